What follows belongs to an exercise in optimizing a design on an open flow for small area; a production flow would make more cautious choices.
RTL that was checked went through simulation tests only; none was proved equivalent to the original.
The runs stand in the order in which they began. Some may have run side by side, so a run need not build on the results above it, and the first need not be the original design.
The series may have gaps, and a smaller design here may also do less where the tests do not look.
Only the layout flow was run in runs 5, 13 and 14; the RTL was not checked for function there.
Power and IR drop assume default switching activity.

### config.mk
export PLATFORM = sky130hd
export DESIGN_NAME = cad_top
export DESIGN_NICKNAME = cad_top
export VERILOG_FILES = /design/flow/design.v
export SDC_FILE = /design/flow/constraint.sdc
export NUM_CORES = 4
export LEC_CHECK = 0
export CAP_MARGIN = 20
export CORE_MARGIN = 2
export CORE_UTILIZATION = 40
export PLACE_DENSITY = 0.6
export SLEW_MARGIN = 20
### constraint.sdc
create_clock -name core_clock -period 12.0 [get_ports {clk}]
set_input_delay 2.4000 -clock core_clock [delete_from_list [all_inputs] [get_ports {clk}]]
set_output_delay 2.4000 -clock core_clock [all_outputs]
set_load 0.01 [all_outputs]
### design.v
package cad_pkg;
  localparam int DATA_W = 8;
  localparam int PROD_W = 16;
  localparam int ACC_W = 20;
  localparam int KER_SIDE = 5;
  localparam int KER_TAPS = KER_SIDE * KER_SIDE;
  localparam int POOL_SIDE = 2;
  typedef logic signed [DATA_W-1:0] data_t;
  typedef logic signed [ACC_W-1:0] acc_t;
endpackage
`timescale 1ns/10ps
module cad_top #(
  parameter int IMG_SIDE = 8,
  parameter int IMG_COUNT = 2,
  parameter int KER_COUNT = 2,
  localparam int IMG_IDX_W = (IMG_COUNT > 1) ? $clog2(IMG_COUNT) : 1,
  localparam int KER_IDX_W = (KER_COUNT > 1) ? $clog2(KER_COUNT) : 1
) (
  input  logic                 clk,
  input  logic                 rst_n,
  input  logic                 i_in_valid,
  input  cad_pkg::data_t       i_matrix,
  input  logic                 i_start,
  input  logic [IMG_IDX_W-1:0] i_img_idx,
  input  logic [KER_IDX_W-1:0] i_ker_idx,
  output logic                 o_busy,
  output logic                 o_out_valid,
  output logic                 o_out_value
);
  localparam logic [2:0] S_IDLE = 3'd0;
  localparam logic [2:0] S_INIT = 3'd1;
  localparam logic [2:0] S_KAL  = 3'd2;
  localparam logic [2:0] S_SW1  = 3'd3;
  localparam logic [2:0] S_COMP = 3'd4;
  localparam logic [2:0] S_SW2  = 3'd5;
  localparam logic [2:0] S_KUN  = 3'd6;
  logic [511:0] img0;
  logic [511:0] img1;
  logic [199:0] ker0;
  logic [199:0] ker1;
  logic [7:0] img0_tail;
  logic [7:0] img1_tail;
  logic [7:0] ker0_tail;
  logic [7:0] ker1_tail;
  assign img0_tail = img0[511:504];
  assign img1_tail = img1[511:504];
  assign ker0_tail = ker0[199:192];
  assign ker1_tail = ker1[199:192];
  logic [2:0] state;
  logic       busy;
  logic       img_sel;
  logic       ker_sel;
  logic [1:0] wseg;      
  logic [5:0] woff;      
  logic [5:0] rpos;      
  logic [4:0] kpos;      
  logic [4:0] outi;      
  logic       mac_run;
  logic       cmp;
  logic       out_valid;
  logic [4:0] sc;
  logic signed [19:0] acc;
  logic signed [19:0] mx;
  logic wr;
  logic [5:0] rpos_init;
  logic [4:0] kpos_init;
  logic [5:0] rpos_inc;
  logic [4:0] kpos_inc;
  logic rpos_wrap;
  logic [5:0] target;
  logic mac_now;
  logic img_step;
  logic swap_step;
  logic ker_step;
  logic [2:0] row;
  logic signed [7:0] pix;
  logic signed [7:0] kval;
  logic signed [15:0] prod;
  assign wr = i_in_valid && !busy;
  assign rpos_init = (wseg == {1'b0, img_sel}) ? woff : 6'd0;
  assign kpos_init = (wseg == {1'b1, ker_sel}) ? woff[4:0] : 5'd0;
  assign rpos_inc = rpos + 6'd1;
  assign kpos_inc = (kpos == 5'd24) ? 5'd0 : kpos + 5'd1;
  assign rpos_wrap = (rpos_inc == rpos_init);
  assign target = {outi[0], outi[3], ~outi[1], 1'b0, outi[2], ~outi[0]};
  assign mac_now = (state == S_COMP) && !outi[4] && (mac_run || (rpos == target));
  assign img_step = (state == S_COMP) || swap_step;
  assign swap_step = (state == S_SW1) || (state == S_SW2);
  assign ker_step = mac_now
                 || (state == S_KAL && kpos != 5'd0)
                 || (state == S_KUN && kpos != kpos_init);
  always_ff @(posedge clk) begin
    if ((wr && wseg == 2'd0) || img_step) begin
      img0 <= {img0[503:0], wr ? i_matrix : (swap_step ? img1_tail : img0_tail)};
    end
    if ((wr && wseg == 2'd1) || swap_step) begin
      img1 <= {img1[503:0], wr ? i_matrix : img0_tail};
    end
    if ((wr && wseg == 2'd2) || ker_step) begin
      ker0 <= {ker0[191:0], wr ? i_matrix : ker0_tail};
    end
    if ((wr && wseg == 2'd3) || ker_step) begin
      ker1 <= {ker1[191:0], wr ? i_matrix : ker1_tail};
    end
  end
  always_ff @(posedge clk or negedge rst_n) begin
    if (!rst_n) begin
      wseg <= 2'd0;
      woff <= 6'd0;
    end else if (wr) begin
      if (woff == (wseg[1] ? 6'd24 : 6'd63)) begin
        woff <= 6'd0;
        wseg <= wseg + 2'd1;
      end else begin
        woff <= woff + 6'd1;
      end
    end
  end
  always_comb begin
    if (kpos < 5'd5) row = 3'd0;
    else if (kpos < 5'd10) row = 3'd1;
    else if (kpos < 5'd15) row = 3'd2;
    else if (kpos < 5'd20) row = 3'd3;
    else row = 3'd4;
  end
  always_comb begin
    case ({outi[0], row})
      4'b0_000: pix = img0[511:504];
      4'b0_001: pix = img0[487:480];
      4'b0_010: pix = img0[463:456];
      4'b0_011: pix = img0[439:432];
      4'b0_100: pix = img0[415:408];
      4'b1_000: pix = img0[255:248];
      4'b1_001: pix = img0[231:224];
      4'b1_010: pix = img0[207:200];
      4'b1_011: pix = img0[183:176];
      default:  pix = img0[159:152];
    endcase
  end
  assign kval = ker_sel ? ker1_tail : ker0_tail;
  assign prod = kval * pix;
  always_ff @(posedge clk) begin
    acc <= ((kpos == 5'd0) ? 20'sd0 : acc) + prod;
  end
  always_ff @(posedge clk or negedge rst_n) begin
    if (!rst_n) begin
      state <= S_IDLE;
      busy <= 1'b0;
      outi <= 5'd0;
      mac_run <= 1'b0;
      cmp <= 1'b0;
    end else begin
      cmp <= 1'b0;
      case (state)
        S_IDLE: begin
          if (i_start) begin
            state <= S_INIT;
            busy <= 1'b1;
            outi <= 5'd0;
            mac_run <= 1'b0;
          end
        end
        S_INIT: state <= S_KAL;
        S_KAL: begin
          if (kpos == 5'd0) state <= img_sel ? S_SW1 : S_COMP;
        end
        S_SW1: begin
          if (rpos_wrap) state <= S_COMP;
        end
        S_COMP: begin
          if (mac_now) begin
            if (kpos == 5'd24) begin
              mac_run <= 1'b0;
              outi <= outi + 5'd1;
              cmp <= 1'b1;
            end else begin
              mac_run <= 1'b1;
            end
          end
          if (outi[4] && rpos_wrap) state <= img_sel ? S_SW2 : S_KUN;
        end
        S_SW2: begin
          if (rpos_wrap) state <= S_KUN;
        end
        S_KUN: begin
          if (kpos == kpos_init && !cmp && (!out_valid || sc == 5'd0)) begin
            state <= S_IDLE;
            busy <= 1'b0;
          end
        end
        default: state <= S_IDLE;
      endcase
    end
  end
  always_ff @(posedge clk) begin
    if (state == S_IDLE && i_start) begin
      img_sel <= i_img_idx;
      ker_sel <= i_ker_idx;
    end
    if (state == S_INIT) begin
      rpos <= rpos_init;
      kpos <= kpos_init;
    end else begin
      if (img_step) rpos <= rpos_inc;
      if (ker_step) kpos <= kpos_inc;
    end
  end
  always_ff @(posedge clk) begin
    if (cmp && (outi[1:0] == 2'd1 || acc > mx)) begin
      mx <= acc;
    end else if (out_valid) begin
      mx <= mx >>> 1;
    end
    if (cmp) begin
      sc <= 5'd19;
    end else if (out_valid) begin
      sc <= sc - 5'd1;
    end
  end
  always_ff @(posedge clk or negedge rst_n) begin
    if (!rst_n) begin
      out_valid <= 1'b0;
    end else if (cmp && outi[1:0] == 2'd0) begin
      out_valid <= 1'b1;
    end else if (out_valid && sc == 5'd0) begin
      out_valid <= 1'b0;
    end
  end
  assign o_busy = busy;
  assign o_out_valid = out_valid;
  assign o_out_value = mx[0];
endmodule
### run.sh
#!/bin/bash
# synth_recipe.tcl (not shown) runs the flow's synth.tcl, then flattens the netlist and writes it again
# the make line also repeats each setting of config.mk as NAME=value (left out here)
make -C /OpenROAD-flow-scripts/flow DESIGN_CONFIG=/design/flow/config.mk WORK_HOME=/design/flow/orfs CLKGATE_MAP_FILE= SYNTH_SCRIPT=/design/flow/synth_recipe.tcl finish
==> results.json, run 1 <==
{
  "synth_area_leaders": "edfxtp_1, fa_1, ha_1",
  "clock_path_buffers": 3,
  "slowest_stage": "and2_1",
  "syn2layout_area_growth_pct": 13.6,
  "final-hold-violation-count": 0,
  "die_h_um": 364,
  "drtPass1Iterations": 7,
  "cts_max_level": 4,
  "insertion_delay_ns": 0.72,
  "nFillCells": 10600,
  "grt_usage": 0.117,
  "detailed_place_hpwl_um": 44300,
  "critPathArrivalTime_ns": 8.49,
  "grt_pass1_wl_um": 121000,
  "clkTransAtPathRegs_ns": 0.06,
  "setup_viol": 0,
  "yosys_most_used_dff": "edfxtp_1",
  "synth_top_area_frac": 0.846,
  "clock-sinks": 1502,
  "clockRootBuffer": "clkbuf_16",
  "final_cell_mix": "edfxtp_1, clkbuf_16, inv_1, nand2_1, fa_1",
  "worstPathMaxFanout": 15,
  "fin_skew_ns": 0.0320,
  "final_common_cell": "edfxtp_1",
  "yosysWarningCount": 1,
  "critPathCaptureType": "flop",
  "synthesis.instances": 2411,
  "cpPeakStageDelay_ns": 0.83,
  "cts_resized": 0,
  "grt-ovfl-total": 0,
  "layout_worst_path_cycle_share": 0.656,
  "crit_type": "reg -> reg",
  "viasPerCell": 4.74,
  "tritoncts": "done",
  "antenna_found_initial": 2,
  "drt-initial-drc-count": 2282,
  "cts_setup_buffers": 0,
  "cap_violations": 0,
  "num_io_pins": 17,
  "hp-class": "reg -> reg",
  "drc_errors": 0,
  "synth_top_area_cell": "edfxtp_1",
  "wl_per_cell_um": 17.6,
  "syn-num-nets": 2591,
  "max_freq_mhz": 127,
  "relSlewSlack": 0.245,
  "worstMarginPinSlew_ns": 1.13,
  "grt_max_degree": 212,
  "wl_um": 77300,
  "avgSynthCellArea_um2": 21.4,
  "startpoint_type": "flop",
  "rsz0062_at_grt": "no",
  "port-buffer-count": 16,
  "synth_cell_types": 65,
  "path_cells": "o21ai_0 > or2_2 > a21oi_1 > and2_1 > a22oi_1 > a31oi_1 > and2_1 > fa_1 > fa_1 > fa_1 > fa_1 > fa_1 > ha_1 > a21oi_1 > o21bai_1 > a2111o_1 > a31o_2 > a21oi_1 > xnor2_1",
  "numCtsBuffers": 146,
  "ys_seq_area_frac": 0.865,
  "synth_edf_count": 1457,
  "cts_hold_buffers": 0,
  "status": "timing/DRC/antenna clean",
  "finalCriticalPeriod_ns": 7.88,
  "setup_tns_ns": 0,
  "slew_viol_final": 0,
  "coreArea_um2": 128000,
  "syn_area_um2": 51700,
  "critPathRequiredTime_ns": 12.62,
  "vias": 20900,
  "grt_pass1_vias": 20800,
  "crit_path_frequent_cell": "fa_1",
  "ant_nets": 0,
  "die_w_um": 364,
  "critPathTopFamily": "adder cells",
  "rows": 131,
  "synthArstFlopShare": 0.0133,
  "nets": 2741,
  "cp_num_buf_inv": 0,
  "gp_congestion": 0.863,
  "dieArea_um2": 132000,
  "initial_core_util": 0.404,
  "drive_above_1_share": 0.0958,
  "ys_seq_elements": 1502
}
-- metal layers --
layer,wire (um),global-route usage
met1,37900,0.180
met2,32700,0.162
met5,0,0
met4,1970,0.0424
met3,4710,0.0274
-- registers in the layout, indices dropped and copies added, names as in the netlist --
register,flops
img0,512
ker0,200
sc,5
busy,1
state,3
img_sel,1
kpos,5
acc,20
outi,5
out_valid,1
woff,6
mx,20
mac_run,1
wseg,2
rpos,6
cmp,1
ker1,200
ker_sel,1
img1,512
-- cells by family (layout without fill, tap and decap cells) --
family | after synthesis | count (layout) | synth area share
buffers and inverters | 162 | 422 | 0.0121
and+or+nand+nor | 315 | 315 | 0.0283
AOI/OAI and AO/OA | 170 | 170 | 0.0219
DFF | 1502 | 1502 | 0.865
adders and majority gates | 166 | 166 | 0.0531
xor gates and xnor gates | 47 | 47 | 0.00796
other | 0 | 2 | 0
muxes | 49 | 49 | 0.0112
-- final timing paths --
check,from,to,slack (ns),cells past startpoint
max,kpos[2]$_DFFE_PP_,acc[16]$_DFF_P_,4.12,19
min,ker1[179]$_DFFE_PP_,ker1[187]$_DFFE_PP_,0.40,0
max reg2reg,kpos[2]$_DFFE_PP_,acc[16]$_DFF_P_,4.12,19
min reg2reg,ker1[179]$_DFFE_PP_,ker1[187]$_DFFE_PP_,0.40,0
max in group asynchronous,rst_n,outi[4]$_DFFE_PN0P_,9.66,2
min in group asynchronous,rst_n,woff[5]$_DFFE_PN0P_,1.93,1
-- cell usage after synthesis (14+ instances only) --
library cell and number:
o21ai_0 53, a22oi_1 16, nand2_1 126, dfrtp_1 20, nand3_1 14, dfxtp_1 25, nand2b_1 19, and2_1 20
edfxtp_1 1457, xnor2_1 29, fa_1 89, mux2_4 16, xor2_1 18, mux2i_1 25, a21oi_1 28, inv_1 124
nor2_1 79, clkbuf_1 26, ha_1 77
-- stage by stage --
stage          setup slack, ns  instance area [um2]  utilization  cells  hold slack (ns)
6_report                  4.12                58700        0.459   4402            0.400
5_1_grt                   3.75                58700        0.459   4400            0.406
4_1_cts                   4.14                58700        0.458   4397            0.394
3_5_place_dp              4.17                54100        0.423   4139            0.405
3_3_place_gp              4.41                54100        0.423   4139            0.401
2_1_floorplan             2.30                51700            -   2411            0.400
-- cell type report --
type	instances	area, um2	area share
Sequential cell	1502	44800	0.762
Multi-Input combinational cell	747	6390	0.109
Clock buffer	190	3890	0.0663
Tap cell	1729	2160	0.0368
Clock inverter	68	671	0.0114
Inverter	125	469	0.00799
Timing Repair Buffer	39	400	0.00682
Antenna cell	2	5.00	0.0000852
Power of run 1 is not shown: default switching activity piles up to over one toggle a cycle in this logic, so the estimate is an artifact.
==> run 2: changes to the inputs <==
==> design.v (replaced) <==
package cad_pkg;
  localparam int DATA_W = 8;
  localparam int PROD_W = 16;
  localparam int ACC_W = 20;
  localparam int KER_SIDE = 5;
  localparam int KER_TAPS = KER_SIDE * KER_SIDE;
  localparam int POOL_SIDE = 2;
  typedef logic signed [DATA_W-1:0] data_t;
  typedef logic signed [ACC_W-1:0] acc_t;
endpackage
`timescale 1ns/10ps
module cad_top #(
  parameter int IMG_SIDE = 8,
  parameter int IMG_COUNT = 2,
  parameter int KER_COUNT = 2,
  localparam int IMG_IDX_W = (IMG_COUNT > 1) ? $clog2(IMG_COUNT) : 1,
  localparam int KER_IDX_W = (KER_COUNT > 1) ? $clog2(KER_COUNT) : 1
) (
  input  logic                 clk,
  input  logic                 rst_n,
  input  logic                 i_in_valid,
  input  cad_pkg::data_t       i_matrix,
  input  logic                 i_start,
  input  logic [IMG_IDX_W-1:0] i_img_idx,
  input  logic [KER_IDX_W-1:0] i_ker_idx,
  output logic                 o_busy,
  output logic                 o_out_valid,
  output logic                 o_out_value
);
  logic [511:0] img0;
  logic [511:0] img1;
  logic [199:0] ker0;
  logic [199:0] ker1;
  logic [7:0] img0_tail;
  logic [7:0] img1_tail;
  logic [7:0] ker0_tail;
  logic [7:0] ker1_tail;
  assign img0_tail = img0[511:504];
  assign img1_tail = img1[511:504];
  assign ker0_tail = ker0[199:192];
  assign ker1_tail = ker1[199:192];
  logic       busy;
  logic       comp;      
  logic       img_sel;
  logic       ker_sel;
  logic [1:0] wseg;      
  logic [5:0] woff;      
  logic [5:0] rpos;      
  logic [4:0] kpos;      
  logic [4:0] outi;      
  logic       run;       
  logic [1:0] gap;       
  logic       cmp;
  logic       out_valid;
  logic [4:0] sc;
  logic signed [19:0] acc;
  logic signed [19:0] mx;
  logic wr;
  logic [5:0] rpos_init;
  logic [4:0] kpos_init;
  logic [4:0] kpos_goal;
  logic [6:0] sched;
  logic start_out;
  logic mac;
  logic img_step;
  logic ker_step;
  logic row_end;
  logic signed [7:0] pix;
  logic signed [7:0] kval;
  assign wr = i_in_valid && !busy;
  assign rpos_init = (wseg == {1'b0, img_sel}) ? woff : 6'd0;
  assign kpos_init = (wseg == {1'b1, ker_sel}) ? woff[4:0] : 5'd0;
  assign kpos_goal = outi[4] ? kpos_init : 5'd0;
  always_comb begin
    case (outi[3:0])
      4'd0:  sched = {1'b0, 6'd0};    
      4'd1:  sched = {1'b1, 6'd39};   
      4'd2:  sched = {1'b1, 6'd31};   
      4'd3:  sched = {1'b0, 6'd8};    
      4'd4:  sched = {1'b0, 6'd2};    
      4'd5:  sched = {1'b1, 6'd41};   
      4'd6:  sched = {1'b1, 6'd33};   
      4'd7:  sched = {1'b0, 6'd10};   
      4'd8:  sched = {1'b1, 6'd47};   
      4'd9:  sched = {1'b0, 6'd25};   
      4'd10: sched = {1'b0, 6'd16};   
      4'd11: sched = {1'b1, 6'd54};   
      4'd12: sched = {1'b0, 6'd27};   
      4'd13: sched = {1'b0, 6'd19};   
      4'd14: sched = {1'b1, 6'd56};   
      default: sched = {1'b1, 6'd48};   
    endcase
  end
  assign start_out = comp && !outi[4] && !run && kpos == 5'd0 && rpos == sched[5:0];
  assign mac = (run && gap == 2'd0) || start_out;
  assign img_step = comp && !(outi[4] && rpos == rpos_init);
  assign ker_step = mac || (comp && !run && kpos != kpos_goal);
  assign row_end = (kpos == 5'd4) || (kpos == 5'd9) || (kpos == 5'd14) || (kpos == 5'd19);
  always_ff @(posedge clk) begin
    if ((wr && wseg == 2'd0) || img_step) begin
      img0 <= {img0[503:0], wr ? i_matrix : img0_tail};
    end
    if ((wr && wseg == 2'd1) || img_step) begin
      img1 <= {img1[503:0], wr ? i_matrix : img1_tail};
    end
    if ((wr && wseg == 2'd2) || ker_step) begin
      ker0 <= {ker0[191:0], wr ? i_matrix : ker0_tail};
    end
    if ((wr && wseg == 2'd3) || ker_step) begin
      ker1 <= {ker1[191:0], wr ? i_matrix : ker1_tail};
    end
  end
  always_ff @(posedge clk or negedge rst_n) begin
    if (!rst_n) begin
      wseg <= 2'd0;
      woff <= 6'd0;
    end else if (wr) begin
      if (woff == (wseg[1] ? 6'd24 : 6'd63)) begin
        woff <= 6'd0;
        wseg <= wseg + 2'd1;
      end else begin
        woff <= woff + 6'd1;
      end
    end
  end
  always_comb begin
    case ({img_sel, sched[6]})
      2'b00: pix = img0[511:504];
      2'b01: pix = img0[239:232];
      2'b10: pix = img1[511:504];
      default: pix = img1[239:232];
    endcase
    if (!mac) pix = 8'sd0;
  end
  assign kval = ker_sel ? ker1_tail : ker0_tail;
  localparam logic [19:0] BW_K = 20'hF8100;
  localparam logic [19:0] ACC_START = 20'(37 * BW_K);
  logic [19:0] acc_fb;
  logic [19:0] acc_nxt;
  assign acc_fb = (kpos == 5'd0) ? ACC_START : acc;
  logic pp_0_0, pp_0_1, pp_0_2, pp_0_3, pp_0_4, pp_0_5, pp_0_6, pp_0_7, pp_1_0, pp_1_1, pp_1_2, pp_1_3, pp_1_4, pp_1_5, pp_1_6, pp_1_7, pp_2_0, pp_2_1, pp_2_2, pp_2_3, pp_2_4, pp_2_5, pp_2_6, pp_2_7, pp_3_0, pp_3_1, pp_3_2, pp_3_3, pp_3_4, pp_3_5, pp_3_6, pp_3_7, pp_4_0, pp_4_1, pp_4_2, pp_4_3, pp_4_4, pp_4_5, pp_4_6, pp_4_7, pp_5_0, pp_5_1, pp_5_2, pp_5_3, pp_5_4, pp_5_5, pp_5_6, pp_5_7, pp_6_0, pp_6_1, pp_6_2, pp_6_3, pp_6_4, pp_6_5, pp_6_6, pp_6_7, pp_7_0, pp_7_1, pp_7_2, pp_7_3, pp_7_4, pp_7_5, pp_7_6, pp_7_7, hs1, hc2, fs3, fc4, hs5, hc6, fs7, fc8, fs9, fc10, hs11, hc12, fs13, fc14, fs15, fc16, hs17, hc18, fs19, fc20, fs21, fc22, fs23, fc24, hs25, hc26, fs27, fc28, hs29, hc30, fs31, fc32, fs33, fc34, fs35, fc36, fs37, fc38, fs39, fc40, fs41, fc42, fs43, fc44, fs45, fc46, fs47, fc48, fs49, fc50, fs51, fc52, fs53, fc54, fs55, fc56, fs57, fc58, fs59, fc60, hs61, hc62, fs63, fc64, fs65, fc66, fs67, fc68, fs69, fc70, fs71, fc72, fs73, fc74, fs75, fc76, fs77, fc78, fs79, fc80, fs81, fc82, fs83, fc84, hs85, hc86, fs87, fc88, fs89, fc90, fs91, fc92, fs93, fc94, fs95, fc96, fs97, fc98, fs99, fc100, fs101, fc102, fs103, fc104, fs105, fc106, fs107, fc108, fs109, fc110, fs111, fc112, hs113, hc114, fs115, fc116, fs117, fc118, fs119, fc120, fs121, fc122, fs123, fc124, fs125, fc126, fs127, fc128, fs129, fc130, fs131, fc132, fs133, fc134, fs135, fc136, fs137, fc138, fs139, fc140, fs141, fc142, fs143, fc144, hs145, hc146, hs147, hc148, hs149, hc150, hs151, hc152;
  assign pp_0_0 = (pix[0] & kval[0]);
  assign pp_0_1 = (pix[0] & kval[1]);
  assign pp_0_2 = (pix[0] & kval[2]);
  assign pp_0_3 = (pix[0] & kval[3]);
  assign pp_0_4 = (pix[0] & kval[4]);
  assign pp_0_5 = (pix[0] & kval[5]);
  assign pp_0_6 = (pix[0] & kval[6]);
  assign pp_0_7 = ~(pix[0] & kval[7]);
  assign pp_1_0 = (pix[1] & kval[0]);
  assign pp_1_1 = (pix[1] & kval[1]);
  assign pp_1_2 = (pix[1] & kval[2]);
  assign pp_1_3 = (pix[1] & kval[3]);
  assign pp_1_4 = (pix[1] & kval[4]);
  assign pp_1_5 = (pix[1] & kval[5]);
  assign pp_1_6 = (pix[1] & kval[6]);
  assign pp_1_7 = ~(pix[1] & kval[7]);
  assign pp_2_0 = (pix[2] & kval[0]);
  assign pp_2_1 = (pix[2] & kval[1]);
  assign pp_2_2 = (pix[2] & kval[2]);
  assign pp_2_3 = (pix[2] & kval[3]);
  assign pp_2_4 = (pix[2] & kval[4]);
  assign pp_2_5 = (pix[2] & kval[5]);
  assign pp_2_6 = (pix[2] & kval[6]);
  assign pp_2_7 = ~(pix[2] & kval[7]);
  assign pp_3_0 = (pix[3] & kval[0]);
  assign pp_3_1 = (pix[3] & kval[1]);
  assign pp_3_2 = (pix[3] & kval[2]);
  assign pp_3_3 = (pix[3] & kval[3]);
  assign pp_3_4 = (pix[3] & kval[4]);
  assign pp_3_5 = (pix[3] & kval[5]);
  assign pp_3_6 = (pix[3] & kval[6]);
  assign pp_3_7 = ~(pix[3] & kval[7]);
  assign pp_4_0 = (pix[4] & kval[0]);
  assign pp_4_1 = (pix[4] & kval[1]);
  assign pp_4_2 = (pix[4] & kval[2]);
  assign pp_4_3 = (pix[4] & kval[3]);
  assign pp_4_4 = (pix[4] & kval[4]);
  assign pp_4_5 = (pix[4] & kval[5]);
  assign pp_4_6 = (pix[4] & kval[6]);
  assign pp_4_7 = ~(pix[4] & kval[7]);
  assign pp_5_0 = (pix[5] & kval[0]);
  assign pp_5_1 = (pix[5] & kval[1]);
  assign pp_5_2 = (pix[5] & kval[2]);
  assign pp_5_3 = (pix[5] & kval[3]);
  assign pp_5_4 = (pix[5] & kval[4]);
  assign pp_5_5 = (pix[5] & kval[5]);
  assign pp_5_6 = (pix[5] & kval[6]);
  assign pp_5_7 = ~(pix[5] & kval[7]);
  assign pp_6_0 = (pix[6] & kval[0]);
  assign pp_6_1 = (pix[6] & kval[1]);
  assign pp_6_2 = (pix[6] & kval[2]);
  assign pp_6_3 = (pix[6] & kval[3]);
  assign pp_6_4 = (pix[6] & kval[4]);
  assign pp_6_5 = (pix[6] & kval[5]);
  assign pp_6_6 = (pix[6] & kval[6]);
  assign pp_6_7 = ~(pix[6] & kval[7]);
  assign pp_7_0 = ~(pix[7] & kval[0]);
  assign pp_7_1 = ~(pix[7] & kval[1]);
  assign pp_7_2 = ~(pix[7] & kval[2]);
  assign pp_7_3 = ~(pix[7] & kval[3]);
  assign pp_7_4 = ~(pix[7] & kval[4]);
  assign pp_7_5 = ~(pix[7] & kval[5]);
  assign pp_7_6 = ~(pix[7] & kval[6]);
  assign pp_7_7 = (pix[7] & kval[7]);
  assign hs1 = pp_0_5 ^ pp_1_4;
  assign hc2 = pp_0_5 & pp_1_4;
  assign fs3 = pp_0_6 ^ pp_1_5 ^ pp_2_4;
  assign fc4 = (pp_0_6 & pp_1_5) | (pp_0_6 & pp_2_4) | (pp_1_5 & pp_2_4);
  assign hs5 = pp_3_3 ^ pp_4_2;
  assign hc6 = pp_3_3 & pp_4_2;
  assign fs7 = pp_0_7 ^ pp_1_6 ^ pp_2_5;
  assign fc8 = (pp_0_7 & pp_1_6) | (pp_0_7 & pp_2_5) | (pp_1_6 & pp_2_5);
  assign fs9 = pp_3_4 ^ pp_4_3 ^ pp_5_2;
  assign fc10 = (pp_3_4 & pp_4_3) | (pp_3_4 & pp_5_2) | (pp_4_3 & pp_5_2);
  assign hs11 = pp_6_1 ^ pp_7_0;
  assign hc12 = pp_6_1 & pp_7_0;
  assign fs13 = pp_1_7 ^ pp_2_6 ^ pp_3_5;
  assign fc14 = (pp_1_7 & pp_2_6) | (pp_1_7 & pp_3_5) | (pp_2_6 & pp_3_5);
  assign fs15 = pp_4_4 ^ pp_5_3 ^ pp_6_2;
  assign fc16 = (pp_4_4 & pp_5_3) | (pp_4_4 & pp_6_2) | (pp_5_3 & pp_6_2);
  assign hs17 = pp_7_1 ^ acc_fb[8];
  assign hc18 = pp_7_1 & acc_fb[8];
  assign fs19 = pp_2_7 ^ pp_3_6 ^ pp_4_5;
  assign fc20 = (pp_2_7 & pp_3_6) | (pp_2_7 & pp_4_5) | (pp_3_6 & pp_4_5);
  assign fs21 = pp_5_4 ^ pp_6_3 ^ pp_7_2;
  assign fc22 = (pp_5_4 & pp_6_3) | (pp_5_4 & pp_7_2) | (pp_6_3 & pp_7_2);
  assign fs23 = pp_3_7 ^ pp_4_6 ^ pp_5_5;
  assign fc24 = (pp_3_7 & pp_4_6) | (pp_3_7 & pp_5_5) | (pp_4_6 & pp_5_5);
  assign hs25 = pp_0_3 ^ pp_1_2;
  assign hc26 = pp_0_3 & pp_1_2;
  assign fs27 = pp_0_4 ^ pp_1_3 ^ pp_2_2;
  assign fc28 = (pp_0_4 & pp_1_3) | (pp_0_4 & pp_2_2) | (pp_1_3 & pp_2_2);
  assign hs29 = pp_3_1 ^ pp_4_0;
  assign hc30 = pp_3_1 & pp_4_0;
  assign fs31 = pp_2_3 ^ pp_3_2 ^ pp_4_1;
  assign fc32 = (pp_2_3 & pp_3_2) | (pp_2_3 & pp_4_1) | (pp_3_2 & pp_4_1);
  assign fs33 = pp_5_0 ^ acc_fb[5] ^ hs1;
  assign fc34 = (pp_5_0 & acc_fb[5]) | (pp_5_0 & hs1) | (acc_fb[5] & hs1);
  assign fs35 = pp_5_1 ^ pp_6_0 ^ acc_fb[6];
  assign fc36 = (pp_5_1 & pp_6_0) | (pp_5_1 & acc_fb[6]) | (pp_6_0 & acc_fb[6]);
  assign fs37 = fs3 ^ hs5 ^ hc2;
  assign fc38 = (fs3 & hs5) | (fs3 & hc2) | (hs5 & hc2);
  assign fs39 = acc_fb[7] ^ fs7 ^ fs9;
  assign fc40 = (acc_fb[7] & fs7) | (acc_fb[7] & fs9) | (fs7 & fs9);
  assign fs41 = hs11 ^ fc4 ^ hc6;
  assign fc42 = (hs11 & fc4) | (hs11 & hc6) | (fc4 & hc6);
  assign fs43 = fs13 ^ fs15 ^ hs17;
  assign fc44 = (fs13 & fs15) | (fs13 & hs17) | (fs15 & hs17);
  assign fs45 = fc8 ^ fc10 ^ hc12;
  assign fc46 = (fc8 & fc10) | (fc8 & hc12) | (fc10 & hc12);
  assign fs47 = acc_fb[9] ^ fs19 ^ fs21;
  assign fc48 = (acc_fb[9] & fs19) | (acc_fb[9] & fs21) | (fs19 & fs21);
  assign fs49 = fc14 ^ fc16 ^ hc18;
  assign fc50 = (fc14 & fc16) | (fc14 & hc18) | (fc16 & hc18);
  assign fs51 = pp_6_4 ^ pp_7_3 ^ acc_fb[10];
  assign fc52 = (pp_6_4 & pp_7_3) | (pp_6_4 & acc_fb[10]) | (pp_7_3 & acc_fb[10]);
  assign fs53 = fs23 ^ fc20 ^ fc22;
  assign fc54 = (fs23 & fc20) | (fs23 & fc22) | (fc20 & fc22);
  assign fs55 = pp_4_7 ^ pp_5_6 ^ pp_6_5;
  assign fc56 = (pp_4_7 & pp_5_6) | (pp_4_7 & pp_6_5) | (pp_5_6 & pp_6_5);
  assign fs57 = pp_7_4 ^ acc_fb[11] ^ fc24;
  assign fc58 = (pp_7_4 & acc_fb[11]) | (pp_7_4 & fc24) | (acc_fb[11] & fc24);
  assign fs59 = pp_5_7 ^ pp_6_6 ^ pp_7_5;
  assign fc60 = (pp_5_7 & pp_6_6) | (pp_5_7 & pp_7_5) | (pp_6_6 & pp_7_5);
  assign hs61 = pp_0_2 ^ pp_1_1;
  assign hc62 = pp_0_2 & pp_1_1;
  assign fs63 = pp_2_1 ^ pp_3_0 ^ acc_fb[3];
  assign fc64 = (pp_2_1 & pp_3_0) | (pp_2_1 & acc_fb[3]) | (pp_3_0 & acc_fb[3]);
  assign fs65 = acc_fb[4] ^ fs27 ^ hs29;
  assign fc66 = (acc_fb[4] & fs27) | (acc_fb[4] & hs29) | (fs27 & hs29);
  assign fs67 = fs31 ^ fs33 ^ fc28;
  assign fc68 = (fs31 & fs33) | (fs31 & fc28) | (fs33 & fc28);
  assign fs69 = fs35 ^ fs37 ^ fc32;
  assign fc70 = (fs35 & fs37) | (fs35 & fc32) | (fs37 & fc32);
  assign fs71 = fs39 ^ fs41 ^ fc36;
  assign fc72 = (fs39 & fs41) | (fs39 & fc36) | (fs41 & fc36);
  assign fs73 = fs43 ^ fs45 ^ fc40;
  assign fc74 = (fs43 & fs45) | (fs43 & fc40) | (fs45 & fc40);
  assign fs75 = fs47 ^ fs49 ^ fc44;
  assign fc76 = (fs47 & fs49) | (fs47 & fc44) | (fs49 & fc44);
  assign fs77 = fs51 ^ fs53 ^ fc48;
  assign fc78 = (fs51 & fs53) | (fs51 & fc48) | (fs53 & fc48);
  assign fs79 = fs55 ^ fs57 ^ fc52;
  assign fc80 = (fs55 & fs57) | (fs55 & fc52) | (fs57 & fc52);
  assign fs81 = acc_fb[12] ^ fs59 ^ fc56;
  assign fc82 = (acc_fb[12] & fs59) | (acc_fb[12] & fc56) | (fs59 & fc56);
  assign fs83 = pp_6_7 ^ pp_7_6 ^ acc_fb[13];
  assign fc84 = (pp_6_7 & pp_7_6) | (pp_6_7 & acc_fb[13]) | (pp_7_6 & acc_fb[13]);
  assign hs85 = pp_0_1 ^ pp_1_0;
  assign hc86 = pp_0_1 & pp_1_0;
  assign fs87 = pp_2_0 ^ acc_fb[2] ^ hs61;
  assign fc88 = (pp_2_0 & acc_fb[2]) | (pp_2_0 & hs61) | (acc_fb[2] & hs61);
  assign fs89 = hs25 ^ fs63 ^ hc62;
  assign fc90 = (hs25 & fs63) | (hs25 & hc62) | (fs63 & hc62);
  assign fs91 = hc26 ^ fs65 ^ fc64;
  assign fc92 = (hc26 & fs65) | (hc26 & fc64) | (fs65 & fc64);
  assign fs93 = hc30 ^ fs67 ^ fc66;
  assign fc94 = (hc30 & fs67) | (hc30 & fc66) | (fs67 & fc66);
  assign fs95 = fc34 ^ fs69 ^ fc68;
  assign fc96 = (fc34 & fs69) | (fc34 & fc68) | (fs69 & fc68);
  assign fs97 = fc38 ^ fs71 ^ fc70;
  assign fc98 = (fc38 & fs71) | (fc38 & fc70) | (fs71 & fc70);
  assign fs99 = fc42 ^ fs73 ^ fc72;
  assign fc100 = (fc42 & fs73) | (fc42 & fc72) | (fs73 & fc72);
  assign fs101 = fc46 ^ fs75 ^ fc74;
  assign fc102 = (fc46 & fs75) | (fc46 & fc74) | (fs75 & fc74);
  assign fs103 = fc50 ^ fs77 ^ fc76;
  assign fc104 = (fc50 & fs77) | (fc50 & fc76) | (fs77 & fc76);
  assign fs105 = fc54 ^ fs79 ^ fc78;
  assign fc106 = (fc54 & fs79) | (fc54 & fc78) | (fs79 & fc78);
  assign fs107 = fc58 ^ fs81 ^ fc80;
  assign fc108 = (fc58 & fs81) | (fc58 & fc80) | (fs81 & fc80);
  assign fs109 = fc60 ^ fs83 ^ fc82;
  assign fc110 = (fc60 & fs83) | (fc60 & fc82) | (fs83 & fc82);
  assign fs111 = pp_7_7 ^ acc_fb[14] ^ fc84;
  assign fc112 = (pp_7_7 & acc_fb[14]) | (pp_7_7 & fc84) | (acc_fb[14] & fc84);
  assign hs113 = pp_0_0 ^ acc_fb[0];
  assign hc114 = pp_0_0 & acc_fb[0];
  assign fs115 = acc_fb[1] ^ hs85 ^ hc114;
  assign fc116 = (acc_fb[1] & hs85) | (acc_fb[1] & hc114) | (hs85 & hc114);
  assign fs117 = fs87 ^ hc86 ^ fc116;
  assign fc118 = (fs87 & hc86) | (fs87 & fc116) | (hc86 & fc116);
  assign fs119 = fs89 ^ fc88 ^ fc118;
  assign fc120 = (fs89 & fc88) | (fs89 & fc118) | (fc88 & fc118);
  assign fs121 = fs91 ^ fc90 ^ fc120;
  assign fc122 = (fs91 & fc90) | (fs91 & fc120) | (fc90 & fc120);
  assign fs123 = fs93 ^ fc92 ^ fc122;
  assign fc124 = (fs93 & fc92) | (fs93 & fc122) | (fc92 & fc122);
  assign fs125 = fs95 ^ fc94 ^ fc124;
  assign fc126 = (fs95 & fc94) | (fs95 & fc124) | (fc94 & fc124);
  assign fs127 = fs97 ^ fc96 ^ fc126;
  assign fc128 = (fs97 & fc96) | (fs97 & fc126) | (fc96 & fc126);
  assign fs129 = fs99 ^ fc98 ^ fc128;
  assign fc130 = (fs99 & fc98) | (fs99 & fc128) | (fc98 & fc128);
  assign fs131 = fs101 ^ fc100 ^ fc130;
  assign fc132 = (fs101 & fc100) | (fs101 & fc130) | (fc100 & fc130);
  assign fs133 = fs103 ^ fc102 ^ fc132;
  assign fc134 = (fs103 & fc102) | (fs103 & fc132) | (fc102 & fc132);
  assign fs135 = fs105 ^ fc104 ^ fc134;
  assign fc136 = (fs105 & fc104) | (fs105 & fc134) | (fc104 & fc134);
  assign fs137 = fs107 ^ fc106 ^ fc136;
  assign fc138 = (fs107 & fc106) | (fs107 & fc136) | (fc106 & fc136);
  assign fs139 = fs109 ^ fc108 ^ fc138;
  assign fc140 = (fs109 & fc108) | (fs109 & fc138) | (fc108 & fc138);
  assign fs141 = fs111 ^ fc110 ^ fc140;
  assign fc142 = (fs111 & fc110) | (fs111 & fc140) | (fc110 & fc140);
  assign fs143 = acc_fb[15] ^ fc112 ^ fc142;
  assign fc144 = (acc_fb[15] & fc112) | (acc_fb[15] & fc142) | (fc112 & fc142);
  assign hs145 = acc_fb[16] ^ fc144;
  assign hc146 = acc_fb[16] & fc144;
  assign hs147 = acc_fb[17] ^ hc146;
  assign hc148 = acc_fb[17] & hc146;
  assign hs149 = acc_fb[18] ^ hc148;
  assign hc150 = acc_fb[18] & hc148;
  assign hs151 = acc_fb[19] ^ hc150;
  assign hc152 = acc_fb[19] & hc150;
  assign acc_nxt = {hs151, hs149, hs147, hs145, fs143, fs141, fs139, fs137, fs135, fs133, fs131, fs129, fs127, fs125, fs123, fs121, fs119, fs117, fs115, hs113};
  always_ff @(posedge clk) begin
    acc <= acc_nxt;
  end
  always_ff @(posedge clk or negedge rst_n) begin
    if (!rst_n) begin
      busy <= 1'b0;
      comp <= 1'b0;
      outi <= 5'd0;
      run <= 1'b0;
      gap <= 2'd0;
      cmp <= 1'b0;
    end else begin
      cmp <= 1'b0;
      if (!busy) begin
        if (i_start) begin
          busy <= 1'b1;
          outi <= 5'd0;
          run <= 1'b0;
          gap <= 2'd0;
        end
      end else if (!comp) begin
        comp <= 1'b1;
      end else begin
        if (mac) begin
          if (kpos == 5'd24) begin
            run <= 1'b0;
            outi <= outi + 5'd1;
            cmp <= 1'b1;
          end else begin
            run <= 1'b1;
            if (row_end) gap <= 2'd3;
          end
        end else if (gap != 2'd0) begin
          gap <= gap - 2'd1;
        end
        if (outi[4] && !img_step && kpos == kpos_init && !cmp
            && (!out_valid || sc == 5'd0)) begin
          busy <= 1'b0;
          comp <= 1'b0;
        end
      end
    end
  end
  always_ff @(posedge clk) begin
    if (!busy && i_start) begin
      img_sel <= i_img_idx;
      ker_sel <= i_ker_idx;
    end
    if (busy && !comp) begin
      rpos <= rpos_init;
      kpos <= kpos_init;
    end else begin
      if (img_step) rpos <= rpos + 6'd1;
      if (ker_step) kpos <= (kpos == 5'd24) ? 5'd0 : kpos + 5'd1;
    end
  end
  logic acc_gt;
  always_comb begin
    acc_gt = 1'b0;
    for (int i = 0; i < 19; i++) begin
      acc_gt = (acc[i] & ~mx[i]) | (~(acc[i] ^ mx[i]) & acc_gt);
    end
    acc_gt = (~acc[19] & mx[19]) | (~(acc[19] ^ mx[19]) & acc_gt);
  end
  always_ff @(posedge clk) begin
    if (cmp && (outi[1:0] == 2'd1 || acc_gt)) begin
      mx <= acc;
    end else if (out_valid) begin
      mx <= mx >>> 1;
    end
    if (cmp) begin
      sc <= 5'd19;
    end else if (out_valid) begin
      sc <= sc - 5'd1;
    end
  end
  always_ff @(posedge clk or negedge rst_n) begin
    if (!rst_n) begin
      out_valid <= 1'b0;
    end else if (cmp && outi[1:0] == 2'd0) begin
      out_valid <= 1'b1;
    end else if (out_valid && sc == 5'd0) begin
      out_valid <= 1'b0;
    end
  end
  assign o_busy = busy;
  assign o_out_valid = out_valid;
  assign o_out_value = mx[0];
endmodule
--- a/config.mk
+++ b/config.mk
@@ -9,4 +9,6 @@
 export CORE_MARGIN = 2
-export CORE_UTILIZATION = 40
-export PLACE_DENSITY = 0.6
+export CORE_UTILIZATION = 70
+export CTS_CLUSTER_DIAMETER = 60
+export CTS_CLUSTER_SIZE = 20
+export PLACE_DENSITY = 0.8
 export SLEW_MARGIN = 20
==> run 2 against run 1 <==
  * Non-clock buffer count is 1 lower
  * Global-route usage is 12 points higher
  * Sequential cell count did not move
  * Die area down 44%
  * Area after synthesis down 3.5%
  * Worst setup slack worse by 2.2 ns
  * Wire length up 9.1%
  * Design area down 8.1%
  * Critical endpoint is now acc[19]$_DFF_P_
==> results.json, run 2 <==
{
  "status": "timing/DRC/antenna clean",
  "grt_max_degree": 161,
  "synth_compound_area_frac": 0.0115,
  "fin_cells": 3258,
  "worstMarginPinSlew_ns": 1.06,
  "cts_setup_buffers": 0,
  "numCtsBuffers": 91,
  "finalCriticalPeriod_ns": 10.09,
  "synth_top_area_cell": "edfxtp_1",
  "sw_frac_of_total": 0.284,
  "worstHoldEndpoint": "ker1[56]$_DFFE_PP_",
  "die_w_um": 271,
  "clockRootBuffer": "clkbuf_16",
  "syn-num-nets": 2317,
  "grt_pass1_vias": 20000,
  "synthesis.instances": 2192,
  "wl_um": 84400,
  "detailed_place_hpwl_um": 42400,
  "setup_viol": 0,
  "top_regs": "img0 x512, img1 x512",
  "r2r_start": "outi[1]$_DFFE_PN0P_",
  "gp_congestion": 0.791,
  "antenna_cells": 0,
  "slowest_stage": "a21boi_2",
  "synthArstFlopShare": 0.0133,
  "num_io_pins": 17,
  "ys_seq_area_frac": 0.896,
  "ys_seq_elements": 1502,
  "yosysWarningCount": 1,
  "rrSetupSlack_ns": 1.91,
  "critPathArrivalTime_ns": 10.64,
  "drt-initial-drc-count": 2333,
  "clkTransAtPathRegs_ns": 0.08,
  "grt_pass1_wl_um": 127000,
  "rsz0062_at_grt": "no",
  "setup_tns_ns": 0,
  "worstPathMaxFanout": 9,
  "cap_violations": 0,
  "drtPass1Iterations": 6,
  "avgSynthCellArea_um2": 22.8,
  "ff2ff_path_depth": 29,
  "synth_xor_area_frac": 0.00509,
  "die_h_um": 271,
  "wl_per_cell_um": 25.9,
  "ant_nets": 0,
  "hp-class": "reg -> reg",
  "synth_common_cells": "edfxtp_1, nand2_1, inv_1, fa_1, nor2_1",
  "viasPerCell": 5.91,
  "critPathRequiredTime_ns": 12.54,
  "final_cell_mix": "edfxtp_1, nand2_1, inv_1, clkbuf_16, fa_1",
  "crit_type": "reg -> reg",
  "syn_area_um2": 49900,
  "fin_skew_ns": 0.0390,
  "hold-path-cell-count": 0,
  "antenna_found_initial": 2,
  "cts_resized": 0,
  "dp_cells": 3137,
  "relSlewSlack": 0.296,
  "cpPeakStageDelay_ns": 0.63,
  "grt_usage": 0.236,
  "port-buffer-count": 16,
  "final_core_util": 0.768,
  "syn2layout_area_growth_pct": 8.14,
  "clock-sinks": 1502,
  "drive_above_1_share": 0.0781,
  "p_seq_frac": 0.564,
  "tritoncts": "done",
  "p_clk_frac": 0.235,
  "synth_comb_area_leader": "adder cells",
  "dieArea_um2": 73500,
  "drc_errors": 0,
  "rr_endpoint": "acc[19]$_DFF_P_",
  "power.total_mw": 13.3,
  "rows": 97,
  "power_switching_mw": 3.78,
  "synthMuxAreaShare": 0.0115,
  "synth_cell_types": 65,
  "yosys.area_share.simple": 0.0273,
  "synth_area_leaders": "edfxtp_1, fa_1, ha_1",
  "cts_hold_buffers": 0,
  "coreArea_um2": 70300,
  "clock_path_buffers": 3,
  "min_from": "ker1[48]$_DFFE_PP_",
  "layout_worst_path_cycle_share": 0.841,
  "startpoint_type": "flop",
  "initial_core_util": 0.711,
  "cts_max_level": 3,
  "critPathCaptureType": "flop",
  "nets": 2415,
  "grt-ovfl-total": 0,
  "synth_edf_count": 1457,
  "yosys_most_used_dff": "edfxtp_1",
  "max_freq_mhz": 99.1,
  "p_int_mw": 9.55,
  "final-hold-violation-count": 0,
  "peakVddDrop_v": 0.000321,
  "powerDensity_nw_per_um2": 247,
  "p_comb_frac": 0.201,
  "slew_viol_final": 0,
  "final_common_cell": "edfxtp_1",
  "p_leak_nw": 16.8,
  "synth_top_area_frac": 0.876,
  "nFillCells": 3509,
  "insertion_delay_ns": 0.66,
  "synth.most_common_cell": "edfxtp_1",
  "vias": 19300,
  "crit_path_frequent_cell": "fa_1",
  "synthAdderAreaFrac": 0.0373
}
## run 2: cell types whose count changed after synthesis, moves of 11 or more
cell / change
fa_1: -26
mux2_4: -16
a22oi_1: -15
nor2_1: -20
ha_1: -29
o21ai_0: -28
a21oi_1: -11
nand3_1: +11
mux2_2: +14
xor2_1: -11
inv_1: -25
mux2i_1: -11
## run 2: layout make-up
type,count,area (um2),area share
clock buffers,98,2320,0.0431
clock inverters,23,329,0.00609
inverters,100,375,0.00695
multi-input cells,557,4670,0.0866
flip-flops and latches,1502,44800,0.829
well taps,940,1180,0.0218
repair buffers,38,358,0.00663
## run 2: cells by family after synthesis
kind of cell,Yosys count
flops,1502
simple gates,288
buf+inv,133
fa+ha+maj,111
compound gates,85
mux,44
xor+xnor,29
## run 2: worst max-delay path, delay by kind of cell (launching register included)
| kind | cells | cell delay [ns] |
|---|---|---|
| compound gates | 2 | 0.72 |
| xor+xnor | 1 | 0.12 |
| fa+ha+maj | 19 | 7.22 |
| buf+inv | 3 | 0.22 |
| flops | 1 | 0.53 |
| mux | 1 | 0.60 |
| simple gates | 3 | 0.54 |
## run 2: power groups by stage
stage	sequential (mW)	clock, mW	combinational (mW)
after detailed placement	7.59	0	2.68
after global routing	7.60	3.38	3.11
final	7.52	3.13	2.69
after floorplan	7.64	0	1.87
after CTS	7.54	3.23	2.74
after global placement	7.52	0	2.61
## run 2: how the worst max path moves through the flow
| stage | startpoint | cells after the start | slack (ns) | to |
|---|---|---|---|---|
| 6_report | outi[1]$_DFFE_PN0P_ | 29 | 1.91 | acc[19]$_DFF_P_ |
| 5_1_grt | outi[1]$_DFFE_PN0P_ | 29 | 1.48 | acc[19]$_DFF_P_ |
| 4_1_cts | outi[1]$_DFFE_PN0P_ | 29 | 1.88 | acc[19]$_DFF_P_ |
| 3_5_place_dp | outi[1]$_DFFE_PN0P_ | 28 | 2.06 | acc[19]$_DFF_P_ |
| 3_3_place_gp | outi[1]$_DFFE_PN0P_ | 28 | 2.28 | acc[19]$_DFF_P_ |
| 2_1_floorplan | i_in_valid | 3 | 2.40 | img1[0]$_DFFE_PP_ |
## run 2: per-stage QoR
stage	worst slack, ns	area, um2	hold slack [ns]
6_report	1.91	54000	0.400
5_1_grt	1.48	54000	0.410
4_1_cts	1.88	54000	0.401
3_5_place_dp	2.06	51300	0.405
3_3_place_gp	2.28	51300	0.400
2_1_floorplan	2.40	49900	0.400
## run 2: layer usage
layer  routed length (um)  vias up  track usage
li1                     -     8482            -
met1                35500    10000        0.340
met2                42600      605        0.389
met3                 3820      136       0.0335
met4                 2370        4       0.0675
met5                   64        -            0
==> run 3: changes to the inputs <==
--- a/config.mk
+++ b/config.mk
@@ -10,4 +10,4 @@
 export CORE_UTILIZATION = 70
-export CTS_CLUSTER_DIAMETER = 60
-export CTS_CLUSTER_SIZE = 20
+export CTS_CLUSTER_DIAMETER = 80
+export CTS_CLUSTER_SIZE = 25
 export PLACE_DENSITY = 0.8
==> run 3 against run 2 <==
  * Sequential share of layout area up 0.84 points
  * Count of clock-buffer cells in the layout down 19
  * Final cell count down 0.92%
  * Wire length down 3.1%
  * Still clean on timing, DRC and antenna
  * Power down 3.2%
  * Largest cell class unchanged
  * Area after synthesis unchanged
==> results.json, run 3 <==
{
  "status": "timing/DRC/antenna clean",
  "cts_resized": 0,
  "startpoint_type": "flop",
  "critPathCaptureType": "flop",
  "hp-class": "reg -> reg",
  "viasPerCell": 5.90,
  "cts_hold_buffers": 0,
  "drive_above_1_share": 0.0673,
  "ys_seq_area_frac": 0.896,
  "avgSynthCellArea_um2": 22.8,
  "drt-initial-drc-count": 2340,
  "numCtsBuffers": 72,
  "min_from": "ker1[171]$_DFFE_PP_",
  "ff2ff_path_depth": 28,
  "slowest_stage": "a21boi_2",
  "ys_seq_elements": 1502,
  "hold-path-cell-count": 0,
  "cpPeakStageDelay_ns": 0.62,
  "final_cell_mix": "edfxtp_1, nand2_1, inv_1, clkbuf_16, fa_1",
  "coreArea_um2": 70300,
  "setup_tns_ns": 0,
  "die_h_um": 271,
  "critPathTopFamily": "adder cells",
  "synth.most_common_cell": "edfxtp_1",
  "initial_core_util": 0.711,
  "yosys_most_used_dff": "edfxtp_1",
  "port-buffer-count": 16,
  "rrSetupSlack_ns": 1.99,
  "fin_skew_ns": 0.0424,
  "insertion_delay_ns": 0.66,
  "grt_pass1_vias": 19600,
  "synthesis.instances": 2192,
  "final_common_cell": "edfxtp_1",
  "syn_area_um2": 49900,
  "grt-ovfl-total": 0,
  "num_io_pins": 17,
  "drc_errors": 0,
  "crit_type": "reg -> reg",
  "grt_max_degree": 161,
  "gp_congestion": 0.791,
  "setup_viol": 0,
  "worstMarginPinSlew_ns": 1.02,
  "dieArea_um2": 73500,
  "p_leak_nw": 16.5,
  "drtPass1Iterations": 5,
  "clock_path_buffers": 3,
  "die_w_um": 271,
  "cts_setup_buffers": 0,
  "grt_usage": 0.228,
  "clock-sinks": 1502,
  "worstHoldEndpoint": "ker1[179]$_DFFE_PP_",
  "peakVddDrop_v": 0.000298,
  "nFillCells": 3604,
  "rsz0062_at_grt": "no",
  "ant_nets": 0,
  "synth_top_area_frac": 0.876,
  "nets": 2397,
  "clockRootBuffer": "clkbuf_16",
  "synthArstFlopShare": 0.0133,
  "wl_per_cell_um": 25.3,
  "stdcell_area_um2": 53500,
  "seq_area_um2": 44800,
  "syn2layout_area_growth_pct": 7.06,
  "final-hold-violation-count": 0,
  "synth_common_cells": "edfxtp_1, nand2_1, inv_1, fa_1, nor2_1",
  "relSlewSlack": 0.318,
  "top_regs": "img0 x512, img1 x512",
  "crit_path_frequent_cell": "fa_1",
  "critPathArrivalTime_ns": 10.55,
  "multi_input_area_um2": 4670,
  "clkTransAtPathRegs_ns": 0.10,
  "synth_edf_count": 1457,
  "slew_viol_final": 0,
  "finalCriticalPeriod_ns": 10.01,
  "layout_worst_path_cycle_share": 0.834,
  "cp_num_buf_inv": 3,
  "dpl_cell_area_um2": 51300,
  "yosysWarningCount": 1,
  "synth_top_area_cell": "edfxtp_1",
  "synth_area_leaders": "edfxtp_1, fa_1, ha_1",
  "antenna_found_initial": 1,
  "critPathRequiredTime_ns": 12.54,
  "worstPathMaxFanout": 9,
  "synth_cell_types": 65,
  "cap_violations": 0,
  "cts_max_level": 3,
  "vias": 19100,
  "wl_um": 81800,
  "detailed_place_hpwl_um": 42400,
  "syn-num-nets": 2317,
  "powerDensity_nw_per_um2": 241,
  "max_freq_mhz": 99.9,
  "grt_pass1_wl_um": 122000,
  "tritoncts": "done",
  "r2r_start": "outi[1]$_DFFE_PN0P_",
  "rows": 97,
  "rr_endpoint": "acc[19]$_DFF_P_"
}
-- run 3: cell counts after synthesis --
No cell type changed its count.
-- run 3: metrics by stage --
stage	worst slack, ns	power, mW	hold WS [ns]	cells	utilization
6_report	1.99	12.9	0.405	3228	0.761
5_1_grt	1.60	13.6	0.421	3227	0.761
4_1_cts	2.02	13.0	0.406	3226	0.760
3_5_place_dp	2.06	10.3	0.405	3137	0.730
3_3_place_gp	2.28	10.1	0.400	3137	0.730
2_1_floorplan	2.40	9.51	0.400	2192	-
-- run 3: logic make-up (layout without fill, tap and decap cells) --
logic type | after synthesis | count (layout) | share of synthesized area
compound gates | 85 | 85 | 0.0115
xor+xnor | 29 | 29 | 0.00509
fa+ha+maj | 111 | 111 | 0.0373
buf+inv | 133 | 228 | 0.0110
flops | 1502 | 1502 | 0.896
mux | 44 | 44 | 0.0115
other cells | 0 | 1 | 0
simple gates | 288 | 288 | 0.0273
-- run 3: layout make-up --
type,instances,area share
sequential,1502,0.837
multi-input combinational,557,0.0875
clock buffer,79,0.0354
tap,940,0.0220
timing repair buffer,39,0.00728
inverter,100,0.00702
clock inverter,10,0.00353
antenna,1,0.0000468
-- run 3: routing by layer --
| layer | up-vias | track usage | part of all wire |
|---|---|---|---|
| li1 | 8425 | - | - |
| met1 | 9936 | 0.332 | 0.43 |
| met2 | 560 | 0.373 | 0.50 |
| met3 | 129 | 0.0305 | 0.043 |
| met4 | 0 | 0.0635 | 0.028 |
| met5 | - | 0 | 0 |
-- run 3: where the power goes --
group	switching (mW)	internal (mW)	total [mW]	leakage [nW]
combinational	1.73	0.956	2.68	2.71
clock	1.54	1.18	2.71	1.01
sequential	0.375	7.13	7.51	12.8
-- run 3: worst reg2reg max path: cells and delay by family, from the launching register on --
family                     cells  cell delay (ns)
buffers and inverters          3             0.22
adders and majority gates     19             7.28
DFF                            1             0.52
muxes                          1             0.60
xor gates and xnor gates       1             0.13
AOI/OAI and AO/OA              1             0.62
and+or+nand+nor                3             0.55
-- run 3: worst max-delay path by stage --
| stage | from | endpoint | cells after the start |
|---|---|---|---|
| 2_1_floorplan | i_in_valid | img1[0]$_DFFE_PP_ | 3 |
| 3_3_place_gp | outi[1]$_DFFE_PN0P_ | acc[19]$_DFF_P_ | 28 |
| 3_5_place_dp | outi[1]$_DFFE_PN0P_ | acc[19]$_DFF_P_ | 28 |
| 4_1_cts | outi[1]$_DFFE_PN0P_ | acc[19]$_DFF_P_ | 28 |
| 5_1_grt | outi[1]$_DFFE_PN0P_ | acc[19]$_DFF_P_ | 29 |
| 6_report | outi[1]$_DFFE_PN0P_ | acc[19]$_DFF_P_ | 28 |
==> run 4: changes to the inputs <==
--- a/config.mk
+++ b/config.mk
@@ -9,6 +9,6 @@
 export CORE_MARGIN = 2
-export CORE_UTILIZATION = 70
-export CTS_CLUSTER_DIAMETER = 80
-export CTS_CLUSTER_SIZE = 25
-export PLACE_DENSITY = 0.8
+export CORE_UTILIZATION = 85
+export CTS_CLUSTER_DIAMETER = 60
+export CTS_CLUSTER_SIZE = 30
+export PLACE_DENSITY = 0.92
 export SLEW_MARGIN = 20
==> run 4 against run 3 <==
  * The flow now stops in 3_5_place_dp
  * Area after synthesis unchanged
  * Synthesized cell count did not move
==> results.json, run 4 <==
{
  "synthArstFlopShare": 0.0133,
  "status": "did not finish",
  "avgSynthCellArea_um2": 22.8,
  "initial_core_util": 0.862,
  "yosysWarningCount": 1,
  "num_io_pins": 17,
  "die_h_um": 246,
  "synth_cell_types": 65,
  "firstError": "Error: detail_place.tcl, 38 bad optional access",
  "syn_area_um2": 49900,
  "yosys_most_used_dff": "edfxtp_1",
  "ys_seq_area_frac": 0.896,
  "ys_seq_elements": 1502,
  "die_w_um": 246,
  "synth_area_leaders": "edfxtp_1, fa_1, ha_1",
  "synth_top_area_frac": 0.876,
  "synth_edf_count": 1457,
  "syn-num-nets": 2317,
  "gp_congestion": 0.832,
  "rows": 88,
  "synth_top_area_cell": "edfxtp_1",
  "lastStage": "3_5_place_dp",
  "port-buffer-count": 16,
  "synth.most_common_cell": "edfxtp_1",
  "synth_common_cells": "edfxtp_1, nand2_1, inv_1, fa_1, nor2_1",
  "synthesis.instances": 2192
}
-- run 4: cell counts after synthesis --
No cell type changed its count.
-- run 4: cells by family after synthesis --
group | count (synthesis) | share of synthesized area
flip-flops | 1502 | 0.896
multiplexers | 44 | 0.0115
AO/OA/AOI/OAI | 85 | 0.0115
AND/OR/NAND/NOR | 288 | 0.0273
XOR/XNOR | 29 | 0.00509
adder cells (fa/ha/maj) | 111 | 0.0373
buffers and inverters | 133 | 0.0110
-- run 4: worst min path at each step --
stage / startpoint / endpoint / cells past startpoint
2_1_floorplan: img0[92]$_DFFE_PP_ / img0[100]$_DFFE_PP_ / 0
3_3_place_gp: ker1[61]$_DFFE_PP_ / ker1[69]$_DFFE_PP_ / 0
-- run 4: through the flow --
| step | area [um2] | instances | setup WS (ns) |
|---|---|---|---|
| after floorplan | 49900 | 2192 | 2.40 |
| after global placement | 51100 | 2958 | 2.21 |
==> run 5: changes to the inputs <==
--- a/design.v
+++ b/design.v
@@ -54,5 +54,4 @@
   logic       out_valid;
-  logic [4:0] sc;
   logic signed [19:0] acc;
-  logic signed [19:0] mx;
+  logic [20:0] mx;        
   logic wr;
@@ -394,3 +393,3 @@
         if (outi[4] && !img_step && kpos == kpos_init && !cmp
-            && (!out_valid || sc == 5'd0)) begin
+            && (!out_valid || mx_last)) begin
           busy <= 1'b0;
@@ -414,2 +413,4 @@
   end
+  logic mx_last;
+  assign mx_last = (mx[20:2] == 19'd0) && mx[1];
   logic acc_gt;
@@ -424,10 +425,5 @@
     if (cmp && (outi[1:0] == 2'd1 || acc_gt)) begin
-      mx <= acc;
+      mx <= {1'b1, acc};
     end else if (out_valid) begin
-      mx <= mx >>> 1;
-    end
-    if (cmp) begin
-      sc <= 5'd19;
-    end else if (out_valid) begin
-      sc <= sc - 5'd1;
+      mx <= {1'b0, mx[20:1]};
     end
@@ -439,3 +435,3 @@
       out_valid <= 1'b1;
-    end else if (out_valid && sc == 5'd0) begin
+    end else if (out_valid && mx_last) begin
       out_valid <= 1'b0;
--- a/config.mk
+++ b/config.mk
@@ -9,6 +9,6 @@
 export CORE_MARGIN = 2
-export CORE_UTILIZATION = 85
-export CTS_CLUSTER_DIAMETER = 60
+export CORE_UTILIZATION = 70
+export CTS_CLUSTER_DIAMETER = 50
 export CTS_CLUSTER_SIZE = 30
-export PLACE_DENSITY = 0.92
+export PLACE_DENSITY = 0.8
 export SLEW_MARGIN = 20
==> run 5 against run 4 <==
  * The run now finishes clean
  * Synthesized cell count down 0.46%
  * Area after synthesis down 0.29%
==> results.json, run 5 <==
{
  "status": "timing/DRC/antenna clean",
  "port-buffer-count": 16,
  "cap_violations": 0,
  "dpl_worst_slack_ns": 1.48,
  "ant_nets": 0,
  "top_regs": "img0 x512, img1 x512",
  "antenna_cells": 0,
  "setup_viol": 0,
  "final-hold-violation-count": 0,
  "slew_viol_final": 0,
  "initial_core_util": 0.708,
  "drc_errors": 0,
  "synthArstFlopShare": 0.0134,
  "nets": 2408,
  "grt_max_degree": 176,
  "final_cell_mix": "edfxtp_1, nand2_1, clkbuf_16, inv_1, fa_1",
  "relSlewSlack": 0.256,
  "final_common_cell": "edfxtp_1",
  "ys_seq_elements": 1498,
  "slowest_stage": "or4b_1",
  "clock_path_buffers": 3,
  "startpoint_type": "flop",
  "avgSynthCellArea_um2": 22.8,
  "syn_area_um2": 49800,
  "syn-num-nets": 2305,
  "min_from": "img1[301]$_DFFE_PP_",
  "coreArea_um2": 70300,
  "p_leak_nw": 17.2,
  "synth.most_common_cell": "edfxtp_1",
  "critPathRequiredTime_ns": 12.52,
  "insertion_delay_ns": 0.70,
  "synth_top_area_frac": 0.879,
  "crit_path_frequent_cell": "fa_1",
  "viasPerCell": 6.01,
  "antenna_found_initial": 1,
  "clock-sinks": 1498,
  "wl_per_cell_um": 26.9,
  "cts_setup_buffers": 0,
  "critPathTopFamily": "adder cells",
  "cts_hold_buffers": 0,
  "fin_ws_ns": 1.40,
  "critPathCaptureType": "flop",
  "die_w_um": 271,
  "finalCriticalPeriod_ns": 10.60,
  "synth_edf_count": 1457,
  "synth_area_leaders": "edfxtp_1, fa_1, ha_1",
  "clockRootBuffer": "clkbuf_16",
  "cts_max_level": 3,
  "synth_cell_types": 62,
  "drt-initial-drc-count": 2480,
  "grt_pass1_wl_um": 132000,
  "rows": 97,
  "cts_resized": 0,
  "fin_skew_ns": 0.0734,
  "rsz0062_at_grt": "no",
  "cpPeakStageDelay_ns": 0.76,
  "tritoncts": "done",
  "synth_common_cells": "edfxtp_1, nand2_1, inv_1, fa_1, nor2_1",
  "detailed_place_hpwl_um": 43400,
  "hp-class": "reg -> reg",
  "ys_seq_area_frac": 0.897,
  "rrSetupSlack_ns": 1.40,
  "layout_worst_path_cycle_share": 0.883,
  "worstMarginPinSlew_ns": 1.09,
  "drtPass1Iterations": 5,
  "yosysWarningCount": 1,
  "gp_congestion": 0.825,
  "grt_usage": 0.249,
  "worstHoldEndpoint": "img1[309]$_DFFE_PP_",
  "yosys_most_used_dff": "edfxtp_1",
  "max_freq_mhz": 94.4,
  "drive_above_1_share": 0.108,
  "cp_num_buf_inv": 5,
  "r2r_start": "kpos[0]$_DFFE_PP_",
  "clkTransAtPathRegs_ns": 0.09,
  "hold-path-cell-count": 0,
  "crit_type": "reg -> reg",
  "rr_endpoint": "acc[19]$_DFF_P_",
  "wl_um": 89100,
  "critPathArrivalTime_ns": 11.12,
  "worstPathMaxFanout": 19,
  "syn2layout_area_growth_pct": 10.2,
  "setup_tns_ns": 0,
  "nFillCells": 3251,
  "vias": 19900,
  "synthesis.instances": 2182,
  "ff2ff_path_depth": 31,
  "powerDensity_nw_per_um2": 255,
  "die_h_um": 271,
  "dieArea_um2": 73300,
  "grt-ovfl-total": 0,
  "num_io_pins": 17,
  "synth_top_area_cell": "edfxtp_1",
  "numCtsBuffers": 101,
  "peakVddDrop_v": 0.000260,
  "grt_pass1_vias": 20400
}
-- run 5: metal layers --
metal  wire length, um  global-route usage  vias up
met5                 0                   0        -
met4              2990              0.0887        0
met3              5660              0.0349      183
met2             44700               0.410      922
met1             35800               0.353    10200
li1                  -                   -     8539
-- run 5: how the worst max path moves through the flow --
stage / startpoint / endpoint / cells past startpoint / slack, ns
6_report: kpos[0]$_DFFE_PP_ / acc[19]$_DFF_P_ / 31 / 1.40
2_1_floorplan: i_in_valid / img0[0]$_DFFE_PP_ / 5 / -2.82
3_3_place_gp: kpos[0]$_DFFE_PP_ / acc[19]$_DFF_P_ / 31 / 1.66
3_5_place_dp: kpos[0]$_DFFE_PP_ / acc[19]$_DFF_P_ / 31 / 1.48
5_1_grt: kpos[0]$_DFFE_PP_ / acc[19]$_DFF_P_ / 31 / 1.03
4_1_cts: kpos[0]$_DFFE_PP_ / acc[19]$_DFF_P_ / 31 / 1.44
-- run 5: kinds of logic after synthesis --
logic type,Yosys count,share of synthesized area
muxes,50,0.0127
AOI/OAI and AO/OA,80,0.0107
adders and majority gates,109,0.0369
buffers and inverters,128,0.0101
DFF,1498,0.897
xor gates and xnor gates,24,0.00422
and+or+nand+nor,293,0.0280
-- run 5: final cells by class --
| class | count | area (um2) | share of cell area |
|---|---|---|---|
| clock buffers | 107 | 2590 | 0.0472 |
| clock inverters | 81 | 1130 | 0.0206 |
| inverters | 93 | 349 | 0.00636 |
| multi-input cells | 556 | 4640 | 0.0846 |
| flip-flops and latches | 1498 | 44700 | 0.814 |
| well taps | 940 | 1180 | 0.0214 |
| repair buffers | 35 | 318 | 0.00579 |
-- run 5: stage by stage --
stage | util | hold WS (ns) | power [mW] | instance area (um2) | instances
floorplan | - | 0.400 | 9.32 | 49800 | 2182
global placement | 0.728 | 0.400 | 9.90 | 51200 | 3122
detailed placement | 0.728 | 0.405 | 10.0 | 51200 | 3122
CTS | 0.781 | 0.383 | 14.1 | 54900 | 3310
global route | 0.781 | 0.381 | 14.6 | 54900 | 3310
finish | 0.781 | 0.389 | 14.0 | 54900 | 3310
-- run 5: where the power goes --
part | internal, mW | switching, mW | total, mW
logic | 0.938 | 1.70 | 2.64
registers | 7.06 | 0.428 | 7.49
clock network | 1.87 | 2.00 | 3.87
total | 9.87 | 4.13 | 14.0
==> run 6: changes to the inputs <==
--- a/design.v
+++ b/design.v
@@ -97,15 +97,33 @@
   assign row_end = (kpos == 5'd4) || (kpos == 5'd9) || (kpos == 5'd14) || (kpos == 5'd19);
+  logic pol;
+  logic wr_q;
+  logic [7:0] wdata_q;
+  logic en_i0, en_i1, en_k0, en_k1;
+  logic en_i0_n, en_i1_n, en_k0_n, en_k1_n;
+  logic [7:0] head_i0, head_i1, head_k0, head_k1;
+  always_ff @(posedge clk or negedge rst_n) begin
+    if (!rst_n) pol <= 1'b0;
+    else pol <= ~pol;
+  end
   always_ff @(posedge clk) begin
-    if ((wr && wseg == 2'd0) || img_step) begin
-      img0 <= {img0[503:0], wr ? i_matrix : img0_tail};
-    end
-    if ((wr && wseg == 2'd1) || img_step) begin
-      img1 <= {img1[503:0], wr ? i_matrix : img1_tail};
-    end
-    if ((wr && wseg == 2'd2) || ker_step) begin
-      ker0 <= {ker0[191:0], wr ? i_matrix : ker0_tail};
-    end
-    if ((wr && wseg == 2'd3) || ker_step) begin
-      ker1 <= {ker1[191:0], wr ? i_matrix : ker1_tail};
-    end
+    wr_q <= wr;
+    wdata_q <= i_matrix;
+    en_i0 <= (wr && wseg == 2'd0) || img_step;
+    en_i1 <= (wr && wseg == 2'd1) || img_step;
+    en_k0 <= (wr && wseg == 2'd2) || ker_step;
+    en_k1 <= (wr && wseg == 2'd3) || ker_step;
+    en_i0_n <= !((wr && wseg == 2'd0) || img_step);
+    en_i1_n <= !((wr && wseg == 2'd1) || img_step);
+    en_k0_n <= !((wr && wseg == 2'd2) || ker_step);
+    en_k1_n <= !((wr && wseg == 2'd3) || ker_step);
+  end
+  assign head_i0 = wr_q ? (wdata_q ^ {8{pol}}) : img0_tail;
+  assign head_i1 = wr_q ? (wdata_q ^ {8{pol}}) : img1_tail;
+  assign head_k0 = wr_q ? (wdata_q ^ {8{pol}}) : ker0_tail;
+  assign head_k1 = wr_q ? (wdata_q ^ {8{pol}}) : ker1_tail;
+  always_ff @(posedge clk) begin
+    img0 <= ~(({512{en_i0_n}} | {img0[503:0], head_i0}) & ({512{en_i0}} | img0));
+    img1 <= ~(({512{en_i1_n}} | {img1[503:0], head_i1}) & ({512{en_i1}} | img1));
+    ker0 <= ~(({200{en_k0_n}} | {ker0[191:0], head_k0}) & ({200{en_k0}} | ker0));
+    ker1 <= ~(({200{en_k1_n}} | {ker1[191:0], head_k1}) & ({200{en_k1}} | ker1));
   end
@@ -124,4 +142,13 @@
   end
+  logic mac_q;
+  logic tap_q;
+  logic first_q;
+  logic cmp_q;
+  always_ff @(posedge clk) begin
+    mac_q <= mac;
+    tap_q <= sched[6];
+    first_q <= (kpos == 5'd0);
+  end
   always_comb begin
-    case ({img_sel, sched[6]})
+    case ({img_sel, tap_q})
       2'b00: pix = img0[511:504];
@@ -131,5 +158,6 @@
     endcase
-    if (!mac) pix = 8'sd0;
+    pix = pix ^ {8{pol}};
+    if (!mac_q) pix = 8'sd0;
   end
-  assign kval = ker_sel ? ker1_tail : ker0_tail;
+  assign kval = (ker_sel ? ker1_tail : ker0_tail) ^ {8{pol}};
   localparam logic [19:0] BW_K = 20'hF8100;
@@ -138,3 +166,3 @@
   logic [19:0] acc_nxt;
-  assign acc_fb = (kpos == 5'd0) ? ACC_START : acc;
+  assign acc_fb = first_q ? ACC_START : acc;
   logic pp_0_0, pp_0_1, pp_0_2, pp_0_3, pp_0_4, pp_0_5, pp_0_6, pp_0_7, pp_1_0, pp_1_1, pp_1_2, pp_1_3, pp_1_4, pp_1_5, pp_1_6, pp_1_7, pp_2_0, pp_2_1, pp_2_2, pp_2_3, pp_2_4, pp_2_5, pp_2_6, pp_2_7, pp_3_0, pp_3_1, pp_3_2, pp_3_3, pp_3_4, pp_3_5, pp_3_6, pp_3_7, pp_4_0, pp_4_1, pp_4_2, pp_4_3, pp_4_4, pp_4_5, pp_4_6, pp_4_7, pp_5_0, pp_5_1, pp_5_2, pp_5_3, pp_5_4, pp_5_5, pp_5_6, pp_5_7, pp_6_0, pp_6_1, pp_6_2, pp_6_3, pp_6_4, pp_6_5, pp_6_6, pp_6_7, pp_7_0, pp_7_1, pp_7_2, pp_7_3, pp_7_4, pp_7_5, pp_7_6, pp_7_7, hs1, hc2, fs3, fc4, hs5, hc6, fs7, fc8, fs9, fc10, hs11, hc12, fs13, fc14, fs15, fc16, hs17, hc18, fs19, fc20, fs21, fc22, fs23, fc24, hs25, hc26, fs27, fc28, hs29, hc30, fs31, fc32, fs33, fc34, fs35, fc36, fs37, fc38, fs39, fc40, fs41, fc42, fs43, fc44, fs45, fc46, fs47, fc48, fs49, fc50, fs51, fc52, fs53, fc54, fs55, fc56, fs57, fc58, fs59, fc60, hs61, hc62, fs63, fc64, fs65, fc66, fs67, fc68, fs69, fc70, fs71, fc72, fs73, fc74, fs75, fc76, fs77, fc78, fs79, fc80, fs81, fc82, fs83, fc84, hs85, hc86, fs87, fc88, fs89, fc90, fs91, fc92, fs93, fc94, fs95, fc96, fs97, fc98, fs99, fc100, fs101, fc102, fs103, fc104, fs105, fc106, fs107, fc108, fs109, fc110, fs111, fc112, hs113, hc114, fs115, fc116, fs117, fc118, fs119, fc120, fs121, fc122, fs123, fc124, fs125, fc126, fs127, fc128, fs129, fc130, fs131, fc132, fs133, fc134, fs135, fc136, fs137, fc138, fs139, fc140, fs141, fc142, fs143, fc144, hs145, hc146, hs147, hc148, hs149, hc150, hs151, hc152;
@@ -368,4 +396,6 @@
       cmp <= 1'b0;
+      cmp_q <= 1'b0;
     end else begin
       cmp <= 1'b0;
+      cmp_q <= cmp;
       if (!busy) begin
@@ -392,3 +422,3 @@
         end
-        if (outi[4] && !img_step && kpos == kpos_init && !cmp
+        if (outi[4] && !img_step && kpos == kpos_init && !cmp && !cmp_q
             && (!out_valid || mx_last)) begin
@@ -424,3 +454,3 @@
   always_ff @(posedge clk) begin
-    if (cmp && (outi[1:0] == 2'd1 || acc_gt)) begin
+    if (cmp_q && (outi[1:0] == 2'd1 || acc_gt)) begin
       mx <= {1'b1, acc};
@@ -433,3 +463,3 @@
       out_valid <= 1'b0;
-    end else if (cmp && outi[1:0] == 2'd0) begin
+    end else if (cmp_q && outi[1:0] == 2'd0) begin
       out_valid <= 1'b1;
--- a/config.mk
+++ b/config.mk
@@ -7,2 +7,3 @@
 export LEC_CHECK = 0
+export ABC_AREA = 1
 export CAP_MARGIN = 20
@@ -10,4 +11,4 @@
 export CORE_UTILIZATION = 70
-export CTS_CLUSTER_DIAMETER = 50
-export CTS_CLUSTER_SIZE = 30
+export CTS_CLUSTER_DIAMETER = 80
+export CTS_CLUSTER_SIZE = 25
 export PLACE_DENSITY = 0.8
==> run 6 against run 5 <==
  * Worst setup slack better by 0.66 ns
  * Synthesized cell count is 90% higher
  * Critical path type unchanged
  * First-iteration DRC count is 13% lower
  * Power is 22% lower
  * Highest routed layer unchanged
  * Still clean
==> results.json, run 6 <==
{
  "yosys_most_used_dff": "dfxtp_1",
  "critPathArrivalTime_ns": 10.48,
  "antenna_found_initial": 0,
  "die_h_um": 261,
  "ys_seq_area_frac": 0.667,
  "synth_cell_types": 38,
  "power.total_mw": 11.0,
  "grt_max_degree": 290,
  "grt_pass1_vias": 26600,
  "synth_top_area_frac": 0.634,
  "nets": 4029,
  "synth_edf_count": 33,
  "grt_usage": 0.234,
  "max_freq_mhz": 101,
  "tritoncts": "done",
  "syn-num-nets": 4262,
  "critPathCaptureType": "flop",
  "synth.most_common_cell": "dfxtp_1",
  "top_regs": "img0 x512, img1 x512",
  "dieArea_um2": 68200,
  "coreArea_um2": 65600,
  "setup_tns_ns": 0,
  "rows": 94,
  "p_leak_nw": 19.1,
  "relSlewSlack": 0.268,
  "p_clk_frac": 0.238,
  "insertion_delay_ns": 0.64,
  "crit_path_frequent_cell": "fa_1",
  "rsz0062_at_grt": "no",
  "startpoint_type": "flop",
  "num_io_pins": 17,
  "fin_skew_ns": 0.0233,
  "wl_per_cell_um": 17.1,
  "worstPathMaxFanout": 11,
  "synthesis.instances": 4139,
  "numCtsBuffers": 71,
  "yosysWarningCount": 1,
  "viasPerCell": 6.16,
  "layout_worst_path_cycle_share": 0.828,
  "initial_core_util": 0.705,
  "status": "timing/DRC/antenna clean",
  "p_comb_frac": 0.167,
  "drive_above_1_share": 0.0331,
  "power_switching_mw": 3.08,
  "sw_frac_of_total": 0.281,
  "setup_viol": 0,
  "final_common_cell": "dfxtp_1",
  "worstMarginPinSlew_ns": 1.10,
  "p_int_mw": 7.89,
  "drtPass1Iterations": 6,
  "port-buffer-count": 16,
  "cap_violations": 0,
  "cts_setup_buffers": 0,
  "detailed_place_hpwl_um": 49200,
  "synth_common_cells": "dfxtp_1, o22ai_1, clkbuf_1, inv_1, nand2_1",
  "final_core_util": 0.738,
  "fin_ws_ns": 2.06,
  "synthArstFlopShare": 0.0145,
  "worst_hold_slack_ns": 0.377,
  "gp_congestion": 0.842,
  "hp-class": "reg -> reg",
  "grt_pass1_wl_um": 133000,
  "synth_area_leaders": "dfxtp_1, o22ai_1, fa_1",
  "crit_type": "reg -> reg",
  "clkTransAtPathRegs_ns": 0.10,
  "slowest_stage": "edfxtp_1",
  "cts_hold_buffers": 0,
  "syn2layout_area_growth_pct": 4.70,
  "critPathRequiredTime_ns": 12.54,
  "cts_resized": 0,
  "finalCriticalPeriod_ns": 9.94,
  "ys_seq_elements": 1520,
  "final_cell_mix": "dfxtp_1, o22ai_1, inv_1, nand2_1, nor2_1",
  "clock-sinks": 1520,
  "final-hold-violation-count": 0,
  "drt-initial-drc-count": 2160,
  "dpl_worst_slack_ns": 2.04,
  "avgSynthCellArea_um2": 11.2,
  "die_w_um": 261,
  "synth_top_area_cell": "dfxtp_1",
  "powerDensity_nw_per_um2": 226,
  "cts_max_level": 3,
  "vias": 29500,
  "p_seq_frac": 0.595,
  "slew_viol_final": 0,
  "wl_um": 81900,
  "syn_area_um2": 46300,
  "clockRootBuffer": "clkbuf_16",
  "drc_errors": 0,
  "clock_path_buffers": 3,
  "grt-ovfl-total": 0,
  "cpPeakStageDelay_ns": 0.55,
  "peakVddDrop_v": 0.000194,
  "ant_nets": 0
}
==> run 6: changes by cell type in the layout (fill, tap and decap cells not counted), moves of 36 or more <==
cell / change
inv_1: +116
nand2_1: +74
edfxtp_1: -1424
dfxtp_1: +1436
o22ai_1: +1394
nor2_1: +75
nand3_1: +36
==> run 6: area by class of cell <==
cell class / instances / area [um2]
inverters: 213 / 800
clock buffers: 86 / 1910
fillers: 4463 / 17200
diodes: 1 / 2.50
multi-input cells: 2062 / 13300
flip-flops and latches: 1520 / 30900
well taps: 864 / 1080
repair buffers: 38 / 407
clock inverters: 5 / 70.1
==> run 6: metal layers <==
metal | up-vias | global-route usage | part of all wire
met5 | - | 0 | 0
met3 | 115 | 0.0317 | 0.031
met2 | 378 | 0.353 | 0.45
met4 | 0 | 0.0641 | 0.023
li1 | 14900 | - | -
met1 | 14100 | 0.356 | 0.50
==> run 6: worst max-delay path, delay by kind of cell, from the launching register on <==
| kind | cells | cell delay (ns) |
|---|---|---|
| AO/OA/AOI/OAI | 2 | 0.26 |
| XOR/XNOR | 1 | 0.12 |
| adder cells (fa/ha/maj) | 18 | 7.40 |
| buffers and inverters | 4 | 0.56 |
| flip-flops | 1 | 0.55 |
| AND/OR/NAND/NOR | 5 | 0.93 |
==> run 6: final timing paths <==
path | start | slack [ns] | endpoint | cells past startpoint
max reg2reg | img_sel$_DFFE_PP_ | 2.06 | acc[19]$_DFF_P_ | 30
max | img_sel$_DFFE_PP_ | 2.06 | acc[19]$_DFF_P_ | 30
max in group asynchronous | rst_n | 9.57 | outi[4]$_DFFE_PN0P_ | 2
min | cmp$_DFF_PN0_ | 0.38 | cmp_q$_DFF_PN0_ | 0
min in group asynchronous | rst_n | 2.16 | woff[1]$_DFFE_PN0P_ | 2
min reg2reg | cmp$_DFF_PN0_ | 0.38 | cmp_q$_DFF_PN0_ | 0
==> run 6: logic make-up (layout without fill, tap and decap cells) <==
group	count (synthesis)	in the layout	synth area share
DFF	1520	1520	0.667
buffers and inverters	557	342	0.0458
and+or+nand+nor	415	415	0.0369
AOI/OAI and AO/OA	1510	1510	0.205
adders and majority gates	109	109	0.0397
xor gates and xnor gates	28	28	0.00530
other	0	1	0
==> run 6: power groups by stage <==
stage	Combinational [mW]	Clock, mW	Sequential (mW)
2_1_floorplan	1.59	0	6.35
3_3_place_gp	1.71	0	6.63
3_5_place_dp	1.81	0	6.66
4_1_cts	1.83	2.67	6.55
5_1_grt	2.15	2.84	6.65
6_report	1.83	2.61	6.53
==> run 6: stage by stage <==
stage	instance area (um2)	instances
after floorplan	46300	4139
after global placement	46400	4695
after detailed placement	46400	4695
after CTS	48400	4786
after global routing	48500	4788
final	48500	4789
==> run 7: changes to the inputs <==
--- a/config.mk
+++ b/config.mk
@@ -11,4 +11,4 @@
 export CORE_UTILIZATION = 70
-export CTS_CLUSTER_DIAMETER = 80
-export CTS_CLUSTER_SIZE = 25
+export CTS_CLUSTER_DIAMETER = 60
+export CTS_CLUSTER_SIZE = 30
 export PLACE_DENSITY = 0.8
==> run 7 against run 6 <==
  * Still clean
  * Design area rose by 0.51%
  * Sequential power barely moved
  * Worst setup slack got worse by 0.032 ns
  * First-iteration DRC count fell by 4.6%
  * Register-to-register slack got worse by 0.03 ns
  * Power rose by 1.2%
  * Clock power rose by 5%
  * Via count rose by 0.21%
==> results.json, run 7 <==
{
  "status": "timing/DRC/antenna clean",
  "rows": 94,
  "cpPeakStageDelay_ns": 0.55,
  "insertion_delay_ns": 0.65,
  "p_leak_nw": 19.2,
  "slowest_stage": "edfxtp_1",
  "initial_core_util": 0.705,
  "clock-sinks": 1520,
  "synth_edf_count": 33,
  "nets": 4028,
  "critPathRequiredTime_ns": 12.52,
  "final_core_util": 0.742,
  "gp_congestion": 0.842,
  "ant_nets": 0,
  "wl_per_cell_um": 16.9,
  "critPathCaptureType": "flop",
  "clkTransAtPathRegs_ns": 0.09,
  "dieArea_um2": 68200,
  "cts_setup_buffers": 0,
  "ys_seq_elements": 1520,
  "syn_area_um2": 46300,
  "cts_hold_buffers": 0,
  "vias": 29600,
  "grt_pass1_wl_um": 133000,
  "detailed_place_hpwl_um": 49200,
  "synth_common_cells": "dfxtp_1, o22ai_1, clkbuf_1, inv_1, nand2_1",
  "grt_max_degree": 290,
  "grt_usage": 0.232,
  "grt_pass1_vias": 26600,
  "drt-initial-drc-count": 2061,
  "critPathArrivalTime_ns": 10.49,
  "drc_errors": 0,
  "syn-num-nets": 4262,
  "synth_top_area_frac": 0.634,
  "slew_viol_final": 0,
  "setup_tns_ns": 0,
  "synth_cell_types": 38,
  "worstMarginPinSlew_ns": 1.09,
  "crit_path_frequent_cell": "fa_1",
  "finalCriticalPeriod_ns": 9.97,
  "layout_worst_path_cycle_share": 0.831,
  "hp-class": "reg -> reg",
  "die_h_um": 261,
  "fin_skew_ns": 0.0412,
  "syn2layout_area_growth_pct": 5.24,
  "drtPass1Iterations": 5,
  "num_io_pins": 17,
  "power.total_mw": 11.1,
  "relSlewSlack": 0.273,
  "fin_ws_ns": 2.03,
  "viasPerCell": 6.15,
  "numCtsBuffers": 70,
  "yosysWarningCount": 1,
  "rsz0062_at_grt": "no",
  "synth.most_common_cell": "dfxtp_1",
  "worstPathMaxFanout": 11,
  "synthesis.instances": 4139,
  "dpl_worst_slack_ns": 2.04,
  "antenna_found_initial": 0,
  "final-hold-violation-count": 0,
  "avgSynthCellArea_um2": 11.2,
  "grt-ovfl-total": 0,
  "ys_seq_area_frac": 0.667,
  "cts_max_level": 3,
  "drive_above_1_share": 0.0393,
  "crit_type": "reg -> reg",
  "peakVddDrop_v": 0.000240,
  "coreArea_um2": 65600,
  "clock_path_buffers": 3,
  "clockRootBuffer": "clkbuf_16",
  "setup_viol": 0,
  "wl_um": 81100,
  "cts_resized": 0,
  "cap_violations": 0,
  "final_common_cell": "dfxtp_1",
  "yosys_most_used_dff": "dfxtp_1",
  "max_freq_mhz": 100,
  "synth_area_leaders": "dfxtp_1, o22ai_1, fa_1",
  "tritoncts": "done",
  "final_cell_mix": "dfxtp_1, o22ai_1, inv_1, nand2_1, nor2_1",
  "synth_top_area_cell": "dfxtp_1",
  "port-buffer-count": 16,
  "synthArstFlopShare": 0.0145,
  "startpoint_type": "flop",
  "die_w_um": 261,
  "top_regs": "img0 x512, img1 x512",
  "powerDensity_nw_per_um2": 228
}
## run 7: cell counts after synthesis
No cell type changed its count.
## run 7: final timing paths
path                                         from  slack, ns                  end  depth (start not counted)
worst max-delay path            img_sel$_DFFE_PP_       2.03      acc[19]$_DFF_P_                         30
worst min-delay path                cmp$_DFF_PN0_       0.38      cmp_q$_DFF_PN0_                          0
worst max register to register  img_sel$_DFFE_PP_       2.03      acc[19]$_DFF_P_                         30
worst min register to register      cmp$_DFF_PN0_       0.38      cmp_q$_DFF_PN0_                          0
max in group asynchronous                   rst_n       9.55  outi[1]$_DFFE_PN0P_                          2
min in group asynchronous                   rst_n       2.15  wseg[0]$_DFFE_PN0P_                          2
## run 7: final cells by class
class	count	area (um2)
Clock buffer	77	1810
Inverter	213	800
Antenna cell	1	2.50
Clock inverter	34	423
Timing Repair Buffer	38	399
Sequential cell	1520	30900
Multi-Input combinational cell	2062	13300
Tap cell	864	1080
Fill cell	4444	16900
## run 7: metal layers
layer,track usage,routed length [um],up-vias
li1,-,-,14900
met5,0,0,-
met1,0.354,40600,14100
met2,0.351,36100,379
met4,0.0603,1750,0
met3,0.0316,2680,107
## run 7: cell families (layout without fill, tap and decap cells)
group                    after synthesis  in the layout  synth area share
adder cells (fa/ha/maj)              109            109            0.0397
XOR/XNOR                              28             28           0.00530
AND/OR/NAND/NOR                      415            415            0.0369
AO/OA/AOI/OAI                       1510           1510             0.205
other                                  0              1                 0
buffers and inverters                557            362            0.0458
flip-flops                          1520           1520             0.667
## run 7: through the flow
stage                     hold slack, ns  area, um2  std cells
after floorplan                    0.355      46300       4139
after global placement             0.361      46400       4695
after detailed placement           0.367      46400       4695
after CTS                          0.378      48600       4806
after global routing               0.389      48700       4808
final                              0.378      48700       4809
## run 7: critical path, delay by kind of cell, from the launching register on
family	cells	cell delay, ns
XOR/XNOR	1	0.12
adder cells (fa/ha/maj)	18	7.39
AND/OR/NAND/NOR	5	0.97
flip-flops	1	0.55
buffers and inverters	4	0.56
AO/OA/AOI/OAI	2	0.26
## run 7: report_power, final
part | internal [mW] | switching (mW)
clock network | 1.17 | 1.58
registers | 5.93 | 0.605
logic | 0.822 | 1.01
total | 7.92 | 3.19
==> run 8: changes to the inputs <==
--- a/design.v
+++ b/design.v
@@ -98,6 +98,6 @@
   logic pol;
-  logic wr_q;
-  logic [7:0] wdata_q;
+  logic img_rot, img_rot_n, ker_rot, ker_rot_n;
   logic en_i0, en_i1, en_k0, en_k1;
   logic en_i0_n, en_i1_n, en_k0_n, en_k1_n;
+  logic [7:0] wdata;
   logic [7:0] head_i0, head_i1, head_k0, head_k1;
@@ -108,17 +108,20 @@
   always_ff @(posedge clk) begin
-    wr_q <= wr;
-    wdata_q <= i_matrix;
-    en_i0 <= (wr && wseg == 2'd0) || img_step;
-    en_i1 <= (wr && wseg == 2'd1) || img_step;
-    en_k0 <= (wr && wseg == 2'd2) || ker_step;
-    en_k1 <= (wr && wseg == 2'd3) || ker_step;
-    en_i0_n <= !((wr && wseg == 2'd0) || img_step);
-    en_i1_n <= !((wr && wseg == 2'd1) || img_step);
-    en_k0_n <= !((wr && wseg == 2'd2) || ker_step);
-    en_k1_n <= !((wr && wseg == 2'd3) || ker_step);
+    img_rot <= img_step;
+    img_rot_n <= !img_step;
+    ker_rot <= ker_step;
+    ker_rot_n <= !ker_step;
   end
-  assign head_i0 = wr_q ? (wdata_q ^ {8{pol}}) : img0_tail;
-  assign head_i1 = wr_q ? (wdata_q ^ {8{pol}}) : img1_tail;
-  assign head_k0 = wr_q ? (wdata_q ^ {8{pol}}) : ker0_tail;
-  assign head_k1 = wr_q ? (wdata_q ^ {8{pol}}) : ker1_tail;
+  assign en_i0 = (wr && wseg == 2'd0) || img_rot;
+  assign en_i1 = (wr && wseg == 2'd1) || img_rot;
+  assign en_k0 = (wr && wseg == 2'd2) || ker_rot;
+  assign en_k1 = (wr && wseg == 2'd3) || ker_rot;
+  assign en_i0_n = !(wr && wseg == 2'd0) && img_rot_n;
+  assign en_i1_n = !(wr && wseg == 2'd1) && img_rot_n;
+  assign en_k0_n = !(wr && wseg == 2'd2) && ker_rot_n;
+  assign en_k1_n = !(wr && wseg == 2'd3) && ker_rot_n;
+  assign wdata = i_matrix ^ {8{pol}};
+  assign head_i0 = wr ? wdata : img0_tail;
+  assign head_i1 = wr ? wdata : img1_tail;
+  assign head_k0 = wr ? wdata : ker0_tail;
+  assign head_k1 = wr ? wdata : ker1_tail;
   always_ff @(posedge clk) begin
--- a/config.mk
+++ b/config.mk
@@ -11,4 +11,4 @@
 export CORE_UTILIZATION = 70
-export CTS_CLUSTER_DIAMETER = 60
-export CTS_CLUSTER_SIZE = 30
+export CTS_CLUSTER_DIAMETER = 80
+export CTS_CLUSTER_SIZE = 25
 export PLACE_DENSITY = 0.8
==> run 8 against run 7 <==
  * Still clean
  * Register-to-register slack better by 0.13 ns
  * Non-clock buffer count is 5 lower
  * Area after synthesis decreased by 0.79%
  * Wire length down 0.97%
  * Global-route usage is 0.19 points higher
  * Hold slack better by 0.0080 ns
  * Sequential share of layout area increased by 0.22 points
  * Critical path type unchanged
  * Largest power group unchanged
  * Highest routed layer is now met5
==> results.json, run 8 <==
{
  "die_h_um": 260,
  "numCtsBuffers": 71,
  "crit_path_frequent_cell": "fa_1",
  "die_w_um": 260,
  "cts_resized": 0,
  "power.total_mw": 11.5,
  "synthesis.instances": 4111,
  "port-buffer-count": 16,
  "worstHoldEndpoint": "cmp_q$_DFF_PN0_",
  "detailed_place_hpwl_um": 48400,
  "powerDensity_nw_per_um2": 240,
  "synth_comb_area_leader": "compound AO/OA/AOI/OAI gates",
  "rows": 93,
  "fin_skew_ns": 0.0295,
  "critPathArrivalTime_ns": 10.39,
  "vias": 29300,
  "clock-sinks": 1507,
  "syn2layout_area_growth_pct": 4.72,
  "antenna_found_initial": 3,
  "synth_cell_types": 38,
  "final_common_cell": "dfxtp_1",
  "critPathTopFamily": "adder cells",
  "hold-path-cell-count": 0,
  "wl_per_cell_um": 16.9,
  "num_io_pins": 17,
  "synthAdderAreaFrac": 0.0400,
  "max_freq_mhz": 102,
  "p_leak_nw": 19.0,
  "cpPeakStageDelay_ns": 0.63,
  "hp-class": "reg -> reg",
  "synth_top_area_cell": "dfxtp_1",
  "met1Wirelength_um": 39500,
  "rrSetupSlack_ns": 2.16,
  "worstMarginPinSlew_ns": 1.10,
  "multi_input_area_um2": 13300,
  "synth_top_area_frac": 0.633,
  "synth.most_common_cell": "dfxtp_1",
  "finalCriticalPeriod_ns": 9.84,
  "tritoncts": "done",
  "nFillCells": 4414,
  "seq_area_um2": 30600,
  "clock_path_buffers": 3,
  "relSlewSlack": 0.264,
  "startpoint_type": "flop",
  "yosys.area_share.simple": 0.0369,
  "dieArea_um2": 67600,
  "cts_max_level": 3,
  "ff2ff_path_depth": 25,
  "synthArstFlopShare": 0.0146,
  "synth_xor_area_frac": 0.00668,
  "synth_compound_area_frac": 0.206,
  "rsz0062_at_grt": "no",
  "worstPathMaxFanout": 25,
  "slowest_stage": "inv_1",
  "top_layer": "met5",
  "critPathCaptureType": "flop",
  "drtPass1Iterations": 5,
  "cts_setup_buffers": 0,
  "initial_core_util": 0.710,
  "antenna_cells": 0,
  "layout_worst_path_cycle_share": 0.820,
  "viasPerCell": 6.16,
  "crit_type": "reg -> reg",
  "top_regs": "img0 x512, img1 x512",
  "syn_area_um2": 45900,
  "synth_common_cells": "dfxtp_1, o22ai_1, clkbuf_1, nand2_1, inv_1",
  "grt_pass1_wl_um": 133000,
  "avgSynthCellArea_um2": 11.2,
  "final_cell_mix": "dfxtp_1, o22ai_1, nand2_1, inv_1, nor2_1",
  "grt_usage": 0.234,
  "synthMuxAreaShare": 0,
  "synth_area_leaders": "dfxtp_1, o22ai_1, fa_1",
  "critPathRequiredTime_ns": 12.54,
  "drt-initial-drc-count": 2277,
  "wl_met2_um": 36300,
  "setup_tns_ns": 0,
  "nets": 4009,
  "syn-num-nets": 4234,
  "insertion_delay_ns": 0.65,
  "cts_hold_buffers": 0,
  "rr_endpoint": "acc[19]$_DFF_P_",
  "ys_seq_area_frac": 0.667,
  "met3_length_um": 2750,
  "clockRootBuffer": "clkbuf_16",
  "slew_viol_final": 0,
  "status": "timing/DRC/antenna clean",
  "synth_edf_count": 33,
  "yosysWarningCount": 1,
  "min_from": "cmp$_DFF_PN0_",
  "yosys_most_used_dff": "dfxtp_1",
  "ant_nets": 0,
  "wl_um": 80300,
  "cap_violations": 0,
  "grt_max_degree": 278,
  "final-hold-violation-count": 0,
  "drc_errors": 0,
  "gp_congestion": 0.861,
  "setup_viol": 0,
  "coreArea_um2": 64700,
  "r2r_start": "pol$_DFF_PN0_",
  "drive_above_1_share": 0.0325,
  "cp_num_buf_inv": 4,
  "ys_seq_elements": 1507,
  "grt_pass1_vias": 26800,
  "clkTransAtPathRegs_ns": 0.10,
  "peakVddDrop_v": 0.000190,
  "grt-ovfl-total": 0
}
## run 8: cell types whose count changed after synthesis, moves of 4 or more
cell	before	now
xnor2_1	5	11
inv_1	209	192
buf_1	4	36
nand3_1	59	46
o32ai_1	33	1
dfxtp_1	1465	1452
o22ai_1	1395	1428
nand2_1	187	235
a21oi_1	19	10
clkbuf_1	333	291
nor3_1	10	6
o21ai_0	40	58
nor2_1	134	96
## run 8: per-layer routing
layer | vias to the layer above | GRT usage
li1 | 14800 | -
met1 | 14000 | 0.350
met5 | - | 0
met4 | 6 | 0.0638
met3 | 121 | 0.0330
met2 | 374 | 0.359
## run 8: logic make-up (layout without fill, tap and decap cells)
logic type	count (synthesis)	in the layout
simple gates	413	413
buf+inv	528	320
xor+xnor	35	35
compound gates	1519	1519
flops	1507	1507
fa+ha+maj	109	109
## run 8: worst max-delay path by stage
stage / from / to / slack [ns] / cells after the start
3_5_place_dp: pol$_DFF_PN0_ / acc[19]$_DFF_P_ / 2.10 / 25
4_1_cts: pol$_DFF_PN0_ / acc[19]$_DFF_P_ / 2.07 / 25
6_report: pol$_DFF_PN0_ / acc[19]$_DFF_P_ / 2.16 / 25
5_1_grt: pol$_DFF_PN0_ / acc[19]$_DFF_P_ / 1.72 / 25
2_1_floorplan: pol$_DFF_PN0_ / acc[19]$_DFF_P_ / 2.80 / 26
3_3_place_gp: pol$_DFF_PN0_ / acc[19]$_DFF_P_ / 2.25 / 25
## run 8: stage by stage
| stage | cell area, um2 | hold slack [ns] | setup slack [ns] | util | std cells |
|---|---|---|---|---|---|
| final | 48100 | 0.386 | 2.16 | 0.743 | 4758 |
| after global routing | 48100 | 0.405 | 1.72 | 0.743 | 4758 |
| after CTS | 48100 | 0.384 | 2.07 | 0.743 | 4758 |
| after detailed placement | 46100 | 0.363 | 2.10 | 0.712 | 4668 |
| after global placement | 46100 | 0.360 | 2.25 | 0.712 | 4668 |
| after floorplan | 45900 | 0.355 | 2.80 | - | 4111 |
## run 8: report_power, final
part / switching [mW] / internal (mW) / total [mW]
Clock: 1.48 / 1.12 / 2.60
Combinational: 1.40 / 1.14 / 2.54
Sequential: 0.490 / 5.90 / 6.39
## run 8: final cells by class
type	count	share of cell area
inverters	197	0.0158
clock inverters	10	0.00278
clock buffers	80	0.0385
well taps	855	0.0223
multi-input cells	2076	0.277
flip-flops and latches	1507	0.637
repair buffers	33	0.00677
## run 8: worst register-to-register path, delay by kind of cell (launching register included)
kind / cells / cell delay [ns]
and+or+nand+nor: 1 / 0.40
DFF: 1 / 0.55
adders and majority gates: 18 / 7.47
xor gates and xnor gates: 2 / 0.52
buffers and inverters: 4 / 0.81
==> run 9: changes to the inputs <==
--- a/config.mk
+++ b/config.mk
@@ -8,3 +8,3 @@
 export ABC_AREA = 1
-export CAP_MARGIN = 20
+export CAP_MARGIN = 0
 export CORE_MARGIN = 2
@@ -14,2 +14,2 @@
 export PLACE_DENSITY = 0.8
-export SLEW_MARGIN = 20
+export SLEW_MARGIN = 0
==> run 9 against run 8 <==
  * Via count did not move
  * Area after synthesis is the same
  * Critical endpoint unchanged
  * Core utilization stayed put
==> results.json, run 9 <==
{
  "dieArea_um2": 67600,
  "num_io_pins": 17,
  "startpoint_type": "flop",
  "max_freq_mhz": 102,
  "slowest_stage": "inv_1",
  "grt_pass1_wl_um": 133000,
  "clkTransAtPathRegs_ns": 0.10,
  "syn2layout_area_growth_pct": 4.72,
  "layout_worst_path_cycle_share": 0.820,
  "drtPass1Iterations": 5,
  "status": "timing/DRC/antenna clean",
  "rsz0062_at_grt": "no",
  "synth_edf_count": 33,
  "yosys_most_used_dff": "dfxtp_1",
  "top_regs": "img0 x512, img1 x512",
  "worst_hold_slack_ns": 0.386,
  "cap_violations": 0,
  "critPathArrivalTime_ns": 10.39,
  "grt-ovfl-total": 0,
  "powerDensity_nw_per_um2": 240,
  "final_core_util": 0.743,
  "ys_seq_elements": 1507,
  "cts_max_level": 3,
  "grt_max_degree": 278,
  "setup_tns_ns": 0,
  "grt_usage": 0.234,
  "crit_type": "reg -> reg",
  "relSlewSlack": 0.264,
  "cts_hold_buffers": 0,
  "nets": 4009,
  "rows": 93,
  "drt-initial-drc-count": 2277,
  "final_common_cell": "dfxtp_1",
  "r2r_start": "pol$_DFF_PN0_",
  "clockRootBuffer": "clkbuf_16",
  "wl_um": 80300,
  "critPathRequiredTime_ns": 12.54,
  "antenna_cells": 0,
  "synth.most_common_cell": "dfxtp_1",
  "initial_core_util": 0.710,
  "synth_common_cells": "dfxtp_1, o22ai_1, clkbuf_1, nand2_1, inv_1",
  "drive_above_1_share": 0.0325,
  "power.total_mw": 11.5,
  "cpPeakStageDelay_ns": 0.63,
  "insertion_delay_ns": 0.65,
  "numCtsBuffers": 71,
  "worstPathMaxFanout": 25,
  "critPathTopFamily": "adder cells",
  "crit_path_frequent_cell": "fa_1",
  "synth_cell_types": 38,
  "hp-class": "reg -> reg",
  "die_h_um": 260,
  "grt_pass1_vias": 26800,
  "avgSynthCellArea_um2": 11.2,
  "synthesis.instances": 4111,
  "slew_viol_final": 0,
  "peakVddDrop_v": 0.000190,
  "syn_area_um2": 45900,
  "crit_start": "pol$_DFF_PN0_",
  "min_from": "cmp$_DFF_PN0_",
  "setup_viol": 0,
  "ant_nets": 0,
  "clock_path_buffers": 3,
  "wl_per_cell_um": 16.9,
  "detailed_place_hpwl_um": 48400,
  "clock-sinks": 1507,
  "synth_top_area_cell": "dfxtp_1",
  "finalCriticalPeriod_ns": 9.84,
  "worstMarginPinSlew_ns": 1.10,
  "ys_seq_area_frac": 0.667,
  "synthArstFlopShare": 0.0146,
  "syn-num-nets": 4234,
  "gp_congestion": 0.861,
  "synth_top_area_frac": 0.633,
  "coreArea_um2": 64700,
  "final-hold-violation-count": 0,
  "critPathCaptureType": "flop",
  "final_cell_mix": "dfxtp_1, o22ai_1, nand2_1, inv_1, nor2_1",
  "synth_area_leaders": "dfxtp_1, o22ai_1, fa_1",
  "drc_errors": 0,
  "cts_resized": 0,
  "die_w_um": 260,
  "tritoncts": "done",
  "antenna_found_initial": 3,
  "p_leak_nw": 19.0,
  "fin_skew_ns": 0.0295,
  "port-buffer-count": 16,
  "yosysWarningCount": 1,
  "vias": 29300,
  "cp_num_buf_inv": 4,
  "viasPerCell": 6.16,
  "cts_setup_buffers": 0
}
## run 9: cell counts in the layout (fill, tap and decap cells not counted)
Identical to the previous run, type by type.
## run 9: worst paths after layout
kind / slack (ns) / endpoint / cells past startpoint
setup / recovery: 2.16 / acc[19]$_DFF_P_ / 25
hold / removal: 0.39 / cmp_q$_DFF_PN0_ / 0
setup reg to reg: 2.16 / acc[19]$_DFF_P_ / 25
hold reg to reg: 0.39 / cmp_q$_DFF_PN0_ / 0
max in group asynchronous: 9.61 / woff[1]$_DFFE_PN0P_ / 2
min in group asynchronous: 2.12 / wseg[0]$_DFFE_PN0P_ / 2
## run 9: power breakdown
| part | switching (mW) | total (mW) | leakage, nW | internal (mW) |
|---|---|---|---|---|
| Sequential | 0.490 | 6.39 | 13.6 | 5.90 |
| Clock | 1.48 | 2.60 | 0.970 | 1.12 |
| Combinational | 1.40 | 2.54 | 4.53 | 1.14 |
## run 9: layout make-up
| cell class | count | area (um2) |
|---|---|---|
| Inverter | 197 | 759 |
| Sequential cell | 1507 | 30600 |
| Clock inverter | 10 | 134 |
| Tap cell | 855 | 1070 |
| Timing Repair Buffer | 33 | 325 |
| Multi-Input combinational cell | 2076 | 13300 |
| Clock buffer | 80 | 1850 |
| Fill cell | 4414 | 16600 |
## run 9: worst reg2reg max path, stage by stage (launching register included)
cell and delay, ns:
dfrtp_1 0.55, inv_1 0.63, xor2_1 0.40, or2_2 0.40, fa_1 0.57, inv_1 0.07, fa_1 0.50, inv_1 0.05
fa_1 0.51, fa_1 0.17, inv_1 0.06, fa_1 0.44, fa_1 0.46, fa_1 0.46, fa_1 0.50, fa_1 0.48
fa_1 0.46, fa_1 0.46, fa_1 0.46, fa_1 0.47, fa_1 0.48, fa_1 0.44, ha_1 0.21, ha_1 0.20
ha_1 0.20, xnor2_1 0.12
## run 9: through the flow
| stage | std cells | worst slack, ns | cell area, um2 |
|---|---|---|---|
| finish | 4758 | 2.16 | 48100 |
| global route | 4758 | 1.72 | 48100 |
| CTS | 4758 | 2.07 | 48100 |
| detailed placement | 4668 | 2.10 | 46100 |
| global placement | 4668 | 2.25 | 46100 |
| floorplan | 4111 | 2.80 | 45900 |
## run 9: logic make-up (layout without fill, tap and decap cells)
| group | Yosys count | after routing | synth area share |
|---|---|---|---|
| buffers and inverters | 528 | 320 | 0.0437 |
| AO/OA/AOI/OAI | 1519 | 1519 | 0.206 |
| flip-flops | 1507 | 1507 | 0.667 |
| adder cells (fa/ha/maj) | 109 | 109 | 0.0400 |
| AND/OR/NAND/NOR | 413 | 413 | 0.0369 |
| XOR/XNOR | 35 | 35 | 0.00668 |
## run 9: routing by layer
metal / vias to the layer above / track usage / part of all wire
li1: 14800 / - / -
met5: - / 0 / 0.00044
met4: 6 / 0.0638 / 0.022
met3: 121 / 0.0330 / 0.034
met1: 14000 / 0.350 / 0.49
met2: 374 / 0.359 / 0.45
==> run 10: changes to the inputs <==
--- a/config.mk
+++ b/config.mk
@@ -8,3 +8,3 @@
 export ABC_AREA = 1
-export CAP_MARGIN = 0
+export CAP_MARGIN = 20
 export CORE_MARGIN = 2
@@ -13,3 +13,5 @@
 export CTS_CLUSTER_SIZE = 25
+export GPL_ROUTABILITY_DRIVEN = 0
+export GPL_TIMING_DRIVEN = 0
 export PLACE_DENSITY = 0.8
-export SLEW_MARGIN = 0
+export SLEW_MARGIN = 20
==> run 10 against run 9 <==
  * Design area increased by 2.0%
  * Clock skew decreased by 0.0035 ns
  * Area after synthesis unchanged
  * Fmax decreased by 3.2%
  * Register-to-register slack got worse by 0.33 ns
==> results.json, run 10 <==
{
  "status": "timing/DRC/antenna clean",
  "setup_viol": 0,
  "final-hold-violation-count": 0,
  "die_w_um": 260,
  "final_cell_mix": "dfxtp_1, o22ai_1, clkbuf_1, nand2_1, inv_1",
  "setup_tns_ns": 0,
  "synth_cell_types": 38,
  "synth_area_leaders": "dfxtp_1, o22ai_1, fa_1",
  "die_h_um": 260,
  "vias": 31400,
  "powerDensity_nw_per_um2": 236,
  "power.total_mw": 11.6,
  "grt-ovfl-total": 0,
  "rows": 93,
  "p_comb_frac": 0.224,
  "cap_violations": 0,
  "syn_area_um2": 45900,
  "critPathArrivalTime_ns": 10.73,
  "avgSynthCellArea_um2": 11.2,
  "detailed_place_hpwl_um": 60100,
  "critPathCaptureType": "flop",
  "grt_pass1_vias": 29900,
  "synthArstFlopShare": 0.0146,
  "grt_usage": 0.259,
  "ys_seq_elements": 1507,
  "p_seq_frac": 0.554,
  "rsz0062_at_grt": "no",
  "synth_edf_count": 33,
  "dieArea_um2": 67600,
  "coreArea_um2": 64700,
  "tritoncts": "done",
  "peakVddDrop_v": 0.000245,
  "yosys_most_used_dff": "dfxtp_1",
  "num_io_pins": 17,
  "grt_pass1_wl_um": 146000,
  "synth_common_cells": "dfxtp_1, o22ai_1, clkbuf_1, nand2_1, inv_1",
  "final_common_cell": "dfxtp_1",
  "initial_core_util": 0.710,
  "worstPathMaxFanout": 10,
  "layout_worst_path_cycle_share": 0.848,
  "p_int_mw": 8.15,
  "critPathRequiredTime_ns": 12.55,
  "ant_nets": 0,
  "fin_cells": 5066,
  "nets": 4322,
  "cts_resized": 0,
  "slowest_stage": "fa_1",
  "numCtsBuffers": 70,
  "antenna_cells": 0,
  "synth_top_area_frac": 0.633,
  "viasPerCell": 6.20,
  "sw_frac_of_total": 0.296,
  "p_clk_frac": 0.222,
  "drc_errors": 0,
  "p_leak_nw": 19.3,
  "yosysWarningCount": 1,
  "wl_per_cell_um": 17.5,
  "drive_above_1_share": 0.0252,
  "crit_path_frequent_cell": "fa_1",
  "insertion_delay_ns": 0.65,
  "finalCriticalPeriod_ns": 10.17,
  "crit_type": "reg -> reg",
  "grt_max_degree": 27,
  "clock-sinks": 1507,
  "cts_hold_buffers": 0,
  "slew_viol_final": 0,
  "synth.most_common_cell": "dfxtp_1",
  "cpPeakStageDelay_ns": 0.59,
  "synthesis.instances": 4111,
  "top_regs": "img0 x512, img1 x512",
  "hp-class": "reg -> reg",
  "worstMarginPinSlew_ns": 0.832,
  "ys_seq_area_frac": 0.667,
  "max_freq_mhz": 98.3,
  "dp_cells": 4982,
  "drtPass1Iterations": 7,
  "synth_top_area_cell": "dfxtp_1",
  "syn2layout_area_growth_pct": 6.82,
  "cts_max_level": 3,
  "port-buffer-count": 16,
  "cts_setup_buffers": 0,
  "clock_path_buffers": 3,
  "drt-initial-drc-count": 2399,
  "syn-num-nets": 4234,
  "power_switching_mw": 3.42,
  "antenna_found_initial": 0,
  "clockRootBuffer": "clkbuf_16",
  "fin_skew_ns": 0.0260,
  "startpoint_type": "flop",
  "wl_um": 88400,
  "clkTransAtPathRegs_ns": 0.10,
  "relSlewSlack": 0.444
}
run 10: cell counts after synthesis:
No cell type changed its count.
run 10: cell families (layout without fill, tap and decap cells):
kind of cell | Yosys count | count (layout) | synth area share
compound gates | 1519 | 1519 | 0.206
xor+xnor | 35 | 35 | 0.00668
fa+ha+maj | 109 | 109 | 0.0400
buf+inv | 528 | 628 | 0.0437
flops | 1507 | 1507 | 0.667
simple gates | 413 | 413 | 0.0369
run 10: metal layers:
metal	vias up	share of wire	global-route usage
met4	0	0.022	0.0710
li1	15400	-	-
met3	150	0.044	0.0337
met5	-	0	0
met2	621	0.48	0.429
met1	15200	0.46	0.361
run 10: path summary, 6_finish.rpt:
check                           slack, ns               from  cells after the start            endpoint
min in group asynchronous            1.72              rst_n                      1  gap[1]$_DFFE_PN0P_
worst min-delay path                 0.40      cmp$_DFF_PN0_                      0     cmp_q$_DFF_PN0_
max in group asynchronous            9.92              rst_n                      1       pol$_DFF_PN0_
worst max register to register       1.83  img_sel$_DFFE_PP_                     28     acc[19]$_DFF_P_
worst min register to register       0.40      cmp$_DFF_PN0_                      0     cmp_q$_DFF_PN0_
worst max-delay path                 1.83  img_sel$_DFFE_PP_                     28     acc[19]$_DFF_P_
run 10: layout make-up:
cell class	count	area, um2
fillers	4318	15700
plain buffers	331	1260
flip-flops and latches	1507	30600
well taps	855	1070
multi-input cells	2076	13300
inverters	197	739
clock inverters	9	114
repair buffers	16	155
clock buffers	75	1790
run 10: power by group through the flow:
stage | sequential, mW | combinational, mW | clock, mW
2_1_floorplan | 6.32 | 2.03 | 0
3_3_place_gp | 6.48 | 2.39 | 0
3_5_place_dp | 6.50 | 2.60 | 0
4_1_cts | 6.40 | 2.62 | 2.62
5_1_grt | 6.50 | 2.98 | 2.79
6_report | 6.41 | 2.59 | 2.57
run 10: stage by stage:
stage               worst slack (ns)  hold WS [ns]  instance area [um2]   util
detailed placement              1.91         0.372                47100  0.729
global placement                1.97         0.359                47100  0.729
CTS                             1.87         0.391                49000  0.758
global route                    1.38         0.406                49000  0.758
floorplan                       2.80         0.355                45900      -
finish                          1.83         0.402                49000  0.758
run 10: worst max-delay path, delay by kind of cell, from the launching register on:
family / cells / cell delay, ns
adders and majority gates: 18 / 7.52
and+or+nand+nor: 4 / 0.96
DFF: 1 / 0.54
buffers and inverters: 4 / 0.48
xor gates and xnor gates: 1 / 0.12
AOI/OAI and AO/OA: 1 / 0.46
==> run 11: changes to the inputs <==
--- a/config.mk
+++ b/config.mk
@@ -10,8 +10,6 @@
 export CORE_MARGIN = 2
-export CORE_UTILIZATION = 70
+export CORE_UTILIZATION = 75
 export CTS_CLUSTER_DIAMETER = 80
 export CTS_CLUSTER_SIZE = 25
-export GPL_ROUTABILITY_DRIVEN = 0
-export GPL_TIMING_DRIVEN = 0
-export PLACE_DENSITY = 0.8
+export PLACE_DENSITY = 0.86
 export SLEW_MARGIN = 20
==> run 11 against run 10 <==
  * Still clean
  * Sequential share of layout area rose by 1.4 points
  * Non-clock buffer count decreased by 308
  * Design area shrank 2.2%
  * Sequential cell count is the same
  * Count of clock-buffer cells in the layout up 5
  * Synthesized cell count stayed put
  * Critical endpoint unchanged
==> results.json, run 11 <==
{
  "powerDensity_nw_per_um2": 239,
  "clockRootBuffer": "clkbuf_16",
  "cts_setup_buffers": 0,
  "relSlewSlack": 0.221,
  "synthArstFlopShare": 0.0146,
  "critPathRequiredTime_ns": 12.52,
  "drive_above_1_share": 0.0328,
  "crit_type": "reg -> reg",
  "cts_hold_buffers": 0,
  "coreArea_um2": 60500,
  "vias": 30100,
  "syn2layout_area_growth_pct": 4.44,
  "dieArea_um2": 63200,
  "nFillCells": 3682,
  "cts_max_level": 3,
  "grt_max_degree": 272,
  "startpoint_type": "flop",
  "power.total_mw": 11.5,
  "syn_area_um2": 45900,
  "max_freq_mhz": 102,
  "peakVddDrop_v": 0.000244,
  "dpl_cell_area_um2": 46000,
  "cap_violations": 0,
  "synth_area_leaders": "dfxtp_1, o22ai_1, fa_1",
  "top_regs": "img0 x512, img1 x512",
  "avgSynthCellArea_um2": 11.2,
  "synth.most_common_cell": "dfxtp_1",
  "final_core_util": 0.793,
  "worstPathMaxFanout": 25,
  "tritoncts": "done",
  "synth_cell_types": 38,
  "dpl_worst_slack_ns": 2.15,
  "detailed_place_hpwl_um": 51400,
  "num_io_pins": 17,
  "worstMarginPinSlew_ns": 1.17,
  "die_h_um": 251,
  "ys_seq_elements": 1507,
  "antenna_cells": 0,
  "viasPerCell": 6.43,
  "critPathArrivalTime_ns": 10.29,
  "synth_edf_count": 33,
  "grt_pass1_vias": 28100,
  "slew_viol_final": 0,
  "synth_top_area_cell": "dfxtp_1",
  "numCtsBuffers": 70,
  "die_w_um": 251,
  "insertion_delay_ns": 0.63,
  "drc_errors": 0,
  "synthesis.instances": 4111,
  "syn-num-nets": 4234,
  "drt-initial-drc-count": 2582,
  "setup_viol": 0,
  "ant_nets": 0,
  "critPathCaptureType": "flop",
  "cts_resized": 0,
  "fin_ws_ns": 2.23,
  "final_common_cell": "dfxtp_1",
  "drtPass1Iterations": 6,
  "ys_seq_area_frac": 0.667,
  "clock_path_buffers": 3,
  "final_cell_mix": "dfxtp_1, o22ai_1, nand2_1, inv_1, nor2_1",
  "initial_core_util": 0.759,
  "synth_common_cells": "dfxtp_1, o22ai_1, clkbuf_1, nand2_1, inv_1",
  "grt_pass1_wl_um": 140000,
  "p_leak_nw": 19.0,
  "wl_per_cell_um": 18.3,
  "hp-class": "reg -> reg",
  "yosys_most_used_dff": "dfxtp_1",
  "rsz0062_at_grt": "no",
  "synth_top_area_frac": 0.633,
  "layout_worst_path_cycle_share": 0.814,
  "antenna_found_initial": 1,
  "clock-sinks": 1507,
  "stdcell_area_um2": 47900,
  "rows": 90,
  "gp_congestion": 0.875,
  "wl_um": 85900,
  "port-buffer-count": 16,
  "yosysWarningCount": 1,
  "grt_usage": 0.266,
  "finalCriticalPeriod_ns": 9.77,
  "status": "timing/DRC/antenna clean",
  "nets": 4014,
  "final-hold-violation-count": 0,
  "clkTransAtPathRegs_ns": 0.10,
  "setup_tns_ns": 0,
  "fin_skew_ns": 0.0185,
  "grt-ovfl-total": 0
}
==> run 11: cell counts after synthesis <==
No cell type changed its count.
==> run 11: layout make-up <==
class | count | area (um2) | area share
timing repair buffer | 39 | 358 | 0.00746
multi-input combinational | 2076 | 13300 | 0.278
clock inverter | 5 | 62.6 | 0.00130
tap | 782 | 978 | 0.0204
clock buffer | 80 | 1850 | 0.0386
sequential | 1507 | 30600 | 0.638
inverter | 197 | 759 | 0.0158
==> run 11: per-stage QoR <==
step / instances / hold WS (ns)
2_1_floorplan: 4111 / 0.355
3_3_place_gp: 4601 / 0.361
3_5_place_dp: 4601 / 0.377
4_1_cts: 4686 / 0.404
5_1_grt: 4686 / 0.400
6_report: 4686 / 0.399
==> run 11: power by group <==
part | internal [mW] | switching [mW] | total (mW) | leakage, nW
registers | 5.90 | 0.497 | 6.39 | 13.6
clock network | 1.11 | 1.46 | 2.57 | 0.938
logic | 1.13 | 1.38 | 2.51 | 4.55
==> run 11: kinds of logic (layout without fill, tap and decap cells) <==
logic type	after synthesis	after routing	share of synthesized area
AO/OA/AOI/OAI	1519	1519	0.206
XOR/XNOR	35	35	0.00668
adder cells (fa/ha/maj)	109	109	0.0400
buffers and inverters	528	321	0.0437
flip-flops	1507	1507	0.667
AND/OR/NAND/NOR	413	413	0.0369
==> run 11: critical path, stage by stage, from the launching register on <==
cell     delay (ns)
dfrtp_1        0.64
inv_1          0.50
xor2_1         0.76
nor2_1         0.12
ha_1           0.34
fa_1           0.53
inv_1          0.05
fa_1           0.50
inv_1          0.05
fa_1           0.46
fa_1           0.41
fa_1           0.46
fa_1           0.46
fa_1           0.48
fa_1           0.46
fa_1           0.46
fa_1           0.46
fa_1           0.46
fa_1           0.46
fa_1           0.46
fa_1           0.43
ha_1           0.20
ha_1           0.19
ha_1           0.20
xnor2_1        0.12
==> run 11: per-layer routing <==
layer	share of wire	global-route usage
met4	0.026	0.0784
met3	0.045	0.0413
met2	0.48	0.436
met5	0.00010	0
met1	0.45	0.371
==> run 11: worst paths after layout <==
| check | start | endpoint | slack [ns] | depth (start not counted) |
|---|---|---|---|---|
| worst min-delay path | cmp$_DFF_PN0_ | cmp_q$_DFF_PN0_ | 0.40 | 0 |
| min in group asynchronous | rst_n | outi[2]$_DFFE_PN0P_ | 2.15 | 2 |
| worst min register to register | cmp$_DFF_PN0_ | cmp_q$_DFF_PN0_ | 0.40 | 0 |
| worst max-delay path | pol$_DFF_PN0_ | acc[19]$_DFF_P_ | 2.23 | 24 |
| max in group asynchronous | rst_n | cmp$_DFF_PN0_ | 9.57 | 2 |
| worst max register to register | pol$_DFF_PN0_ | acc[19]$_DFF_P_ | 2.23 | 24 |
==> run 12: changes to the inputs <==
--- a/design.v
+++ b/design.v
@@ -53,2 +53,4 @@
   logic       cmp;
+  logic       cmp_q;
+  logic       mx_last;
   logic       out_valid;
@@ -96,2 +98,4 @@
   assign ker_step = mac || (comp && !run && kpos != kpos_goal);
+  logic restored;
+  assign restored = outi[4] && !img_step && kpos == kpos_init && !cmp && !cmp_q;
   assign row_end = (kpos == 5'd4) || (kpos == 5'd9) || (kpos == 5'd14) || (kpos == 5'd19);
@@ -148,3 +152,2 @@
   logic first_q;
-  logic cmp_q;
   always_ff @(posedge clk) begin
@@ -425,4 +428,3 @@
         end
-        if (outi[4] && !img_step && kpos == kpos_init && !cmp && !cmp_q
-            && (!out_valid || mx_last)) begin
+        if (restored && out_valid && mx_last) begin
           busy <= 1'b0;
@@ -446,3 +448,2 @@
   end
-  logic mx_last;
   assign mx_last = (mx[20:2] == 19'd0) && mx[1];
@@ -466,3 +467,5 @@
       out_valid <= 1'b0;
-    end else if (cmp_q && outi[1:0] == 2'd0) begin
+    end else if (cmp_q && outi[1:0] == 2'd0 && !outi[4]) begin
+      out_valid <= 1'b1;
+    end else if (comp && restored && !out_valid) begin
       out_valid <= 1'b1;
==> run 12 against run 11 <==
  * Still clean on timing, DRC and antenna
  * Fmax is 2.3% lower
  * Sequential cell count stayed put
  * Non-clock buffer count is 6 lower
  * Via count is 0.96% lower
  * First-iteration DRC count is 2.3% higher
  * Register-to-register slack worse by 0.23 ns
  * Wire length is 2.0% lower
  * Global-route usage is 0.38 points lower
  * Clock power is 3% higher
  * Area after synthesis is 0.19% higher
  * Critical path type unchanged
  * Critical endpoint unchanged
==> results.json, run 12 <==
{
  "syn2layout_area_growth_pct": 4.63,
  "grt_usage": 0.263,
  "worstMarginPinSlew_ns": 1.07,
  "cts_hold_buffers": 0,
  "hp-class": "reg -> reg",
  "syn_area_um2": 46000,
  "relSlewSlack": 0.285,
  "cp-endpoint": "acc[19]$_DFF_P_",
  "max_freq_mhz": 100,
  "status": "timing/DRC/antenna clean",
  "insertion_delay_ns": 0.64,
  "finalCriticalPeriod_ns": 10.0,
  "synth_top_area_cell": "dfxtp_1",
  "synth.most_common_cell": "dfxtp_1",
  "worstPathMaxFanout": 25,
  "coreArea_um2": 60500,
  "drt-initial-drc-count": 2641,
  "layout_worst_path_cycle_share": 0.833,
  "yosys_most_used_dff": "dfxtp_1",
  "synth_cell_types": 43,
  "clockRootBuffer": "clkbuf_16",
  "yosysWarningCount": 1,
  "slew_viol_final": 0,
  "startpoint_type": "flop",
  "synth_top_area_frac": 0.632,
  "detailed_place_hpwl_um": 49600,
  "vias": 29800,
  "antenna_found_initial": 0,
  "drive_above_1_share": 0.0354,
  "synthesis.instances": 4112,
  "drtPass1Iterations": 6,
  "nets": 4009,
  "r2r_start": "pol$_DFF_PN0_",
  "setup_viol": 0,
  "met3_length_um": 4050,
  "gp_congestion": 0.909,
  "nFillCells": 3624,
  "cts_resized": 0,
  "drc_errors": 0,
  "viasPerCell": 6.37,
  "critPathArrivalTime_ns": 10.53,
  "grt_max_degree": 292,
  "avgSynthCellArea_um2": 11.2,
  "p_leak_nw": 19.1,
  "cap_violations": 0,
  "port-buffer-count": 16,
  "ys_seq_area_frac": 0.665,
  "synth_area_leaders": "dfxtp_1, o22ai_1, fa_1",
  "tritoncts": "done",
  "wl_per_cell_um": 18.0,
  "die_w_um": 252,
  "met1Wirelength_um": 40300,
  "rrSetupSlack_ns": 2.00,
  "crit_type": "reg -> reg",
  "dpl_cell_area_um2": 46100,
  "stdcell_area_um2": 48100,
  "grt_pass1_vias": 27500,
  "critPathCaptureType": "flop",
  "cts_max_level": 3,
  "clkTransAtPathRegs_ns": 0.10,
  "worst_hold_slack_ns": 0.413,
  "setup_tns_ns": 0,
  "rsz0062_at_grt": "no",
  "ff2ff_path_depth": 25,
  "synth_common_cells": "dfxtp_1, o22ai_1, clkbuf_1, nand2_1, inv_1",
  "synthArstFlopShare": 0.0146,
  "final-hold-violation-count": 0,
  "crit_start": "pol$_DFF_PN0_",
  "clock_path_buffers": 3,
  "rr_endpoint": "acc[19]$_DFF_P_",
  "final_cell_mix": "dfxtp_1, o22ai_1, nand2_1, inv_1, nor2_1",
  "final_common_cell": "dfxtp_1",
  "grt-ovfl-total": 0,
  "top_layer": "met4",
  "antenna_cells": 0,
  "ant_nets": 0,
  "peakVddDrop_v": 0.000286,
  "critPathRequiredTime_ns": 12.53,
  "rows": 90,
  "top_regs": "img0 x512, img1 x512",
  "clock-sinks": 1507,
  "num_io_pins": 17,
  "die_h_um": 252,
  "grt_pass1_wl_um": 139000,
  "dieArea_um2": 63300,
  "initial_core_util": 0.761,
  "numCtsBuffers": 72,
  "powerDensity_nw_per_um2": 243,
  "cts_setup_buffers": 0,
  "wl_met2_um": 38200,
  "syn-num-nets": 4235,
  "wl_um": 84200,
  "fin_skew_ns": 0.0335,
  "ys_seq_elements": 1507,
  "synth_edf_count": 33
}
## run 12: final cells by class
type	count	area, um2	area share
clock buffer	79	1910	0.0397
clock inverter	9	120	0.00250
inverter	199	767	0.0159
multi-input combinational	2073	13400	0.278
sequential	1507	30600	0.636
tap	782	978	0.0203
timing repair buffer	33	353	0.00733
## run 12: how the worst min path moves through the flow
stage | cells past startpoint | to | start
CTS | 0 | cmp_q$_DFF_PN0_ | cmp$_DFF_PN0_
floorplan | 0 | cmp_q$_DFF_PN0_ | cmp$_DFF_PN0_
global route | 0 | cmp_q$_DFF_PN0_ | cmp$_DFF_PN0_
finish | 0 | cmp_q$_DFF_PN0_ | cmp$_DFF_PN0_
detailed placement | 0 | cmp_q$_DFF_PN0_ | cmp$_DFF_PN0_
global placement | 0 | cmp_q$_DFF_PN0_ | cmp$_DFF_PN0_
## run 12: per-stage QoR
| stage | utilization | setup WS (ns) | instances | power (mW) |
|---|---|---|---|---|
| 6_report | 0.796 | 2.00 | 4682 | 11.7 |
| 5_1_grt | 0.796 | 1.58 | 4682 | 12.4 |
| 4_1_cts | 0.795 | 1.97 | 4681 | 11.7 |
| 3_5_place_dp | 0.762 | 1.99 | 4593 | 9.08 |
| 3_3_place_gp | 0.762 | 2.11 | 4593 | 8.94 |
| 2_1_floorplan | - | 2.80 | 4112 | 8.37 |
## run 12: logic make-up (layout without fill, tap and decap cells)
family | count (synthesis) | after routing | share of synthesized area
DFF | 1507 | 1507 | 0.665
xor gates and xnor gates | 35 | 35 | 0.00666
and+or+nand+nor | 407 | 407 | 0.0371
adders and majority gates | 109 | 109 | 0.0399
AOI/OAI and AO/OA | 1522 | 1522 | 0.207
buffers and inverters | 532 | 320 | 0.0442
## run 12: report_power, final
part           internal, mW  switching (mW)
Combinational          1.18            1.47
Sequential             5.90           0.499
Clock                  1.16            1.48
## run 12: critical path: stages, from the launching register on
cell     delay, ns
dfrtp_1       0.54
inv_1         0.69
xor2_1        0.45
or2_2         0.42
fa_1          0.55
inv_1         0.07
fa_1          0.50
inv_1         0.05
fa_1          0.51
fa_1          0.17
inv_1         0.05
fa_1          0.44
fa_1          0.47
fa_1          0.46
fa_1          0.48
fa_1          0.47
fa_1          0.46
fa_1          0.48
fa_1          0.47
fa_1          0.47
fa_1          0.48
fa_1          0.44
ha_1          0.21
ha_1          0.20
ha_1          0.21
xnor2_1       0.13
## run 12: layer usage
| metal | global-route usage | vias to the layer above |
|---|---|---|
| li1 | - | 14800 |
| met1 | 0.397 | 14400 |
| met2 | 0.399 | 580 |
| met3 | 0.0438 | 99 |
| met4 | 0.0612 | 0 |
| met5 | 0 | - |
==> run 13: changes to the inputs <==
--- a/design.v
+++ b/design.v
@@ -94,8 +94,12 @@
   end
-  assign start_out = comp && !outi[4] && !run && kpos == 5'd0 && rpos == sched[5:0];
+  logic rpos_hit;
+  logic kpos_hit;
+  assign rpos_hit = (rpos == (outi[4] ? rpos_init : sched[5:0]));
+  assign kpos_hit = (kpos == kpos_goal);
+  assign start_out = comp && !outi[4] && !run && kpos_hit && rpos_hit;
   assign mac = (run && gap == 2'd0) || start_out;
-  assign img_step = comp && !(outi[4] && rpos == rpos_init);
-  assign ker_step = mac || (comp && !run && kpos != kpos_goal);
+  assign img_step = comp && !(outi[4] && rpos_hit);
+  assign ker_step = mac || (comp && !run && !kpos_hit);
   logic restored;
-  assign restored = outi[4] && !img_step && kpos == kpos_init && !cmp && !cmp_q;
+  assign restored = outi[4] && !img_step && kpos_hit && !cmp && !cmp_q;
   assign row_end = (kpos == 5'd4) || (kpos == 5'd9) || (kpos == 5'd14) || (kpos == 5'd19);
==> run 13 against run 12 <==
  * Clock power is 3% lower
  * Fmax increased by 1.9%
  * Sequential share of layout area grew 0.074 points
  * Non-clock buffer count rose by 2
  * Combinational power is 12% higher
  * Design area down 0.12%
  * Die area hardly changed
  * Global-route usage is 0.38 points lower
  * Hold slack got worse by 0.0056 ns
  * Worst setup slack improved by 0.19 ns
  * Largest cell class unchanged
  * Largest power group unchanged
==> results.json, run 13 <==
{
  "status": "timing/DRC/antenna clean",
  "initial_core_util": 0.760,
  "yosys_most_used_dff": "dfxtp_1",
  "cts_setup_buffers": 0,
  "synth_top_area_frac": 0.633,
  "p_seq_frac": 0.564,
  "syn-num-nets": 4229,
  "grt_max_degree": 240,
  "grt_pass1_vias": 27500,
  "p_leak_nw": 19.0,
  "relSlewSlack": 0.269,
  "finalCriticalPeriod_ns": 9.81,
  "sw_frac_of_total": 0.303,
  "clkTransAtPathRegs_ns": 0.10,
  "critPathRequiredTime_ns": 12.54,
  "critPathArrivalTime_ns": 10.35,
  "dpl_cell_area_um2": 46100,
  "setup_tns_ns": 0,
  "peakVddDrop_v": 0.000268,
  "synth_top_area_cell": "dfxtp_1",
  "ys_seq_elements": 1507,
  "gp_congestion": 0.885,
  "power_switching_mw": 3.85,
  "synth.most_common_cell": "dfxtp_1",
  "cts_max_level": 3,
  "num_io_pins": 17,
  "nets": 4004,
  "ys_seq_area_frac": 0.666,
  "cts_hold_buffers": 0,
  "drtPass1Iterations": 6,
  "cap_violations": 0,
  "insertion_delay_ns": 0.63,
  "layout_worst_path_cycle_share": 0.818,
  "detailed_place_hpwl_um": 49200,
  "rows": 90,
  "yosysWarningCount": 1,
  "synthesis.instances": 4106,
  "fin_skew_ns": 0.0190,
  "p_clk_frac": 0.202,
  "antenna_found_initial": 1,
  "crit_type": "reg -> reg",
  "cts_resized": 0,
  "grt_pass1_wl_um": 137000,
  "port-buffer-count": 16,
  "final_core_util": 0.795,
  "clockRootBuffer": "clkbuf_16",
  "cpPeakStageDelay_ns": 0.66,
  "clock-sinks": 1507,
  "synth_area_leaders": "dfxtp_1, o22ai_1, fa_1",
  "synthArstFlopShare": 0.0146,
  "top_regs": "img0 x512, img1 x512",
  "die_h_um": 252,
  "p_int_mw": 8.86,
  "worstMarginPinSlew_ns": 1.10,
  "final_common_cell": "dfxtp_1",
  "viasPerCell": 6.32,
  "nFillCells": 3594,
  "final-hold-violation-count": 0,
  "final_cell_mix": "dfxtp_1, o22ai_1, nand2_1, inv_1, nor2_1",
  "startpoint_type": "flop",
  "powerDensity_nw_per_um2": 265,
  "die_w_um": 252,
  "tritoncts": "done",
  "drt-initial-drc-count": 2510,
  "setup_viol": 0,
  "syn2layout_area_growth_pct": 4.60,
  "grt_usage": 0.259,
  "worstPathMaxFanout": 25,
  "slew_viol_final": 0,
  "synth_cell_types": 41,
  "synth_common_cells": "dfxtp_1, o22ai_1, clkbuf_1, nand2_1, inv_1",
  "wl_um": 83700,
  "ant_nets": 0,
  "critPathTopFamily": "adder cells",
  "rsz0062_at_grt": "no",
  "coreArea_um2": 60500,
  "grt-ovfl-total": 0,
  "clock_path_buffers": 3,
  "p_comb_frac": 0.233,
  "hp-class": "reg -> reg",
  "avgSynthCellArea_um2": 11.2,
  "vias": 29600,
  "dieArea_um2": 63300,
  "critPathCaptureType": "flop",
  "stdcell_area_um2": 48100,
  "crit_path_frequent_cell": "fa_1",
  "drive_above_1_share": 0.0367,
  "synth_edf_count": 33,
  "numCtsBuffers": 71,
  "max_freq_mhz": 102,
  "cp_num_buf_inv": 4,
  "slowest_stage": "inv_1",
  "drc_errors": 0,
  "wl_per_cell_um": 17.9,
  "syn_area_um2": 46000
}
==> run 13: metrics by stage <==
step	cells	total power [mW]	worst slack [ns]	hold WS, ns
floorplan	4106	9.37	2.80	0.355
global placement	4586	9.99	2.20	0.373
detailed placement	4587	10.2	2.14	0.382
CTS	4675	12.8	2.13	0.395
global route	4678	13.5	1.78	0.418
finish	4679	12.7	2.19	0.407
==> run 13: cell families after synthesis <==
logic type | after synthesis | share of synthesized area
buffers and inverters | 526 | 0.0433
AO/OA/AOI/OAI | 1513 | 0.205
adder cells (fa/ha/maj) | 109 | 0.0400
AND/OR/NAND/NOR | 412 | 0.0382
flip-flops | 1507 | 0.666
XOR/XNOR | 39 | 0.00743
==> run 13: cell type report <==
cell class | instances | area [um2] | area share
diodes | 1 | 2.50 | 0.0000521
repair buffers | 35 | 413 | 0.00859
well taps | 782 | 978 | 0.0204
flip-flops and latches | 1507 | 30600 | 0.637
multi-input cells | 2073 | 13400 | 0.279
clock buffers | 81 | 1840 | 0.0382
clock inverters | 7 | 91.3 | 0.00190
inverters | 193 | 744 | 0.0155
==> run 13: power groups by stage <==
| stage | clock network (mW) | registers [mW] | logic [mW] |
|---|---|---|---|
| 2_1_floorplan | 0 | 6.98 | 2.39 |
| 6_report | 2.57 | 7.18 | 2.96 |
| 3_3_place_gp | 0 | 7.19 | 2.80 |
| 4_1_cts | 2.62 | 7.17 | 3.01 |
| 5_1_grt | 2.79 | 7.32 | 3.41 |
| 3_5_place_dp | 0 | 7.25 | 2.98 |
==> run 13: routing by layer <==
metal	track usage	routed length (um)
met1	0.372	39200
met2	0.415	39300
met3	0.0353	3210
met4	0.0747	2000
met5	0	0
==> run 13: final timing paths <==
check	slack, ns	start	endpoint	cells past startpoint
worst min-delay path	0.41	cmp$_DFF_PN0_	cmp_q$_DFF_PN0_	0
max in group asynchronous	9.34	rst_n	run$_DFFE_PN0P_	2
worst max register to register	2.19	pol$_DFF_PN0_	acc[19]$_DFF_P_	25
min in group asynchronous	2.15	rst_n	pol$_DFF_PN0_	1
worst min register to register	0.41	cmp$_DFF_PN0_	cmp_q$_DFF_PN0_	0
worst max-delay path	2.19	pol$_DFF_PN0_	acc[19]$_DFF_P_	25
==> run 14: changes to the inputs <==
==> design.v (replaced) <==
package cad_pkg;
  localparam int DATA_W = 8;
  localparam int PROD_W = 16;
  localparam int ACC_W = 20;
  localparam int KER_SIDE = 5;
  localparam int KER_TAPS = KER_SIDE * KER_SIDE;
  localparam int POOL_SIDE = 2;
  typedef logic signed [DATA_W-1:0] data_t;
  typedef logic signed [ACC_W-1:0] acc_t;
endpackage
`timescale 1ns/10ps
module cad_top #(
  parameter int IMG_SIDE = 8,
  parameter int IMG_COUNT = 2,
  parameter int KER_COUNT = 2,
  localparam int IMG_IDX_W = (IMG_COUNT > 1) ? $clog2(IMG_COUNT) : 1,
  localparam int KER_IDX_W = (KER_COUNT > 1) ? $clog2(KER_COUNT) : 1
) (
  input  logic                 clk,
  input  logic                 rst_n,
  input  logic                 i_in_valid,
  input  cad_pkg::data_t       i_matrix,
  input  logic                 i_start,
  input  logic [IMG_IDX_W-1:0] i_img_idx,
  input  logic [KER_IDX_W-1:0] i_ker_idx,
  output logic                 o_busy,
  output logic                 o_out_valid,
  output logic                 o_out_value
);
  logic [511:0] img0;
  logic [511:0] img1;
  logic [199:0] ker0;
  logic [199:0] ker1;
  logic [7:0] img0_tail;
  logic [7:0] img1_tail;
  logic [7:0] ker0_tail;
  logic [7:0] ker1_tail;
  assign img0_tail = img0[511:504];
  assign img1_tail = img1[511:504];
  assign ker0_tail = ker0[199:192];
  assign ker1_tail = ker1[199:192];
  logic       busy;
  logic       comp;      
  logic       img_sel;
  logic       ker_sel;
  logic [1:0] wseg;      
  logic [5:0] woff;      
  logic [5:0] rpos;      
  logic [4:0] kpos;      
  logic [4:0] outi;      
  logic       run;       
  logic [1:0] gap;       
  logic       cmp;
  logic       cmp_q;
  logic       mx_last;
  logic       out_valid;
  logic signed [19:0] acc;
  logic [20:0] mx;        
  logic wr;
  logic [5:0] rpos_init;
  logic [4:0] kpos_init;
  logic [4:0] kpos_goal;
  logic [6:0] sched;
  logic start_out;
  logic mac;
  logic img_step;
  logic ker_step;
  logic row_end;
  logic signed [7:0] pix;
  logic signed [7:0] kval;
  assign wr = i_in_valid && !busy;
  assign rpos_init = (wseg == {1'b0, img_sel}) ? woff : 6'd0;
  assign kpos_init = (wseg == {1'b1, ker_sel}) ? woff[4:0] : 5'd0;
  assign kpos_goal = outi[4] ? kpos_init : 5'd0;
  always_comb begin
    case (outi[3:0])
      4'd0:  sched = {1'b0, 6'd0};    
      4'd1:  sched = {1'b1, 6'd39};   
      4'd2:  sched = {1'b1, 6'd31};   
      4'd3:  sched = {1'b0, 6'd8};    
      4'd4:  sched = {1'b0, 6'd2};    
      4'd5:  sched = {1'b1, 6'd41};   
      4'd6:  sched = {1'b1, 6'd33};   
      4'd7:  sched = {1'b0, 6'd10};   
      4'd8:  sched = {1'b1, 6'd47};   
      4'd9:  sched = {1'b0, 6'd25};   
      4'd10: sched = {1'b0, 6'd16};   
      4'd11: sched = {1'b1, 6'd54};   
      4'd12: sched = {1'b0, 6'd27};   
      4'd13: sched = {1'b0, 6'd19};   
      4'd14: sched = {1'b1, 6'd56};   
      default: sched = {1'b1, 6'd48};   
    endcase
  end
  assign start_out = comp && !outi[4] && !run && kpos == 5'd0 && rpos == sched[5:0];
  assign mac = (run && gap == 2'd0) || start_out;
  assign img_step = comp && !(outi[4] && rpos == rpos_init);
  assign ker_step = mac || (comp && !run && kpos != kpos_goal);
  logic restored;
  assign restored = outi[4] && !img_step && kpos == kpos_init && !cmp && !cmp_q;
  assign row_end = (kpos == 5'd4) || (kpos == 5'd9) || (kpos == 5'd14) || (kpos == 5'd19);
  logic pol;
  logic img_rot, img_rot_n, ker_rot, ker_rot_n;
  logic en_i0, en_i1, en_k0, en_k1;
  logic en_i0_n, en_i1_n, en_k0_n, en_k1_n;
  logic [7:0] wdata;
  logic [7:0] head_i0, head_i1, head_k0, head_k1;
  always_ff @(posedge clk or negedge rst_n) begin
    if (!rst_n) pol <= 1'b0;
    else pol <= ~pol;
  end
  always_ff @(posedge clk) begin
    img_rot <= img_step;
    img_rot_n <= !img_step;
    ker_rot <= ker_step;
    ker_rot_n <= !ker_step;
  end
  assign en_i0 = (wr && wseg == 2'd0) || img_rot;
  assign en_i1 = (wr && wseg == 2'd1) || img_rot;
  assign en_k0 = (wr && wseg == 2'd2) || ker_rot;
  assign en_k1 = (wr && wseg == 2'd3) || ker_rot;
  assign en_i0_n = !(wr && wseg == 2'd0) && img_rot_n;
  assign en_i1_n = !(wr && wseg == 2'd1) && img_rot_n;
  assign en_k0_n = !(wr && wseg == 2'd2) && ker_rot_n;
  assign en_k1_n = !(wr && wseg == 2'd3) && ker_rot_n;
  assign wdata = i_matrix ^ {8{pol}};
  assign head_i0 = wr ? wdata : img0_tail;
  assign head_i1 = wr ? wdata : img1_tail;
  assign head_k0 = wr ? wdata : ker0_tail;
  assign head_k1 = wr ? wdata : ker1_tail;
  always_ff @(posedge clk) begin
    img0 <= ~(({512{en_i0_n}} | {img0[503:0], head_i0}) & ({512{en_i0}} | img0));
    img1 <= ~(({512{en_i1_n}} | {img1[503:0], head_i1}) & ({512{en_i1}} | img1));
    ker0 <= ~(({200{en_k0_n}} | {ker0[191:0], head_k0}) & ({200{en_k0}} | ker0));
    ker1 <= ~(({200{en_k1_n}} | {ker1[191:0], head_k1}) & ({200{en_k1}} | ker1));
  end
  always_ff @(posedge clk or negedge rst_n) begin
    if (!rst_n) begin
      wseg <= 2'd0;
      woff <= 6'd0;
    end else if (wr) begin
      if (woff == (wseg[1] ? 6'd24 : 6'd63)) begin
        woff <= 6'd0;
        wseg <= wseg + 2'd1;
      end else begin
        woff <= woff + 6'd1;
      end
    end
  end
  logic mac_q;
  logic tap_q;
  logic first_q;
  always_ff @(posedge clk) begin
    mac_q <= mac;
    tap_q <= sched[6];
    first_q <= (kpos == 5'd0);
  end
  always_comb begin
    case ({img_sel, tap_q})
      2'b00: pix = img0[511:504];
      2'b01: pix = img0[239:232];
      2'b10: pix = img1[511:504];
      default: pix = img1[239:232];
    endcase
    pix = pix ^ {8{pol}};
    if (!mac_q) pix = 8'sd0;
  end
  assign kval = (ker_sel ? ker1_tail : ker0_tail) ^ {8{pol}};
  localparam logic [19:0] BW_K = 20'hF5600;
  localparam logic [19:0] ACC_START = 20'(37 * BW_K);
  logic [19:0] acc_fb;
  logic [19:0] acc_nxt;
  assign acc_fb = first_q ? ACC_START : acc;
  logic b1_0, b2_0, bn_0, bp_0_0, bp_0_1, bp_0_2, bp_0_3, bp_0_4, bp_0_5, bp_0_6, bp_0_7, bp_0_8, bp_0_9, b1_1, b2_1, bn_1, bp_1_0, bp_1_1, bp_1_2, bp_1_3, bp_1_4, bp_1_5, bp_1_6, bp_1_7, bp_1_8, bp_1_9, b1_2, b2_2, bn_2, bp_2_0, bp_2_1, bp_2_2, bp_2_3, bp_2_4, bp_2_5, bp_2_6, bp_2_7, bp_2_8, bp_2_9, b1_3, b2_3, bn_3, bp_3_0, bp_3_1, bp_3_2, bp_3_3, bp_3_4, bp_3_5, bp_3_6, bp_3_7, bp_3_8, bp_3_9, hs1, hc2, hs3, hc4, fs5, fc6, hs7, hc8, fs9, fc10, hs11, hc12, fs13, fc14, hs15, hc16, fs17, fc18, hs19, hc20, fs21, fc22, hs23, hc24, hs25, hc26, hs27, hc28, fs29, fc30, fs31, fc32, fs33, fc34, fs35, fc36, fs37, fc38, fs39, fc40, fs41, fc42, fs43, fc44, fs45, fc46, hs47, hc48, hs49, hc50, hs51, hc52, fs53, fc54, fs55, fc56, fs57, fc58, fs59, fc60, fs61, fc62, fs63, fc64, fs65, fc66, fs67, fc68, fs69, fc70, fs71, fc72, fs73, fc74, fs75, fc76, fs77, fc78, hs79, hc80, hs81, hc82, fs83, fc84, fs85, fc86, fs87, fc88, fs89, fc90, fs91, fc92, fs93, fc94, fs95, fc96, fs97, fc98, fs99, fc100, fs101, fc102, fs103, fc104, fs105, fc106, fs107, fc108, fs109, fc110, fs111, fc112, fs113, fc114, hs115, hc116, hs117, hc118, hs119, hc120;
  assign b1_0 = kval[0] ^ 1'b0;
  assign b2_0 = (kval[1] & ~kval[0] & ~1'b0) | (~kval[1] & kval[0] & 1'b0);
  assign bn_0 = kval[1];
  assign bp_0_0 = ((b1_0 & pix[0]) | (b2_0 & 1'b0)) ^ bn_0;
  assign bp_0_1 = ((b1_0 & pix[1]) | (b2_0 & pix[0])) ^ bn_0;
  assign bp_0_2 = ((b1_0 & pix[2]) | (b2_0 & pix[1])) ^ bn_0;
  assign bp_0_3 = ((b1_0 & pix[3]) | (b2_0 & pix[2])) ^ bn_0;
  assign bp_0_4 = ((b1_0 & pix[4]) | (b2_0 & pix[3])) ^ bn_0;
  assign bp_0_5 = ((b1_0 & pix[5]) | (b2_0 & pix[4])) ^ bn_0;
  assign bp_0_6 = ((b1_0 & pix[6]) | (b2_0 & pix[5])) ^ bn_0;
  assign bp_0_7 = ((b1_0 & pix[7]) | (b2_0 & pix[6])) ^ bn_0;
  assign bp_0_8 = ((b1_0 & pix[7]) | (b2_0 & pix[7])) ^ bn_0;
  assign bp_0_9 = ~(((b1_0 & pix[7]) | (b2_0 & pix[7])) ^ bn_0);
  assign b1_1 = kval[2] ^ kval[1];
  assign b2_1 = (kval[3] & ~kval[2] & ~kval[1]) | (~kval[3] & kval[2] & kval[1]);
  assign bn_1 = kval[3];
  assign bp_1_0 = ((b1_1 & pix[0]) | (b2_1 & 1'b0)) ^ bn_1;
  assign bp_1_1 = ((b1_1 & pix[1]) | (b2_1 & pix[0])) ^ bn_1;
  assign bp_1_2 = ((b1_1 & pix[2]) | (b2_1 & pix[1])) ^ bn_1;
  assign bp_1_3 = ((b1_1 & pix[3]) | (b2_1 & pix[2])) ^ bn_1;
  assign bp_1_4 = ((b1_1 & pix[4]) | (b2_1 & pix[3])) ^ bn_1;
  assign bp_1_5 = ((b1_1 & pix[5]) | (b2_1 & pix[4])) ^ bn_1;
  assign bp_1_6 = ((b1_1 & pix[6]) | (b2_1 & pix[5])) ^ bn_1;
  assign bp_1_7 = ((b1_1 & pix[7]) | (b2_1 & pix[6])) ^ bn_1;
  assign bp_1_8 = ((b1_1 & pix[7]) | (b2_1 & pix[7])) ^ bn_1;
  assign bp_1_9 = ~(((b1_1 & pix[7]) | (b2_1 & pix[7])) ^ bn_1);
  assign b1_2 = kval[4] ^ kval[3];
  assign b2_2 = (kval[5] & ~kval[4] & ~kval[3]) | (~kval[5] & kval[4] & kval[3]);
  assign bn_2 = kval[5];
  assign bp_2_0 = ((b1_2 & pix[0]) | (b2_2 & 1'b0)) ^ bn_2;
  assign bp_2_1 = ((b1_2 & pix[1]) | (b2_2 & pix[0])) ^ bn_2;
  assign bp_2_2 = ((b1_2 & pix[2]) | (b2_2 & pix[1])) ^ bn_2;
  assign bp_2_3 = ((b1_2 & pix[3]) | (b2_2 & pix[2])) ^ bn_2;
  assign bp_2_4 = ((b1_2 & pix[4]) | (b2_2 & pix[3])) ^ bn_2;
  assign bp_2_5 = ((b1_2 & pix[5]) | (b2_2 & pix[4])) ^ bn_2;
  assign bp_2_6 = ((b1_2 & pix[6]) | (b2_2 & pix[5])) ^ bn_2;
  assign bp_2_7 = ((b1_2 & pix[7]) | (b2_2 & pix[6])) ^ bn_2;
  assign bp_2_8 = ((b1_2 & pix[7]) | (b2_2 & pix[7])) ^ bn_2;
  assign bp_2_9 = ~(((b1_2 & pix[7]) | (b2_2 & pix[7])) ^ bn_2);
  assign b1_3 = kval[6] ^ kval[5];
  assign b2_3 = (kval[7] & ~kval[6] & ~kval[5]) | (~kval[7] & kval[6] & kval[5]);
  assign bn_3 = kval[7];
  assign bp_3_0 = ((b1_3 & pix[0]) | (b2_3 & 1'b0)) ^ bn_3;
  assign bp_3_1 = ((b1_3 & pix[1]) | (b2_3 & pix[0])) ^ bn_3;
  assign bp_3_2 = ((b1_3 & pix[2]) | (b2_3 & pix[1])) ^ bn_3;
  assign bp_3_3 = ((b1_3 & pix[3]) | (b2_3 & pix[2])) ^ bn_3;
  assign bp_3_4 = ((b1_3 & pix[4]) | (b2_3 & pix[3])) ^ bn_3;
  assign bp_3_5 = ((b1_3 & pix[5]) | (b2_3 & pix[4])) ^ bn_3;
  assign bp_3_6 = ((b1_3 & pix[6]) | (b2_3 & pix[5])) ^ bn_3;
  assign bp_3_7 = ((b1_3 & pix[7]) | (b2_3 & pix[6])) ^ bn_3;
  assign bp_3_8 = ((b1_3 & pix[7]) | (b2_3 & pix[7])) ^ bn_3;
  assign bp_3_9 = ~(((b1_3 & pix[7]) | (b2_3 & pix[7])) ^ bn_3);
  assign hs1 = bp_0_4 ^ bp_1_2;
  assign hc2 = bp_0_4 & bp_1_2;
  assign hs3 = bp_0_5 ^ bp_1_3;
  assign hc4 = bp_0_5 & bp_1_3;
  assign fs5 = bp_0_6 ^ bp_1_4 ^ bp_2_2;
  assign fc6 = (bp_0_6 & bp_1_4) | (bp_0_6 & bp_2_2) | (bp_1_4 & bp_2_2);
  assign hs7 = bp_3_0 ^ bn_3;
  assign hc8 = bp_3_0 & bn_3;
  assign fs9 = bp_0_7 ^ bp_1_5 ^ bp_2_3;
  assign fc10 = (bp_0_7 & bp_1_5) | (bp_0_7 & bp_2_3) | (bp_1_5 & bp_2_3);
  assign hs11 = bp_3_1 ^ acc_fb[7];
  assign hc12 = bp_3_1 & acc_fb[7];
  assign fs13 = bp_0_8 ^ bp_1_6 ^ bp_2_4;
  assign fc14 = (bp_0_8 & bp_1_6) | (bp_0_8 & bp_2_4) | (bp_1_6 & bp_2_4);
  assign hs15 = bp_3_2 ^ acc_fb[8];
  assign hc16 = bp_3_2 & acc_fb[8];
  assign fs17 = bp_0_9 ^ bp_1_7 ^ bp_2_5;
  assign fc18 = (bp_0_9 & bp_1_7) | (bp_0_9 & bp_2_5) | (bp_1_7 & bp_2_5);
  assign hs19 = bp_3_3 ^ acc_fb[9];
  assign hc20 = bp_3_3 & acc_fb[9];
  assign fs21 = bp_1_8 ^ bp_2_6 ^ bp_3_4;
  assign fc22 = (bp_1_8 & bp_2_6) | (bp_1_8 & bp_3_4) | (bp_2_6 & bp_3_4);
  assign hs23 = bp_1_9 ^ bp_2_7;
  assign hc24 = bp_1_9 & bp_2_7;
  assign hs25 = bp_0_2 ^ bp_1_0;
  assign hc26 = bp_0_2 & bp_1_0;
  assign hs27 = bp_0_3 ^ bp_1_1;
  assign hc28 = bp_0_3 & bp_1_1;
  assign fs29 = bp_2_0 ^ bn_2 ^ acc_fb[4];
  assign fc30 = (bp_2_0 & bn_2) | (bp_2_0 & acc_fb[4]) | (bn_2 & acc_fb[4]);
  assign fs31 = bp_2_1 ^ acc_fb[5] ^ hs3;
  assign fc32 = (bp_2_1 & acc_fb[5]) | (bp_2_1 & hs3) | (acc_fb[5] & hs3);
  assign fs33 = acc_fb[6] ^ fs5 ^ hs7;
  assign fc34 = (acc_fb[6] & fs5) | (acc_fb[6] & hs7) | (fs5 & hs7);
  assign fs35 = fs9 ^ hs11 ^ fc6;
  assign fc36 = (fs9 & hs11) | (fs9 & fc6) | (hs11 & fc6);
  assign fs37 = fs13 ^ hs15 ^ fc10;
  assign fc38 = (fs13 & hs15) | (fs13 & fc10) | (hs15 & fc10);
  assign fs39 = fs17 ^ hs19 ^ fc14;
  assign fc40 = (fs17 & hs19) | (fs17 & fc14) | (hs19 & fc14);
  assign fs41 = acc_fb[10] ^ fs21 ^ fc18;
  assign fc42 = (acc_fb[10] & fs21) | (acc_fb[10] & fc18) | (fs21 & fc18);
  assign fs43 = bp_3_5 ^ acc_fb[11] ^ hs23;
  assign fc44 = (bp_3_5 & acc_fb[11]) | (bp_3_5 & hs23) | (acc_fb[11] & hs23);
  assign fs45 = bp_2_8 ^ bp_3_6 ^ acc_fb[12];
  assign fc46 = (bp_2_8 & bp_3_6) | (bp_2_8 & acc_fb[12]) | (bp_3_6 & acc_fb[12]);
  assign hs47 = bp_2_9 ^ bp_3_7;
  assign hc48 = bp_2_9 & bp_3_7;
  assign hs49 = bp_0_0 ^ bn_0;
  assign hc50 = bp_0_0 & bn_0;
  assign hs51 = bp_0_1 ^ acc_fb[1];
  assign hc52 = bp_0_1 & acc_fb[1];
  assign fs53 = bn_1 ^ acc_fb[2] ^ hs25;
  assign fc54 = (bn_1 & acc_fb[2]) | (bn_1 & hs25) | (acc_fb[2] & hs25);
  assign fs55 = acc_fb[3] ^ hs27 ^ hc26;
  assign fc56 = (acc_fb[3] & hs27) | (acc_fb[3] & hc26) | (hs27 & hc26);
  assign fs57 = hs1 ^ fs29 ^ hc28;
  assign fc58 = (hs1 & fs29) | (hs1 & hc28) | (fs29 & hc28);
  assign fs59 = hc2 ^ fs31 ^ fc30;
  assign fc60 = (hc2 & fs31) | (hc2 & fc30) | (fs31 & fc30);
  assign fs61 = hc4 ^ fs33 ^ fc32;
  assign fc62 = (hc4 & fs33) | (hc4 & fc32) | (fs33 & fc32);
  assign fs63 = hc8 ^ fs35 ^ fc34;
  assign fc64 = (hc8 & fs35) | (hc8 & fc34) | (fs35 & fc34);
  assign fs65 = hc12 ^ fs37 ^ fc36;
  assign fc66 = (hc12 & fs37) | (hc12 & fc36) | (fs37 & fc36);
  assign fs67 = hc16 ^ fs39 ^ fc38;
  assign fc68 = (hc16 & fs39) | (hc16 & fc38) | (fs39 & fc38);
  assign fs69 = hc20 ^ fs41 ^ fc40;
  assign fc70 = (hc20 & fs41) | (hc20 & fc40) | (fs41 & fc40);
  assign fs71 = fc22 ^ fs43 ^ fc42;
  assign fc72 = (fc22 & fs43) | (fc22 & fc42) | (fs43 & fc42);
  assign fs73 = hc24 ^ fs45 ^ fc44;
  assign fc74 = (hc24 & fs45) | (hc24 & fc44) | (fs45 & fc44);
  assign fs75 = acc_fb[13] ^ hs47 ^ fc46;
  assign fc76 = (acc_fb[13] & hs47) | (acc_fb[13] & fc46) | (hs47 & fc46);
  assign fs77 = bp_3_8 ^ acc_fb[14] ^ hc48;
  assign fc78 = (bp_3_8 & acc_fb[14]) | (bp_3_8 & hc48) | (acc_fb[14] & hc48);
  assign hs79 = bp_3_9 ^ acc_fb[15];
  assign hc80 = bp_3_9 & acc_fb[15];
  assign hs81 = acc_fb[0] ^ hs49;
  assign hc82 = acc_fb[0] & hs49;
  assign fs83 = hs51 ^ hc50 ^ hc82;
  assign fc84 = (hs51 & hc50) | (hs51 & hc82) | (hc50 & hc82);
  assign fs85 = fs53 ^ hc52 ^ fc84;
  assign fc86 = (fs53 & hc52) | (fs53 & fc84) | (hc52 & fc84);
  assign fs87 = fs55 ^ fc54 ^ fc86;
  assign fc88 = (fs55 & fc54) | (fs55 & fc86) | (fc54 & fc86);
  assign fs89 = fs57 ^ fc56 ^ fc88;
  assign fc90 = (fs57 & fc56) | (fs57 & fc88) | (fc56 & fc88);
  assign fs91 = fs59 ^ fc58 ^ fc90;
  assign fc92 = (fs59 & fc58) | (fs59 & fc90) | (fc58 & fc90);
  assign fs93 = fs61 ^ fc60 ^ fc92;
  assign fc94 = (fs61 & fc60) | (fs61 & fc92) | (fc60 & fc92);
  assign fs95 = fs63 ^ fc62 ^ fc94;
  assign fc96 = (fs63 & fc62) | (fs63 & fc94) | (fc62 & fc94);
  assign fs97 = fs65 ^ fc64 ^ fc96;
  assign fc98 = (fs65 & fc64) | (fs65 & fc96) | (fc64 & fc96);
  assign fs99 = fs67 ^ fc66 ^ fc98;
  assign fc100 = (fs67 & fc66) | (fs67 & fc98) | (fc66 & fc98);
  assign fs101 = fs69 ^ fc68 ^ fc100;
  assign fc102 = (fs69 & fc68) | (fs69 & fc100) | (fc68 & fc100);
  assign fs103 = fs71 ^ fc70 ^ fc102;
  assign fc104 = (fs71 & fc70) | (fs71 & fc102) | (fc70 & fc102);
  assign fs105 = fs73 ^ fc72 ^ fc104;
  assign fc106 = (fs73 & fc72) | (fs73 & fc104) | (fc72 & fc104);
  assign fs107 = fs75 ^ fc74 ^ fc106;
  assign fc108 = (fs75 & fc74) | (fs75 & fc106) | (fc74 & fc106);
  assign fs109 = fs77 ^ fc76 ^ fc108;
  assign fc110 = (fs77 & fc76) | (fs77 & fc108) | (fc76 & fc108);
  assign fs111 = hs79 ^ fc78 ^ fc110;
  assign fc112 = (hs79 & fc78) | (hs79 & fc110) | (fc78 & fc110);
  assign fs113 = acc_fb[16] ^ hc80 ^ fc112;
  assign fc114 = (acc_fb[16] & hc80) | (acc_fb[16] & fc112) | (hc80 & fc112);
  assign hs115 = acc_fb[17] ^ fc114;
  assign hc116 = acc_fb[17] & fc114;
  assign hs117 = acc_fb[18] ^ hc116;
  assign hc118 = acc_fb[18] & hc116;
  assign hs119 = acc_fb[19] ^ hc118;
  assign hc120 = acc_fb[19] & hc118;
  assign acc_nxt = {hs119, hs117, hs115, fs113, fs111, fs109, fs107, fs105, fs103, fs101, fs99, fs97, fs95, fs93, fs91, fs89, fs87, fs85, fs83, hs81};
  always_ff @(posedge clk) begin
    acc <= acc_nxt;
  end
  always_ff @(posedge clk or negedge rst_n) begin
    if (!rst_n) begin
      busy <= 1'b0;
      comp <= 1'b0;
      outi <= 5'd0;
      run <= 1'b0;
      gap <= 2'd0;
      cmp <= 1'b0;
      cmp_q <= 1'b0;
    end else begin
      cmp <= 1'b0;
      cmp_q <= cmp;
      if (!busy) begin
        if (i_start) begin
          busy <= 1'b1;
          outi <= 5'd0;
          run <= 1'b0;
          gap <= 2'd0;
        end
      end else if (!comp) begin
        comp <= 1'b1;
      end else begin
        if (mac) begin
          if (kpos == 5'd24) begin
            run <= 1'b0;
            outi <= outi + 5'd1;
            cmp <= 1'b1;
          end else begin
            run <= 1'b1;
            if (row_end) gap <= 2'd3;
          end
        end else if (gap != 2'd0) begin
          gap <= gap - 2'd1;
        end
        if (restored && out_valid && mx_last) begin
          busy <= 1'b0;
          comp <= 1'b0;
        end
      end
    end
  end
  always_ff @(posedge clk) begin
    if (!busy && i_start) begin
      img_sel <= i_img_idx;
      ker_sel <= i_ker_idx;
    end
    if (busy && !comp) begin
      rpos <= rpos_init;
      kpos <= kpos_init;
    end else begin
      if (img_step) rpos <= rpos + 6'd1;
      if (ker_step) kpos <= (kpos == 5'd24) ? 5'd0 : kpos + 5'd1;
    end
  end
  assign mx_last = (mx[20:2] == 19'd0) && mx[1];
  logic acc_gt;
  always_comb begin
    acc_gt = 1'b0;
    for (int i = 0; i < 19; i++) begin
      acc_gt = (acc[i] & ~mx[i]) | (~(acc[i] ^ mx[i]) & acc_gt);
    end
    acc_gt = (~acc[19] & mx[19]) | (~(acc[19] ^ mx[19]) & acc_gt);
  end
  always_ff @(posedge clk) begin
    if (cmp_q && (outi[1:0] == 2'd1 || acc_gt)) begin
      mx <= {1'b1, acc};
    end else if (out_valid) begin
      mx <= {1'b0, mx[20:1]};
    end
  end
  always_ff @(posedge clk or negedge rst_n) begin
    if (!rst_n) begin
      out_valid <= 1'b0;
    end else if (cmp_q && outi[1:0] == 2'd0 && !outi[4]) begin
      out_valid <= 1'b1;
    end else if (comp && restored && !out_valid) begin
      out_valid <= 1'b1;
    end else if (out_valid && mx_last) begin
      out_valid <= 1'b0;
    end
  end
  assign o_busy = busy;
  assign o_out_valid = out_valid;
  assign o_out_value = mx[0];
endmodule
==> run 14 against run 13 <==
  * Sequential share of layout area increased by 0.10 points
  * Core utilization decreased by 0.12 points
  * Design area decreased by 0.16%
  * Clock skew increased by 0.0085 ns
  * Worst setup slack got worse by 0.18 ns
  * Largest cell class unchanged
  * Hold slack got worse by 0.020 ns
  * Highest routed layer unchanged
  * Sequential power decreased by 11%
  * Power decreased by 4.8%
  * Synthesized cell count increased by 0.58%
  * Largest power group unchanged
  * Global-route usage increased by 0.063 points
==> results.json, run 14 <==
{
  "max_freq_mhz": 100,
  "relSlewSlack": 0.237,
  "syn2layout_area_growth_pct": 4.58,
  "antenna_found_initial": 0,
  "coreArea_um2": 60500,
  "clock_path_buffers": 3,
  "drt-initial-drc-count": 2547,
  "ant_nets": 0,
  "nFillCells": 3564,
  "setup_viol": 0,
  "syn-num-nets": 4236,
  "p_comb_frac": 0.256,
  "final-hold-violation-count": 0,
  "cts_max_level": 3,
  "dpl_worst_slack_ns": 2.03,
  "hold-path-cell-count": 0,
  "final_cell_mix": "dfxtp_1, o22ai_1, nand2_1, inv_1, nor2_1",
  "avgSynthCellArea_um2": 11.1,
  "p_seq_frac": 0.531,
  "p_clk_frac": 0.214,
  "synth_top_area_cell": "dfxtp_1",
  "critPathRequiredTime_ns": 12.57,
  "port-buffer-count": 16,
  "crit_type": "reg -> reg",
  "peakVddDrop_v": 0.000262,
  "finalCriticalPeriod_ns": 9.99,
  "gp_congestion": 0.833,
  "clockRootBuffer": "clkbuf_16",
  "num_io_pins": 17,
  "yosys_most_used_dff": "dfxtp_1",
  "initial_core_util": 0.759,
  "drtPass1Iterations": 6,
  "cpPeakStageDelay_ns": 0.76,
  "grt_usage": 0.259,
  "clkTransAtPathRegs_ns": 0.10,
  "final_common_cell": "dfxtp_1",
  "slew_viol_final": 0,
  "syn_area_um2": 45900,
  "crit_path_frequent_cell": "fa_1",
  "rsz0062_at_grt": "no",
  "yosysWarningCount": 1,
  "synth_common_cells": "dfxtp_1, o22ai_1, clkbuf_1, nand2_1, inv_1",
  "dieArea_um2": 63200,
  "rrSetupSlack_ns": 2.01,
  "slowest_stage": "xor2_1",
  "grt_max_degree": 249,
  "worst_hold_slack_ns": 0.387,
  "status": "timing/DRC/antenna clean",
  "hp-class": "reg -> reg",
  "grt_pass1_wl_um": 137000,
  "ff2ff_path_depth": 30,
  "ys_seq_area_frac": 0.667,
  "dpl_cell_area_um2": 46000,
  "vias": 29900,
  "synth_top_area_frac": 0.633,
  "antenna_cells": 0,
  "layout_worst_path_cycle_share": 0.833,
  "cap_violations": 0,
  "ys_seq_elements": 1507,
  "rows": 90,
  "numCtsBuffers": 70,
  "drive_above_1_share": 0.0309,
  "cts_hold_buffers": 0,
  "power_switching_mw": 3.66,
  "critPathArrivalTime_ns": 10.57,
  "fin_skew_ns": 0.0275,
  "cts_resized": 0,
  "grt-ovfl-total": 0,
  "synth_cell_types": 36,
  "cts_setup_buffers": 0,
  "fin_ws_ns": 2.01,
  "critPathCaptureType": "flop",
  "drc_errors": 0,
  "grt_pass1_vias": 28000,
  "stdcell_area_um2": 48000,
  "wl_um": 83800,
  "wl_per_cell_um": 17.8,
  "die_h_um": 251,
  "worstPathMaxFanout": 17,
  "synthesis.instances": 4130,
  "top_regs": "img0 x512, img1 x512",
  "synthArstFlopShare": 0.0146,
  "startpoint_type": "flop",
  "p_int_mw": 8.45,
  "synth_edf_count": 33,
  "worstMarginPinSlew_ns": 1.14,
  "detailed_place_hpwl_um": 49300,
  "sw_frac_of_total": 0.302,
  "tritoncts": "done",
  "p_leak_nw": 18.9,
  "die_w_um": 251,
  "insertion_delay_ns": 0.65,
  "synth_area_leaders": "dfxtp_1, o22ai_1, clkbuf_1",
  "powerDensity_nw_per_um2": 252,
  "setup_tns_ns": 0,
  "synth.most_common_cell": "dfxtp_1",
  "clock-sinks": 1507,
  "viasPerCell": 6.36,
  "nets": 4011
}
run 14: changes by cell type after synthesis, moves of 8 or more:
| cell | before | now |
|---|---|---|
| o21ai_0 | 55 | 73 |
| nor2_1 | 91 | 81 |
| o22ai_1 | 1427 | 1447 |
| buf_1 | 28 | 36 |
| nand2_1 | 226 | 234 |
| nand3_1 | 52 | 42 |
| xor2_1 | 26 | 52 |
| fa_1 | 63 | 42 |
run 14: area by class of cell:
cell class              count  area [um2]  share of cell area
well taps                 782         978              0.0204
inverters                 186         718              0.0150
clock buffers              80        1850              0.0386
multi-input cells        2102       13300               0.278
repair buffers             38         399             0.00832
flip-flops and latches   1507       30600               0.638
clock inverters             7         104             0.00216
run 14: worst max-delay path: cells and delay by family, from the launching register on:
| kind | cells | cell delay (ns) |
|---|---|---|
| fa+ha+maj | 19 | 7.23 |
| compound gates | 2 | 0.46 |
| buf+inv | 5 | 0.40 |
| flops | 1 | 0.62 |
| xor+xnor | 3 | 1.09 |
| simple gates | 1 | 0.11 |
run 14: worst paths after layout:
kind / start / end
max: ker_sel$_DFFE_PP_ / acc[19]$_DFF_P_
min reg2reg: cmp$_DFF_PN0_ / cmp_q$_DFF_PN0_
max reg2reg: ker_sel$_DFFE_PP_ / acc[19]$_DFF_P_
max in group asynchronous: rst_n / woff[5]$_DFFE_PN0P_
min: cmp$_DFF_PN0_ / cmp_q$_DFF_PN0_
min in group asynchronous: rst_n / pol$_DFF_PN0_
run 14: power groups by stage:
stage	clock network [mW]	registers [mW]	logic [mW]
finish	2.59	6.42	3.10
global placement	0	6.48	2.94
global route	2.80	6.51	3.62
CTS	2.63	6.42	3.15
floorplan	0	6.35	2.51
detailed placement	0	6.52	3.14
run 14: logic make-up (layout without fill, tap and decap cells):
family	count (synthesis)	after routing	share of synthesized area
muxes	1	1	0.000245
buffers and inverters	521	311	0.0432
xor gates and xnor gates	69	69	0.0132
AOI/OAI and AO/OA	1555	1555	0.211
and+or+nand+nor	385	385	0.0339
DFF	1507	1507	0.667
adders and majority gates	92	92	0.0320
run 14: layer usage:
layer,GRT usage,part of all wire,up-vias
li1,-,-,14900
met1,0.367,0.46,14400
met2,0.416,0.47,528
met3,0.0386,0.040,130
met4,0.0818,0.028,0
met5,0,0,-
run 14: through the flow:
| stage | total power [mW] | utilization | cells |
|---|---|---|---|
| global route | 12.9 | 0.794 | 4702 |
| detailed placement | 9.65 | 0.761 | 4614 |
| global placement | 9.43 | 0.761 | 4614 |
| CTS | 12.2 | 0.793 | 4701 |
| finish | 12.1 | 0.794 | 4702 |
| floorplan | 8.85 | - | 4130 |
==> run 15: changes to the inputs <==
--- a/design.v
+++ b/design.v
@@ -94,8 +94,12 @@
   end
-  assign start_out = comp && !outi[4] && !run && kpos == 5'd0 && rpos == sched[5:0];
+  logic rpos_hit;
+  logic kpos_hit;
+  assign rpos_hit = (rpos == (outi[4] ? rpos_init : sched[5:0]));
+  assign kpos_hit = (kpos == kpos_goal);
+  assign start_out = comp && !outi[4] && !run && kpos_hit && rpos_hit;
   assign mac = (run && gap == 2'd0) || start_out;
-  assign img_step = comp && !(outi[4] && rpos == rpos_init);
-  assign ker_step = mac || (comp && !run && kpos != kpos_goal);
+  assign img_step = comp && !(outi[4] && rpos_hit);
+  assign ker_step = mac || (comp && !run && !kpos_hit);
   logic restored;
-  assign restored = outi[4] && !img_step && kpos == kpos_init && !cmp && !cmp_q;
+  assign restored = outi[4] && !img_step && kpos_hit && !cmp && !cmp_q;
   assign row_end = (kpos == 5'd4) || (kpos == 5'd9) || (kpos == 5'd14) || (kpos == 5'd19);
==> run 15 against run 14 <==
  * Core utilization about the same
  * Critical endpoint unchanged
  * Sequential cell count unchanged
  * Critical path depth unchanged
  * Wire length decreased by 2.3%
  * Hold slack improved by 0.020 ns
  * Synthesized cell count unchanged
  * Count of clock-buffer cells in the layout decreased by 1
  * Area after synthesis increased by 0.12%
  * Largest cell class unchanged
  * Global-route usage decreased by 0.64 points
==> results.json, run 15 <==
{
  "status": "timing/DRC/antenna clean",
  "ff2ff_path_depth": 30,
  "synth_common_cells": "dfxtp_1, o22ai_1, clkbuf_1, nand2_1, inv_1",
  "coreArea_um2": 60500,
  "syn-num-nets": 4236,
  "power_switching_mw": 4.08,
  "syn2layout_area_growth_pct": 4.43,
  "critPathArrivalTime_ns": 10.41,
  "setup_tns_ns": 0,
  "p_leak_nw": 18.9,
  "finalCriticalPeriod_ns": 9.88,
  "wl_um": 81900,
  "insertion_delay_ns": 0.64,
  "grt_max_degree": 260,
  "fin_cells": 4696,
  "peakVddDrop_v": 0.000261,
  "layout_worst_path_cycle_share": 0.823,
  "detailed_place_hpwl_um": 48800,
  "crit_path_frequent_cell": "fa_1",
  "max_freq_mhz": 101,
  "grt_pass1_wl_um": 134000,
  "ys_seq_elements": 1507,
  "synth_area_leaders": "dfxtp_1, o22ai_1, clkbuf_1",
  "drtPass1Iterations": 7,
  "gp_congestion": 0.854,
  "ant_nets": 0,
  "synthArstFlopShare": 0.0146,
  "r2r_start": "ker_sel$_DFFE_PP_",
  "worstPathMaxFanout": 18,
  "p_comb_frac": 0.263,
  "wl_per_cell_um": 17.4,
  "worstMarginPinSlew_ns": 1.11,
  "yosys_most_used_dff": "dfxtp_1",
  "worst_hold_slack_ns": 0.407,
  "synth.most_common_cell": "dfxtp_1",
  "drt-initial-drc-count": 2388,
  "grt_pass1_vias": 27200,
  "yosysWarningCount": 1,
  "nFillCells": 3602,
  "synth_top_area_frac": 0.633,
  "tritoncts": "done",
  "synth_edf_count": 33,
  "p_clk_frac": 0.193,
  "crit_start": "ker_sel$_DFFE_PP_",
  "grt_usage": 0.253,
  "slew_viol_final": 0,
  "port-buffer-count": 16,
  "top_regs": "img0 x512, img1 x512",
  "crit_type": "reg -> reg",
  "antenna_cells": 0,
  "cpPeakStageDelay_ns": 0.74,
  "cap_violations": 0,
  "antenna_found_initial": 0,
  "drive_above_1_share": 0.0340,
  "clockRootBuffer": "clkbuf_16",
  "critPathRequiredTime_ns": 12.53,
  "clock-sinks": 1507,
  "rsz0062_at_grt": "no",
  "relSlewSlack": 0.259,
  "cts_resized": 0,
  "num_io_pins": 17,
  "powerDensity_nw_per_um2": 275,
  "cts_hold_buffers": 0,
  "hp-class": "reg -> reg",
  "power.total_mw": 13.2,
  "final_cell_mix": "dfxtp_1, o22ai_1, nand2_1, inv_1, clkbuf_16",
  "slowest_stage": "xor2_1",
  "startpoint_type": "flop",
  "critPathTopFamily": "adder cells",
  "syn_area_um2": 45900,
  "p_seq_frac": 0.545,
  "ys_seq_area_frac": 0.666,
  "clock_path_buffers": 3,
  "dp_cells": 4611,
  "synthesis.instances": 4130,
  "die_h_um": 252,
  "clkTransAtPathRegs_ns": 0.10,
  "cts_max_level": 3,
  "min_from": "cmp$_DFF_PN0_",
  "p_int_mw": 9.13,
  "viasPerCell": 6.34,
  "vias": 29800,
  "setup_viol": 0,
  "nets": 4007,
  "drc_errors": 0,
  "rows": 90,
  "cp_num_buf_inv": 5,
  "avgSynthCellArea_um2": 11.1,
  "final_common_cell": "dfxtp_1",
  "synth_cell_types": 40,
  "dieArea_um2": 63300,
  "critPathCaptureType": "flop",
  "die_w_um": 252,
  "sw_frac_of_total": 0.309,
  "initial_core_util": 0.760,
  "numCtsBuffers": 70,
  "hold-path-cell-count": 0,
  "final-hold-violation-count": 0,
  "fin_skew_ns": 0.0236,
  "synth_top_area_cell": "dfxtp_1",
  "cts_setup_buffers": 0,
  "cp.depth": 30,
  "grt-ovfl-total": 0
}
-- run 15: changes by cell type after synthesis, moves of 6 or more --
cell / previous run / this run
nor2_1: 81 / 71
clkbuf_1: 293 / 301
inv_2: 4 / 11
buf_1: 36 / 30
inv_1: 180 / 174
-- run 15: power by group through the flow --
stage	Combinational, mW	Sequential, mW	Clock, mW
after global placement	3.28	7.23	0
after global routing	4.05	7.34	2.78
final	3.47	7.20	2.54
after CTS	3.51	7.19	2.59
after floorplan	2.87	7.02	0
after detailed placement	3.49	7.28	0
-- run 15: final timing paths --
kind / end / slack (ns)
setup / recovery: acc[19]$_DFF_P_ / 2.12
hold / removal: cmp_q$_DFF_PN0_ / 0.41
setup reg to reg: acc[19]$_DFF_P_ / 2.12
hold reg to reg: cmp_q$_DFF_PN0_ / 0.41
max in group asynchronous: wseg[1]$_DFFE_PN0P_ / 9.58
min in group asynchronous: outi[2]$_DFFE_PN0P_ / 2.14
-- run 15: layout make-up --
cell class	count	area (um2)	area share
multi-input cells	2099	13400	0.279
well taps	782	978	0.0204
flip-flops and latches	1507	30600	0.638
inverters	187	727	0.0152
clock buffers	79	1830	0.0381
clock inverters	6	66.3	0.00138
repair buffers	36	397	0.00827
-- run 15: cell families after synthesis --
group	synth area share
simple gates	0.0346
fa+ha+maj	0.0319
xor+xnor	0.0133
mux	0.000245
flops	0.666
buf+inv	0.0434
compound gates	0.210
-- run 15: metal layers --
layer / wire length (um) / vias to the layer above / track usage
met4: 2390 / 0 / 0.0806
li1: - / 14900 / -
met3: 2850 / 159 / 0.0352
met5: 0 / - / 0
met2: 37600 / 502 / 0.395
met1: 39000 / 14200 / 0.369
-- run 15: metrics by stage --
step / cell area (um2) / setup slack [ns] / util
2_1_floorplan: 45900 / 2.75 / -
3_3_place_gp: 46100 / 2.17 / 0.762
3_5_place_dp: 46100 / 2.12 / 0.762
4_1_cts: 48000 / 2.09 / 0.793
5_1_grt: 48000 / 1.53 / 0.793
6_report: 48000 / 2.12 / 0.793
-- run 15: worst register-to-register path: cells and delay by family (launching register included) --
kind            cells  cell delay (ns)
fa+ha+maj          19             7.23
xor+xnor            3             1.03
flops               1             0.62
compound gates      2             0.44
buf+inv             5             0.37
simple gates        1             0.11

re-timing with driven ports:
How much do the figures lean on ideal ports? The routed layouts below were timed once more, with nothing changed but the port constraints.
Step 1, drivers: a clkbuf_16 drives clk and a buf_2 each remaining input, both assumed.
Step 2 adds t to the input delays and takes it off the output delays; t is the mean of the earliest and latest rising clock arrival at the registers after step 1. Input paths then give back, and output paths get back, about the clock's delay inside the block.
Slacks: ideal ports / drivers / drivers and shift; pairs: ideal ports / drivers.
run | shift t [ns] | slack for setup (ns) | latest minus earliest clock arrival (ns)
run 1 | 0.774 | 4.125 / 4.125 / 4.125 | 0.035 / 0.036
run 2 | 0.713 | 1.906 / 1.906 / 1.906 | 0.044 / 0.044
run 3 | 0.705 | 1.994 / 1.994 / 1.994 | 0.047 / 0.046
run 5 | 0.726 | 1.404 / 1.404 / 1.404 | 0.073 / 0.073
run 6 | 0.693 | 2.061 / 2.061 / 2.061 | 0.025 / 0.025
run 7 | 0.698 | 2.029 / 2.029 / 2.029 | 0.047 / 0.047
run 8 | 0.700 | 2.155 / 2.155 / 2.155 | 0.029 / 0.030
run 9 | 0.700 | 2.155 / 2.155 / 2.155 | 0.029 / 0.030
run 10 | 0.708 | 1.827 / 1.827 / 1.827 | 0.028 / 0.027
run 11 | 0.686 | 2.230 / 2.230 / 2.230 | 0.020 / 0.020
run 12 | 0.689 | 2.000 / 2.000 / 2.000 | 0.034 / 0.034
run 13 | 0.688 | 2.189 / 2.189 / 2.189 | 0.022 / 0.022
run 14 | 0.698 | 2.007 / 2.007 / 2.007 | 0.028 / 0.028
run 15 | 0.692 | 2.119 / 2.119 / 2.119 | 0.025 / 0.025
After both steps setup and hold are still met in every run listed.
